Background: an optimization exercise with open tools, aiming at small area, a short achievable clock period and few clock cycles per item. Do not read the settings as production practice.
The RTL was checked by simulation tests, not by an equivalence proof against the original design.
Order is by start time. A run may have started before the one above it ended, and the first run may already hold edits.
Not every run is shown, and edits may drop behaviour that the tests do not exercise.
No activity file was given, so power comes from the tool's default toggle rates.

<file path="flow/run.sh">
#!/bin/bash
# synth_recipe.tcl (not shown) runs the flow's synth.tcl, then flattens the netlist and writes it again
# the make line also repeats each setting of config.mk as NAME=value (left out here)
make -C /OpenROAD-flow-scripts/flow DESIGN_CONFIG=/design/flow/config.mk WORK_HOME=/design/flow/orfs CLKGATE_MAP_FILE= SYNTH_SCRIPT=/design/flow/synth_recipe.tcl finish
</file>
<file path="flow/config.mk">
export PLATFORM = sky130hd
export DESIGN_NAME = poly_actor
export DESIGN_NICKNAME = poly_actor
export VERILOG_FILES = /design/flow/design.v
export SDC_FILE = /design/flow/constraint.sdc
export NUM_CORES = 4
export LEC_CHECK = 0
export CAP_MARGIN = 30
export CORE_MARGIN = 2
export CORE_UTILIZATION = 35
export PLACE_DENSITY = 0.45
export SLEW_MARGIN = 40
export SYNTH_MEMORY_MAX_BITS = 8192
</file>
<file path="flow/constraint.sdc">
create_clock -name core_clock -period 8.5 [get_ports {clk}]
set_input_delay 1.7000 -clock core_clock [delete_from_list [all_inputs] [get_ports {clk}]]
set_output_delay 1.7000 -clock core_clock [all_outputs]
set_load 0.01 [all_outputs]
</file>
<file path="flow/design.v">
package poly_pkg;
    localparam int word_size = 16;
    localparam int slot_count = 8;
    localparam int max_coefs = 32;
    localparam int fifo_depth = 16;
    localparam int slot_bits = $clog2(slot_count);
    localparam int coef_bits = $clog2(max_coefs);    
    localparam int addr_bits = slot_bits + coef_bits;
    localparam int fifo_cw = $clog2(fifo_depth) + 1;
    localparam int cmd_bits = 8 + slot_bits + coef_bits;     
    localparam int tok_bits = word_size + 2;                 
    typedef enum logic [7:0] {
        op_stp = 8'h00,
        op_evp = 8'h01,
        op_evb = 8'h02,
        op_rst = 8'h03
    } opcode_t;
    typedef struct packed {
        opcode_t              opcode;
        logic [slot_bits-1:0] slot;
        logic [coef_bits-1:0] arg;   
    } cmd_word_t;
    typedef enum logic [1:0] {st_ok, st_no_poly, st_bad_opcode} status_t;
    typedef struct packed {
        logic [word_size-1:0] result;
        status_t              status;
    } out_token_t;
    typedef enum logic [3:0] {
        idle, get_cmd_start, get_cmd_wait, stp_start, stp_wait, evp_start, evp_wait,
        evb_start, evb_wait, evb_output, rst_slots, output_st
    } ctrl_state_t;
endpackage
`timescale 1ns/100ps
module token_fifo
#(
    parameter int width = 16,
    parameter int depth = 4          
)
(
    input  logic               clk,
    input  logic               rst,
    input  logic               wr_en,
    input  logic [width-1:0]   wr_data,
    input  logic               rd_en,
    output logic [width-1:0]   rd_data,
    output logic               valid,
    output logic               full
);
    localparam int aw = $clog2(depth);
    logic [width-1:0] mem [depth];
    logic [aw-1:0] wr_ptr;
    logic [aw-1:0] rd_ptr;
    logic [aw:0] count;
    logic do_wr;
    logic do_rd;
    assign full = count == (aw + 1)'(depth);
    assign valid = count != '0;
    assign do_wr = wr_en && !full;
    assign do_rd = rd_en && valid;
    assign rd_data = mem[rd_ptr];
    always_ff @(posedge clk or negedge rst)
    begin
        if (!rst)
        begin
            wr_ptr <= '0;
            rd_ptr <= '0;
            count <= '0;
        end
        else
        begin
            wr_ptr <= wr_ptr + aw'(do_wr);
            rd_ptr <= rd_ptr + aw'(do_rd);
            count <= count + (aw + 1)'(do_wr) - (aw + 1)'(do_rd);
        end
    end
    always_ff @(posedge clk)
    begin
        if (do_wr)
            mem[wr_ptr] <= wr_data;
    end
endmodule
`timescale 1ns/100ps
module coef_store
(
    input  logic                               clk,
    input  logic                               wr_en,
    input  logic [poly_pkg::slot_bits-1:0]     wr_slot,
    input  logic [4:0]                         wr_stage,
    input  logic [poly_pkg::word_size-1:0]     wr_data,
    input  logic [poly_pkg::slot_bits-1:0]     rd_slot,
    input  logic [2:0]                         rd_tap,
    output logic [poly_pkg::word_size-1:0]     rd_data
);
    localparam int w = poly_pkg::word_size;
    logic [8*32*w-1:0] ring;
    logic [64*w-1:0] taps;
    for (genvar s = 0; s < 8; s++)
    begin : g_slot
        for (genvar k = 0; k < 32; k++)
        begin : g_stage
            logic [w-1:0] q;
            if (k % 2 == 1)
            begin : g_wr
                always_ff @(posedge clk)
                begin
                    if (wr_en && wr_slot == 3'(s) && wr_stage == 5'(k))
                        q <= wr_data;
                    else
                        q <= ring[(s*32 + (k+31)%32)*w +: w];
                end
            end
            else
            begin : g_shift
                always_ff @(posedge clk)
                    q <= ring[(s*32 + (k+31)%32)*w +: w];
            end
            assign ring[(s*32 + k)*w +: w] = q;
        end
        for (genvar t = 0; t < 8; t++)
        begin : g_tap
            assign taps[(s*8 + t)*w +: w] = ring[(s*32 + 4*t)*w +: w];
        end
    end
    always_ff @(posedge clk)
        rd_data <= taps[{rd_slot, rd_tap}*w +: w];
endmodule
`timescale 1ns/100ps
module poly_actor
(
    input  logic                            clk,
    input  logic                            rst,
    input  logic                            cmd_req,
    input  poly_pkg::cmd_word_t             cmd_data,
    output logic                            cmd_ack,
    input  logic                            data_req,
    input  logic [poly_pkg::word_size-1:0]  data_in,
    output logic                            data_ack,
    output logic                            out_req,
    output poly_pkg::out_token_t            out_token,
    input  logic                            out_ack
);
    localparam int w = poly_pkg::word_size;
    localparam int lanes = 8;
    localparam int lw = $clog2(lanes);
    logic [1:0] in_req;
    logic [1:0] in_ack;
    logic [1:0] in_full;
    logic [1:0] in_wr;
    poly_pkg::cmd_word_t cq;
    logic cv;
    logic cmd_pop;
    logic [w-1:0] dq;
    logic dv;
    logic data_pop;
    assign in_req = {data_req, cmd_req};
    assign in_wr = in_req & ~in_ack & ~in_full;
    assign cmd_ack = in_ack[0];
    assign data_ack = in_ack[1];
    always_ff @(posedge clk or negedge rst)
    begin
        if (!rst)
            in_ack <= '0;
        else
            in_ack <= (in_ack & in_req) | in_wr;
    end
    token_fifo #(.width(poly_pkg::cmd_bits), .depth(2)) cmd_fifo_i
    (
        .clk(clk), .rst(rst), .wr_en(in_wr[0]), .wr_data(cmd_data), .rd_en(cmd_pop),
        .rd_data(cq), .valid(cv), .full(in_full[0])
    );
    token_fifo #(.width(w), .depth(8)) data_fifo_i
    (
        .clk(clk), .rst(rst), .wr_en(in_wr[1]), .wr_data(data_in), .rd_en(data_pop),
        .rd_data(dq), .valid(dv), .full(in_full[1])
    );
    logic [4:0] ph;
    logic [4:0] deg [poly_pkg::slot_count];
    logic [poly_pkg::slot_count-1:0] slot_ok;
    logic wr_en;
    logic [2:0] wr_slot;
    logic [4:0] wr_stage;
    logic [w-1:0] wr_data;
    logic [2:0] sel_slot;
    logic [2:0] sel_tap;
    logic [w-1:0] coef;
    coef_store store_i
    (
        .clk(clk), .wr_en(wr_en), .wr_slot(wr_slot), .wr_stage(wr_stage), .wr_data(wr_data),
        .rd_slot(sel_slot), .rd_tap(sel_tap), .rd_data(coef)
    );
    typedef enum logic [1:0] {q_idle, q_setup, q_eval} seq_state_t;
    typedef enum logic [1:0] {k_ok, k_none, k_bad} kind_t;
    typedef enum logic [1:0] {e_idle, e_pre, e_mac, e_done} eng_state_t;
    seq_state_t st;
    kind_t kind;
    logic [2:0] slot;
    logic [4:0] n;           
    logic [4:0] idx;         
    logic [5:0] rem;         
    logic [w-1:0] x_next [lanes];
    logic [lw:0] cnt_next;   
    eng_state_t est;
    logic [2:0] eng_slot;
    logic [lw:0] eng_cnt;
    logic [4:0] eng_n;
    logic [lw:0] prev_cnt;   
    logic [4:0] mcnt;
    logic first;
    logic copy_now;
    logic [w-1:0] x [lanes];
    logic [w-1:0] acc [lanes];
    logic [poly_pkg::tok_bits-1:0] res [lanes];
    logic [lw:0] res_cnt;
    logic [lw:0] res_ptr;
    logic res_free;
    logic stp_go;
    logic can_load;
    logic aligned;
    logic [4:0] tap_pos;
    logic launch;
    logic eng_last;
    logic do_copy;
    logic [5:0] cnt_cmd;
    assign res_free = res_cnt == '0;
    assign eng_last = est == e_mac && mcnt == '0;
    assign do_copy = (est == e_done && res_free) || copy_now;
    assign stp_go = st == q_setup && dv && !ph[0] ^ idx[0]
                    && !(est != e_idle && eng_slot == slot);
    assign can_load = st == q_eval && kind != k_bad && rem != '0 && dv
                      && (cnt_next != (lw + 1)'(lanes) || launch);
    assign tap_pos = ph + n + 5'd2;
    assign aligned = tap_pos[1:0] == 2'b00;
    always_comb
    begin
        launch = 1'b0;
        if (st == q_eval && cnt_next != '0)
        begin
            if (kind == k_ok)
                launch = aligned && (est == e_idle || (eng_last && res_free));
            else
                launch = est == e_idle && res_free;
        end
    end
    assign data_pop = stp_go || can_load;
    assign cmd_pop = st == q_idle && cv;
    assign cnt_cmd = cq.opcode == poly_pkg::op_evb ? {1'b0, cq.arg} : 6'd1;
    always_ff @(posedge clk or negedge rst)
    begin
        if (!rst)
        begin
            st <= q_idle;
            kind <= k_ok;
            slot <= '0;
            n <= '0;
            idx <= '0;
            rem <= '0;
            cnt_next <= '0;
            slot_ok <= '0;
            ph <= '0;
            wr_en <= 1'b0;
            for (int i = 0; i < poly_pkg::slot_count; i++)
                deg[i] <= '0;
        end
        else
        begin
            ph <= ph + 5'd1;
            wr_en <= stp_go;
            case (st)
                q_idle:
                begin
                    if (cv)
                    begin
                        slot <= cq.slot;
                        idx <= '0;
                        case (cq.opcode)
                            poly_pkg::op_stp:
                            begin
                                n <= cq.arg;
                                st <= q_setup;
                            end
                            poly_pkg::op_evp, poly_pkg::op_evb:
                            begin
                                n <= deg[cq.slot];
                                kind <= slot_ok[cq.slot] ? k_ok : k_none;
                                rem <= cnt_cmd;
                                if (cnt_cmd != '0)
                                    st <= q_eval;
                            end
                            poly_pkg::op_rst: slot_ok <= '0;
                            default:
                            begin
                                kind <= k_bad;
                                rem <= '0;
                                cnt_next <= 1;
                                st <= q_eval;
                            end
                        endcase
                    end
                end
                q_setup:
                begin
                    if (stp_go)
                    begin
                        idx <= idx + 5'd1;
                        if (idx == n)
                        begin
                            deg[slot] <= n;
                            slot_ok[slot] <= 1'b1;
                            st <= q_idle;
                        end
                    end
                end
                q_eval:
                begin
                    if (can_load)
                        rem <= rem - 6'd1;
                    if (launch)
                        cnt_next <= (lw + 1)'(can_load);
                    else if (can_load)
                        cnt_next <= cnt_next + 1'b1;
                    if (launch && !can_load && rem == '0)
                        st <= q_idle;
                end
                default: st <= q_idle;
            endcase
        end
    end
    always_ff @(posedge clk)
    begin
        wr_slot <= slot;
        wr_stage <= ph + idx + 5'd3;
        wr_data <= dq;
        if (can_load)
            x_next[launch ? '0 : cnt_next[lw-1:0]] <= dq;
    end
    always_ff @(posedge clk or negedge rst)
    begin
        if (!rst)
        begin
            est <= e_idle;
            eng_slot <= '0;
            eng_cnt <= '0;
            eng_n <= '0;
            prev_cnt <= '0;
            mcnt <= '0;
            first <= 1'b0;
            copy_now <= 1'b0;
            sel_slot <= '0;
            sel_tap <= '0;
        end
        else
        begin
            copy_now <= 1'b0;
            first <= est == e_pre;
            if (launch && kind == k_ok)
            begin
                est <= e_pre;
                eng_slot <= slot;
                eng_cnt <= cnt_next;
                prev_cnt <= eng_cnt;
                eng_n <= n;
                sel_slot <= slot;
                sel_tap <= tap_pos[4:2];
                copy_now <= eng_last;
            end
            else
            begin
                case (est)
                    e_pre:
                    begin
                        mcnt <= eng_n;
                        est <= e_mac;
                    end
                    e_mac:
                    begin
                        mcnt <= mcnt - 5'd1;
                        if (mcnt == '0)
                            est <= e_done;
                    end
                    e_done:
                    begin
                        if (res_free)
                            est <= e_idle;
                    end
                    default: est <= e_idle;
                endcase
            end
        end
    end
    for (genvar i = 0; i < lanes; i++)
    begin : g_lane
        always_ff @(posedge clk)
        begin
            if (launch && kind == k_ok)
                x[i] <= x_next[i];
            if (est == e_mac)
                acc[i] <= (first ? '0 : acc[i]) * x[i] + coef;
        end
    end
    always_ff @(posedge clk or negedge rst)
    begin
        if (!rst)
        begin
            res_cnt <= '0;
            res_ptr <= '0;
            out_req <= 1'b0;
        end
        else
        begin
            if (do_copy)
                res_cnt <= copy_now ? prev_cnt : eng_cnt;
            else if (launch && kind != k_ok)
                res_cnt <= cnt_next;
            if (!out_req && !out_ack && !res_free)
            begin
                out_req <= 1'b1;
                if (res_ptr + 1'b1 == res_cnt)
                begin
                    res_ptr <= '0;
                    res_cnt <= '0;
                end
                else
                    res_ptr <= res_ptr + 1'b1;
            end
            else if (out_ack)
                out_req <= 1'b0;
        end
    end
    always_ff @(posedge clk)
    begin
        if (!out_req && !out_ack && !res_free)
            out_token <= res[res_ptr[lw-1:0]];
        for (int i = 0; i < lanes; i++)
        begin
            if (do_copy)
                res[i] <= {acc[i], poly_pkg::st_ok};
            else if (launch && kind != k_ok)
                res[i] <= {16'h0000, kind == k_bad ? poly_pkg::st_bad_opcode : poly_pkg::st_no_poly};
        end
    end
endmodule
</file>
==> metrics.md, run 1 <==
| Metric | Value |
|---|---|
| Mapped Area | `~180,000 sq um` |
| Setup TNS | `0 ps` |
| Ys async rst share | `2.70%` |
| Seq cells post-synth | `4,962` |
| Die area | `about 530,000 sq um` |
| Final Wtd Congestion | `between 0.8 and 0.9` |
| Nets | `14.5k` |
| Commonest cells in the netlist | `4,138 x dfxtp_1, 2,135 x mux2_2, 1,160 x inv_1, 818 x nand2_1, 755 x fa_1` |
| RR Endpoint | `acc[7][15]$_DFFE_PP_` |
| PortBufs | `57` |
| Max clock buf depth | `4` |
| DRT Pass-1 Iters | `6` |
| Post-detail-place hpwl | `330,000 um` |
| Initial Util | `35.2%` |
| CORE AREA | `517,000 sq um` |
| Clock latency on the worst-skew pair | `1040 ps` |
| CTS hold repair buffers | `0` |
| CP Capture Type | `register` |
| WL final | `501,000 um` |
| Remaining Overflow, GRT | `0` |
| GRT Overall Usage | `18.9%` |
| Warnings from Yosys | `8` |
| Main synth FF type | `dfxtp_1` |
| Antenna Nets Post-Route | `0` |
| Max Freq | `between 0.1 and 0.15 GHz` |
| Area grow syn2layout | `15.6%` |
| Final setup fails | `0` |
| WHS Endpoint | `store_i.g_slot[3].g_stage[12].q[0]$_DFF_P_` |
| Slew HR | `37.3%` |
| Number of synthesized flops with an enable pin | `690` |
| Sequential share of the synthesized area | `58.8%` |
| Max Cap Viol | `0` |
| First-pass GRT wire length | `~730,000 um` |
| Die width | `just over 700 um` |
| Detailed-route wire length per cell | `24.3 um` |
| Critical path required time | `around 9300 ps` |
| Top cell type's share of synthesized area | `45.5%` |
| Fin. Hold Viols | `0` |
| Placed Area | `192,000 sq um` |
| Crit Path Class | `reg2reg` |
| Clock slew at reported path FFs | `approximately 60 ps` |
| Hold-critical path depth | `0` |
| H-tree depth | `6` |
| DRC marker count from the first detailed-route iteration | `roughly 4.7k` |
| Slew Limit Fails | `0` |
| Total CTS buffers | `538` |
| Post-Syn Nets | `14.3k` |
| Vias per cell | `4.63` |
| Post-CTS Repair Setup Buffers | `0` |
| Initial antenna violation count | `27` |
| Reg2Reg Setup Slack | `1730 ps` |
| Period utilisation layout | `79.7%` |
| Hold path startpoint | `store_i.g_slot[3].g_stage[11].q[0]$_DFF_P_` |
| Status | `finished clean` |
| Fraction of layout cells with a size suffix above 1 | `27.5%` |
| Largest net degree at the start of global routing | `slightly below 90` |
| Clock tree root buffer cell | `clkbuf_16` |
| Post-route cell area | `roughly 210,000 sq um` |
| Critical path startpoint category | `register` |
| CTS Sinks | `approximately 5.0k` |
| HP Class | `reg2reg` |
| Vias in the first global route | `approximately 100k` |
| Synth Instances | `13.1k` |
| Most numerous cell in the Yosys netlist | `dfxtp_1` |
| Leading area contributor after synthesis | `dfxtp_1` |
| Crit path max fanout | `39` |
| Top post-synthesis cells by area | `dfxtp_1 46%, mux2_2 13%, edfxtp_1 11%` |
| Rows | `between 200 and 300` |
| Netlist cell types | `74` |
| Clock skew | `77.6 ps` |
| Post_cts resized | `0` |
| Io pins | `58` |
| Die height | `725 um` |
| Via count | `95.5k` |
| Final critical-path required period | `6770 ps` |
| Critical path arrival | `between 7000 and 8000 ps` |
| Worst r2r src | `first$_DFF_PN0_` |
| RSZ-0062 raised after global routing | `false` |
| Syn Area/Cell | `around 14 sq um` |
| CTS tree | `done` |
| DRC violations left | `0` |
| R2R depth | `15` |
| Least-Margin Pin Slew | `937 ps` |
==> worst max-delay path: stages, from the launching register on <==
cell and delay [ps]:
dfrtp_4 710, buf_4 420, nor2b_1 750, nand2_1 170, fa_1 560, fa_1 440
fa_1 500, fa_1 570, fa_1 440, fa_1 500, inv_1 50, ha_1 340
a21o_1 210, a221o_1 400, a31oi_1 280, xnor2_1 120
==> cell families after synthesis <==
| kind of cell | synth area share, % |
|---|---|
| flip-flops | 58.8 |
| AO/OA/AOI/OAI | 1.29 |
| AND/OR/NAND/NOR | 4.99 |
| buffers and inverters | 3.80 |
| multiplexers | 17.9 |
| XOR/XNOR | 1.74 |
| adder cells (fa/ha/maj) | 11.5 |
==> through the flow <==
stage	hold slack [ps]	worst slack, ps	util, %	std cells
after floorplan	310	1730	-	13100
after global placement	310	1660	36.9	19600
after detailed placement	312	1760	37.2	19700
after CTS	279	1770	40.6	20600
after global routing	282	1440	40.7	20600
final	294	1730	40.7	20600
==> routing by layer <==
layer	share of wire, %	track usage (%)	vias to the layer above
met3	3.2	2.11	704
met1	45	24.6	49300
met4	3.0	5.41	2
met2	49	33.0	1572
met5	0.0026	0	-
li1	-	-	43900
==> how the worst max path moves through the flow <==
| stage | cells past startpoint | to | from |
|---|---|---|---|
| 3_3_place_gp | 20 | acc[7][14]$_DFFE_PP_ | first$_DFF_PN0_ |
| 5_1_grt | 21 | acc[4][14]$_DFFE_PP_ | first$_DFF_PN0_ |
| 4_1_cts | 19 | acc[5][14]$_DFFE_PP_ | first$_DFF_PN0_ |
| 6_report | 15 | acc[7][15]$_DFFE_PP_ | first$_DFF_PN0_ |
| 2_1_floorplan | 8 | eng_slot[0]$_DFFE_PN0P_ | est[0]$_DFFE_PN0P_ |
| 3_5_place_dp | 19 | acc[5][14]$_DFFE_PP_ | first$_DFF_PN0_ |
==> final cells by class <==
type	instances	area, sq um
diodes	13	32.5
flip-flops and latches	4962	107000
well taps	6916	8650
inverters	1161	4360
clock buffers	760	15400
fillers	48000	307000
repair buffers	296	3540
multi-input cells	6326	68900
clock inverters	199	2360
==> layout by cell type (no fill, tap or decap), types with 95 or more instances in the layout <==
cell,n
ha_1,464
clkbuf_1,121
edfxtp_1,690
nand2_1,808
a21oi_1,95
buf_4,145
inv_1,1160
and2_1,525
fa_1,755
nor2_1,125
clkbuf_16,549
dfxtp_1,4119
dfrtp_1,127
mux2_2,2125
xnor2_1,290
nor2b_1,112
mux4_2,371
==> flip-flops by register name, indices dropped and copies added, names as in the netlist, 5 cells and up <==
signal / flops
n: 5
rem: 6
store_i.g_slot.g_stage.q: 4096
data_fifo_i.mem: 128
mcnt: 5
out_token: 18
x_next: 128
slot_ok: 8
cmd_fifo_i.mem: 32
deg: 40
wr_data: 16
eng_n: 5
wr_stage: 5
acc: 128
idx: 5
store_i.rd_data: 16
res: 130
x: 128
ph: 5
Testbench counts, summed over its fixed seeds: cycles 14,308, items 3,097.
Power of run 1 is not shown: default switching activity piles up to over one toggle a cycle in this logic, so the estimate is an artifact.
==> run 2, diff against run 1 <==
--- a/flow/design.v
+++ b/flow/design.v
@@ -125,6 +125,593 @@
         rd_data <= taps[{rd_slot, rd_tap}*w +: w];
 endmodule
 `timescale 1ns/100ps
+module mac_csa
+(
+    input  logic [15:0] a,
+    input  logic [15:0] m,
+    input  logic [15:0] c1,
+    input  logic [15:0] c2,
+    output logic [15:0] s,
+    output logic [15:0] c
+);
+    logic t1;
+    logic t2;
+    logic t3;
+    logic t4;
+    logic t5;
+    logic t6;
+    logic t7;
+    logic t8;
+    logic t9;
+    logic t10;
+    logic t11;
+    logic t12;
+    logic t13;
+    logic t14;
+    logic t15;
+    logic t16;
+    logic t17;
+    logic t18;
+    logic t19;
+    logic t20;
+    logic t21;
+    logic t22;
+    logic t23;
+    logic t24;
+    logic t25;
+    logic t26;
+    logic t27;
+    logic t28;
+    logic t29;
+    logic t30;
+    logic t31;
+    logic t32;
+    logic t33;
+    logic t34;
+    logic t35;
+    logic t36;
+    logic t37;
+    logic t38;
+    logic t39;
+    logic t40;
+    logic t41;
+    logic t42;
+    logic t43;
+    logic t44;
+    logic t45;
+    logic t46;
+    logic t47;
+    logic t48;
+    logic t49;
+    logic t50;
+    logic t51;
+    logic t52;
+    logic t53;
+    logic t54;
+    logic t55;
+    logic t56;
+    logic t57;
+    logic t58;
+    logic t59;
+    logic t60;
+    logic t61;
+    logic t62;
+    logic t63;
+    logic t64;
+    logic t65;
+    logic t66;
+    logic t67;
+    logic t68;
+    logic t69;
+    logic t70;
+    logic t71;
+    logic t72;
+    logic t73;
+    logic t74;
+    logic t75;
+    logic t76;
+    logic t77;
+    logic t78;
+    logic t79;
+    logic t80;
+    logic t81;
+    logic t82;
+    logic t83;
+    logic t84;
+    logic t85;
+    logic t86;
+    logic t87;
+    logic t88;
+    logic t89;
+    logic t90;
+    logic t91;
+    logic t92;
+    logic t93;
+    logic t94;
+    logic t95;
+    logic t96;
+    logic t97;
+    logic t98;
+    logic t99;
+    logic t100;
+    logic t101;
+    logic t102;
+    logic t103;
+    logic t104;
+    logic t105;
+    logic t106;
+    logic t107;
+    logic t108;
+    logic t109;
+    logic t110;
+    logic t111;
+    logic t112;
+    logic t113;
+    logic t114;
+    logic t115;
+    logic t116;
+    logic t117;
+    logic t118;
+    logic t119;
+    logic t120;
+    logic t121;
+    logic t122;
+    logic t123;
+    logic t124;
+    logic t125;
+    logic t126;
+    logic t127;
+    logic t128;
+    logic t129;
+    logic t130;
+    logic t131;
+    logic t132;
+    logic t133;
+    logic t134;
+    logic t135;
+    logic t136;
+    logic t137;
+    logic t138;
+    logic t139;
+    logic t140;
+    logic t141;
+    logic t142;
+    logic t143;
+    logic t144;
+    logic t145;
+    logic t146;
+    logic t147;
+    logic t148;
+    logic t149;
+    logic t150;
+    logic t151;
+    logic t152;
+    logic t153;
+    logic t154;
+    logic t155;
+    logic t156;
+    logic t157;
+    logic t158;
+    logic t159;
+    logic t160;
+    logic t161;
+    logic t162;
+    logic t163;
+    logic t164;
+    logic t165;
+    logic t166;
+    logic t167;
+    logic t168;
+    logic t169;
+    logic t170;
+    logic t171;
+    logic t172;
+    logic t173;
+    logic t174;
+    logic t175;
+    logic t176;
+    logic t177;
+    logic t178;
+    logic t179;
+    logic t180;
+    logic t181;
+    logic t182;
+    logic t183;
+    logic t184;
+    logic t185;
+    logic t186;
+    logic t187;
+    logic t188;
+    logic t189;
+    logic t190;
+    logic t191;
+    logic t192;
+    logic t193;
+    logic t194;
+    logic t195;
+    logic t196;
+    logic t197;
+    logic t198;
+    logic t199;
+    logic t200;
+    logic t201;
+    logic t202;
+    logic t203;
+    logic t204;
+    logic t205;
+    logic t206;
+    logic t207;
+    logic t208;
+    logic t209;
+    logic t210;
+    logic t211;
+    logic t212;
+    logic t213;
+    logic t214;
+    logic t215;
+    logic t216;
+    logic t217;
+    logic t218;
+    logic t219;
+    logic t220;
+    logic t221;
+    logic t222;
+    logic t223;
+    logic t224;
+    logic t225;
+    logic t226;
+    logic t227;
+    logic t228;
+    logic t229;
+    logic t230;
+    logic t231;
+    logic t232;
+    logic t233;
+    logic t234;
+    logic t235;
+    logic t236;
+    logic t237;
+    logic t238;
+    logic t239;
+    logic t240;
+    logic t241;
+    logic t242;
+    logic t243;
+    logic t244;
+    logic t245;
+    logic t246;
+    logic t247;
+    logic t248;
+    logic t249;
+    logic t250;
+    logic t251;
+    logic t252;
+    logic t253;
+    logic t254;
+    logic t255;
+    logic t256;
+    logic t257;
+    logic t258;
+    logic t259;
+    logic t260;
+    logic t261;
+    logic t262;
+    logic t263;
+    logic t264;
+    logic t265;
+    logic t266;
+    logic t267;
+    logic t268;
+    logic t269;
+    logic t270;
+    logic t271;
+    logic t272;
+    assign t1 = (a[11] & m[0]) ^ (a[10] & m[1]);
+    assign t2 = (a[11] & m[0]) & (a[10] & m[1]);
+    assign t3 = (a[12] & m[0]) ^ (a[11] & m[1]) ^ (a[10] & m[2]);
+    assign t4 = ((a[12] & m[0]) & (a[11] & m[1])) | ((a[12] & m[0]) & (a[10] & m[2])) | ((a[11] & m[1]) & (a[10] & m[2]));
+    assign t5 = (a[9] & m[3]) ^ (a[8] & m[4]);
+    assign t6 = (a[9] & m[3]) & (a[8] & m[4]);
+    assign t7 = (a[13] & m[0]) ^ (a[12] & m[1]) ^ (a[11] & m[2]);
+    assign t8 = ((a[13] & m[0]) & (a[12] & m[1])) | ((a[13] & m[0]) & (a[11] & m[2])) | ((a[12] & m[1]) & (a[11] & m[2]));
+    assign t9 = (a[10] & m[3]) ^ (a[9] & m[4]) ^ (a[8] & m[5]);
+    assign t10 = ((a[10] & m[3]) & (a[9] & m[4])) | ((a[10] & m[3]) & (a[8] & m[5])) | ((a[9] & m[4]) & (a[8] & m[5]));
+    assign t11 = (a[7] & m[6]) ^ (a[6] & m[7]);
+    assign t12 = (a[7] & m[6]) & (a[6] & m[7]);
+    assign t13 = (a[14] & m[0]) ^ (a[13] & m[1]) ^ (a[12] & m[2]);
+    assign t14 = ((a[14] & m[0]) & (a[13] & m[1])) | ((a[14] & m[0]) & (a[12] & m[2])) | ((a[13] & m[1]) & (a[12] & m[2]));
+    assign t15 = (a[11] & m[3]) ^ (a[10] & m[4]) ^ (a[9] & m[5]);
+    assign t16 = ((a[11] & m[3]) & (a[10] & m[4])) | ((a[11] & m[3]) & (a[9] & m[5])) | ((a[10] & m[4]) & (a[9] & m[5]));
+    assign t17 = (a[8] & m[6]) ^ (a[7] & m[7]) ^ (a[6] & m[8]);
+    assign t18 = ((a[8] & m[6]) & (a[7] & m[7])) | ((a[8] & m[6]) & (a[6] & m[8])) | ((a[7] & m[7]) & (a[6] & m[8]));
+    assign t19 = (a[5] & m[9]) ^ (a[4] & m[10]);
+    assign t20 = (a[5] & m[9]) & (a[4] & m[10]);
+    assign t21 = (a[15] & m[0]) ^ (a[14] & m[1]) ^ (a[13] & m[2]);
+    assign t22 = ((a[15] & m[0]) & (a[14] & m[1])) | ((a[15] & m[0]) & (a[13] & m[2])) | ((a[14] & m[1]) & (a[13] & m[2]));
+    assign t23 = (a[12] & m[3]) ^ (a[11] & m[4]) ^ (a[10] & m[5]);
+    assign t24 = ((a[12] & m[3]) & (a[11] & m[4])) | ((a[12] & m[3]) & (a[10] & m[5])) | ((a[11] & m[4]) & (a[10] & m[5]));
+    assign t25 = (a[9] & m[6]) ^ (a[8] & m[7]) ^ (a[7] & m[8]);
+    assign t26 = ((a[9] & m[6]) & (a[8] & m[7])) | ((a[9] & m[6]) & (a[7] & m[8])) | ((a[8] & m[7]) & (a[7] & m[8]));
+    assign t27 = (a[6] & m[9]) ^ (a[5] & m[10]) ^ (a[4] & m[11]);
+    assign t28 = ((a[6] & m[9]) & (a[5] & m[10])) | ((a[6] & m[9]) & (a[4] & m[11])) | ((a[5] & m[10]) & (a[4] & m[11]));
+    assign t29 = (a[3] & m[12]) ^ (a[2] & m[13]);
+    assign t30 = (a[3] & m[12]) & (a[2] & m[13]);
+    assign t31 = (a[7] & m[0]) ^ (a[6] & m[1]);
+    assign t32 = (a[7] & m[0]) & (a[6] & m[1]);
+    assign t33 = (a[8] & m[0]) ^ (a[7] & m[1]) ^ (a[6] & m[2]);
+    assign t34 = ((a[8] & m[0]) & (a[7] & m[1])) | ((a[8] & m[0]) & (a[6] & m[2])) | ((a[7] & m[1]) & (a[6] & m[2]));
+    assign t35 = (a[5] & m[3]) ^ (a[4] & m[4]);
+    assign t36 = (a[5] & m[3]) & (a[4] & m[4]);
+    assign t37 = (a[9] & m[0]) ^ (a[8] & m[1]) ^ (a[7] & m[2]);
+    assign t38 = ((a[9] & m[0]) & (a[8] & m[1])) | ((a[9] & m[0]) & (a[7] & m[2])) | ((a[8] & m[1]) & (a[7] & m[2]));
+    assign t39 = (a[6] & m[3]) ^ (a[5] & m[4]) ^ (a[4] & m[5]);
+    assign t40 = ((a[6] & m[3]) & (a[5] & m[4])) | ((a[6] & m[3]) & (a[4] & m[5])) | ((a[5] & m[4]) & (a[4] & m[5]));
+    assign t41 = (a[3] & m[6]) ^ (a[2] & m[7]);
+    assign t42 = (a[3] & m[6]) & (a[2] & m[7]);
+    assign t43 = (a[10] & m[0]) ^ (a[9] & m[1]) ^ (a[8] & m[2]);
+    assign t44 = ((a[10] & m[0]) & (a[9] & m[1])) | ((a[10] & m[0]) & (a[8] & m[2])) | ((a[9] & m[1]) & (a[8] & m[2]));
+    assign t45 = (a[7] & m[3]) ^ (a[6] & m[4]) ^ (a[5] & m[5]);
+    assign t46 = ((a[7] & m[3]) & (a[6] & m[4])) | ((a[7] & m[3]) & (a[5] & m[5])) | ((a[6] & m[4]) & (a[5] & m[5]));
+    assign t47 = (a[4] & m[6]) ^ (a[3] & m[7]) ^ (a[2] & m[8]);
+    assign t48 = ((a[4] & m[6]) & (a[3] & m[7])) | ((a[4] & m[6]) & (a[2] & m[8])) | ((a[3] & m[7]) & (a[2] & m[8]));
+    assign t49 = (a[1] & m[9]) ^ (a[0] & m[10]);
+    assign t50 = (a[1] & m[9]) & (a[0] & m[10]);
+    assign t51 = t1 ^ (a[9] & m[2]) ^ (a[8] & m[3]);
+    assign t52 = (t1 & (a[9] & m[2])) | (t1 & (a[8] & m[3])) | ((a[9] & m[2]) & (a[8] & m[3]));
+    assign t53 = (a[7] & m[4]) ^ (a[6] & m[5]) ^ (a[5] & m[6]);
+    assign t54 = ((a[7] & m[4]) & (a[6] & m[5])) | ((a[7] & m[4]) & (a[5] & m[6])) | ((a[6] & m[5]) & (a[5] & m[6]));
+    assign t55 = (a[4] & m[7]) ^ (a[3] & m[8]) ^ (a[2] & m[9]);
+    assign t56 = ((a[4] & m[7]) & (a[3] & m[8])) | ((a[4] & m[7]) & (a[2] & m[9])) | ((a[3] & m[8]) & (a[2] & m[9]));
+    assign t57 = (a[1] & m[10]) ^ (a[0] & m[11]) ^ c1[11];
+    assign t58 = ((a[1] & m[10]) & (a[0] & m[11])) | ((a[1] & m[10]) & c1[11]) | ((a[0] & m[11]) & c1[11]);
+    assign t59 = t2 ^ t3 ^ t5;
+    assign t60 = (t2 & t3) | (t2 & t5) | (t3 & t5);
+    assign t61 = (a[7] & m[5]) ^ (a[6] & m[6]) ^ (a[5] & m[7]);
+    assign t62 = ((a[7] & m[5]) & (a[6] & m[6])) | ((a[7] & m[5]) & (a[5] & m[7])) | ((a[6] & m[6]) & (a[5] & m[7]));
+    assign t63 = (a[4] & m[8]) ^ (a[3] & m[9]) ^ (a[2] & m[10]);
+    assign t64 = ((a[4] & m[8]) & (a[3] & m[9])) | ((a[4] & m[8]) & (a[2] & m[10])) | ((a[3] & m[9]) & (a[2] & m[10]));
+    assign t65 = (a[1] & m[11]) ^ (a[0] & m[12]) ^ c1[12];
+    assign t66 = ((a[1] & m[11]) & (a[0] & m[12])) | ((a[1] & m[11]) & c1[12]) | ((a[0] & m[12]) & c1[12]);
+    assign t67 = t4 ^ t6 ^ t7;
+    assign t68 = (t4 & t6) | (t4 & t7) | (t6 & t7);
+    assign t69 = t9 ^ t11 ^ (a[5] & m[8]);
+    assign t70 = (t9 & t11) | (t9 & (a[5] & m[8])) | (t11 & (a[5] & m[8]));
+    assign t71 = (a[4] & m[9]) ^ (a[3] & m[10]) ^ (a[2] & m[11]);
+    assign t72 = ((a[4] & m[9]) & (a[3] & m[10])) | ((a[4] & m[9]) & (a[2] & m[11])) | ((a[3] & m[10]) & (a[2] & m[11]));
+    assign t73 = (a[1] & m[12]) ^ (a[0] & m[13]) ^ c1[13];
+    assign t74 = ((a[1] & m[12]) & (a[0] & m[13])) | ((a[1] & m[12]) & c1[13]) | ((a[0] & m[13]) & c1[13]);
+    assign t75 = t8 ^ t10 ^ t12;
+    assign t76 = (t8 & t10) | (t8 & t12) | (t10 & t12);
+    assign t77 = t13 ^ t15 ^ t17;
+    assign t78 = (t13 & t15) | (t13 & t17) | (t15 & t17);
+    assign t79 = t19 ^ (a[3] & m[11]) ^ (a[2] & m[12]);
+    assign t80 = (t19 & (a[3] & m[11])) | (t19 & (a[2] & m[12])) | ((a[3] & m[11]) & (a[2] & m[12]));
+    assign t81 = (a[1] & m[13]) ^ (a[0] & m[14]) ^ c1[14];
+    assign t82 = ((a[1] & m[13]) & (a[0] & m[14])) | ((a[1] & m[13]) & c1[14]) | ((a[0] & m[14]) & c1[14]);
+    assign t83 = t14 ^ t16 ^ t18;
+    assign t84 = (t14 & t16) | (t14 & t18) | (t16 & t18);
+    assign t85 = t20 ^ t21 ^ t23;
+    assign t86 = (t20 & t21) | (t20 & t23) | (t21 & t23);
+    assign t87 = t25 ^ t27 ^ t29;
+    assign t88 = (t25 & t27) | (t25 & t29) | (t27 & t29);
+    assign t89 = (a[1] & m[14]) ^ (a[0] & m[15]) ^ c1[15];
+    assign t90 = ((a[1] & m[14]) & (a[0] & m[15])) | ((a[1] & m[14]) & c1[15]) | ((a[0] & m[15]) & c1[15]);
+    assign t91 = (a[4] & m[0]) ^ (a[3] & m[1]);
+    assign t92 = (a[4] & m[0]) & (a[3] & m[1]);
+    assign t93 = (a[5] & m[0]) ^ (a[4] & m[1]) ^ (a[3] & m[2]);
+    assign t94 = ((a[5] & m[0]) & (a[4] & m[1])) | ((a[5] & m[0]) & (a[3] & m[2])) | ((a[4] & m[1]) & (a[3] & m[2]));
+    assign t95 = (a[2] & m[3]) ^ (a[1] & m[4]);
+    assign t96 = (a[2] & m[3]) & (a[1] & m[4]);
+    assign t97 = (a[6] & m[0]) ^ (a[5] & m[1]) ^ (a[4] & m[2]);
+    assign t98 = ((a[6] & m[0]) & (a[5] & m[1])) | ((a[6] & m[0]) & (a[4] & m[2])) | ((a[5] & m[1]) & (a[4] & m[2]));
+    assign t99 = (a[3] & m[3]) ^ (a[2] & m[4]) ^ (a[1] & m[5]);
+    assign t100 = ((a[3] & m[3]) & (a[2] & m[4])) | ((a[3] & m[3]) & (a[1] & m[5])) | ((a[2] & m[4]) & (a[1] & m[5]));
+    assign t101 = (a[0] & m[6]) ^ c1[6];
+    assign t102 = (a[0] & m[6]) & c1[6];
+    assign t103 = t31 ^ (a[5] & m[2]) ^ (a[4] & m[3]);
+    assign t104 = (t31 & (a[5] & m[2])) | (t31 & (a[4] & m[3])) | ((a[5] & m[2]) & (a[4] & m[3]));
+    assign t105 = (a[3] & m[4]) ^ (a[2] & m[5]) ^ (a[1] & m[6]);
+    assign t106 = ((a[3] & m[4]) & (a[2] & m[5])) | ((a[3] & m[4]) & (a[1] & m[6])) | ((a[2] & m[5]) & (a[1] & m[6]));
+    assign t107 = (a[0] & m[7]) ^ c1[7] ^ c2[7];
+    assign t108 = ((a[0] & m[7]) & c1[7]) | ((a[0] & m[7]) & c2[7]) | (c1[7] & c2[7]);
+    assign t109 = t32 ^ t33 ^ t35;
+    assign t110 = (t32 & t33) | (t32 & t35) | (t33 & t35);
+    assign t111 = (a[3] & m[5]) ^ (a[2] & m[6]) ^ (a[1] & m[7]);
+    assign t112 = ((a[3] & m[5]) & (a[2] & m[6])) | ((a[3] & m[5]) & (a[1] & m[7])) | ((a[2] & m[6]) & (a[1] & m[7]));
+    assign t113 = (a[0] & m[8]) ^ c1[8] ^ c2[8];
+    assign t114 = ((a[0] & m[8]) & c1[8]) | ((a[0] & m[8]) & c2[8]) | (c1[8] & c2[8]);
+    assign t115 = t34 ^ t36 ^ t37;
+    assign t116 = (t34 & t36) | (t34 & t37) | (t36 & t37);
+    assign t117 = t39 ^ t41 ^ (a[1] & m[8]);
+    assign t118 = (t39 & t41) | (t39 & (a[1] & m[8])) | (t41 & (a[1] & m[8]));
+    assign t119 = (a[0] & m[9]) ^ c1[9] ^ c2[9];
+    assign t120 = ((a[0] & m[9]) & c1[9]) | ((a[0] & m[9]) & c2[9]) | (c1[9] & c2[9]);
+    assign t121 = t38 ^ t40 ^ t42;
+    assign t122 = (t38 & t40) | (t38 & t42) | (t40 & t42);
+    assign t123 = t43 ^ t45 ^ t47;
+    assign t124 = (t43 & t45) | (t43 & t47) | (t45 & t47);
+    assign t125 = t49 ^ c1[10] ^ c2[10];
+    assign t126 = (t49 & c1[10]) | (t49 & c2[10]) | (c1[10] & c2[10]);
+    assign t127 = t44 ^ t46 ^ t48;
+    assign t128 = (t44 & t46) | (t44 & t48) | (t46 & t48);
+    assign t129 = t50 ^ t51 ^ t53;
+    assign t130 = (t50 & t51) | (t50 & t53) | (t51 & t53);
+    assign t131 = t55 ^ t57 ^ c2[11];
+    assign t132 = (t55 & t57) | (t55 & c2[11]) | (t57 & c2[11]);
+    assign t133 = t52 ^ t54 ^ t56;
+    assign t134 = (t52 & t54) | (t52 & t56) | (t54 & t56);
+    assign t135 = t58 ^ t59 ^ t61;
+    assign t136 = (t58 & t59) | (t58 & t61) | (t59 & t61);
+    assign t137 = t63 ^ t65 ^ c2[12];
+    assign t138 = (t63 & t65) | (t63 & c2[12]) | (t65 & c2[12]);
+    assign t139 = t60 ^ t62 ^ t64;
+    assign t140 = (t60 & t62) | (t60 & t64) | (t62 & t64);
+    assign t141 = t66 ^ t67 ^ t69;
+    assign t142 = (t66 & t67) | (t66 & t69) | (t67 & t69);
+    assign t143 = t71 ^ t73 ^ c2[13];
+    assign t144 = (t71 & t73) | (t71 & c2[13]) | (t73 & c2[13]);
+    assign t145 = t68 ^ t70 ^ t72;
+    assign t146 = (t68 & t70) | (t68 & t72) | (t70 & t72);
+    assign t147 = t74 ^ t75 ^ t77;
+    assign t148 = (t74 & t75) | (t74 & t77) | (t75 & t77);
+    assign t149 = t79 ^ t81 ^ c2[14];
+    assign t150 = (t79 & t81) | (t79 & c2[14]) | (t81 & c2[14]);
+    assign t151 = t76 ^ t78 ^ t80;
+    assign t152 = (t76 & t78) | (t76 & t80) | (t78 & t80);
+    assign t153 = t82 ^ t83 ^ t85;
+    assign t154 = (t82 & t83) | (t82 & t85) | (t83 & t85);
+    assign t155 = t87 ^ t89 ^ c2[15];
+    assign t156 = (t87 & t89) | (t87 & c2[15]) | (t89 & c2[15]);
+    assign t157 = (a[2] & m[0]) ^ (a[1] & m[1]);
+    assign t158 = (a[2] & m[0]) & (a[1] & m[1]);
+    assign t159 = (a[3] & m[0]) ^ (a[2] & m[1]) ^ (a[1] & m[2]);
+    assign t160 = ((a[3] & m[0]) & (a[2] & m[1])) | ((a[3] & m[0]) & (a[1] & m[2])) | ((a[2] & m[1]) & (a[1] & m[2]));
+    assign t161 = (a[0] & m[3]) ^ c1[3];
+    assign t162 = (a[0] & m[3]) & c1[3];
+    assign t163 = t91 ^ (a[2] & m[2]) ^ (a[1] & m[3]);
+    assign t164 = (t91 & (a[2] & m[2])) | (t91 & (a[1] & m[3])) | ((a[2] & m[2]) & (a[1] & m[3]));
+    assign t165 = (a[0] & m[4]) ^ c1[4] ^ c2[4];
+    assign t166 = ((a[0] & m[4]) & c1[4]) | ((a[0] & m[4]) & c2[4]) | (c1[4] & c2[4]);
+    assign t167 = t92 ^ t93 ^ t95;
+    assign t168 = (t92 & t93) | (t92 & t95) | (t93 & t95);
+    assign t169 = (a[0] & m[5]) ^ c1[5] ^ c2[5];
+    assign t170 = ((a[0] & m[5]) & c1[5]) | ((a[0] & m[5]) & c2[5]) | (c1[5] & c2[5]);
+    assign t171 = t94 ^ t96 ^ t97;
+    assign t172 = (t94 & t96) | (t94 & t97) | (t96 & t97);
+    assign t173 = t99 ^ t101 ^ c2[6];
+    assign t174 = (t99 & t101) | (t99 & c2[6]) | (t101 & c2[6]);
+    assign t175 = t98 ^ t100 ^ t102;
+    assign t176 = (t98 & t100) | (t98 & t102) | (t100 & t102);
+    assign t177 = t103 ^ t105 ^ t107;
+    assign t178 = (t103 & t105) | (t103 & t107) | (t105 & t107);
+    assign t179 = t104 ^ t106 ^ t108;
+    assign t180 = (t104 & t106) | (t104 & t108) | (t106 & t108);
+    assign t181 = t109 ^ t111 ^ t113;
+    assign t182 = (t109 & t111) | (t109 & t113) | (t111 & t113);
+    assign t183 = t110 ^ t112 ^ t114;
+    assign t184 = (t110 & t112) | (t110 & t114) | (t112 & t114);
+    assign t185 = t115 ^ t117 ^ t119;
+    assign t186 = (t115 & t117) | (t115 & t119) | (t117 & t119);
+    assign t187 = t116 ^ t118 ^ t120;
+    assign t188 = (t116 & t118) | (t116 & t120) | (t118 & t120);
+    assign t189 = t121 ^ t123 ^ t125;
+    assign t190 = (t121 & t123) | (t121 & t125) | (t123 & t125);
+    assign t191 = t122 ^ t124 ^ t126;
+    assign t192 = (t122 & t124) | (t122 & t126) | (t124 & t126);
+    assign t193 = t127 ^ t129 ^ t131;
+    assign t194 = (t127 & t129) | (t127 & t131) | (t129 & t131);
+    assign t195 = t128 ^ t130 ^ t132;
+    assign t196 = (t128 & t130) | (t128 & t132) | (t130 & t132);
+    assign t197 = t133 ^ t135 ^ t137;
+    assign t198 = (t133 & t135) | (t133 & t137) | (t135 & t137);
+    assign t199 = t134 ^ t136 ^ t138;
+    assign t200 = (t134 & t136) | (t134 & t138) | (t136 & t138);
+    assign t201 = t139 ^ t141 ^ t143;
+    assign t202 = (t139 & t141) | (t139 & t143) | (t141 & t143);
+    assign t203 = t140 ^ t142 ^ t144;
+    assign t204 = (t140 & t142) | (t140 & t144) | (t142 & t144);
+    assign t205 = t145 ^ t147 ^ t149;
+    assign t206 = (t145 & t147) | (t145 & t149) | (t147 & t149);
+    assign t207 = t146 ^ t148 ^ t150;
+    assign t208 = (t146 & t148) | (t146 & t150) | (t148 & t150);
+    assign t209 = t151 ^ t153 ^ t155;
+    assign t210 = (t151 & t153) | (t151 & t155) | (t153 & t155);
+    assign t211 = (a[1] & m[0]) ^ (a[0] & m[1]);
+    assign t212 = (a[1] & m[0]) & (a[0] & m[1]);
+    assign t213 = t157 ^ (a[0] & m[2]) ^ c1[2];
+    assign t214 = (t157 & (a[0] & m[2])) | (t157 & c1[2]) | ((a[0] & m[2]) & c1[2]);
+    assign t215 = t158 ^ t159 ^ t161;
+    assign t216 = (t158 & t159) | (t158 & t161) | (t159 & t161);
+    assign t217 = t160 ^ t162 ^ t163;
+    assign t218 = (t160 & t162) | (t160 & t163) | (t162 & t163);
+    assign t219 = t164 ^ t166 ^ t167;
+    assign t220 = (t164 & t166) | (t164 & t167) | (t166 & t167);
+    assign t221 = t168 ^ t170 ^ t171;
+    assign t222 = (t168 & t170) | (t168 & t171) | (t170 & t171);
+    assign t223 = t172 ^ t174 ^ t175;
+    assign t224 = (t172 & t174) | (t172 & t175) | (t174 & t175);
+    assign t225 = t176 ^ t178 ^ t179;
+    assign t226 = (t176 & t178) | (t176 & t179) | (t178 & t179);
+    assign t227 = t180 ^ t182 ^ t183;
+    assign t228 = (t180 & t182) | (t180 & t183) | (t182 & t183);
+    assign t229 = t184 ^ t186 ^ t187;
+    assign t230 = (t184 & t186) | (t184 & t187) | (t186 & t187);
+    assign t231 = t188 ^ t190 ^ t191;
+    assign t232 = (t188 & t190) | (t188 & t191) | (t190 & t191);
+    assign t233 = t192 ^ t194 ^ t195;
+    assign t234 = (t192 & t194) | (t192 & t195) | (t194 & t195);
+    assign t235 = t196 ^ t198 ^ t199;
+    assign t236 = (t196 & t198) | (t196 & t199) | (t198 & t199);
+    assign t237 = t200 ^ t202 ^ t203;
+    assign t238 = (t200 & t202) | (t200 & t203) | (t202 & t203);
+    assign t239 = t204 ^ t206 ^ t207;
+    assign t240 = (t204 & t206) | (t204 & t207) | (t206 & t207);
+    assign t241 = (a[0] & m[0]) ^ c1[0];
+    assign t242 = (a[0] & m[0]) & c1[0];
+    assign t243 = t211 ^ c1[1] ^ c2[1];
+    assign t244 = (t211 & c1[1]) | (t211 & c2[1]) | (c1[1] & c2[1]);
+    assign t245 = t212 ^ t213 ^ c2[2];
+    assign t246 = (t212 & t213) | (t212 & c2[2]) | (t213 & c2[2]);
+    assign t247 = t214 ^ t215 ^ c2[3];
+    assign t248 = (t214 & t215) | (t214 & c2[3]) | (t215 & c2[3]);
+    assign t249 = t216 ^ t217 ^ t165;
+    assign t250 = (t216 & t217) | (t216 & t165) | (t217 & t165);
+    assign t251 = t218 ^ t219 ^ t169;
+    assign t252 = (t218 & t219) | (t218 & t169) | (t219 & t169);
+    assign t253 = t220 ^ t221 ^ t173;
+    assign t254 = (t220 & t221) | (t220 & t173) | (t221 & t173);
+    assign t255 = t222 ^ t223 ^ t177;
+    assign t256 = (t222 & t223) | (t222 & t177) | (t223 & t177);
+    assign t257 = t224 ^ t225 ^ t181;
+    assign t258 = (t224 & t225) | (t224 & t181) | (t225 & t181);
+    assign t259 = t226 ^ t227 ^ t185;
+    assign t260 = (t226 & t227) | (t226 & t185) | (t227 & t185);
+    assign t261 = t228 ^ t229 ^ t189;
+    assign t262 = (t228 & t229) | (t228 & t189) | (t229 & t189);
+    assign t263 = t230 ^ t231 ^ t193;
+    assign t264 = (t230 & t231) | (t230 & t193) | (t231 & t193);
+    assign t265 = t232 ^ t233 ^ t197;
+    assign t266 = (t232 & t233) | (t232 & t197) | (t233 & t197);
+    assign t267 = t234 ^ t235 ^ t201;
+    assign t268 = (t234 & t235) | (t234 & t201) | (t235 & t201);
+    assign t269 = t236 ^ t237 ^ t205;
+    assign t270 = (t236 & t237) | (t236 & t205) | (t237 & t205);
+    assign t271 = t238 ^ t239 ^ t209;
+    assign t272 = (t238 & t239) | (t238 & t209) | (t239 & t209);
+    assign s[0] = t241;
+    assign c[0] = c2[0];
+    assign s[1] = t242;
+    assign c[1] = t243;
+    assign s[2] = t244;
+    assign c[2] = t245;
+    assign s[3] = t246;
+    assign c[3] = t247;
+    assign s[4] = t248;
+    assign c[4] = t249;
+    assign s[5] = t250;
+    assign c[5] = t251;
+    assign s[6] = t252;
+    assign c[6] = t253;
+    assign s[7] = t254;
+    assign c[7] = t255;
+    assign s[8] = t256;
+    assign c[8] = t257;
+    assign s[9] = t258;
+    assign c[9] = t259;
+    assign s[10] = t260;
+    assign c[10] = t261;
+    assign s[11] = t262;
+    assign c[11] = t263;
+    assign s[12] = t264;
+    assign c[12] = t265;
+    assign s[13] = t266;
+    assign c[13] = t267;
+    assign s[14] = t268;
+    assign c[14] = t269;
+    assign s[15] = t270;
+    assign c[15] = t271;
+endmodule
+`timescale 1ns/100ps
 module poly_actor
 (
     input  logic                            clk,
@@ -190,7 +777,8 @@
     );
     typedef enum logic [1:0] {q_idle, q_setup, q_eval} seq_state_t;
     typedef enum logic [1:0] {k_ok, k_none, k_bad} kind_t;
-    typedef enum logic [1:0] {e_idle, e_pre, e_mac, e_done} eng_state_t;
+    typedef enum logic [2:0] {e_idle, e_sq, e_wait, e_mac, e_fin, e_tail, e_done} eng_state_t;
+    typedef enum logic [1:0] {o_none, o_sq, o_chain, o_fin} op_t;
     seq_state_t st;
     kind_t kind;
     logic [2:0] slot;
@@ -205,8 +793,11 @@
     logic [4:0] eng_n;
     logic [lw:0] prev_cnt;   
     logic [4:0] mcnt;
-    logic first;
-    logic copy_now;
+    logic [1:0] zs;          
+    logic [1:0] cp;          
+    op_t op1;                
+    op_t p2;                 
+    logic [w-1:0] coef_b;
     logic [w-1:0] x [lanes];
     logic [w-1:0] acc [lanes];
     logic [poly_pkg::tok_bits-1:0] res [lanes];
@@ -222,8 +813,8 @@
     logic do_copy;
     logic [5:0] cnt_cmd;
     assign res_free = res_cnt == '0;
-    assign eng_last = est == e_mac && mcnt == '0;
-    assign do_copy = (est == e_done && res_free) || copy_now;
+    assign eng_last = est == e_fin;
+    assign do_copy = (est == e_done && res_free) || cp[1];
     assign stp_go = st == q_setup && dv && !ph[0] ^ idx[0]
                     && !(est != e_idle && eng_slot == slot);
     assign can_load = st == q_eval && kind != k_bad && rem != '0 && dv
@@ -343,40 +934,46 @@
             eng_n <= '0;
             prev_cnt <= '0;
             mcnt <= '0;
-            first <= 1'b0;
-            copy_now <= 1'b0;
+            zs <= '0;
+            p2 <= o_none;
+            cp <= '0;
             sel_slot <= '0;
             sel_tap <= '0;
         end
         else
         begin
-            copy_now <= 1'b0;
-            first <= est == e_pre;
+            p2 <= op1;
+            cp <= {cp[0], 1'b0};
+            zs <= {zs[0], 1'b0};
             if (launch && kind == k_ok)
             begin
-                est <= e_pre;
+                est <= e_sq;
                 eng_slot <= slot;
                 eng_cnt <= cnt_next;
                 prev_cnt <= eng_cnt;
                 eng_n <= n;
                 sel_slot <= slot;
                 sel_tap <= tap_pos[4:2];
-                copy_now <= eng_last;
+                cp[0] <= est == e_fin;
             end
             else
             begin
                 case (est)
-                    e_pre:
+                    e_sq: est <= e_wait;
+                    e_wait:
                     begin
                         mcnt <= eng_n;
+                        zs <= 2'b11;
                         est <= e_mac;
                     end
                     e_mac:
                     begin
                         mcnt <= mcnt - 5'd1;
                         if (mcnt == '0)
-                            est <= e_done;
+                            est <= e_fin;
                     end
+                    e_fin: est <= e_tail;
+                    e_tail: est <= e_done;
                     e_done:
                     begin
                         if (res_free)
@@ -387,14 +984,47 @@
             end
         end
     end
+    always_comb
+    begin
+        case (est)
+            e_sq: op1 = o_sq;
+            e_mac: op1 = o_chain;
+            e_fin: op1 = o_fin;
+            default: op1 = o_none;
+        endcase
+    end
+    always_ff @(posedge clk)
+    begin
+        coef_b <= coef;
+    end
     for (genvar i = 0; i < lanes; i++)
     begin : g_lane
+        logic [w-1:0] ma;
+        logic [w-1:0] mm;
+        logic [w-1:0] mc1;
+        logic [w-1:0] mc2;
+        logic [w-1:0] ts;
+        logic [w-1:0] tc;
+        logic [w-1:0] rs;
+        logic [w-1:0] rc;
+        logic [w-1:0] x2;
+        logic [w-1:0] sum;
+        assign ma = op1 == o_sq ? x[i] : (zs[1] ? '0 : acc[i]);
+        assign mm = op1 == o_chain ? x2 : x[i];
+        assign mc1 = op1 == o_chain ? coef_b : (op1 == o_fin ? rs : '0);
+        assign mc2 = op1 == o_fin ? rc : '0;
+        assign sum = rs + rc;
+        mac_csa csa_i (.a(ma), .m(mm), .c1(mc1), .c2(mc2), .s(ts), .c(tc));
         always_ff @(posedge clk)
         begin
             if (launch && kind == k_ok)
                 x[i] <= x_next[i];
-            if (est == e_mac)
-                acc[i] <= (first ? '0 : acc[i]) * x[i] + coef;
+            rs <= ts;
+            rc <= tc;
+            if (p2 == o_sq)
+                x2 <= sum;
+            if (p2 == o_chain || p2 == o_fin)
+                acc[i] <= sum;
         end
     end
     always_ff @(posedge clk or negedge rst)
@@ -408,7 +1038,7 @@
         else
         begin
             if (do_copy)
-                res_cnt <= copy_now ? prev_cnt : eng_cnt;
+                res_cnt <= cp[1] ? prev_cnt : eng_cnt;
             else if (launch && kind != k_ok)
                 res_cnt <= cnt_next;
             if (!out_req && !out_ack && !res_free)
==> run 2 against run 1 <==
Effect of this change: non-clock buffer count up 98; critical path type unchanged; setup slack worse by 40 ps; sequential share of layout area up 0.055 points; area after synthesis up 8.0%.
==> metrics.md, run 2 <==
| Metric | Value |
|---|---|
| Status | `finished clean` |
| Netlist cell types | `84` |
| Max clock buf depth | `4` |
| Slew HR | `35.2%` |
| DRC marker count from the first detailed-route iteration | `6,567` |
| Initial antenna violation count | `69` |
| Most common cell after layout, fill and taps aside | `dfxtp_1` |
| Area grow syn2layout | `16.1%` |
| Seq cells post-synth | `5,359` |
| Post-detail-place hpwl | `around 370,000 um` |
| Period utilisation layout | `80.2%` |
| Dpl cells | `~22k` |
| Crit path max fanout | `29` |
| Total CTS buffers | `581` |
| Largest register FFs | `4,096` |
| Sequential share of the synthesized area | `roughly three fifths` |
| Mapped Area | `between 150,000 and 200,000 sq um` |
| Post_cts resized | `0` |
| Clock slew at reported path FFs | `~60 ps` |
| Non-filler instance count after layout | `22.7k` |
| Top post-synthesis cells by area | `dfxtp_1 45%, edfxtp_1 12%, mux2_2 12%` |
| Finished Core Util | `roughly two fifths` |
| Least-Margin Pin Slew | `962 ps` |
| Critical path arrival | `7730 ps` |
| Final Wtd Congestion | `0.851` |
| Largest net degree at the start of global routing | `96` |
| Main synth FF type | `dfxtp_1` |
| Placed Area | `208,000 sq um` |
| Fill count | `52.6k` |
| CP Capture Type | `register` |
| Post-CTS Repair Setup Buffers | `0` |
| Max Cap Viol | `0` |
| Slew Limit Fails | `0` |
| Io pins | `58` |
| CTS hold repair buffers | `0` |
| Detailed-route wire length per cell | `24.7 um` |
| CTS tree | `done` |
| Synth Instances | `14.4k` |
| Post-route cell area | `about 230,000 sq um` |
| Die area | `568,000 sq um` |
| HP Class | `reg2reg` |
| Hold path startpoint | `store_i.g_slot[0].g_stage[9].q[4]$_DFF_P_` |
| Biggest regs | `store_i.g_slot.g_stage.q (4096), res (130)` |
| Via count | `106k` |
| Clock skew | `93.0 ps` |
| Post-Syn Nets | `15.6k` |
| Antenna Nets Post-Route | `0` |
| Worst r2r src | `est[2]$_DFFE_PN0P_` |
| CORE AREA | `560,000 sq um` |
| Die width | `753 um` |
| Clock tree root buffer cell | `clkbuf_16` |
| H-tree depth | `6` |
| Syn Area/Cell | `13.7 sq um` |
| Most numerous cell in the Yosys netlist | `dfxtp_1` |
| WL final | `561,000 um` |
| Vias in the first global route | `111k` |
| Cell Pwr Density | `325 nW/um^2` |
| Final critical-path required period | `6810 ps` |
| Vias per cell | `4.66` |
| Fraction of layout cells with a size suffix above 1 | `between 20 and 30%` |
| Top cell type's share of synthesized area | `between 40% and 50%` |
| Final setup fails | `0` |
| Leak | `around 93 nW` |
| GRT Overall Usage | `19.5%` |
| RSZ-0062 raised after global routing | `false` |
| Peak supply drop | `0.259 mV` |
| DRC violations left | `0` |
| Fin. Hold Viols | `0` |
| Commonest cells in the netlist | `4,402 x dfxtp_1, 2,145 x mux2_2, 1,039 x inv_1, 851 x fa_1, 848 x nor2_1` |
| First-pass GRT wire length | `811,000 um` |
| Crit Path Class | `reg2reg` |
| Remaining Overflow, GRT | `0` |
| Initial Util | `a little over a third` |
| DRT Pass-1 Iters | `7` |
| Critical path startpoint category | `register` |
| Nets | `15.9k` |
| Warnings from Yosys | `8` |
| Max Freq | `0.147 GHz` |
| Final Power | `74.1 mW` |
| Rows | `around 280` |
| Top reg by flops | `store_i.g_slot.g_stage.q` |
| Most frequent cells in the layout | `4,385 x dfxtp_1, 2,139 x mux2_2, 1,038 x inv_1` |
| PortBufs | `57` |
| Ys async rst share | `2.59%` |
| Setup TNS | `0 ps` |
| CTS Sinks | `5,359` |
| Clock latency on the worst-skew pair | `1080 ps` |
| CP startpoint | `est[2]$_DFFE_PN0P_` |
| Leading area contributor after synthesis | `dfxtp_1` |
| Critical path required time | `between 9000 and 10,000 ps` |
| Number of synthesized flops with an enable pin | `818` |
| Die height | `753 um` |
==> run 2: changes by cell type in the layout (fill, tap and decap cells not counted), moves of 147 or more <==
cell,previous run,this run
or2_2,0,185
ha_1,464,280
and2_1,525,174
dfxtp_1,4119,4385
a21oi_1,95,242
nor2_1,125,764
==> run 2: critical path, cell delays in order, from the launching register on <==
cell,delay (ps)
dfrtp_1,560
and3b_4,840
buf_4,470
mux2i_1,700
nor2_1,160
fa_1,560
inv_1,50
fa_1,480
inv_1,70
fa_1,540
inv_1,50
fa_1,420
fa_1,420
xnor2_1,160
xnor3_1,420
xnor2_1,190
xnor2_1,150
xnor2_1,150
xnor2_1,150
xnor2_1,130
==> run 2: layout make-up <==
type,instances,area [sq um],area share (%)
clock buffer,854,17100,7.51
timing repair buffer,394,4130,1.81
antenna,37,92.6,0.0406
clock inverter,207,2800,1.23
tap,7479,9360,4.10
sequential,5359,116000,50.9
multi-input combinational,7306,74600,32.7
inverter,1040,3910,1.71
==> run 2: logic make-up (layout without fill, tap and decap cells) <==
group	count (synthesis)	count (layout)	share of synthesized area [%]
and+or+nand+nor	2375	2375	5.57
xor gates and xnor gates	357	357	1.65
buffers and inverters	1732	2495	3.38
AOI/OAI and AO/OA	744	744	2.36
DFF	5359	5359	59.1
muxes	2697	2697	17.5
adders and majority gates	1133	1133	10.5
other	0	37	0
==> run 2: worst paths after layout <==
| path | to | slack [ps] | cells after the start |
|---|---|---|---|
| min reg2reg | store_i.g_slot[0].g_stage[10].q[4]$_DFF_P_ | 270 | 0 |
| min in group asynchronous | deg[6][2]$_DFFE_PN0P_ | 680 | 1 |
| max | g_lane[0].rc[15]$_DFF_P_ | 1690 | 19 |
| max reg2reg | g_lane[0].rc[15]$_DFF_P_ | 1690 | 19 |
| min | store_i.g_slot[0].g_stage[10].q[4]$_DFF_P_ | 270 | 0 |
| max in group asynchronous | data_fifo_i.rd_ptr[1]$_DFF_PN0_ | 6650 | 2 |
==> run 2: power by group <==
part / switching, mW / total [mW] / internal, mW
clock: 10.8 / 25.8 / 15.0
sequential: 1.41 / 29.1 / 27.7
combinational: 12.1 / 19.2 / 7.14
total: 24.3 / 74.1 / 49.8
==> run 2: metrics by stage <==
stage / hold slack, ps / setup slack, ps
detailed placement: 312 / 1770
finish: 274 / 1690
CTS: 269 / 1720
global placement: 310 / 1800
global route: 279 / 1280
floorplan: 310 / 1840
==> run 2: layer usage <==
metal,GRT usage (%),vias to the layer above,wire (um)
met5,0,-,13
met4,4.62,2,13200
met3,2.48,711,21200
met2,32.4,2067,266000
met1,27.1,54200,261000
li1,-,48800,-
Testbench counts for the RTL of run 2, summed over its fixed seeds: cycles 15,666, items 3,097.
==> run 3, diff against run 2 <==
==> flow/design.v (replaced) <==
package poly_pkg;
    localparam int word_size = 16;
    localparam int slot_count = 8;
    localparam int max_coefs = 32;
    localparam int fifo_depth = 16;
    localparam int slot_bits = $clog2(slot_count);
    localparam int coef_bits = $clog2(max_coefs);    
    localparam int addr_bits = slot_bits + coef_bits;
    localparam int fifo_cw = $clog2(fifo_depth) + 1;
    localparam int cmd_bits = 8 + slot_bits + coef_bits;     
    localparam int tok_bits = word_size + 2;                 
    typedef enum logic [7:0] {
        op_stp = 8'h00,
        op_evp = 8'h01,
        op_evb = 8'h02,
        op_rst = 8'h03
    } opcode_t;
    typedef struct packed {
        opcode_t              opcode;
        logic [slot_bits-1:0] slot;
        logic [coef_bits-1:0] arg;   
    } cmd_word_t;
    typedef enum logic [1:0] {st_ok, st_no_poly, st_bad_opcode} status_t;
    typedef struct packed {
        logic [word_size-1:0] result;
        status_t              status;
    } out_token_t;
    typedef enum logic [3:0] {
        idle, get_cmd_start, get_cmd_wait, stp_start, stp_wait, evp_start, evp_wait,
        evb_start, evb_wait, evb_output, rst_slots, output_st
    } ctrl_state_t;
endpackage
`timescale 1ns/100ps
module token_fifo
#(
    parameter int width = 16,
    parameter int depth = 4          
)
(
    input  logic               clk,
    input  logic               rst,
    input  logic               wr_en,
    input  logic [width-1:0]   wr_data,
    input  logic               rd_en,
    output logic [width-1:0]   rd_data,
    output logic               valid,
    output logic               full
);
    localparam int aw = $clog2(depth);
    logic [width-1:0] mem [depth];
    logic [aw-1:0] wr_ptr;
    logic [aw-1:0] rd_ptr;
    logic [aw:0] count;
    logic do_wr;
    logic do_rd;
    assign full = count == (aw + 1)'(depth);
    assign valid = count != '0;
    assign do_wr = wr_en && !full;
    assign do_rd = rd_en && valid;
    assign rd_data = mem[rd_ptr];
    always_ff @(posedge clk or negedge rst)
    begin
        if (!rst)
        begin
            wr_ptr <= '0;
            rd_ptr <= '0;
            count <= '0;
        end
        else
        begin
            wr_ptr <= wr_ptr + aw'(do_wr);
            rd_ptr <= rd_ptr + aw'(do_rd);
            count <= count + (aw + 1)'(do_wr) - (aw + 1)'(do_rd);
        end
    end
    always_ff @(posedge clk)
    begin
        if (do_wr)
            mem[wr_ptr] <= wr_data;
    end
endmodule
`timescale 1ns/100ps
module coef_store
(
    input  logic                               clk,
    input  logic                               wr_en,
    input  logic [poly_pkg::slot_bits-1:0]     wr_slot,
    input  logic [4:0]                         wr_stage,
    input  logic [poly_pkg::word_size-1:0]     wr_data,
    input  logic [poly_pkg::slot_bits-1:0]     rd_slot,
    input  logic [3:0]                         rd_tap,
    output logic [poly_pkg::word_size-1:0]     rd_data
);
    localparam int w = poly_pkg::word_size;
    logic [8*32*w-1:0] ring;
    logic [128*w-1:0] taps;
    for (genvar s = 0; s < 8; s++)
    begin : g_slot
        for (genvar k = 0; k < 32; k++)
        begin : g_stage
            logic [w-1:0] q;
            if (k % 2 == 1)
            begin : g_wr
                always_ff @(posedge clk)
                begin
                    if (wr_en && wr_slot == 3'(s) && wr_stage == 5'(k))
                        q <= wr_data;
                    else
                        q <= ring[(s*32 + (k+31)%32)*w +: w];
                end
            end
            else
            begin : g_shift
                always_ff @(posedge clk)
                    q <= ring[(s*32 + (k+31)%32)*w +: w];
            end
            assign ring[(s*32 + k)*w +: w] = q;
        end
        for (genvar t = 0; t < 16; t++)
        begin : g_tap
            assign taps[(s*16 + t)*w +: w] = ring[(s*32 + 2*t)*w +: w];
        end
    end
    always_ff @(posedge clk)
        rd_data <= taps[{rd_slot, rd_tap}*w +: w];
endmodule
`timescale 1ns/100ps
module mac_csa
(
    input  logic [15:0] a,
    input  logic [15:0] m,
    input  logic [15:0] c1,
    input  logic [15:0] c2,
    input  logic [15:0] c3,
    output logic [15:0] s0,
    output logic [15:0] s1,
    output logic [15:0] s2
);
    logic t1;
    logic t2;
    logic t3;
    logic t4;
    logic t5;
    logic t6;
    logic t7;
    logic t8;
    logic t9;
    logic t10;
    logic t11;
    logic t12;
    logic t13;
    logic t14;
    logic t15;
    logic t16;
    logic t17;
    logic t18;
    logic t19;
    logic t20;
    logic t21;
    logic t22;
    logic t23;
    logic t24;
    logic t25;
    logic t26;
    logic t27;
    logic t28;
    logic t29;
    logic t30;
    logic t31;
    logic t33;
    logic t35;
    logic t37;
    logic t39;
    logic t41;
    logic t43;
    logic t44;
    logic t45;
    logic t46;
    logic t47;
    logic t48;
    logic t49;
    logic t50;
    logic t51;
    logic t52;
    logic t53;
    logic t54;
    logic t55;
    logic t56;
    logic t57;
    logic t58;
    logic t59;
    logic t60;
    logic t61;
    logic t62;
    logic t63;
    logic t64;
    logic t65;
    logic t66;
    logic t67;
    logic t68;
    logic t69;
    logic t70;
    logic t71;
    logic t72;
    logic t73;
    logic t74;
    logic t75;
    logic t76;
    logic t77;
    logic t78;
    logic t79;
    logic t80;
    logic t81;
    logic t82;
    logic t83;
    logic t84;
    logic t85;
    logic t86;
    logic t87;
    logic t88;
    logic t89;
    logic t90;
    logic t91;
    logic t92;
    logic t93;
    logic t94;
    logic t95;
    logic t96;
    logic t97;
    logic t98;
    logic t99;
    logic t100;
    logic t101;
    logic t102;
    logic t103;
    logic t105;
    logic t107;
    logic t109;
    logic t111;
    logic t112;
    logic t113;
    logic t114;
    logic t115;
    logic t116;
    logic t117;
    logic t118;
    logic t119;
    logic t120;
    logic t121;
    logic t122;
    logic t123;
    logic t124;
    logic t125;
    logic t126;
    logic t127;
    logic t128;
    logic t129;
    logic t130;
    logic t131;
    logic t132;
    logic t133;
    logic t134;
    logic t135;
    logic t136;
    logic t137;
    logic t138;
    logic t139;
    logic t140;
    logic t141;
    logic t142;
    logic t143;
    logic t144;
    logic t145;
    logic t146;
    logic t147;
    logic t148;
    logic t149;
    logic t150;
    logic t151;
    logic t152;
    logic t153;
    logic t154;
    logic t155;
    logic t156;
    logic t157;
    logic t158;
    logic t159;
    logic t160;
    logic t161;
    logic t162;
    logic t163;
    logic t164;
    logic t165;
    logic t166;
    logic t167;
    logic t168;
    logic t169;
    logic t170;
    logic t171;
    logic t172;
    logic t173;
    logic t174;
    logic t175;
    logic t176;
    logic t177;
    logic t179;
    logic t181;
    logic t183;
    logic t184;
    logic t185;
    logic t186;
    logic t187;
    logic t188;
    logic t189;
    logic t190;
    logic t191;
    logic t192;
    logic t193;
    logic t194;
    logic t195;
    logic t196;
    logic t197;
    logic t198;
    logic t199;
    logic t200;
    logic t201;
    logic t202;
    logic t203;
    logic t204;
    logic t205;
    logic t206;
    logic t207;
    logic t208;
    logic t209;
    logic t210;
    logic t211;
    logic t212;
    logic t213;
    logic t214;
    logic t215;
    logic t216;
    logic t217;
    logic t218;
    logic t219;
    logic t220;
    logic t221;
    logic t222;
    logic t223;
    logic t224;
    logic t225;
    logic t226;
    logic t227;
    logic t228;
    logic t229;
    logic t230;
    logic t231;
    logic t232;
    logic t233;
    logic t234;
    logic t235;
    logic t236;
    logic t237;
    logic t239;
    logic t241;
    logic t242;
    logic t243;
    logic t244;
    logic t245;
    logic t246;
    logic t247;
    logic t248;
    logic t249;
    logic t250;
    logic t251;
    logic t252;
    logic t253;
    logic t254;
    logic t255;
    logic t256;
    logic t257;
    logic t258;
    logic t259;
    logic t260;
    logic t261;
    logic t262;
    logic t263;
    logic t264;
    logic t265;
    logic t266;
    logic t267;
    logic t268;
    logic t269;
    logic t270;
    logic t271;
    assign t1 = (a[10] & m[0]) ^ (a[9] & m[1]);
    assign t2 = (a[10] & m[0]) & (a[9] & m[1]);
    assign t3 = (a[11] & m[0]) ^ (a[10] & m[1]) ^ (a[9] & m[2]);
    assign t4 = ((a[11] & m[0]) & (a[10] & m[1])) | ((a[11] & m[0]) & (a[9] & m[2])) | ((a[10] & m[1]) & (a[9] & m[2]));
    assign t5 = (a[8] & m[3]) ^ (a[7] & m[4]);
    assign t6 = (a[8] & m[3]) & (a[7] & m[4]);
    assign t7 = (a[12] & m[0]) ^ (a[11] & m[1]) ^ (a[10] & m[2]);
    assign t8 = ((a[12] & m[0]) & (a[11] & m[1])) | ((a[12] & m[0]) & (a[10] & m[2])) | ((a[11] & m[1]) & (a[10] & m[2]));
    assign t9 = (a[9] & m[3]) ^ (a[8] & m[4]) ^ (a[7] & m[5]);
    assign t10 = ((a[9] & m[3]) & (a[8] & m[4])) | ((a[9] & m[3]) & (a[7] & m[5])) | ((a[8] & m[4]) & (a[7] & m[5]));
    assign t11 = (a[6] & m[6]) ^ (a[5] & m[7]);
    assign t12 = (a[6] & m[6]) & (a[5] & m[7]);
    assign t13 = (a[13] & m[0]) ^ (a[12] & m[1]) ^ (a[11] & m[2]);
    assign t14 = ((a[13] & m[0]) & (a[12] & m[1])) | ((a[13] & m[0]) & (a[11] & m[2])) | ((a[12] & m[1]) & (a[11] & m[2]));
    assign t15 = (a[10] & m[3]) ^ (a[9] & m[4]) ^ (a[8] & m[5]);
    assign t16 = ((a[10] & m[3]) & (a[9] & m[4])) | ((a[10] & m[3]) & (a[8] & m[5])) | ((a[9] & m[4]) & (a[8] & m[5]));
    assign t17 = (a[7] & m[6]) ^ (a[6] & m[7]) ^ (a[5] & m[8]);
    assign t18 = ((a[7] & m[6]) & (a[6] & m[7])) | ((a[7] & m[6]) & (a[5] & m[8])) | ((a[6] & m[7]) & (a[5] & m[8]));
    assign t19 = (a[4] & m[9]) ^ (a[3] & m[10]);
    assign t20 = (a[4] & m[9]) & (a[3] & m[10]);
    assign t21 = (a[14] & m[0]) ^ (a[13] & m[1]) ^ (a[12] & m[2]);
    assign t22 = ((a[14] & m[0]) & (a[13] & m[1])) | ((a[14] & m[0]) & (a[12] & m[2])) | ((a[13] & m[1]) & (a[12] & m[2]));
    assign t23 = (a[11] & m[3]) ^ (a[10] & m[4]) ^ (a[9] & m[5]);
    assign t24 = ((a[11] & m[3]) & (a[10] & m[4])) | ((a[11] & m[3]) & (a[9] & m[5])) | ((a[10] & m[4]) & (a[9] & m[5]));
    assign t25 = (a[8] & m[6]) ^ (a[7] & m[7]) ^ (a[6] & m[8]);
    assign t26 = ((a[8] & m[6]) & (a[7] & m[7])) | ((a[8] & m[6]) & (a[6] & m[8])) | ((a[7] & m[7]) & (a[6] & m[8]));
    assign t27 = (a[5] & m[9]) ^ (a[4] & m[10]) ^ (a[3] & m[11]);
    assign t28 = ((a[5] & m[9]) & (a[4] & m[10])) | ((a[5] & m[9]) & (a[3] & m[11])) | ((a[4] & m[10]) & (a[3] & m[11]));
    assign t29 = (a[2] & m[12]) ^ (a[1] & m[13]);
    assign t30 = (a[2] & m[12]) & (a[1] & m[13]);
    assign t31 = (a[15] & m[0]) ^ (a[14] & m[1]) ^ (a[13] & m[2]);
    assign t33 = (a[12] & m[3]) ^ (a[11] & m[4]) ^ (a[10] & m[5]);
    assign t35 = (a[9] & m[6]) ^ (a[8] & m[7]) ^ (a[7] & m[8]);
    assign t37 = (a[6] & m[9]) ^ (a[5] & m[10]) ^ (a[4] & m[11]);
    assign t39 = (a[3] & m[12]) ^ (a[2] & m[13]) ^ (a[1] & m[14]);
    assign t41 = (a[0] & m[15]) ^ c1[15];
    assign t43 = (a[6] & m[0]) ^ (a[5] & m[1]);
    assign t44 = (a[6] & m[0]) & (a[5] & m[1]);
    assign t45 = (a[7] & m[0]) ^ (a[6] & m[1]) ^ (a[5] & m[2]);
    assign t46 = ((a[7] & m[0]) & (a[6] & m[1])) | ((a[7] & m[0]) & (a[5] & m[2])) | ((a[6] & m[1]) & (a[5] & m[2]));
    assign t47 = (a[4] & m[3]) ^ (a[3] & m[4]);
    assign t48 = (a[4] & m[3]) & (a[3] & m[4]);
    assign t49 = (a[8] & m[0]) ^ (a[7] & m[1]) ^ (a[6] & m[2]);
    assign t50 = ((a[8] & m[0]) & (a[7] & m[1])) | ((a[8] & m[0]) & (a[6] & m[2])) | ((a[7] & m[1]) & (a[6] & m[2]));
    assign t51 = (a[5] & m[3]) ^ (a[4] & m[4]) ^ (a[3] & m[5]);
    assign t52 = ((a[5] & m[3]) & (a[4] & m[4])) | ((a[5] & m[3]) & (a[3] & m[5])) | ((a[4] & m[4]) & (a[3] & m[5]));
    assign t53 = (a[2] & m[6]) ^ (a[1] & m[7]);
    assign t54 = (a[2] & m[6]) & (a[1] & m[7]);
    assign t55 = (a[9] & m[0]) ^ (a[8] & m[1]) ^ (a[7] & m[2]);
    assign t56 = ((a[9] & m[0]) & (a[8] & m[1])) | ((a[9] & m[0]) & (a[7] & m[2])) | ((a[8] & m[1]) & (a[7] & m[2]));
    assign t57 = (a[6] & m[3]) ^ (a[5] & m[4]) ^ (a[4] & m[5]);
    assign t58 = ((a[6] & m[3]) & (a[5] & m[4])) | ((a[6] & m[3]) & (a[4] & m[5])) | ((a[5] & m[4]) & (a[4] & m[5]));
    assign t59 = (a[3] & m[6]) ^ (a[2] & m[7]) ^ (a[1] & m[8]);
    assign t60 = ((a[3] & m[6]) & (a[2] & m[7])) | ((a[3] & m[6]) & (a[1] & m[8])) | ((a[2] & m[7]) & (a[1] & m[8]));
    assign t61 = (a[0] & m[9]) ^ c1[9];
    assign t62 = (a[0] & m[9]) & c1[9];
    assign t63 = t1 ^ (a[8] & m[2]) ^ (a[7] & m[3]);
    assign t64 = (t1 & (a[8] & m[2])) | (t1 & (a[7] & m[3])) | ((a[8] & m[2]) & (a[7] & m[3]));
    assign t65 = (a[6] & m[4]) ^ (a[5] & m[5]) ^ (a[4] & m[6]);
    assign t66 = ((a[6] & m[4]) & (a[5] & m[5])) | ((a[6] & m[4]) & (a[4] & m[6])) | ((a[5] & m[5]) & (a[4] & m[6]));
    assign t67 = (a[3] & m[7]) ^ (a[2] & m[8]) ^ (a[1] & m[9]);
    assign t68 = ((a[3] & m[7]) & (a[2] & m[8])) | ((a[3] & m[7]) & (a[1] & m[9])) | ((a[2] & m[8]) & (a[1] & m[9]));
    assign t69 = (a[0] & m[10]) ^ c1[10] ^ c2[10];
    assign t70 = ((a[0] & m[10]) & c1[10]) | ((a[0] & m[10]) & c2[10]) | (c1[10] & c2[10]);
    assign t71 = t2 ^ t3 ^ t5;
    assign t72 = (t2 & t3) | (t2 & t5) | (t3 & t5);
    assign t73 = (a[6] & m[5]) ^ (a[5] & m[6]) ^ (a[4] & m[7]);
    assign t74 = ((a[6] & m[5]) & (a[5] & m[6])) | ((a[6] & m[5]) & (a[4] & m[7])) | ((a[5] & m[6]) & (a[4] & m[7]));
    assign t75 = (a[3] & m[8]) ^ (a[2] & m[9]) ^ (a[1] & m[10]);
    assign t76 = ((a[3] & m[8]) & (a[2] & m[9])) | ((a[3] & m[8]) & (a[1] & m[10])) | ((a[2] & m[9]) & (a[1] & m[10]));
    assign t77 = (a[0] & m[11]) ^ c1[11] ^ c2[11];
    assign t78 = ((a[0] & m[11]) & c1[11]) | ((a[0] & m[11]) & c2[11]) | (c1[11] & c2[11]);
    assign t79 = t4 ^ t6 ^ t7;
    assign t80 = (t4 & t6) | (t4 & t7) | (t6 & t7);
    assign t81 = t9 ^ t11 ^ (a[4] & m[8]);
    assign t82 = (t9 & t11) | (t9 & (a[4] & m[8])) | (t11 & (a[4] & m[8]));
    assign t83 = (a[3] & m[9]) ^ (a[2] & m[10]) ^ (a[1] & m[11]);
    assign t84 = ((a[3] & m[9]) & (a[2] & m[10])) | ((a[3] & m[9]) & (a[1] & m[11])) | ((a[2] & m[10]) & (a[1] & m[11]));
    assign t85 = (a[0] & m[12]) ^ c1[12] ^ c2[12];
    assign t86 = ((a[0] & m[12]) & c1[12]) | ((a[0] & m[12]) & c2[12]) | (c1[12] & c2[12]);
    assign t87 = t8 ^ t10 ^ t12;
    assign t88 = (t8 & t10) | (t8 & t12) | (t10 & t12);
    assign t89 = t13 ^ t15 ^ t17;
    assign t90 = (t13 & t15) | (t13 & t17) | (t15 & t17);
    assign t91 = t19 ^ (a[2] & m[11]) ^ (a[1] & m[12]);
    assign t92 = (t19 & (a[2] & m[11])) | (t19 & (a[1] & m[12])) | ((a[2] & m[11]) & (a[1] & m[12]));
    assign t93 = (a[0] & m[13]) ^ c1[13] ^ c2[13];
    assign t94 = ((a[0] & m[13]) & c1[13]) | ((a[0] & m[13]) & c2[13]) | (c1[13] & c2[13]);
    assign t95 = t14 ^ t16 ^ t18;
    assign t96 = (t14 & t16) | (t14 & t18) | (t16 & t18);
    assign t97 = t20 ^ t21 ^ t23;
    assign t98 = (t20 & t21) | (t20 & t23) | (t21 & t23);
    assign t99 = t25 ^ t27 ^ t29;
    assign t100 = (t25 & t27) | (t25 & t29) | (t27 & t29);
    assign t101 = (a[0] & m[14]) ^ c1[14] ^ c2[14];
    assign t102 = ((a[0] & m[14]) & c1[14]) | ((a[0] & m[14]) & c2[14]) | (c1[14] & c2[14]);
    assign t103 = t22 ^ t24 ^ t26;
    assign t105 = t28 ^ t30 ^ t31;
    assign t107 = t33 ^ t35 ^ t37;
    assign t109 = t39 ^ t41 ^ c2[15];
    assign t111 = (a[3] & m[0]) ^ (a[2] & m[1]);
    assign t112 = (a[3] & m[0]) & (a[2] & m[1]);
    assign t113 = (a[4] & m[0]) ^ (a[3] & m[1]) ^ (a[2] & m[2]);
    assign t114 = ((a[4] & m[0]) & (a[3] & m[1])) | ((a[4] & m[0]) & (a[2] & m[2])) | ((a[3] & m[1]) & (a[2] & m[2]));
    assign t115 = (a[1] & m[3]) ^ (a[0] & m[4]);
    assign t116 = (a[1] & m[3]) & (a[0] & m[4]);
    assign t117 = (a[5] & m[0]) ^ (a[4] & m[1]) ^ (a[3] & m[2]);
    assign t118 = ((a[5] & m[0]) & (a[4] & m[1])) | ((a[5] & m[0]) & (a[3] & m[2])) | ((a[4] & m[1]) & (a[3] & m[2]));
    assign t119 = (a[2] & m[3]) ^ (a[1] & m[4]) ^ (a[0] & m[5]);
    assign t120 = ((a[2] & m[3]) & (a[1] & m[4])) | ((a[2] & m[3]) & (a[0] & m[5])) | ((a[1] & m[4]) & (a[0] & m[5]));
    assign t121 = c1[5] ^ c2[5];
    assign t122 = c1[5] & c2[5];
    assign t123 = t43 ^ (a[4] & m[2]) ^ (a[3] & m[3]);
    assign t124 = (t43 & (a[4] & m[2])) | (t43 & (a[3] & m[3])) | ((a[4] & m[2]) & (a[3] & m[3]));
    assign t125 = (a[2] & m[4]) ^ (a[1] & m[5]) ^ (a[0] & m[6]);
    assign t126 = ((a[2] & m[4]) & (a[1] & m[5])) | ((a[2] & m[4]) & (a[0] & m[6])) | ((a[1] & m[5]) & (a[0] & m[6]));
    assign t127 = c1[6] ^ c2[6] ^ c3[6];
    assign t128 = (c1[6] & c2[6]) | (c1[6] & c3[6]) | (c2[6] & c3[6]);
    assign t129 = t44 ^ t45 ^ t47;
    assign t130 = (t44 & t45) | (t44 & t47) | (t45 & t47);
    assign t131 = (a[2] & m[5]) ^ (a[1] & m[6]) ^ (a[0] & m[7]);
    assign t132 = ((a[2] & m[5]) & (a[1] & m[6])) | ((a[2] & m[5]) & (a[0] & m[7])) | ((a[1] & m[6]) & (a[0] & m[7]));
    assign t133 = c1[7] ^ c2[7] ^ c3[7];
    assign t134 = (c1[7] & c2[7]) | (c1[7] & c3[7]) | (c2[7] & c3[7]);
    assign t135 = t46 ^ t48 ^ t49;
    assign t136 = (t46 & t48) | (t46 & t49) | (t48 & t49);
    assign t137 = t51 ^ t53 ^ (a[0] & m[8]);
    assign t138 = (t51 & t53) | (t51 & (a[0] & m[8])) | (t53 & (a[0] & m[8]));
    assign t139 = c1[8] ^ c2[8] ^ c3[8];
    assign t140 = (c1[8] & c2[8]) | (c1[8] & c3[8]) | (c2[8] & c3[8]);
    assign t141 = t50 ^ t52 ^ t54;
    assign t142 = (t50 & t52) | (t50 & t54) | (t52 & t54);
    assign t143 = t55 ^ t57 ^ t59;
    assign t144 = (t55 & t57) | (t55 & t59) | (t57 & t59);
    assign t145 = t61 ^ c2[9] ^ c3[9];
    assign t146 = (t61 & c2[9]) | (t61 & c3[9]) | (c2[9] & c3[9]);
    assign t147 = t56 ^ t58 ^ t60;
    assign t148 = (t56 & t58) | (t56 & t60) | (t58 & t60);
    assign t149 = t62 ^ t63 ^ t65;
    assign t150 = (t62 & t63) | (t62 & t65) | (t63 & t65);
    assign t151 = t67 ^ t69 ^ c3[10];
    assign t152 = (t67 & t69) | (t67 & c3[10]) | (t69 & c3[10]);
    assign t153 = t64 ^ t66 ^ t68;
    assign t154 = (t64 & t66) | (t64 & t68) | (t66 & t68);
    assign t155 = t70 ^ t71 ^ t73;
    assign t156 = (t70 & t71) | (t70 & t73) | (t71 & t73);
    assign t157 = t75 ^ t77 ^ c3[11];
    assign t158 = (t75 & t77) | (t75 & c3[11]) | (t77 & c3[11]);
    assign t159 = t72 ^ t74 ^ t76;
    assign t160 = (t72 & t74) | (t72 & t76) | (t74 & t76);
    assign t161 = t78 ^ t79 ^ t81;
    assign t162 = (t78 & t79) | (t78 & t81) | (t79 & t81);
    assign t163 = t83 ^ t85 ^ c3[12];
    assign t164 = (t83 & t85) | (t83 & c3[12]) | (t85 & c3[12]);
    assign t165 = t80 ^ t82 ^ t84;
    assign t166 = (t80 & t82) | (t80 & t84) | (t82 & t84);
    assign t167 = t86 ^ t87 ^ t89;
    assign t168 = (t86 & t87) | (t86 & t89) | (t87 & t89);
    assign t169 = t91 ^ t93 ^ c3[13];
    assign t170 = (t91 & t93) | (t91 & c3[13]) | (t93 & c3[13]);
    assign t171 = t88 ^ t90 ^ t92;
    assign t172 = (t88 & t90) | (t88 & t92) | (t90 & t92);
    assign t173 = t94 ^ t95 ^ t97;
    assign t174 = (t94 & t95) | (t94 & t97) | (t95 & t97);
    assign t175 = t99 ^ t101 ^ c3[14];
    assign t176 = (t99 & t101) | (t99 & c3[14]) | (t101 & c3[14]);
    assign t177 = t96 ^ t98 ^ t100;
    assign t179 = t102 ^ t103 ^ t105;
    assign t181 = t107 ^ t109 ^ c3[15];
    assign t183 = (a[1] & m[0]) ^ (a[0] & m[1]);
    assign t184 = (a[1] & m[0]) & (a[0] & m[1]);
    assign t185 = (a[2] & m[0]) ^ (a[1] & m[1]) ^ (a[0] & m[2]);
    assign t186 = ((a[2] & m[0]) & (a[1] & m[1])) | ((a[2] & m[0]) & (a[0] & m[2])) | ((a[1] & m[1]) & (a[0] & m[2]));
    assign t187 = c1[2] ^ c2[2];
    assign t188 = c1[2] & c2[2];
    assign t189 = t111 ^ (a[1] & m[2]) ^ (a[0] & m[3]);
    assign t190 = (t111 & (a[1] & m[2])) | (t111 & (a[0] & m[3])) | ((a[1] & m[2]) & (a[0] & m[3]));
    assign t191 = c1[3] ^ c2[3] ^ c3[3];
    assign t192 = (c1[3] & c2[3]) | (c1[3] & c3[3]) | (c2[3] & c3[3]);
    assign t193 = t112 ^ t113 ^ t115;
    assign t194 = (t112 & t113) | (t112 & t115) | (t113 & t115);
    assign t195 = c1[4] ^ c2[4] ^ c3[4];
    assign t196 = (c1[4] & c2[4]) | (c1[4] & c3[4]) | (c2[4] & c3[4]);
    assign t197 = t114 ^ t116 ^ t117;
    assign t198 = (t114 & t116) | (t114 & t117) | (t116 & t117);
    assign t199 = t119 ^ t121 ^ c3[5];
    assign t200 = (t119 & t121) | (t119 & c3[5]) | (t121 & c3[5]);
    assign t201 = t118 ^ t120 ^ t122;
    assign t202 = (t118 & t120) | (t118 & t122) | (t120 & t122);
    assign t203 = t123 ^ t125 ^ t127;
    assign t204 = (t123 & t125) | (t123 & t127) | (t125 & t127);
    assign t205 = t124 ^ t126 ^ t128;
    assign t206 = (t124 & t126) | (t124 & t128) | (t126 & t128);
    assign t207 = t129 ^ t131 ^ t133;
    assign t208 = (t129 & t131) | (t129 & t133) | (t131 & t133);
    assign t209 = t130 ^ t132 ^ t134;
    assign t210 = (t130 & t132) | (t130 & t134) | (t132 & t134);
    assign t211 = t135 ^ t137 ^ t139;
    assign t212 = (t135 & t137) | (t135 & t139) | (t137 & t139);
    assign t213 = t136 ^ t138 ^ t140;
    assign t214 = (t136 & t138) | (t136 & t140) | (t138 & t140);
    assign t215 = t141 ^ t143 ^ t145;
    assign t216 = (t141 & t143) | (t141 & t145) | (t143 & t145);
    assign t217 = t142 ^ t144 ^ t146;
    assign t218 = (t142 & t144) | (t142 & t146) | (t144 & t146);
    assign t219 = t147 ^ t149 ^ t151;
    assign t220 = (t147 & t149) | (t147 & t151) | (t149 & t151);
    assign t221 = t148 ^ t150 ^ t152;
    assign t222 = (t148 & t150) | (t148 & t152) | (t150 & t152);
    assign t223 = t153 ^ t155 ^ t157;
    assign t224 = (t153 & t155) | (t153 & t157) | (t155 & t157);
    assign t225 = t154 ^ t156 ^ t158;
    assign t226 = (t154 & t156) | (t154 & t158) | (t156 & t158);
    assign t227 = t159 ^ t161 ^ t163;
    assign t228 = (t159 & t161) | (t159 & t163) | (t161 & t163);
    assign t229 = t160 ^ t162 ^ t164;
    assign t230 = (t160 & t162) | (t160 & t164) | (t162 & t164);
    assign t231 = t165 ^ t167 ^ t169;
    assign t232 = (t165 & t167) | (t165 & t169) | (t167 & t169);
    assign t233 = t166 ^ t168 ^ t170;
    assign t234 = (t166 & t168) | (t166 & t170) | (t168 & t170);
    assign t235 = t171 ^ t173 ^ t175;
    assign t236 = (t171 & t173) | (t171 & t175) | (t173 & t175);
    assign t237 = t172 ^ t174 ^ t176;
    assign t239 = t177 ^ t179 ^ t181;
    assign t241 = (a[0] & m[0]) ^ c1[0];
    assign t242 = (a[0] & m[0]) & c1[0];
    assign t243 = t183 ^ c1[1] ^ c2[1];
    assign t244 = (t183 & c1[1]) | (t183 & c2[1]) | (c1[1] & c2[1]);
    assign t245 = t184 ^ t185 ^ t187;
    assign t246 = (t184 & t185) | (t184 & t187) | (t185 & t187);
    assign t247 = t186 ^ t188 ^ t189;
    assign t248 = (t186 & t188) | (t186 & t189) | (t188 & t189);
    assign t249 = t190 ^ t192 ^ t193;
    assign t250 = (t190 & t192) | (t190 & t193) | (t192 & t193);
    assign t251 = t194 ^ t196 ^ t197;
    assign t252 = (t194 & t196) | (t194 & t197) | (t196 & t197);
    assign t253 = t198 ^ t200 ^ t201;
    assign t254 = (t198 & t200) | (t198 & t201) | (t200 & t201);
    assign t255 = t202 ^ t204 ^ t205;
    assign t256 = (t202 & t204) | (t202 & t205) | (t204 & t205);
    assign t257 = t206 ^ t208 ^ t209;
    assign t258 = (t206 & t208) | (t206 & t209) | (t208 & t209);
    assign t259 = t210 ^ t212 ^ t213;
    assign t260 = (t210 & t212) | (t210 & t213) | (t212 & t213);
    assign t261 = t214 ^ t216 ^ t217;
    assign t262 = (t214 & t216) | (t214 & t217) | (t216 & t217);
    assign t263 = t218 ^ t220 ^ t221;
    assign t264 = (t218 & t220) | (t218 & t221) | (t220 & t221);
    assign t265 = t222 ^ t224 ^ t225;
    assign t266 = (t222 & t224) | (t222 & t225) | (t224 & t225);
    assign t267 = t226 ^ t228 ^ t229;
    assign t268 = (t226 & t228) | (t226 & t229) | (t228 & t229);
    assign t269 = t230 ^ t232 ^ t233;
    assign t270 = (t230 & t232) | (t230 & t233) | (t232 & t233);
    assign t271 = t234 ^ t236 ^ t237;
    assign s0[0] = t241;
    assign s1[0] = c2[0];
    assign s2[0] = c3[0];
    assign s0[1] = t242;
    assign s1[1] = t243;
    assign s2[1] = c3[1];
    assign s0[2] = t244;
    assign s1[2] = t245;
    assign s2[2] = c3[2];
    assign s0[3] = t246;
    assign s1[3] = t247;
    assign s2[3] = t191;
    assign s0[4] = t248;
    assign s1[4] = t249;
    assign s2[4] = t195;
    assign s0[5] = t250;
    assign s1[5] = t251;
    assign s2[5] = t199;
    assign s0[6] = t252;
    assign s1[6] = t253;
    assign s2[6] = t203;
    assign s0[7] = t254;
    assign s1[7] = t255;
    assign s2[7] = t207;
    assign s0[8] = t256;
    assign s1[8] = t257;
    assign s2[8] = t211;
    assign s0[9] = t258;
    assign s1[9] = t259;
    assign s2[9] = t215;
    assign s0[10] = t260;
    assign s1[10] = t261;
    assign s2[10] = t219;
    assign s0[11] = t262;
    assign s1[11] = t263;
    assign s2[11] = t223;
    assign s0[12] = t264;
    assign s1[12] = t265;
    assign s2[12] = t227;
    assign s0[13] = t266;
    assign s1[13] = t267;
    assign s2[13] = t231;
    assign s0[14] = t268;
    assign s1[14] = t269;
    assign s2[14] = t235;
    assign s0[15] = t270;
    assign s1[15] = t271;
    assign s2[15] = t239;
endmodule
`timescale 1ns/100ps
module poly_actor
(
    input  logic                            clk,
    input  logic                            rst,
    input  logic                            cmd_req,
    input  poly_pkg::cmd_word_t             cmd_data,
    output logic                            cmd_ack,
    input  logic                            data_req,
    input  logic [poly_pkg::word_size-1:0]  data_in,
    output logic                            data_ack,
    output logic                            out_req,
    output poly_pkg::out_token_t            out_token,
    input  logic                            out_ack
);
    localparam int w = poly_pkg::word_size;
    localparam int lanes = 8;
    localparam int lw = $clog2(lanes);
    logic [1:0] in_req;
    logic [1:0] in_ack;
    logic [1:0] in_full;
    logic [1:0] in_wr;
    poly_pkg::cmd_word_t cq;
    logic cv;
    logic cmd_pop;
    logic [w-1:0] dq;
    logic dv;
    logic data_pop;
    assign in_req = {data_req, cmd_req};
    assign in_wr = in_req & ~in_ack & ~in_full;
    assign cmd_ack = in_ack[0];
    assign data_ack = in_ack[1];
    always_ff @(posedge clk or negedge rst)
    begin
        if (!rst)
            in_ack <= '0;
        else
            in_ack <= (in_ack & in_req) | in_wr;
    end
    token_fifo #(.width(poly_pkg::cmd_bits), .depth(2)) cmd_fifo_i
    (
        .clk(clk), .rst(rst), .wr_en(in_wr[0]), .wr_data(cmd_data), .rd_en(cmd_pop),
        .rd_data(cq), .valid(cv), .full(in_full[0])
    );
    token_fifo #(.width(w), .depth(8)) data_fifo_i
    (
        .clk(clk), .rst(rst), .wr_en(in_wr[1]), .wr_data(data_in), .rd_en(data_pop),
        .rd_data(dq), .valid(dv), .full(in_full[1])
    );
    logic [4:0] ph;
    logic [4:0] deg [poly_pkg::slot_count];
    logic [poly_pkg::slot_count-1:0] slot_ok;
    logic wr_en;
    logic [2:0] wr_slot;
    logic [4:0] wr_stage;
    logic [w-1:0] wr_data;
    logic [2:0] sel_slot;
    logic [3:0] sel_tap;
    logic [w-1:0] coef_a;
    logic [w-1:0] coef_b;
    coef_store store_i
    (
        .clk(clk), .wr_en(wr_en), .wr_slot(wr_slot), .wr_stage(wr_stage), .wr_data(wr_data),
        .rd_slot(sel_slot), .rd_tap(sel_tap), .rd_data(coef_a)
    );
    typedef enum logic [1:0] {q_idle, q_setup, q_eval} seq_state_t;
    typedef enum logic [1:0] {k_ok, k_none, k_bad} kind_t;
    typedef enum logic [1:0] {a_idle, a_mac, a_fin} act_t;
    seq_state_t st;
    kind_t kind;
    logic [2:0] slot;
    logic [4:0] n;           
    logic [4:0] idx;         
    logic [5:0] rem;         
    logic [w-1:0] x_next [lanes];
    logic [w-1:0] x2_next [lanes];
    logic [lw:0] cnt_next;   
    act_t act;
    logic [1:0] pd;          
    logic [2:0] cur_slot;
    logic [4:0] new_n;
    logic [lw:0] new_cnt;
    logic [lw:0] eng_cnt;
    logic [lw:0] cpy_cnt;
    logic [4:0] mcnt;
    logic z1;                
    logic fin;               
    logic zero;
    logic [1:0] fq;          
    logic cpend;             
    logic [w-1:0] x [lanes];
    logic [w-1:0] x2 [lanes];
    logic [w-1:0] acc [lanes];
    logic [w-1:0] sq_a;
    logic [lw-1:0] sq_i;
    logic [lw-1:0] sq_j;
    logic sq_v;
    logic sq_w;
    logic [w-1:0] sq_t0;
    logic [w-1:0] sq_t1;
    logic [w-1:0] sq_t2;
    logic [w-1:0] sq_r0;
    logic [w-1:0] sq_r1;
    logic [w-1:0] sq_r2;
    logic [poly_pkg::tok_bits-1:0] res0 [lanes];
    logic [poly_pkg::tok_bits-1:0] res1 [lanes];
    logic [lw:0] res_cnt [2];
    logic [lw:0] res_ptr;
    logic wsel;
    logic rsel;
    logic res_free;          
    logic res_have;          
    logic res_wr;
    logic [lw:0] res_wr_cnt;
    logic stp_go;
    logic can_load;
    logic launch;
    logic launch_ok;
    logic eng_open;
    logic do_copy;
    logic [5:0] cnt_cmd;
    logic [4:0] tap_pos;
    assign res_free = res_cnt[wsel] == '0;
    assign res_have = res_cnt[rsel] != '0;
    assign res_wr = do_copy || (launch && kind != k_ok);
    assign res_wr_cnt = do_copy ? cpy_cnt : cnt_next;
    assign do_copy = (fq[1] || cpend) && res_free;
    assign eng_open = pd == '0 && (act == a_idle || act == a_fin || (act == a_mac && mcnt[4:1] == '0));
    assign stp_go = st == q_setup && dv && !ph[0] ^ idx[0]
                    && !((act != a_idle || pd != '0) && (cur_slot == slot || sel_slot == slot));
    assign tap_pos = ph + n + 5'd2;
    always_comb
    begin
        launch = 1'b0;
        if (st == q_eval && cnt_next != '0 && res_free)
        begin
            if (kind == k_ok)
                launch = eng_open && !tap_pos[0] && fq == '0 && !cpend;
            else
                launch = act == a_idle && pd == '0 && fq == '0 && !cpend;
        end
    end
    assign launch_ok = launch && kind == k_ok;
    assign can_load = st == q_eval && kind != k_bad && rem != '0 && dv && !launch_ok
                      && !pd[0] && (cnt_next != (lw + 1)'(lanes) || launch);
    assign data_pop = stp_go || can_load;
    assign cmd_pop = st == q_idle && cv;
    assign cnt_cmd = cq.opcode == poly_pkg::op_evb ? {1'b0, cq.arg} : 6'd1;
    always_ff @(posedge clk or negedge rst)
    begin
        if (!rst)
        begin
            st <= q_idle;
            kind <= k_ok;
            slot <= '0;
            n <= '0;
            idx <= '0;
            rem <= '0;
            cnt_next <= '0;
            slot_ok <= '0;
            ph <= '0;
            wr_en <= 1'b0;
            for (int i = 0; i < poly_pkg::slot_count; i++)
                deg[i] <= '0;
        end
        else
        begin
            ph <= ph + 5'd1;
            wr_en <= stp_go;
            case (st)
                q_idle:
                begin
                    if (cv)
                    begin
                        slot <= cq.slot;
                        idx <= '0;
                        case (cq.opcode)
                            poly_pkg::op_stp:
                            begin
                                n <= cq.arg;
                                st <= q_setup;
                            end
                            poly_pkg::op_evp, poly_pkg::op_evb:
                            begin
                                n <= deg[cq.slot];
                                kind <= slot_ok[cq.slot] ? k_ok : k_none;
                                rem <= cnt_cmd;
                                if (cnt_cmd != '0)
                                    st <= q_eval;
                            end
                            poly_pkg::op_rst: slot_ok <= '0;
                            default:
                            begin
                                kind <= k_bad;
                                rem <= '0;
                                cnt_next <= 1;
                                st <= q_eval;
                            end
                        endcase
                    end
                end
                q_setup:
                begin
                    if (stp_go)
                    begin
                        idx <= idx + 5'd1;
                        if (idx == n)
                        begin
                            deg[slot] <= n;
                            slot_ok[slot] <= 1'b1;
                            st <= q_idle;
                        end
                    end
                end
                q_eval:
                begin
                    if (can_load)
                        rem <= rem - 6'd1;
                    if (launch)
                        cnt_next <= (lw + 1)'(can_load);
                    else if (can_load)
                        cnt_next <= cnt_next + 1'b1;
                    if (launch && !can_load && rem == '0)
                        st <= q_idle;
                end
                default: st <= q_idle;
            endcase
        end
    end
    always_ff @(posedge clk)
    begin
        wr_slot <= slot;
        wr_stage <= ph + idx + 5'd3;
        wr_data <= dq;
        if (can_load)
            x_next[launch ? '0 : cnt_next[lw-1:0]] <= dq;
        sq_a <= dq;
        sq_i <= launch ? '0 : cnt_next[lw-1:0];
        sq_j <= sq_i;
        sq_r0 <= sq_t0;
        sq_r1 <= sq_t1;
        sq_r2 <= sq_t2;
        if (sq_w)
            x2_next[sq_j] <= sq_r0 + sq_r1 + sq_r2;
    end
    always_ff @(posedge clk or negedge rst)
    begin
        if (!rst)
        begin
            sq_v <= 1'b0;
            sq_w <= 1'b0;
        end
        else
        begin
            sq_v <= can_load;
            sq_w <= sq_v;
        end
    end
    mac_csa sq_csa_i
    (
        .a(sq_a), .m(sq_a), .c1('0), .c2('0), .c3('0), .s0(sq_t0), .s1(sq_t1), .s2(sq_t2)
    );
    always_ff @(posedge clk or negedge rst)
    begin
        if (!rst)
        begin
            act <= a_idle;
            pd <= '0;
            cur_slot <= '0;
            new_n <= '0;
            new_cnt <= '0;
            eng_cnt <= '0;
            cpy_cnt <= '0;
            mcnt <= '0;
            z1 <= 1'b0;
            fin <= 1'b0;
            zero <= 1'b0;
            fq <= '0;
            cpend <= 1'b0;
            sel_slot <= '0;
            sel_tap <= '0;
        end
        else
        begin
            pd <= {pd[0], launch_ok};
            if (launch_ok)
            begin
                new_n <= n;
                new_cnt <= cnt_next;
                sel_slot <= slot;
                sel_tap <= tap_pos[4:1];
            end
            fq <= {fq[0], act == a_fin};
            cpend <= (fq[1] || cpend) && !res_free;
            if (act == a_fin)
                cpy_cnt <= eng_cnt;
            if (pd[1])
            begin
                act <= a_mac;
                mcnt <= new_n;
                eng_cnt <= new_cnt;
                cur_slot <= sel_slot;
            end
            else if (act == a_mac)
            begin
                mcnt <= mcnt - 5'd1;
                if (mcnt == '0)
                    act <= a_fin;
            end
            else
                act <= a_idle;
            fin <= !pd[1] && act == a_mac && mcnt == '0;
            z1 <= pd[1];
            zero <= pd[1] || z1;
        end
    end
    always_ff @(posedge clk)
    begin
        coef_b <= coef_a;
    end
    for (genvar i = 0; i < lanes; i++)
    begin : g_lane
        logic [w-1:0] ma;
        logic [w-1:0] mm;
        logic [w-1:0] mc1;
        logic [w-1:0] mc2;
        logic [w-1:0] mc3;
        logic [w-1:0] t0;
        logic [w-1:0] t1;
        logic [w-1:0] t2;
        logic [w-1:0] r0;
        logic [w-1:0] r1;
        logic [w-1:0] r2;
        logic busy;
        assign ma = zero ? '0 : acc[i];
        assign mm = fin ? x[i] : x2[i];
        assign mc1 = fin ? r0 : coef_b;
        assign mc2 = fin ? r1 : '0;
        assign mc3 = fin ? r2 : '0;
        mac_csa csa_i
        (
            .a(ma), .m(mm), .c1(mc1), .c2(mc2), .c3(mc3), .s0(t0), .s1(t1), .s2(t2)
        );
        always_ff @(posedge clk or negedge rst)
        begin
            if (!rst)
                busy <= 1'b0;
            else
                busy <= act != a_idle;
        end
        always_ff @(posedge clk)
        begin
            if (pd[1])
            begin
                x[i] <= x_next[i];
                x2[i] <= x2_next[i];
            end
            r0 <= t0;
            r1 <= t1;
            r2 <= t2;
            if (busy)
                acc[i] <= r0 + r1 + r2;
        end
    end
    always_ff @(posedge clk or negedge rst)
    begin
        if (!rst)
        begin
            res_cnt[0] <= '0;
            res_cnt[1] <= '0;
            res_ptr <= '0;
            wsel <= 1'b0;
            rsel <= 1'b0;
            out_req <= 1'b0;
        end
        else
        begin
            if (res_wr)
            begin
                res_cnt[wsel] <= res_wr_cnt;
                wsel <= !wsel;
            end
            if (!out_req && !out_ack && res_have)
            begin
                out_req <= 1'b1;
                if (res_ptr + 1'b1 == res_cnt[rsel])
                begin
                    res_ptr <= '0;
                    res_cnt[rsel] <= '0;
                    rsel <= !rsel;
                end
                else
                    res_ptr <= res_ptr + 1'b1;
            end
            else if (out_ack)
                out_req <= 1'b0;
        end
    end
    always_ff @(posedge clk)
    begin
        if (!out_req && !out_ack && res_have)
            out_token <= rsel ? res1[res_ptr[lw-1:0]] : res0[res_ptr[lw-1:0]];
        for (int i = 0; i < lanes; i++)
        begin
            if (res_wr && !wsel)
                res0[i] <= do_copy ? {acc[i], poly_pkg::st_ok}
                           : {16'h0000, kind == k_bad ? poly_pkg::st_bad_opcode : poly_pkg::st_no_poly};
            if (res_wr && wsel)
                res1[i] <= do_copy ? {acc[i], poly_pkg::st_ok}
                           : {16'h0000, kind == k_bad ? poly_pkg::st_bad_opcode : poly_pkg::st_no_poly};
        end
    end
endmodule
==> run 3 against run 2 <==
Effect of this change: routed wire length up 19%; synthesized cell count up 6.2%; largest cell class unchanged; area after synthesis up 11%; power down 10%; combinational power down 51%; maximum frequency up 30%; flip-flop and latch count up 409; utilization down 0.34 points; setup slack better by 1600 ps; sequential share of layout area down 0.46 points.
==> metrics.md, run 3 <==
| Metric | Value |
|---|---|
| Initial Util | `35.1%` |
| Fin. Hold Viols | `0` |
| Vias per cell | `4.78` |
| Vias in the first global route | `123k` |
| Post-Syn Nets | `16.7k` |
| Die width | `794 um` |
| Post-route cell area | `252,000 sq um` |
| Io pins | `58` |
| Post-CTS Repair Setup Buffers | `0` |
| Slew HR | `42.3%` |
| Largest net degree at the start of global routing | `about 140` |
| CTS hold repair buffers | `0` |
| Slew Limit Fails | `0` |
| Placed Area | `roughly 230,000 sq um` |
| PortBufs | `57` |
| Initial antenna violation count | `80` |
| Top cell type's share of synthesized area | `41.7%` |
| Crit path max fanout | `90` |
| Post-detail-place hpwl | `457,000 um` |
| Commonest cells in the netlist | `4,549 x dfxtp_1, 2,130 x mux2_2, 1,062 x edfxtp_1, 1,007 x fa_1, 883 x nor2_1` |
| Gate power share | `14.2%` |
| H-tree depth | `6` |
| First-pass GRT wire length | `947,000 um` |
| Fraction of layout cells with a size suffix above 1 | `27.1%` |
| Rows | `290` |
| CP Capture Type | `register` |
| DRC violations left | `0` |
| Sw power | `19.2 mW` |
| Mapped Area | `218,000 sq um` |
| Clock skew | `about 83 ps` |
| Compound-Gate Fraction of Synth Area | `1.72%` |
| Non-filler instance count after layout | `~24k` |
| Period utilisation layout | `a little over 60%` |
| Die height | `794 um` |
| DRT Pass-1 Iters | `7` |
| XOR/XNOR Fraction of Synth Area | `about 1.7%` |
| Largest family of logic cells by synthesized area | `multiplexers` |
| Internal | `roughly 48 mW` |
| Leak | `~100 nW` |
| Area grow syn2layout | `15.2%` |
| Netlist cell types | `77` |
| Top post-synthesis cells by area | `dfxtp_1 42%, edfxtp_1 15%, mux2_2 11%` |
| Syn Area/Cell | `about 14 sq um` |
| Remaining Overflow, GRT | `0` |
| HP Class | `reg2reg` |
| Crit Path Class | `reg2reg` |
| Status | `finished clean` |
| Nets | `16.9k` |
| Biggest regs | `store_i.g_slot.g_stage.q (4096), res0 (130), res1 (130)` |
| Reg power frac | `44.6%` |
| Seq cells post-synth | `5,768` |
| CORE AREA | `~620,000 sq um` |
| Post_cts resized | `0` |
| Max Freq | `about 0.19 GHz` |
| RSZ-0062 raised after global routing | `false` |
| Least-Margin Pin Slew | `841 ps` |
| Most numerous cell in the Yosys netlist | `dfxtp_1` |
| Largest register FFs | `4,096` |
| Max clock buf depth | `4` |
| Final Power | `66.7 mW` |
| Top reg by flops | `store_i.g_slot.g_stage.q` |
| WL final | `around 670,000 um` |
| DRC marker count from the first detailed-route iteration | `approximately 7.6k` |
| Clock latency on the worst-skew pair | `1120 ps` |
| Clock power frac | `41.2%` |
| WHS | `between 200 and 300 ps` |
| CTS Sinks | `5,768` |
| Most common cell after layout, fill and taps aside | `dfxtp_1` |
| Adder-Cell Fraction of Synth Area | `11.2%` |
| Cell Pwr Density | `265 nW/um^2` |
| Post-synthesis mux area share | `between 10% and 20%` |
| Critical path arrival | `about 6200 ps` |
| Via count | `117k` |
| Detailed-route wire length per cell | `27.4 um` |
| Peak supply drop | `0.720 mV` |
| Sequential share of the synthesized area | `58.1%` |
| Simple-gate share of the synthesized area | `5.40%` |
| Antenna Nets Post-Route | `0` |
| Clock tree root buffer cell | `clkbuf_16` |
| Sw Ratio | `28.7%` |
| GRT Overall Usage | `20.9%` |
| Final critical-path required period | `~5200 ps` |
| Fill count | `58.0k` |
| CTS tree | `done` |
| Warnings from Yosys | `18` |
| Total CTS buffers | `623` |
| Setup TNS | `0 ps` |
| Critical path startpoint category | `register` |
| Critical path required time | `9510 ps` |
| Clock slew at reported path FFs | `~60 ps` |
| Ys async rst share | `2.72%` |
| Leading area contributor after synthesis | `dfxtp_1` |
| Dpl cells | `about 23k` |
| Main synth FF type | `dfxtp_1` |
| Synth Instances | `approximately 15k` |
| Die area | `630,000 sq um` |
| Final Wtd Congestion | `0.814` |
| Final setup fails | `0` |
| Number of synthesized flops with an enable pin | `1,062` |
| Max Cap Viol | `0` |
| Most frequent cells in the layout | `4,532 x dfxtp_1, 2,119 x mux2_2, 1,062 x edfxtp_1` |
==> run 3: worst max-delay path, stage by stage, from the launching register on <==
cell	delay, ps
dfrtp_4	800
buf_12	500
buf_4	480
mux2i_1	570
nor3b_1	130
fa_1	500
fa_1	530
inv_1	60
fa_1	540
inv_1	50
fa_1	400
xnor2_1	170
xnor2_1	150
xnor2_1	130
==> run 3: layout make-up <==
| class | instances | area, sq um | area share [%] |
|---|---|---|---|
| flip-flops and latches | 5768 | 127000 | 50.5 |
| multi-input cells | 7891 | 86200 | 34.3 |
| clock buffers | 926 | 18100 | 7.21 |
| well taps | 8322 | 10400 | 4.14 |
| repair buffers | 379 | 3720 | 1.48 |
| inverters | 823 | 3090 | 1.23 |
| clock inverters | 210 | 2690 | 1.07 |
| diodes | 116 | 290 | 0.115 |
==> run 3: power groups by stage <==
stage	clock, mW	sequential, mW	combinational (mW)
floorplan	0	29.6	4.46
global placement	0	30.5	8.97
detailed placement	0	30.4	9.66
CTS	28.2	29.8	9.70
global route	29.3	29.8	10.1
finish	27.5	29.8	9.44
==> run 3: final timing paths <==
path,startpoint,endpoint,slack (ps),cells after the start
max in group asynchronous,rst,rsel$_DFFE_PN0P_,6610,2
min in group asynchronous,rst,in_ack[1]$_DFF_PN0_,620,1
setup / recovery,fin$_DFF_PN0_,g_lane[7].r1[15]$_DFF_P_,3270,13
setup reg to reg,fin$_DFF_PN0_,g_lane[7].r1[15]$_DFF_P_,3270,13
hold reg to reg,store_i.g_slot[5].g_stage[27].q[5]$_DFF_P_,store_i.g_slot[5].g_stage[28].q[5]$_DFF_P_,260,0
hold / removal,store_i.g_slot[5].g_stage[27].q[5]$_DFF_P_,store_i.g_slot[5].g_stage[28].q[5]$_DFF_P_,260,0
==> run 3: cells by family (layout without fill, tap and decap cells) <==
family          count (synthesis)  in the layout
compound gates                586            586
xor+xnor                      422            422
fa+ha+maj                    1345           1345
buf+inv                      1624           2338
flops                        5768           5768
mux                          2995           2995
other cells                     1            117
simple gates                 2542           2542
==> run 3: metal layers <==
layer	GRT usage [%]	wire length, um	up-vias
met5	0	0	-
met4	6.04	19600	0
met3	2.47	25500	769
met2	37.0	340000	2341
met1	26.9	285000	60800
li1	-	-	52800
==> run 3: through the flow <==
step                      utilization (%)  worst slack [ps]
after floorplan                         -              2210
after global placement               36.8              3250
after detailed placement             37.0              3280
after CTS                            40.3              3260
after global routing                 40.4              3010
final                                40.4              3270
Testbench counts for the RTL of run 3, summed over its fixed seeds: cycles 13,476, items 3,097.
==> run 4, diff against run 3 <==
--- a/flow/config.mk
+++ b/flow/config.mk
@@ -5,9 +5,11 @@
 export SDC_FILE = /design/flow/constraint.sdc
 export NUM_CORES = 4
 export LEC_CHECK = 0
+export ABC_CLOCK_PERIOD_IN_PS = 3800
 export CAP_MARGIN = 30
 export CORE_MARGIN = 2
 export CORE_UTILIZATION = 35
 export PLACE_DENSITY = 0.45
+export SETUP_SLACK_MARGIN = 4.6
 export SLEW_MARGIN = 40
 export SYNTH_MEMORY_MAX_BITS = 8192
==> run 4 against run 3 <==
Effect of this change: routed wire length rose by 2.8%; largest power group unchanged; sequential power about the same; power fell by 0.29%; hold slack better by 32 ps; first-iteration DRC count rose by 4.8%; final cell count is 0.83% higher; maximum frequency up 23%; largest cell class unchanged; critical path depth is 2 higher; still clean on timing, DRC and antenna.
==> metrics.md, run 4 <==
| Metric | Value |
|---|---|
| Period utilisation layout | `between 40% and 50%` |
| Area grow syn2layout | `17.7%` |
| CTS tree | `done` |
| Critical path startpoint category | `register` |
| Initial antenna violation count | `60` |
| Peak supply drop | `0.360 mV` |
| Most numerous cell in the Yosys netlist | `dfxtp_1` |
| Clock tree root buffer cell | `clkbuf_16` |
| Io pins | `58` |
| Total CTS buffers | `614` |
| Seq cells post-synth | `5,768` |
| Largest register FFs | `~4k` |
| DRT Pass-1 Iters | `6` |
| Vias in the first global route | `roughly 130k` |
| Sequential share of the synthesized area | `58.1%` |
| Least-Margin Pin Slew | `between 900 and 1000 ps` |
| Clock latency on the worst-skew pair | `approximately 1100 ps` |
| Critical path required time | `~9500 ps` |
| Initial Util | `approximately a third` |
| Max Cap Viol | `0` |
| Biggest regs | `store_i.g_slot.g_stage.q (4096), res0 (130), res1 (130)` |
| Rows | `290` |
| Slew HR | `37.1%` |
| Die height | `between 700 and 800 um` |
| Vias per cell | `4.81` |
| First-pass GRT wire length | `973,000 um` |
| Via count | `~120k` |
| Crit path max fanout | `7` |
| CORE AREA | `roughly 620,000 sq um` |
| Antenna Nets Post-Route | `0` |
| Post-detail-place hpwl | `462,000 um` |
| Remaining Overflow, GRT | `0` |
| Status | `finished clean` |
| H-tree depth | `6` |
| R2R depth | `15` |
| Final setup fails | `0` |
| Clock slew at reported path FFs | `60 ps` |
| Nets | `17.1k` |
| Largest net degree at the start of global routing | `134` |
| CTS Sinks | `5,768` |
| Dpl ws | `3100 ps` |
| Main synth FF type | `dfxtp_1` |
| Top reg by flops | `store_i.g_slot.g_stage.q` |
| Top post-synthesis cells by area | `dfxtp_1 42%, edfxtp_1 15%, mux2_2 11%` |
| RSZ-0062 raised after global routing | `true` |
| CTS hold repair buffers | `0` |
| PortBufs | `57` |
| Commonest cells in the netlist | `4,549 x dfxtp_1, 2,130 x mux2_2, 1,062 x edfxtp_1, 1,007 x fa_1, 883 x nor2_1` |
| Slew Limit Fails | `0` |
| HP Class | `reg2reg` |
| Synth Instances | `15.3k` |
| DRC violations left | `0` |
| Post-Syn Nets | `16.7k` |
| Crit Path Class | `reg2reg` |
| Max Freq | `0.236 GHz` |
| Syn Area/Cell | `between 10 and 15 sq um` |
| Clock skew | `roughly 69 ps` |
| Fraction of layout cells with a size suffix above 1 | `30.8%` |
| Most common cell after layout, fill and taps aside | `dfxtp_1` |
| Cell Pwr Density | `259 nW/um^2` |
| Final Wtd Congestion | `slightly above 0.8` |
| Mapped Area | `between 200,000 and 250,000 sq um` |
| GRT Overall Usage | `between 20% and 30%` |
| Final critical-path required period | `4240 ps` |
| Leading area contributor after synthesis | `dfxtp_1` |
| Detailed-route wire length per cell | `28.0 um` |
| Hold-critical path depth | `0` |
| Warnings from Yosys | `18` |
| DRC marker count from the first detailed-route iteration | `8,015` |
| Leak | `102 nW` |
| Critical path arrival | `5190 ps` |
| Ys async rst share | `2.72%` |
| Netlist cell types | `77` |
| Top cell type's share of synthesized area | `41.7%` |
| Most frequent cells in the layout | `4,530 x dfxtp_1, 2,096 x mux2_2, 1,062 x edfxtp_1` |
| Die area | `630,000 sq um` |
| Setup ws final | `4260 ps` |
| Max clock buf depth | `4` |
| Fin. Hold Viols | `0` |
| CP Capture Type | `register` |
| Number of synthesized flops with an enable pin | `between 1k and 1.5k` |
| WL final | `689,000 um` |
| Setup TNS | `0 ps` |
| Die width | `around 790 um` |
## run 4: cell types whose count changed in the layout (fill, tap and decap cells not counted), moves of 40 or more
cell,previous run,this run
diode_2,116,49
buf_16,16,65
buf_4,257,391
buf_6,16,57
mux2i_4,2,53
inv_2,2,72
fa_1,1007,902
inv_1,820,748
nor2_1,793,753
fa_2,0,105
## run 4: area by class of cell
type | count | area [sq um]
flip-flops and latches | 5768 | 127000
multi-input cells | 7891 | 88100
clock inverters | 230 | 2850
diodes | 49 | 123
clock buffers | 885 | 17800
well taps | 8322 | 10400
inverters | 823 | 3100
repair buffers | 671 | 7870
fillers | 57600 | 365000
## run 4: critical path: stages, from the launching register on
cell	delay, ps
dfrtp_4	520
buf_4	160
buf_12	120
buf_16	140
buf_8	130
mux2_4	340
and2_4	160
fa_1	520
fa_1	600
inv_2	50
fa_1	490
inv_2	50
fa_2	400
xor2_2	170
xnor2_2	150
xnor2_1	130
## run 4: through the flow
step | hold WS [ps] | util [%] | total power, mW | instances | area [sq um]
after floorplan | 310 | - | 34.1 | 15300 | 219000
after global placement | 310 | 36.9 | 39.5 | 23100 | 230000
after detailed placement | 312 | 37.2 | 39.9 | 23200 | 232000
after CTS | 296 | 41.0 | 67.4 | 24500 | 256000
after global routing | 309 | 41.3 | 68.9 | 24600 | 257000
final | 297 | 41.3 | 66.5 | 24600 | 257000
## run 4: per-layer routing
layer	vias up	track usage (%)	share of wire (%)	routed length [um]
met5	-	0	0.0036	25
met4	4	5.76	3.0	20800
met3	897	2.32	3.3	22800
met2	2223	38.1	51	349000
met1	62100	27.8	43	297000
li1	53400	-	-	-
## run 4: path summary, 6_finish.rpt
path	to	slack [ps]	start
max	g_lane[2].r1[15]$_DFF_P_	4260	fin$_DFF_PN0_
min	store_i.g_slot[6].g_stage[6].q[10]$_DFF_P_	300	store_i.g_slot[6].g_stage[5].q[10]$_DFF_P_
max reg2reg	g_lane[2].r1[15]$_DFF_P_	4260	fin$_DFF_PN0_
min reg2reg	store_i.g_slot[6].g_stage[6].q[10]$_DFF_P_	300	store_i.g_slot[6].g_stage[5].q[10]$_DFF_P_
max in group asynchronous	fin$_DFF_PN0_	6700	rst
min in group asynchronous	in_ack[1]$_DFF_PN0_	570	rst
## run 4: power breakdown
group / switching, mW / internal (mW)
Combinational: 6.82 / 2.77
Sequential: 0.788 / 28.8
Clock: 11.5 / 15.8
## run 4: what timing repair did
action                                  in CTS  in global routing
pin swaps                                   95                114
endpoints found under the setup margin     284                331
gates resized for setup                    311                199
gates cloned                                25                  6
setup buffers                              171                 71
## run 4: kinds of logic (layout without fill, tap and decap cells)
family,Yosys count,in the layout,synth area share (%)
flops,5768,5768,58.1
mux,2995,2995,19.0
simple gates,2542,2542,5.40
buf+inv,1624,2609,2.86
fa+ha+maj,1345,1345,11.2
compound gates,586,586,1.72
xor+xnor,422,422,1.72
other cells,1,50,0.00172
==> run 5, diff against run 4 <==
==> flow/design.v (replaced) <==
package poly_pkg;
    localparam int word_size = 16;
    localparam int slot_count = 8;
    localparam int max_coefs = 32;
    localparam int fifo_depth = 16;
    localparam int slot_bits = $clog2(slot_count);
    localparam int coef_bits = $clog2(max_coefs);    
    localparam int addr_bits = slot_bits + coef_bits;
    localparam int fifo_cw = $clog2(fifo_depth) + 1;
    localparam int cmd_bits = 8 + slot_bits + coef_bits;     
    localparam int tok_bits = word_size + 2;                 
    typedef enum logic [7:0] {
        op_stp = 8'h00,
        op_evp = 8'h01,
        op_evb = 8'h02,
        op_rst = 8'h03
    } opcode_t;
    typedef struct packed {
        opcode_t              opcode;
        logic [slot_bits-1:0] slot;
        logic [coef_bits-1:0] arg;   
    } cmd_word_t;
    typedef enum logic [1:0] {st_ok, st_no_poly, st_bad_opcode} status_t;
    typedef struct packed {
        logic [word_size-1:0] result;
        status_t              status;
    } out_token_t;
    typedef enum logic [3:0] {
        idle, get_cmd_start, get_cmd_wait, stp_start, stp_wait, evp_start, evp_wait,
        evb_start, evb_wait, evb_output, rst_slots, output_st
    } ctrl_state_t;
endpackage
`timescale 1ns/100ps
module token_fifo
#(
    parameter int width = 16,
    parameter int depth = 4          
)
(
    input  logic               clk,
    input  logic               rst,
    input  logic               wr_en,
    input  logic [width-1:0]   wr_data,
    input  logic               rd_en,
    output logic [width-1:0]   rd_data,
    output logic               valid,
    output logic               full
);
    localparam int aw = $clog2(depth);
    logic [width-1:0] mem [depth];
    logic [aw-1:0] wr_ptr;
    logic [aw-1:0] rd_ptr;
    logic [aw:0] count;
    logic do_wr;
    logic do_rd;
    assign full = count == (aw + 1)'(depth);
    assign valid = count != '0;
    assign do_wr = wr_en && !full;
    assign do_rd = rd_en && valid;
    assign rd_data = mem[rd_ptr];
    always_ff @(posedge clk or negedge rst)
    begin
        if (!rst)
        begin
            wr_ptr <= '0;
            rd_ptr <= '0;
            count <= '0;
        end
        else
        begin
            wr_ptr <= wr_ptr + aw'(do_wr);
            rd_ptr <= rd_ptr + aw'(do_rd);
            count <= count + (aw + 1)'(do_wr) - (aw + 1)'(do_rd);
        end
    end
    always_ff @(posedge clk)
    begin
        if (do_wr)
            mem[wr_ptr] <= wr_data;
    end
endmodule
`timescale 1ns/100ps
module coef_store
(
    input  logic                               clk,
    input  logic                               wr_en,
    input  logic [poly_pkg::slot_bits-1:0]     wr_slot,
    input  logic [4:0]                         wr_stage,
    input  logic [poly_pkg::word_size-1:0]     wr_data,
    input  logic [3:0]                         rd_tap,
    output logic [8*poly_pkg::word_size-1:0]   rd_data      
);
    localparam int w = poly_pkg::word_size;
    logic [8*32*w-1:0] ring;
    for (genvar s = 0; s < 8; s++)
    begin : g_slot
        for (genvar k = 0; k < 32; k++)
        begin : g_stage
            logic [w-1:0] q;
            if (k % 2 == 1)
            begin : g_wr
                always_ff @(posedge clk)
                begin
                    if (wr_en && wr_slot == 3'(s) && wr_stage == 5'(k))
                        q <= wr_data;
                    else
                        q <= ring[(s*32 + (k+31)%32)*w +: w];
                end
            end
            else
            begin : g_shift
                always_ff @(posedge clk)
                    q <= ring[(s*32 + (k+31)%32)*w +: w];
            end
            assign ring[(s*32 + k)*w +: w] = q;
        end
        logic [16*w-1:0] taps;
        for (genvar t = 0; t < 16; t++)
        begin : g_tap
            assign taps[t*w +: w] = ring[(s*32 + 2*t)*w +: w];
        end
        logic [w-1:0] tq;
        always_ff @(posedge clk)
            tq <= taps[rd_tap*w +: w];
        assign rd_data[s*w +: w] = tq;
    end
endmodule
`timescale 1ns/100ps
module mac_csa
(
    input  logic [15:0] a,
    input  logic [15:0] m,
    input  logic [15:0] c1,
    output logic [15:0] s0,
    output logic [15:0] s1,
    output logic [15:0] s2
);
    logic t1;
    logic t2;
    logic t3;
    logic t4;
    logic t5;
    logic t6;
    logic t7;
    logic t8;
    logic t9;
    logic t10;
    logic t11;
    logic t12;
    logic t13;
    logic t15;
    logic t17;
    logic t19;
    logic t21;
    logic t22;
    logic t23;
    logic t24;
    logic t25;
    logic t26;
    logic t27;
    logic t28;
    logic t29;
    logic t30;
    logic t31;
    logic t32;
    logic t33;
    logic t34;
    logic t35;
    logic t36;
    logic t37;
    logic t38;
    logic t39;
    logic t40;
    logic t41;
    logic t42;
    logic t43;
    logic t44;
    logic t45;
    logic t46;
    logic t47;
    logic t48;
    logic t49;
    logic t50;
    logic t51;
    logic t52;
    logic t53;
    logic t54;
    logic t55;
    logic t56;
    logic t57;
    logic t58;
    logic t59;
    logic t60;
    logic t61;
    logic t62;
    logic t63;
    logic t64;
    logic t65;
    logic t67;
    logic t69;
    logic t71;
    logic t73;
    logic t74;
    logic t75;
    logic t76;
    logic t77;
    logic t78;
    logic t79;
    logic t80;
    logic t81;
    logic t82;
    logic t83;
    logic t84;
    logic t85;
    logic t86;
    logic t87;
    logic t88;
    logic t89;
    logic t90;
    logic t91;
    logic t92;
    logic t93;
    logic t94;
    logic t95;
    logic t96;
    logic t97;
    logic t98;
    logic t99;
    logic t100;
    logic t101;
    logic t102;
    logic t103;
    logic t104;
    logic t105;
    logic t106;
    logic t107;
    logic t108;
    logic t109;
    logic t110;
    logic t111;
    logic t112;
    logic t113;
    logic t114;
    logic t115;
    logic t116;
    logic t117;
    logic t118;
    logic t119;
    logic t120;
    logic t121;
    logic t122;
    logic t123;
    logic t124;
    logic t125;
    logic t126;
    logic t127;
    logic t129;
    logic t131;
    logic t133;
    logic t134;
    logic t135;
    logic t136;
    logic t137;
    logic t138;
    logic t139;
    logic t140;
    logic t141;
    logic t142;
    logic t143;
    logic t144;
    logic t145;
    logic t146;
    logic t147;
    logic t148;
    logic t149;
    logic t150;
    logic t151;
    logic t152;
    logic t153;
    logic t154;
    logic t155;
    logic t156;
    logic t157;
    logic t158;
    logic t159;
    logic t160;
    logic t161;
    logic t162;
    logic t163;
    logic t164;
    logic t165;
    logic t166;
    logic t167;
    logic t168;
    logic t169;
    logic t170;
    logic t171;
    logic t172;
    logic t173;
    logic t174;
    logic t175;
    logic t176;
    logic t177;
    logic t178;
    logic t179;
    logic t181;
    logic t183;
    logic t184;
    logic t185;
    logic t186;
    logic t187;
    logic t188;
    logic t189;
    logic t190;
    logic t191;
    logic t192;
    logic t193;
    logic t194;
    logic t195;
    logic t196;
    logic t197;
    logic t198;
    logic t199;
    logic t200;
    logic t201;
    logic t202;
    logic t203;
    logic t204;
    logic t205;
    logic t206;
    logic t207;
    logic t208;
    logic t209;
    assign t1 = (a[12] & m[0]) ^ (a[11] & m[1]);
    assign t2 = (a[12] & m[0]) & (a[11] & m[1]);
    assign t3 = (a[13] & m[0]) ^ (a[12] & m[1]) ^ (a[11] & m[2]);
    assign t4 = ((a[13] & m[0]) & (a[12] & m[1])) | ((a[13] & m[0]) & (a[11] & m[2])) | ((a[12] & m[1]) & (a[11] & m[2]));
    assign t5 = (a[10] & m[3]) ^ (a[9] & m[4]);
    assign t6 = (a[10] & m[3]) & (a[9] & m[4]);
    assign t7 = (a[14] & m[0]) ^ (a[13] & m[1]) ^ (a[12] & m[2]);
    assign t8 = ((a[14] & m[0]) & (a[13] & m[1])) | ((a[14] & m[0]) & (a[12] & m[2])) | ((a[13] & m[1]) & (a[12] & m[2]));
    assign t9 = (a[11] & m[3]) ^ (a[10] & m[4]) ^ (a[9] & m[5]);
    assign t10 = ((a[11] & m[3]) & (a[10] & m[4])) | ((a[11] & m[3]) & (a[9] & m[5])) | ((a[10] & m[4]) & (a[9] & m[5]));
    assign t11 = (a[8] & m[6]) ^ (a[7] & m[7]);
    assign t12 = (a[8] & m[6]) & (a[7] & m[7]);
    assign t13 = (a[15] & m[0]) ^ (a[14] & m[1]) ^ (a[13] & m[2]);
    assign t15 = (a[12] & m[3]) ^ (a[11] & m[4]) ^ (a[10] & m[5]);
    assign t17 = (a[9] & m[6]) ^ (a[8] & m[7]) ^ (a[7] & m[8]);
    assign t19 = (a[6] & m[9]) ^ (a[5] & m[10]);
    assign t21 = (a[8] & m[0]) ^ (a[7] & m[1]);
    assign t22 = (a[8] & m[0]) & (a[7] & m[1]);
    assign t23 = (a[9] & m[0]) ^ (a[8] & m[1]) ^ (a[7] & m[2]);
    assign t24 = ((a[9] & m[0]) & (a[8] & m[1])) | ((a[9] & m[0]) & (a[7] & m[2])) | ((a[8] & m[1]) & (a[7] & m[2]));
    assign t25 = (a[6] & m[3]) ^ (a[5] & m[4]);
    assign t26 = (a[6] & m[3]) & (a[5] & m[4]);
    assign t27 = (a[10] & m[0]) ^ (a[9] & m[1]) ^ (a[8] & m[2]);
    assign t28 = ((a[10] & m[0]) & (a[9] & m[1])) | ((a[10] & m[0]) & (a[8] & m[2])) | ((a[9] & m[1]) & (a[8] & m[2]));
    assign t29 = (a[7] & m[3]) ^ (a[6] & m[4]) ^ (a[5] & m[5]);
    assign t30 = ((a[7] & m[3]) & (a[6] & m[4])) | ((a[7] & m[3]) & (a[5] & m[5])) | ((a[6] & m[4]) & (a[5] & m[5]));
    assign t31 = (a[4] & m[6]) ^ (a[3] & m[7]);
    assign t32 = (a[4] & m[6]) & (a[3] & m[7]);
    assign t33 = (a[11] & m[0]) ^ (a[10] & m[1]) ^ (a[9] & m[2]);
    assign t34 = ((a[11] & m[0]) & (a[10] & m[1])) | ((a[11] & m[0]) & (a[9] & m[2])) | ((a[10] & m[1]) & (a[9] & m[2]));
    assign t35 = (a[8] & m[3]) ^ (a[7] & m[4]) ^ (a[6] & m[5]);
    assign t36 = ((a[8] & m[3]) & (a[7] & m[4])) | ((a[8] & m[3]) & (a[6] & m[5])) | ((a[7] & m[4]) & (a[6] & m[5]));
    assign t37 = (a[5] & m[6]) ^ (a[4] & m[7]) ^ (a[3] & m[8]);
    assign t38 = ((a[5] & m[6]) & (a[4] & m[7])) | ((a[5] & m[6]) & (a[3] & m[8])) | ((a[4] & m[7]) & (a[3] & m[8]));
    assign t39 = (a[2] & m[9]) ^ (a[1] & m[10]);
    assign t40 = (a[2] & m[9]) & (a[1] & m[10]);
    assign t41 = t1 ^ (a[10] & m[2]) ^ (a[9] & m[3]);
    assign t42 = (t1 & (a[10] & m[2])) | (t1 & (a[9] & m[3])) | ((a[10] & m[2]) & (a[9] & m[3]));
    assign t43 = (a[8] & m[4]) ^ (a[7] & m[5]) ^ (a[6] & m[6]);
    assign t44 = ((a[8] & m[4]) & (a[7] & m[5])) | ((a[8] & m[4]) & (a[6] & m[6])) | ((a[7] & m[5]) & (a[6] & m[6]));
    assign t45 = (a[5] & m[7]) ^ (a[4] & m[8]) ^ (a[3] & m[9]);
    assign t46 = ((a[5] & m[7]) & (a[4] & m[8])) | ((a[5] & m[7]) & (a[3] & m[9])) | ((a[4] & m[8]) & (a[3] & m[9]));
    assign t47 = (a[2] & m[10]) ^ (a[1] & m[11]) ^ (a[0] & m[12]);
    assign t48 = ((a[2] & m[10]) & (a[1] & m[11])) | ((a[2] & m[10]) & (a[0] & m[12])) | ((a[1] & m[11]) & (a[0] & m[12]));
    assign t49 = t2 ^ t3 ^ t5;
    assign t50 = (t2 & t3) | (t2 & t5) | (t3 & t5);
    assign t51 = (a[8] & m[5]) ^ (a[7] & m[6]) ^ (a[6] & m[7]);
    assign t52 = ((a[8] & m[5]) & (a[7] & m[6])) | ((a[8] & m[5]) & (a[6] & m[7])) | ((a[7] & m[6]) & (a[6] & m[7]));
    assign t53 = (a[5] & m[8]) ^ (a[4] & m[9]) ^ (a[3] & m[10]);
    assign t54 = ((a[5] & m[8]) & (a[4] & m[9])) | ((a[5] & m[8]) & (a[3] & m[10])) | ((a[4] & m[9]) & (a[3] & m[10]));
    assign t55 = (a[2] & m[11]) ^ (a[1] & m[12]) ^ (a[0] & m[13]);
    assign t56 = ((a[2] & m[11]) & (a[1] & m[12])) | ((a[2] & m[11]) & (a[0] & m[13])) | ((a[1] & m[12]) & (a[0] & m[13]));
    assign t57 = t4 ^ t6 ^ t7;
    assign t58 = (t4 & t6) | (t4 & t7) | (t6 & t7);
    assign t59 = t9 ^ t11 ^ (a[6] & m[8]);
    assign t60 = (t9 & t11) | (t9 & (a[6] & m[8])) | (t11 & (a[6] & m[8]));
    assign t61 = (a[5] & m[9]) ^ (a[4] & m[10]) ^ (a[3] & m[11]);
    assign t62 = ((a[5] & m[9]) & (a[4] & m[10])) | ((a[5] & m[9]) & (a[3] & m[11])) | ((a[4] & m[10]) & (a[3] & m[11]));
    assign t63 = (a[2] & m[12]) ^ (a[1] & m[13]) ^ (a[0] & m[14]);
    assign t64 = ((a[2] & m[12]) & (a[1] & m[13])) | ((a[2] & m[12]) & (a[0] & m[14])) | ((a[1] & m[13]) & (a[0] & m[14]));
    assign t65 = t8 ^ t10 ^ t12;
    assign t67 = t13 ^ t15 ^ t17;
    assign t69 = t19 ^ (a[4] & m[11]) ^ (a[3] & m[12]);
    assign t71 = (a[2] & m[13]) ^ (a[1] & m[14]) ^ (a[0] & m[15]);
    assign t73 = (a[5] & m[0]) ^ (a[4] & m[1]);
    assign t74 = (a[5] & m[0]) & (a[4] & m[1]);
    assign t75 = (a[6] & m[0]) ^ (a[5] & m[1]) ^ (a[4] & m[2]);
    assign t76 = ((a[6] & m[0]) & (a[5] & m[1])) | ((a[6] & m[0]) & (a[4] & m[2])) | ((a[5] & m[1]) & (a[4] & m[2]));
    assign t77 = (a[3] & m[3]) ^ (a[2] & m[4]);
    assign t78 = (a[3] & m[3]) & (a[2] & m[4]);
    assign t79 = (a[7] & m[0]) ^ (a[6] & m[1]) ^ (a[5] & m[2]);
    assign t80 = ((a[7] & m[0]) & (a[6] & m[1])) | ((a[7] & m[0]) & (a[5] & m[2])) | ((a[6] & m[1]) & (a[5] & m[2]));
    assign t81 = (a[4] & m[3]) ^ (a[3] & m[4]) ^ (a[2] & m[5]);
    assign t82 = ((a[4] & m[3]) & (a[3] & m[4])) | ((a[4] & m[3]) & (a[2] & m[5])) | ((a[3] & m[4]) & (a[2] & m[5]));
    assign t83 = (a[1] & m[6]) ^ (a[0] & m[7]);
    assign t84 = (a[1] & m[6]) & (a[0] & m[7]);
    assign t85 = t21 ^ (a[6] & m[2]) ^ (a[5] & m[3]);
    assign t86 = (t21 & (a[6] & m[2])) | (t21 & (a[5] & m[3])) | ((a[6] & m[2]) & (a[5] & m[3]));
    assign t87 = (a[4] & m[4]) ^ (a[3] & m[5]) ^ (a[2] & m[6]);
    assign t88 = ((a[4] & m[4]) & (a[3] & m[5])) | ((a[4] & m[4]) & (a[2] & m[6])) | ((a[3] & m[5]) & (a[2] & m[6]));
    assign t89 = (a[1] & m[7]) ^ (a[0] & m[8]) ^ c1[8];
    assign t90 = ((a[1] & m[7]) & (a[0] & m[8])) | ((a[1] & m[7]) & c1[8]) | ((a[0] & m[8]) & c1[8]);
    assign t91 = t22 ^ t23 ^ t25;
    assign t92 = (t22 & t23) | (t22 & t25) | (t23 & t25);
    assign t93 = (a[4] & m[5]) ^ (a[3] & m[6]) ^ (a[2] & m[7]);
    assign t94 = ((a[4] & m[5]) & (a[3] & m[6])) | ((a[4] & m[5]) & (a[2] & m[7])) | ((a[3] & m[6]) & (a[2] & m[7]));
    assign t95 = (a[1] & m[8]) ^ (a[0] & m[9]) ^ c1[9];
    assign t96 = ((a[1] & m[8]) & (a[0] & m[9])) | ((a[1] & m[8]) & c1[9]) | ((a[0] & m[9]) & c1[9]);
    assign t97 = t24 ^ t26 ^ t27;
    assign t98 = (t24 & t26) | (t24 & t27) | (t26 & t27);
    assign t99 = t29 ^ t31 ^ (a[2] & m[8]);
    assign t100 = (t29 & t31) | (t29 & (a[2] & m[8])) | (t31 & (a[2] & m[8]));
    assign t101 = (a[1] & m[9]) ^ (a[0] & m[10]) ^ c1[10];
    assign t102 = ((a[1] & m[9]) & (a[0] & m[10])) | ((a[1] & m[9]) & c1[10]) | ((a[0] & m[10]) & c1[10]);
    assign t103 = t28 ^ t30 ^ t32;
    assign t104 = (t28 & t30) | (t28 & t32) | (t30 & t32);
    assign t105 = t33 ^ t35 ^ t37;
    assign t106 = (t33 & t35) | (t33 & t37) | (t35 & t37);
    assign t107 = t39 ^ (a[0] & m[11]) ^ c1[11];
    assign t108 = (t39 & (a[0] & m[11])) | (t39 & c1[11]) | ((a[0] & m[11]) & c1[11]);
    assign t109 = t34 ^ t36 ^ t38;
    assign t110 = (t34 & t36) | (t34 & t38) | (t36 & t38);
    assign t111 = t40 ^ t41 ^ t43;
    assign t112 = (t40 & t41) | (t40 & t43) | (t41 & t43);
    assign t113 = t45 ^ t47 ^ c1[12];
    assign t114 = (t45 & t47) | (t45 & c1[12]) | (t47 & c1[12]);
    assign t115 = t42 ^ t44 ^ t46;
    assign t116 = (t42 & t44) | (t42 & t46) | (t44 & t46);
    assign t117 = t48 ^ t49 ^ t51;
    assign t118 = (t48 & t49) | (t48 & t51) | (t49 & t51);
    assign t119 = t53 ^ t55 ^ c1[13];
    assign t120 = (t53 & t55) | (t53 & c1[13]) | (t55 & c1[13]);
    assign t121 = t50 ^ t52 ^ t54;
    assign t122 = (t50 & t52) | (t50 & t54) | (t52 & t54);
    assign t123 = t56 ^ t57 ^ t59;
    assign t124 = (t56 & t57) | (t56 & t59) | (t57 & t59);
    assign t125 = t61 ^ t63 ^ c1[14];
    assign t126 = (t61 & t63) | (t61 & c1[14]) | (t63 & c1[14]);
    assign t127 = t58 ^ t60 ^ t62;
    assign t129 = t64 ^ t65 ^ t67;
    assign t131 = t69 ^ t71 ^ c1[15];
    assign t133 = (a[3] & m[0]) ^ (a[2] & m[1]);
    assign t134 = (a[3] & m[0]) & (a[2] & m[1]);
    assign t135 = (a[4] & m[0]) ^ (a[3] & m[1]) ^ (a[2] & m[2]);
    assign t136 = ((a[4] & m[0]) & (a[3] & m[1])) | ((a[4] & m[0]) & (a[2] & m[2])) | ((a[3] & m[1]) & (a[2] & m[2]));
    assign t137 = (a[1] & m[3]) ^ (a[0] & m[4]);
    assign t138 = (a[1] & m[3]) & (a[0] & m[4]);
    assign t139 = t73 ^ (a[3] & m[2]) ^ (a[2] & m[3]);
    assign t140 = (t73 & (a[3] & m[2])) | (t73 & (a[2] & m[3])) | ((a[3] & m[2]) & (a[2] & m[3]));
    assign t141 = (a[1] & m[4]) ^ (a[0] & m[5]) ^ c1[5];
    assign t142 = ((a[1] & m[4]) & (a[0] & m[5])) | ((a[1] & m[4]) & c1[5]) | ((a[0] & m[5]) & c1[5]);
    assign t143 = t74 ^ t75 ^ t77;
    assign t144 = (t74 & t75) | (t74 & t77) | (t75 & t77);
    assign t145 = (a[1] & m[5]) ^ (a[0] & m[6]) ^ c1[6];
    assign t146 = ((a[1] & m[5]) & (a[0] & m[6])) | ((a[1] & m[5]) & c1[6]) | ((a[0] & m[6]) & c1[6]);
    assign t147 = t76 ^ t78 ^ t79;
    assign t148 = (t76 & t78) | (t76 & t79) | (t78 & t79);
    assign t149 = t81 ^ t83 ^ c1[7];
    assign t150 = (t81 & t83) | (t81 & c1[7]) | (t83 & c1[7]);
    assign t151 = t80 ^ t82 ^ t84;
    assign t152 = (t80 & t82) | (t80 & t84) | (t82 & t84);
    assign t153 = t85 ^ t87 ^ t89;
    assign t154 = (t85 & t87) | (t85 & t89) | (t87 & t89);
    assign t155 = t86 ^ t88 ^ t90;
    assign t156 = (t86 & t88) | (t86 & t90) | (t88 & t90);
    assign t157 = t91 ^ t93 ^ t95;
    assign t158 = (t91 & t93) | (t91 & t95) | (t93 & t95);
    assign t159 = t92 ^ t94 ^ t96;
    assign t160 = (t92 & t94) | (t92 & t96) | (t94 & t96);
    assign t161 = t97 ^ t99 ^ t101;
    assign t162 = (t97 & t99) | (t97 & t101) | (t99 & t101);
    assign t163 = t98 ^ t100 ^ t102;
    assign t164 = (t98 & t100) | (t98 & t102) | (t100 & t102);
    assign t165 = t103 ^ t105 ^ t107;
    assign t166 = (t103 & t105) | (t103 & t107) | (t105 & t107);
    assign t167 = t104 ^ t106 ^ t108;
    assign t168 = (t104 & t106) | (t104 & t108) | (t106 & t108);
    assign t169 = t109 ^ t111 ^ t113;
    assign t170 = (t109 & t111) | (t109 & t113) | (t111 & t113);
    assign t171 = t110 ^ t112 ^ t114;
    assign t172 = (t110 & t112) | (t110 & t114) | (t112 & t114);
    assign t173 = t115 ^ t117 ^ t119;
    assign t174 = (t115 & t117) | (t115 & t119) | (t117 & t119);
    assign t175 = t116 ^ t118 ^ t120;
    assign t176 = (t116 & t118) | (t116 & t120) | (t118 & t120);
    assign t177 = t121 ^ t123 ^ t125;
    assign t178 = (t121 & t123) | (t121 & t125) | (t123 & t125);
    assign t179 = t122 ^ t124 ^ t126;
    assign t181 = t127 ^ t129 ^ t131;
    assign t183 = (a[2] & m[0]) ^ (a[1] & m[1]);
    assign t184 = (a[2] & m[0]) & (a[1] & m[1]);
    assign t185 = t133 ^ (a[1] & m[2]) ^ (a[0] & m[3]);
    assign t186 = (t133 & (a[1] & m[2])) | (t133 & (a[0] & m[3])) | ((a[1] & m[2]) & (a[0] & m[3]));
    assign t187 = t134 ^ t135 ^ t137;
    assign t188 = (t134 & t135) | (t134 & t137) | (t135 & t137);
    assign t189 = t136 ^ t138 ^ t139;
    assign t190 = (t136 & t138) | (t136 & t139) | (t138 & t139);
    assign t191 = t140 ^ t142 ^ t143;
    assign t192 = (t140 & t142) | (t140 & t143) | (t142 & t143);
    assign t193 = t144 ^ t146 ^ t147;
    assign t194 = (t144 & t146) | (t144 & t147) | (t146 & t147);
    assign t195 = t148 ^ t150 ^ t151;
    assign t196 = (t148 & t150) | (t148 & t151) | (t150 & t151);
    assign t197 = t152 ^ t154 ^ t155;
    assign t198 = (t152 & t154) | (t152 & t155) | (t154 & t155);
    assign t199 = t156 ^ t158 ^ t159;
    assign t200 = (t156 & t158) | (t156 & t159) | (t158 & t159);
    assign t201 = t160 ^ t162 ^ t163;
    assign t202 = (t160 & t162) | (t160 & t163) | (t162 & t163);
    assign t203 = t164 ^ t166 ^ t167;
    assign t204 = (t164 & t166) | (t164 & t167) | (t166 & t167);
    assign t205 = t168 ^ t170 ^ t171;
    assign t206 = (t168 & t170) | (t168 & t171) | (t170 & t171);
    assign t207 = t172 ^ t174 ^ t175;
    assign t208 = (t172 & t174) | (t172 & t175) | (t174 & t175);
    assign t209 = t176 ^ t178 ^ t179;
    assign s0[0] = (a[0] & m[0]);
    assign s1[0] = c1[0];
    assign s2[0] = 1'b0;
    assign s0[1] = (a[1] & m[0]);
    assign s1[1] = (a[0] & m[1]);
    assign s2[1] = c1[1];
    assign s0[2] = t183;
    assign s1[2] = (a[0] & m[2]);
    assign s2[2] = c1[2];
    assign s0[3] = t184;
    assign s1[3] = t185;
    assign s2[3] = c1[3];
    assign s0[4] = t186;
    assign s1[4] = t187;
    assign s2[4] = c1[4];
    assign s0[5] = t188;
    assign s1[5] = t189;
    assign s2[5] = t141;
    assign s0[6] = t190;
    assign s1[6] = t191;
    assign s2[6] = t145;
    assign s0[7] = t192;
    assign s1[7] = t193;
    assign s2[7] = t149;
    assign s0[8] = t194;
    assign s1[8] = t195;
    assign s2[8] = t153;
    assign s0[9] = t196;
    assign s1[9] = t197;
    assign s2[9] = t157;
    assign s0[10] = t198;
    assign s1[10] = t199;
    assign s2[10] = t161;
    assign s0[11] = t200;
    assign s1[11] = t201;
    assign s2[11] = t165;
    assign s0[12] = t202;
    assign s1[12] = t203;
    assign s2[12] = t169;
    assign s0[13] = t204;
    assign s1[13] = t205;
    assign s2[13] = t173;
    assign s0[14] = t206;
    assign s1[14] = t207;
    assign s2[14] = t177;
    assign s0[15] = t208;
    assign s1[15] = t209;
    assign s2[15] = t181;
endmodule
`timescale 1ns/100ps
module poly_actor
(
    input  logic                            clk,
    input  logic                            rst,
    input  logic                            cmd_req,
    input  poly_pkg::cmd_word_t             cmd_data,
    output logic                            cmd_ack,
    input  logic                            data_req,
    input  logic [poly_pkg::word_size-1:0]  data_in,
    output logic                            data_ack,
    output logic                            out_req,
    output poly_pkg::out_token_t            out_token,
    input  logic                            out_ack
);
    localparam int w = poly_pkg::word_size;
    localparam int lanes = 8;
    localparam int lw = $clog2(lanes);
    logic [1:0] in_req;
    logic [1:0] in_ack;
    logic [1:0] in_full;
    logic [1:0] in_wr;
    poly_pkg::cmd_word_t cq;
    logic cv;
    logic cmd_pop;
    logic [w-1:0] dq;
    logic dv;
    logic data_pop;
    assign in_req = {data_req, cmd_req};
    assign in_wr = in_req & ~in_ack & ~in_full;
    assign cmd_ack = in_ack[0];
    assign data_ack = in_ack[1];
    always_ff @(posedge clk or negedge rst)
    begin
        if (!rst)
            in_ack <= '0;
        else
            in_ack <= (in_ack & in_req) | in_wr;
    end
    token_fifo #(.width(poly_pkg::cmd_bits), .depth(2)) cmd_fifo_i
    (
        .clk(clk), .rst(rst), .wr_en(in_wr[0]), .wr_data(cmd_data), .rd_en(cmd_pop),
        .rd_data(cq), .valid(cv), .full(in_full[0])
    );
    token_fifo #(.width(w), .depth(8)) data_fifo_i
    (
        .clk(clk), .rst(rst), .wr_en(in_wr[1]), .wr_data(data_in), .rd_en(data_pop),
        .rd_data(dq), .valid(dv), .full(in_full[1])
    );
    logic [4:0] ph;
    logic [4:0] deg [poly_pkg::slot_count];
    logic [poly_pkg::slot_count-1:0] slot_ok;
    logic wr_en;
    logic [2:0] wr_slot;
    logic [4:0] wr_stage;
    logic [w-1:0] wr_data;
    logic [3:0] sel_tap;
    logic [8*w-1:0] sv;      
    coef_store store_i
    (
        .clk(clk), .wr_en(wr_en), .wr_slot(wr_slot), .wr_stage(wr_stage), .wr_data(wr_data),
        .rd_tap(sel_tap), .rd_data(sv)
    );
    typedef enum logic [1:0] {q_idle, q_setup, q_eval, q_bad} seq_state_t;
    typedef enum logic [1:0] {a_idle, a_mac, a_fin} act_t;
    seq_state_t st;
    logic [2:0] slot;
    logic [4:0] n;           
    logic [1:0] stat;        
    logic [4:0] idx;         
    logic [5:0] rem;         
    logic [w-1:0] x_next [lanes];
    logic [w-1:0] x2_next [lanes];
    logic [4:0] tn [lanes];
    logic [2:0] tsl [lanes];
    logic [1:0] tst [lanes];
    logic [lw:0] cnt_next;
    logic [4:0] nmax;
    logic [7:0] pend_mask;   
    act_t act;
    logic [1:0] pd;          
    logic pdb;               
    logic [7:0] grp_mask;    
    logic [4:0] new_n;
    logic [lw:0] new_cnt;
    logic [lw:0] eng_cnt;
    logic [lw:0] cpy_cnt;
    logic [4:0] mcnt;
    logic [4:0] ib;          
    logic z1;                
    logic z2;                
    logic finn;              
    logic f2;                
    logic n0;                
    logic [1:0] fq;          
    logic cpend;             
    logic [w-1:0] acc [lanes];
    logic [1:0] fst [lanes];
    logic [w-1:0] sq_a;
    logic [lw-1:0] sq_i;
    logic [lw-1:0] sq_j;
    logic sq_v;
    logic sq_w;
    logic [w-1:0] sq_t0;
    logic [w-1:0] sq_t1;
    logic [w-1:0] sq_t2;
    logic [w-1:0] sq_r0;
    logic [w-1:0] sq_r1;
    logic [w-1:0] sq_r2;
    logic [poly_pkg::tok_bits-1:0] res0 [lanes];
    logic [poly_pkg::tok_bits-1:0] res1 [lanes];
    logic [lw:0] res_cnt [2];
    logic [lw:0] res_ptr;
    logic wsel;
    logic rsel;
    logic res_free;          
    logic res_have;          
    logic stp_go;
    logic room;
    logic can_load;
    logic add_bad;
    logic add;
    logic launch;
    logic eng_open;
    logic do_copy;
    logic [5:0] cnt_cmd;
    logic [4:0] tap_pos;
    assign res_free = res_cnt[wsel] == '0;
    assign res_have = res_cnt[rsel] != '0;
    assign do_copy = (fq[1] || cpend) && res_free;
    assign finn = act == a_mac && mcnt == '0;
    assign eng_open = !pdb && (act == a_idle || act == a_fin || (act == a_mac && mcnt[4:1] == '0));
    assign stp_go = st == q_setup && dv && !ph[0] ^ idx[0] && !(grp_mask[slot] || pend_mask[slot]);
    assign tap_pos = ph + nmax + 5'd2;
    assign launch = cnt_next != '0 && eng_open && !tap_pos[0] && res_free && fq == '0 && !cpend;
    assign room = cnt_next != (lw + 1)'(lanes) && !launch && !pd[0];
    assign can_load = st == q_eval && dv && room;
    assign add_bad = st == q_bad && room;
    assign add = can_load || add_bad;
    assign data_pop = stp_go || can_load;
    assign cmd_pop = st == q_idle && cv;
    assign cnt_cmd = cq.opcode == poly_pkg::op_evb ? {1'b0, cq.arg} : 6'd1;
    always_ff @(posedge clk or negedge rst)
    begin
        if (!rst)
        begin
            st <= q_idle;
            slot <= '0;
            n <= '0;
            stat <= poly_pkg::st_ok;
            idx <= '0;
            rem <= '0;
            cnt_next <= '0;
            nmax <= '0;
            pend_mask <= '0;
            slot_ok <= '0;
            ph <= '0;
            wr_en <= 1'b0;
            for (int i = 0; i < poly_pkg::slot_count; i++)
                deg[i] <= '0;
        end
        else
        begin
            ph <= ph + 5'd1;
            wr_en <= stp_go;
            if (launch)
            begin
                cnt_next <= '0;
                nmax <= '0;
                pend_mask <= '0;
            end
            else if (add)
            begin
                cnt_next <= cnt_next + 1'b1;
                if (stat == poly_pkg::st_ok)
                begin
                    if (n > nmax)
                        nmax <= n;
                    pend_mask[slot] <= 1'b1;
                end
            end
            case (st)
                q_idle:
                begin
                    if (cv)
                    begin
                        slot <= cq.slot;
                        idx <= '0;
                        case (cq.opcode)
                            poly_pkg::op_stp:
                            begin
                                n <= cq.arg;
                                st <= q_setup;
                            end
                            poly_pkg::op_evp, poly_pkg::op_evb:
                            begin
                                n <= slot_ok[cq.slot] ? deg[cq.slot] : '0;
                                stat <= slot_ok[cq.slot] ? poly_pkg::st_ok : poly_pkg::st_no_poly;
                                rem <= cnt_cmd;
                                if (cnt_cmd != '0)
                                    st <= q_eval;
                            end
                            poly_pkg::op_rst: slot_ok <= '0;
                            default:
                            begin
                                n <= '0;
                                stat <= poly_pkg::st_bad_opcode;
                                st <= q_bad;
                            end
                        endcase
                    end
                end
                q_setup:
                begin
                    if (stp_go)
                    begin
                        idx <= idx + 5'd1;
                        if (idx == n)
                        begin
                            deg[slot] <= n;
                            slot_ok[slot] <= 1'b1;
                            st <= q_idle;
                        end
                    end
                end
                q_eval:
                begin
                    if (can_load)
                    begin
                        rem <= rem - 6'd1;
                        if (rem == 6'd1)
                            st <= q_idle;
                    end
                end
                q_bad:
                begin
                    if (add_bad)
                        st <= q_idle;
                end
                default: st <= q_idle;
            endcase
        end
    end
    always_ff @(posedge clk)
    begin
        wr_slot <= slot;
        wr_stage <= ph + idx + 5'd3;
        wr_data <= dq;
        if (add)
        begin
            x_next[cnt_next[lw-1:0]] <= dq;
            tn[cnt_next[lw-1:0]] <= n;
            tsl[cnt_next[lw-1:0]] <= slot;
            tst[cnt_next[lw-1:0]] <= stat;
        end
        sq_a <= dq;
        sq_i <= cnt_next[lw-1:0];
        sq_j <= sq_i;
        sq_r0 <= sq_t0;
        sq_r1 <= sq_t1;
        sq_r2 <= sq_t2;
        if (sq_w)
            x2_next[sq_j] <= sq_r0 + sq_r1 + sq_r2;
    end
    always_ff @(posedge clk or negedge rst)
    begin
        if (!rst)
        begin
            sq_v <= 1'b0;
            sq_w <= 1'b0;
        end
        else
        begin
            sq_v <= can_load;
            sq_w <= sq_v;
        end
    end
    mac_csa sq_csa_i
    (
        .a(sq_a), .m(sq_a), .c1('0), .s0(sq_t0), .s1(sq_t1), .s2(sq_t2)
    );
    always_ff @(posedge clk or negedge rst)
    begin
        if (!rst)
        begin
            act <= a_idle;
            pd <= '0;
            pdb <= 1'b0;
            grp_mask <= '0;
            new_n <= '0;
            new_cnt <= '0;
            eng_cnt <= '0;
            cpy_cnt <= '0;
            mcnt <= '0;
            ib <= '0;
            z1 <= 1'b0;
            z2 <= 1'b0;
            f2 <= 1'b0;
            n0 <= 1'b0;
            fq <= '0;
            cpend <= 1'b0;
            sel_tap <= '0;
        end
        else
        begin
            pd <= {pd[0], launch};
            pdb <= launch || pd[0];
            if (launch)
            begin
                new_n <= nmax;
                new_cnt <= cnt_next;
                sel_tap <= tap_pos[4:1];
                grp_mask <= pend_mask;
            end
            else if (act != a_mac && !pdb)
                grp_mask <= '0;
            ib <= pd[0] ? new_n : ib - 5'd1;
            fq <= {fq[0], act == a_fin};
            cpend <= (fq[1] || cpend) && !res_free;
            if (act == a_fin)
                cpy_cnt <= eng_cnt;
            if (pd[1])
            begin
                act <= a_mac;
                mcnt <= new_n;
                eng_cnt <= new_cnt;
            end
            else if (act == a_mac)
            begin
                mcnt <= mcnt - 5'd1;
                if (mcnt == '0)
                    act <= a_fin;
            end
            else
                act <= a_idle;
            z1 <= pd[1];
            z2 <= z1;
            f2 <= act == a_fin;
            if (pd[1])
                n0 <= new_n == '0;
        end
    end
    for (genvar i = 0; i < lanes; i++)
    begin : g_lane
        logic [w-1:0] x;
        logic [w-1:0] x2;
        logic [w-1:0] m;
        logic [4:0] ln;
        logic [2:0] lsl;
        logic [1:0] lst;
        logic [w-1:0] lc;
        logic [w-1:0] t0;
        logic [w-1:0] t1;
        logic [w-1:0] t2;
        logic [w-1:0] r0;
        logic [w-1:0] r1;
        logic [w-1:0] r2;
        logic [w-1:0] e;
        logic [w-1:0] u0;
        logic [w-1:0] u1;
        logic [w-1:0] v0;
        logic [w-1:0] v1;
        logic busy;
        assign e = f2 ? acc[i] : '0;
        assign u0 = r0 ^ r1 ^ r2;
        assign u1 = {(r0[w-2:0] & r1[w-2:0]) | (r0[w-2:0] & r2[w-2:0]) | (r1[w-2:0] & r2[w-2:0]), 1'b0};
        assign v0 = u0 ^ u1 ^ e;
        assign v1 = {(u0[w-2:0] & u1[w-2:0]) | (u0[w-2:0] & e[w-2:0]) | (u1[w-2:0] & e[w-2:0]), 1'b0};
        mac_csa csa_i
        (
            .a(acc[i]), .m(m), .c1(lc), .s0(t0), .s1(t1), .s2(t2)
        );
        always_ff @(posedge clk or negedge rst)
        begin
            if (!rst)
                busy <= 1'b0;
            else
                busy <= act != a_idle;
        end
        always_ff @(posedge clk)
        begin
            if (pd[0])
            begin
                ln <= tn[i];
                lsl <= tsl[i];
            end
            if (pd[1])
            begin
                x <= x_next[i];
                x2 <= x2_next[i];
                lst <= tst[i];
            end
            if (pd[1])
                m <= '0;
            else if (finn)
                m <= n0 ? '0 : x;
            else if (z2)
                m <= x2;
            if (act == a_fin)
                fst[i] <= lst;
            lc <= finn || ib > ln ? '0 : sv[lsl*w +: w];
            r0 <= t0;
            r1 <= t1;
            r2 <= t2;
            if (busy)
                acc[i] <= v0 + v1;
        end
    end
    always_ff @(posedge clk or negedge rst)
    begin
        if (!rst)
        begin
            res_cnt[0] <= '0;
            res_cnt[1] <= '0;
            res_ptr <= '0;
            wsel <= 1'b0;
            rsel <= 1'b0;
            out_req <= 1'b0;
        end
        else
        begin
            if (do_copy)
            begin
                res_cnt[wsel] <= cpy_cnt;
                wsel <= !wsel;
            end
            if (!out_req && !out_ack && res_have)
            begin
                out_req <= 1'b1;
                if (res_ptr + 1'b1 == res_cnt[rsel])
                begin
                    res_ptr <= '0;
                    res_cnt[rsel] <= '0;
                    rsel <= !rsel;
                end
                else
                    res_ptr <= res_ptr + 1'b1;
            end
            else if (out_ack)
                out_req <= 1'b0;
        end
    end
    always_ff @(posedge clk)
    begin
        if (!out_req && !out_ack && res_have)
            out_token <= rsel ? res1[res_ptr[lw-1:0]] : res0[res_ptr[lw-1:0]];
        for (int i = 0; i < lanes; i++)
        begin
            if (do_copy && !wsel)
                res0[i] <= {fst[i] == poly_pkg::st_ok ? acc[i] : 16'h0000, fst[i]};
            if (do_copy && wsel)
                res1[i] <= {fst[i] == poly_pkg::st_ok ? acc[i] : 16'h0000, fst[i]};
        end
    end
endmodule
==> flow/config.mk (replaced) <==
export PLATFORM = sky130hd
export DESIGN_NAME = poly_actor
export DESIGN_NICKNAME = poly_actor
export VERILOG_FILES = /design/flow/design.v
export SDC_FILE = /design/flow/constraint.sdc
export NUM_CORES = 4
export LEC_CHECK = 0
export ABC_CLOCK_PERIOD_IN_PS = 3500
export CAP_MARGIN = 30
export CORE_MARGIN = 2
export CORE_UTILIZATION = 35
export PLACE_DENSITY = 0.45
export SETUP_SLACK_MARGIN = 5
export SLEW_MARGIN = 40
export SYNTH_MEMORY_MAX_BITS = 8192
==> run 5 against run 4 <==
Effect of this change: still clean; register-to-register slack improved by 520 ps; setup slack gained 520 ps; sequential share of layout area increased by 1.2 points; area after synthesis grew 10%; clock power up 9.9%; clock-buffer cell count rose by 149; critical path type unchanged; largest power group unchanged.
==> metrics.md, run 5 <==
| Metric | Value |
|---|---|
| Area grow syn2layout | `16.2%` |
| Warnings from Yosys | `16` |
| Status | `finished clean` |
| Final critical-path required period | `3720 ps` |
| RSZ-0062 raised after global routing | `true` |
| Critical path startpoint category | `register` |
| Antenna Nets Post-Route | `0` |
| CP startpoint | `fq[0]$_DFF_PN0_` |
| Register area | `around 140,000 sq um` |
| DRC violations left | `0` |
| Leading area contributor after synthesis | `dfxtp_1` |
| DRC marker count from the first detailed-route iteration | `9,800` |
| Die area | `693,000 sq um` |
| Syn Area/Cell | `14.5 sq um` |
| Max Cap Viol | `0` |
| Rows | `304` |
| Fraction of layout cells with a size suffix above 1 | `29.1%` |
| Fin. Hold Viols | `0` |
| Top cell type's share of synthesized area | `between 40% and 50%` |
| Crit path max fanout | `6` |
| Max incr delay on CP | `530 ps` |
| CTS tree | `done` |
| Die width | `833 um` |
| Dpl cells | `roughly 25k` |
| CTS Sinks | `6,370` |
| Top reg by flops | `store_i.g_slot.g_stage.q` |
| R2R depth | `14` |
| Post-detail-place hpwl | `469,000 um` |
| Clock slew at reported path FFs | `60 ps` |
| Critical path required time | `9320 ps` |
| Peak supply drop | `a little over 0.5 mV` |
| Largest net degree at the start of global routing | `152` |
| Critical path endpoint | `acc[0][15]$_DFFE_PP_` |
| WL final | `742,000 um` |
| Nets | `18.3k` |
| Main synth FF type | `dfxtp_1` |
| Final setup fails | `0` |
| Leak | `between 100 and 150 nW` |
| Clock latency on the worst-skew pair | `1130 ps` |
| CP Capture Type | `register` |
| Ys async rst share | `2.79%` |
| Final Wtd Congestion | `between 0.8 and 0.9` |
| Vias in the first global route | `between 100k and 150k` |
| Critical path arrival | `4550 ps` |
| Commonest cells in the netlist | `4,926 x dfxtp_1, 2,101 x mux2_2, 1,266 x edfxtp_1, 956 x and2_1, 918 x fa_1` |
| Non-filler instance count after layout | `26.6k` |
| Most common cell after layout, fill and taps aside | `dfxtp_1` |
| Seq cells post-synth | `6,370` |
| Critical path's slowest cell | `fa_1` |
| Via count | `~130k` |
| HP Class | `reg2reg` |
| Post-Syn Nets | `17.9k` |
| PortBufs | `57` |
| Clock tree root buffer cell | `clkbuf_16` |
| Most numerous cell in the Yosys netlist | `dfxtp_1` |
| Largest register FFs | `4,096` |
| Worst r2r src | `fq[0]$_DFF_PN0_` |
| First-pass GRT wire length | `between 1,000,000 and 1,500,000 um` |
| Area of the multi-input gates | `94,500 sq um` |
| Fill count | `around 63k` |
| RR Endpoint | `acc[0][15]$_DFFE_PP_` |
| GRT Overall Usage | `20.9%` |
| Number of synthesized flops with an enable pin | `1,266` |
| Top post-synthesis cells by area | `dfxtp_1 41%, edfxtp_1 16%, mux2_2 9.8%` |
| DRT Pass-1 Iters | `7` |
| Final Power | `85.0 mW` |
| Remaining Overflow, GRT | `0` |
| Mapped Area | `roughly 240,000 sq um` |
| Reg2Reg Setup Slack | `4780 ps` |
| Slew HR | `32.1%` |
| Crit path cell chain | `buf_16 > buf_4 > nand2_4 > fa_1 > inv_1 > ha_2 > inv_2 > fa_2 > nor2b_1 > o31a_1 > o41a_1 > o311a_4 > o2111a_1 > a211o_1` |
| Synth Instances | `between 15k and 20k` |
| Total CTS buffers | `684` |
| Slew Limit Fails | `0` |
| Setup TNS | `0 ps` |
| Most frequent cells in the layout | `4,871 x dfxtp_1, 2,087 x mux2_2, 1,266 x edfxtp_1` |
| Crit Path Class | `reg2reg` |
| Initial Util | `35.1%` |
| Netlist cell types | `between 80 and 90` |
| Clock skew | `82.4 ps` |
| Max clock buf depth | `4` |
| Biggest regs | `store_i.g_slot.g_stage.q (4096), res0 (144), res1 (144)` |
| Least-Margin Pin Slew | `roughly 1000 ps` |
| Vias per cell | `slightly below 5` |
| Io pins | `58` |
| Die height | `833 um` |
| Max Freq | `about 0.27 GHz` |
| H-tree depth | `6` |
| Period utilisation layout | `a little over two fifths` |
| CORE AREA | `685,000 sq um` |
| Sequential share of the synthesized area | `between 50% and 60%` |
| Cell Pwr Density | `305 nW/um^2` |
| Detailed-route wire length per cell | `27.9 um` |
| Initial antenna violation count | `98` |
## run 5: cell count changes after synthesis, sizes merged, moves of 116 or more
cell,previous run,this run
and2,354,956
dfxtp,4549,4926
edfxtp,1062,1266
mux2i,126,278
mux4,710,917
nand2b,173,33
nor2,883,457
nor2b,172,48
nor3,55,171
## run 5: how the worst min path moves through the flow
stage | from | endpoint | slack, ps | depth (start not counted)
global route | store_i.g_slot[6].g_stage[1].q[7]$_DFF_P_ | store_i.g_slot[6].g_stage[2].q[7]$_DFF_P_ | 300 | 0
global placement | store_i.g_slot[2].g_stage[29].q[4]$_DFF_P_ | store_i.g_slot[2].g_stage[30].q[4]$_DFF_P_ | 310 | 0
detailed placement | store_i.g_slot[0].g_stage[25].q[7]$_DFF_P_ | store_i.g_slot[0].g_stage[26].q[7]$_DFF_P_ | 310 | 0
CTS | store_i.g_slot[6].g_stage[23].q[2]$_DFF_P_ | store_i.g_slot[6].g_stage[24].q[2]$_DFF_P_ | 300 | 0
floorplan | g_lane[0].lc[0]$_SDFF_PP0_ | g_lane[0].r1[0]$_DFF_P_ | 310 | 0
finish | store_i.g_slot[6].g_stage[23].q[2]$_DFF_P_ | store_i.g_slot[6].g_stage[24].q[2]$_DFF_P_ | 290 | 0
## run 5: final cells by class
| class | count | area share [%] |
|---|---|---|
| Tap cell | 9027 | 4.05 |
| Sequential cell | 6370 | 50.6 |
| Multi-Input combinational cell | 8456 | 33.9 |
| Clock buffer | 1034 | 7.20 |
| Antenna cell | 71 | 0.0637 |
| Inverter | 848 | 1.14 |
| Timing Repair Buffer | 600 | 2.13 |
| Clock inverter | 224 | 0.938 |
## run 5: kinds of logic (layout without fill, tap and decap cells)
| logic type | after synthesis | after routing | share of synthesized area (%) |
|---|---|---|---|
| flops | 6370 | 6370 | 58.7 |
| other cells | 0 | 71 | 0 |
| compound gates | 842 | 842 | 2.31 |
| fa+ha+maj | 1289 | 1289 | 9.58 |
| buf+inv | 1760 | 2706 | 2.84 |
| mux | 3296 | 3296 | 19.6 |
| xor+xnor | 405 | 405 | 1.48 |
| simple gates | 2624 | 2624 | 5.48 |
## run 5: worst max-delay path: cells and delay by family, from the launching register on
kind,cells,cell delay (ps)
AO/OA/AOI/OAI,5,1490
adder cells (fa/ha/maj),3,900
buffers and inverters,4,410
flip-flops,1,520
AND/OR/NAND/NOR,2,90
## run 5: where the power goes
part           total, mW  internal (mW)  switching (mW)
registers           35.5           33.6            1.93
clock network       30.0           17.5            12.5
logic               19.5           6.50            13.0
total               85.0           57.6            27.4
## run 5: metrics by stage
step	util, %	worst slack (ps)	hold slack (ps)	instance area, sq um
5_1_grt	40.7	4660	302	279000
6_report	40.8	4780	292	279000
3_5_place_dp	36.9	3990	312	253000
2_1_floorplan	-	3380	310	241000
4_1_cts	40.5	4740	296	277000
3_3_place_gp	36.8	3970	310	252000
## run 5: what timing repair did
| item | CTS | global route |
|---|---|---|
| setup buffers | 63 | 94 |
| pin swaps | 54 | 119 |
| gates resized for setup | 221 | 181 |
| gates cloned | 4 | 6 |
| setup endpoints to repair | 321 | 303 |
| hold buffers | 0 | 0 |
## run 5: layer usage
metal	global-route usage, %	vias up	share of wire (%)
met2	34.0	3108	46
met4	5.57	12	2.8
li1	-	58700	-
met1	29.6	68700	46
met5	0	-	0.010
met3	2.60	968	4.5
Testbench counts for the RTL of run 5, summed over its fixed seeds: cycles 11,358, items 3,097.
==> run 6, diff against run 5 <==
--- a/flow/design.v
+++ b/flow/design.v
@@ -671,7 +671,6 @@
     logic f2;                
     logic n0;                
     logic [1:0] fq;          
-    logic cpend;             
     logic [w-1:0] acc [lanes];
     logic [1:0] fst [lanes];
     logic [w-1:0] sq_a;
@@ -703,14 +702,14 @@
     logic do_copy;
     logic [5:0] cnt_cmd;
     logic [4:0] tap_pos;
-    assign res_free = res_cnt[wsel] == '0;
+    assign res_free = act == a_idle ? res_cnt[wsel] == '0 : res_cnt[!wsel] == '0;
     assign res_have = res_cnt[rsel] != '0;
-    assign do_copy = (fq[1] || cpend) && res_free;
+    assign do_copy = fq[1];
     assign finn = act == a_mac && mcnt == '0;
     assign eng_open = !pdb && (act == a_idle || act == a_fin || (act == a_mac && mcnt[4:1] == '0));
     assign stp_go = st == q_setup && dv && !ph[0] ^ idx[0] && !(grp_mask[slot] || pend_mask[slot]);
     assign tap_pos = ph + nmax + 5'd2;
-    assign launch = cnt_next != '0 && eng_open && !tap_pos[0] && res_free && fq == '0 && !cpend;
+    assign launch = cnt_next != '0 && eng_open && !tap_pos[0] && res_free && fq == '0;
     assign room = cnt_next != (lw + 1)'(lanes) && !launch && !pd[0];
     assign can_load = st == q_eval && dv && room;
     assign add_bad = st == q_bad && room;
@@ -876,7 +875,6 @@
             f2 <= 1'b0;
             n0 <= 1'b0;
             fq <= '0;
-            cpend <= 1'b0;
             sel_tap <= '0;
         end
         else
@@ -894,7 +892,6 @@
                 grp_mask <= '0;
             ib <= pd[0] ? new_n : ib - 5'd1;
             fq <= {fq[0], act == a_fin};
-            cpend <= (fq[1] || cpend) && !res_free;
             if (act == a_fin)
                 cpy_cnt <= eng_cnt;
             if (pd[1])
@@ -918,6 +915,37 @@
                 n0 <= new_n == '0;
         end
     end
+    function automatic logic [w-1:0] ks_add(input logic [w-1:0] a, input logic [w-1:0] b);
+        logic [w-1:0] g;
+        logic [w-1:0] p;
+        logic [w-1:0] gg;
+        logic [w-1:0] pp;
+        logic [w-1:0] gn;
+        logic [w-1:0] pn;
+        g = a & b;
+        p = a ^ b;
+        gg = g;
+        pp = p;
+        for (int d = 1; d < w; d = d * 2)
+        begin
+            for (int k = 0; k < w; k++)
+            begin
+                if (k >= d)
+                begin
+                    gn[k] = gg[k] | (pp[k] & gg[k-d]);
+                    pn[k] = pp[k] & pp[k-d];
+                end
+                else
+                begin
+                    gn[k] = gg[k];
+                    pn[k] = pp[k];
+                end
+            end
+            gg = gn;
+            pp = pn;
+        end
+        ks_add = p ^ {gg[w-2:0], 1'b0};
+    endfunction
     for (genvar i = 0; i < lanes; i++)
     begin : g_lane
         logic [w-1:0] x;
@@ -938,7 +966,6 @@
         logic [w-1:0] u1;
         logic [w-1:0] v0;
         logic [w-1:0] v1;
-        logic busy;
         assign e = f2 ? acc[i] : '0;
         assign u0 = r0 ^ r1 ^ r2;
         assign u1 = {(r0[w-2:0] & r1[w-2:0]) | (r0[w-2:0] & r2[w-2:0]) | (r1[w-2:0] & r2[w-2:0]), 1'b0};
@@ -948,13 +975,6 @@
         (
             .a(acc[i]), .m(m), .c1(lc), .s0(t0), .s1(t1), .s2(t2)
         );
-        always_ff @(posedge clk or negedge rst)
-        begin
-            if (!rst)
-                busy <= 1'b0;
-            else
-                busy <= act != a_idle;
-        end
         always_ff @(posedge clk)
         begin
             if (pd[0])
@@ -980,8 +1000,7 @@
             r0 <= t0;
             r1 <= t1;
             r2 <= t2;
-            if (busy)
-                acc[i] <= v0 + v1;
+            acc[i] <= ks_add(v0, v1);
         end
     end
     always_ff @(posedge clk or negedge rst)
==> run 6 against run 5 <==
Effect of this change: synthesized cell count fell by 0.85%; clock skew fell by 1.6 ps; largest power group unchanged; sequential power rose by 2%; area after synthesis fell by 0.80%; critical path depth fell by 1; highest routed layer unchanged; utilization is 0.14 points lower; routed wire length shrank 1.8%; clock power barely moved; power is 0.23% higher; first-iteration DRC count fell by 3.1%; maximum frequency is 6.2% higher; flip-flop and latch count is 2 lower; still clean on timing, DRC and antenna.
==> metrics.md, run 6 <==
| Metric | Value |
|---|---|
| Least-Margin Pin Slew | `941 ps` |
| Top reg by flops | `store_i.g_slot.g_stage.q` |
| Top cell type's share of synthesized area | `a little over two fifths` |
| Initial antenna violation count | `86` |
| Io pins | `slightly below 60` |
| Die area | `688,000 sq um` |
| DRT Pass-1 Iters | `6` |
| H-tree depth | `6` |
| Die height | `829 um` |
| Most numerous cell in the Yosys netlist | `dfxtp_1` |
| CTS Sinks | `6,368` |
| DRC violations left | `0` |
| Detailed-route wire length per cell | `between 20 and 30 um` |
| Final Wtd Congestion | `between 0.8 and 0.9` |
| Worst r2r src | `fq[0]$_DFF_PN0_` |
| Critical path arrival | `roughly 4600 ps` |
| First-pass GRT wire length | `1,030,000 um` |
| Crit Path Class | `reg2reg` |
| Biggest regs | `store_i.g_slot.g_stage.q (4096), res0 (144), res1 (144)` |
| Remaining Overflow, GRT | `0` |
| Clock latency on the worst-skew pair | `1160 ps` |
| Vias per cell | `4.89` |
| Clock power frac | `35.5%` |
| CTS hold repair buffers | `0` |
| Via count | `129k` |
| GRT Overall Usage | `just over 20%` |
| Final critical-path required period | `3510 ps` |
| Ys async rst share | `~2.8%` |
| Netlist cell types | `89` |
| Placed Area | `between 200,000 and 300,000 sq um` |
| Hold path startpoint | `store_i.g_slot[1].g_stage[9].q[6]$_DFF_P_` |
| Adder-Cell Fraction of Synth Area | `9.65%` |
| Commonest cells in the netlist | `5,054 x dfxtp_1, 2,096 x mux2_2, 1,138 x edfxtp_1, 967 x and2_1, 934 x mux4_2` |
| Slew HR | `35.5%` |
| Compound-Gate Fraction of Synth Area | `a little under 2%` |
| Vias in the first global route | `135k` |
| Clock tree root buffer cell | `clkbuf_16` |
| Hold-critical path depth | `0` |
| Number of synthesized flops with an enable pin | `1,138` |
| Gate power share | `22.0%` |
| Post-detail-place hpwl | `474,000 um` |
| Largest family of logic cells by synthesized area | `multiplexers` |
| Setup TNS | `0 ps` |
| RSZ-0062 raised after global routing | `true` |
| Reg2Reg Setup Slack | `4990 ps` |
| Dpl ws | `4030 ps` |
| Critical path startpoint category | `register` |
| Total CTS buffers | `687` |
| Most frequent cells in the layout | `4,965 x dfxtp_1, 2,089 x mux2_2, 1,138 x edfxtp_1` |
| Setup ws final | `4990 ps` |
| PortBufs | `57` |
| Nets | `18.1k` |
| Critical path required time | `roughly 9600 ps` |
| CP Capture Type | `register` |
| Mapped Area | `238,000 sq um` |
| Synth Instances | `16.4k` |
| Peak supply drop | `0.514 mV` |
| Initial Util | `35.1%` |
| Status | `finished clean` |
| Largest net degree at the start of global routing | `155` |
| WHS Endpoint | `store_i.g_slot[1].g_stage[10].q[6]$_DFF_P_` |
| Max clock buf depth | `4` |
| RR Endpoint | `acc[5][13]$_DFF_P_` |
| Simple-gate share of the synthesized area | `5.53%` |
| Sw power | `between 20 and 30 mW` |
| HP Class | `reg2reg` |
| R2R depth | `13` |
| Syn Area/Cell | `roughly 14 sq um` |
| Area grow syn2layout | `15.8%` |
| XOR/XNOR Fraction of Synth Area | `between 1.5 and 2%` |
| Post-route cell area | `between 200,000 and 300,000 sq um` |
| Top post-synthesis cells by area | `dfxtp_1 42%, edfxtp_1 14%, mux2_2 9.9%` |
| Slew Limit Fails | `0` |
| WHS | `292 ps` |
| Crit path max fanout | `6` |
| Sequential share of the synthesized area | `58.6%` |
| Clock slew at reported path FFs | `about 60 ps` |
| Reg power frac | `around 43%` |
| Rows | `about 300` |
| Fraction of layout cells with a size suffix above 1 | `28.7%` |
| DRC marker count from the first detailed-route iteration | `9,493` |
| Main synth FF type | `dfxtp_1` |
| Largest register FFs | `4,096` |
| Fin. Hold Viols | `0` |
| Period utilisation layout | `41.2%` |
| CORE AREA | `between 600,000 and 700,000 sq um` |
| Clock skew | `80.7 ps` |
| Max Cap Viol | `0` |
| Leak | `111 nW` |
| Cell Pwr Density | `309 nW/um^2` |
| Leading area contributor after synthesis | `dfxtp_1` |
| Seq cells post-synth | `6,368` |
| WL final | `729,000 um` |
| Warnings from Yosys | `16` |
| Internal | `approximately 57 mW` |
| CTS tree | `done` |
| Max Freq | `0.285 GHz` |
| Final setup fails | `0` |
| Die width | `a little over 800 um` |
| Post-synthesis mux area share | `20.0%` |
| Sw Ratio | `32.9%` |
| Most common cell after layout, fill and taps aside | `dfxtp_1` |
| Post-Syn Nets | `17.8k` |
| Antenna Nets Post-Route | `0` |
[run 6: timing repair]
item                                    4_1_cts  5_1_grt
gates resized for setup                     215      130
pin swaps                                    15       58
hold endpoints to repair                      0        0
endpoints found under the setup margin      347      138
gates cloned                                  4        4
setup buffers                                30       32
[run 6: routing by layer]
layer | GRT usage (%) | part of all wire, % | up-vias
li1 | - | - | 57600
met3 | 2.67 | 4.3 | 935
met4 | 5.35 | 2.9 | 10
met5 | 0 | 0.0095 | -
met1 | 29.0 | 46 | 67700
met2 | 34.0 | 47 | 2781
[run 6: logic make-up (layout without fill, tap and decap cells)]
| group | Yosys count | after routing |
|---|---|---|
| multiplexers | 3323 | 3323 |
| AO/OA/AOI/OAI | 708 | 708 |
| AND/OR/NAND/NOR | 2635 | 2635 |
| flip-flops | 6368 | 6368 |
| adder cells (fa/ha/maj) | 1289 | 1289 |
| XOR/XNOR | 422 | 422 |
| buffers and inverters | 1700 | 2563 |
| other | 0 | 101 |
[run 6: final cells by class]
type / count / area, sq um
antenna: 101 / 253
sequential: 6368 / 140000
clock inverter: 242 / 3070
timing repair buffer: 492 / 5030
clock buffer: 1024 / 19900
fill: 62600 / 404000
inverter: 805 / 3060
tap: 8997 / 11300
multi-input combinational: 8377 / 93500
[run 6: worst max path at each step]
stage / start / to / slack [ps]
6_report: fq[0]$_DFF_PN0_ / acc[5][13]$_DFF_P_ / 4990
5_1_grt: fq[0]$_DFF_PN0_ / acc[1][13]$_DFF_P_ / 4890
4_1_cts: fq[0]$_DFF_PN0_ / acc[5][13]$_DFF_P_ / 4880
3_5_place_dp: fq[0]$_DFF_PN0_ / acc[5][13]$_DFF_P_ / 4030
3_3_place_gp: fq[0]$_DFF_PN0_ / acc[0][13]$_DFF_P_ / 4000
2_1_floorplan: pd[1]$_DFF_PN0_ / g_lane[7].m[13]$_SDFFE_PP0P_ / 4310
[run 6: critical path, stage by stage (launching register included)]
cell and delay (ps):
dfrtp_4 520, buf_12 170, buf_12 150, buf_16 150
and2_1 150, fa_1 420, ha_1 340, nor2b_1 150
o21ai_2 200, a21boi_2 100, or4b_4 510, a31o_2 260
a21oi_2 150, xnor2_1 120
[run 6: metrics by stage]
| stage | power [mW] | instances | utilization [%] |
|---|---|---|---|
| finish | 85.2 | 26400 | 40.6 |
| global route | 88.6 | 26400 | 40.6 |
| CTS | 85.9 | 26300 | 40.4 |
| detailed placement | 55.2 | 25000 | 36.9 |
| global placement | 54.8 | 24900 | 36.8 |
| floorplan | 44.5 | 16400 | - |
[run 6: power by group through the flow]
stage | sequential (mW) | combinational (mW) | clock (mW)
floorplan | 35.1 | 9.46 | 0
global placement | 37.3 | 17.5 | 0
detailed placement | 37.0 | 18.1 | 0
CTS | 36.3 | 18.7 | 31.0
global route | 36.4 | 19.9 | 32.2
finish | 36.2 | 18.7 | 30.2
Testbench counts for the RTL of run 6, summed over its fixed seeds: cycles 11,494, items 3,097.
==> run 7, diff against run 6 <==
--- a/flow/design.v
+++ b/flow/design.v
@@ -668,7 +668,6 @@
     logic z1;                
     logic z2;                
     logic finn;              
-    logic f2;                
     logic n0;                
     logic [1:0] fq;          
     logic [w-1:0] acc [lanes];
@@ -872,7 +871,6 @@
             ib <= '0;
             z1 <= 1'b0;
             z2 <= 1'b0;
-            f2 <= 1'b0;
             n0 <= 1'b0;
             fq <= '0;
             sel_tap <= '0;
@@ -910,7 +908,6 @@
                 act <= a_idle;
             z1 <= pd[1];
             z2 <= z1;
-            f2 <= act == a_fin;
             if (pd[1])
                 n0 <= new_n == '0;
         end
@@ -949,7 +946,6 @@
     for (genvar i = 0; i < lanes; i++)
     begin : g_lane
         logic [w-1:0] x;
-        logic [w-1:0] x2;
         logic [w-1:0] m;
         logic [4:0] ln;
         logic [2:0] lsl;
@@ -962,11 +958,12 @@
         logic [w-1:0] r1;
         logic [w-1:0] r2;
         logic [w-1:0] e;
+        logic [w-1:0] sum2;
         logic [w-1:0] u0;
         logic [w-1:0] u1;
         logic [w-1:0] v0;
         logic [w-1:0] v1;
-        assign e = f2 ? acc[i] : '0;
+        assign sum2 = ks_add(v0, v1);
         assign u0 = r0 ^ r1 ^ r2;
         assign u1 = {(r0[w-2:0] & r1[w-2:0]) | (r0[w-2:0] & r2[w-2:0]) | (r1[w-2:0] & r2[w-2:0]), 1'b0};
         assign v0 = u0 ^ u1 ^ e;
@@ -985,7 +982,6 @@
             if (pd[1])
             begin
                 x <= x_next[i];
-                x2 <= x2_next[i];
                 lst <= tst[i];
             end
             if (pd[1])
@@ -993,14 +989,15 @@
             else if (finn)
                 m <= n0 ? '0 : x;
             else if (z2)
-                m <= x2;
+                m <= x2_next[i];     
             if (act == a_fin)
                 fst[i] <= lst;
             lc <= finn || ib > ln ? '0 : sv[lsl*w +: w];
             r0 <= t0;
             r1 <= t1;
             r2 <= t2;
-            acc[i] <= ks_add(v0, v1);
+            acc[i] <= sum2;
+            e <= act == a_fin ? sum2 : '0;
         end
     end
     always_ff @(posedge clk or negedge rst)
==> run 7 against run 6 <==
Effect of this change: still clean; synthesized cell count grew 0.91%; die area down 0.37%; critical path depth fell by 12; hold slack worse by 15 ps; clock power about the same; flip-flop and latch count increased by 8; critical endpoint is now out_token[4]; largest cell class unchanged; largest power group unchanged.
==> metrics.md, run 7 <==
| Metric | Value |
|---|---|
| Most numerous cell in the Yosys netlist | `dfxtp_1` |
| Largest net degree at the start of global routing | `153` |
| Crit Path Class | `reg2out` |
| Critical path startpoint category | `register` |
| Io pins | `58` |
| Met2 Wirelength | `339,000 um` |
| RSZ-0062 raised after global routing | `true` |
| Top cell type's share of synthesized area | `between 40% and 50%` |
| Adder-Cell Fraction of Synth Area | `9.69%` |
| Netlist cell types | `76` |
| Critical path arrival | `1860 ps` |
| Status | `finished clean` |
| Clock tree root buffer cell | `clkbuf_16` |
| Number of synthesized flops with an enable pin | `1,018` |
| Die area | `685,000 sq um` |
| Finished Core Util | `about two fifths` |
| WL final | `726,000 um` |
| Seq cells post-synth | `6,376` |
| Initial antenna violation count | `roughly 100` |
| Clock slew at reported path FFs | `60 ps` |
| Crit path max fanout | `1` |
| Hold-critical path depth | `0` |
| Commonest cells in the netlist | `5,182 x dfxtp_1, 2,100 x mux2_2, 1,018 x edfxtp_1, 955 x and2_1, 918 x fa_1` |
| Fin. Hold Viols | `0` |
| Nets | `18.2k` |
| Vias per cell | `slightly below 5` |
| Synth Instances | `16.6k` |
| WHS Endpoint | `store_i.g_slot[2].g_stage[10].q[3]$_DFF_P_` |
| WL met1 | `330,000 um` |
| Peak supply drop | `0.547 mV` |
| DRC marker count from the first detailed-route iteration | `around 9.5k` |
| Post-detail-place hpwl | `467,000 um` |
| Vias in the first global route | `roughly 140k` |
| Clock skew | `between 100 and 150 ps` |
| CTS hold repair buffers | `0` |
| Reg2Reg Setup Slack | `5110 ps` |
| Initial Util | `35.1%` |
| CTS Sinks | `6,376` |
| Period utilisation layout | `a little over two fifths` |
| Most frequent cells in the layout | `5,087 x dfxtp_1, 2,088 x mux2_2, 1,018 x edfxtp_1` |
| Sequential share of the synthesized area | `58.4%` |
| Final Power | `81.9 mW` |
| Main synth FF type | `dfxtp_1` |
| R2R depth | `10` |
| HP Class | `reg2reg` |
| Max incr delay on CP | `520 ps` |
| Slew HR | `38.1%` |
| Critical path's slowest cell | `edfxtp_1` |
| H-tree depth | `6` |
| Top reg by flops | `store_i.g_slot.g_stage.q` |
| Max Cap Viol | `0` |
| Hold path startpoint | `store_i.g_slot[2].g_stage[9].q[3]$_DFF_P_` |
| PortBufs | `57` |
| Total CTS buffers | `a little under 700` |
| Final setup fails | `0` |
| Least-Margin Pin Slew | `929 ps` |
| Metal3 WL | `34,100 um` |
| Leading area contributor after synthesis | `dfxtp_1` |
| DRC violations left | `0` |
| First-pass GRT wire length | `1,030,000 um` |
| Die width | `828 um` |
| Buf+Inv Stages, Crit Path | `1` |
| Rows | `302` |
| Area grow syn2layout | `15.5%` |
| Critical path required time | `6800 ps` |
| Largest register FFs | `a little over 4k` |
| Antenna Nets Post-Route | `0` |
| Mapped Area | `237,000 sq um` |
| Leak | `about 110 nW` |
| Max Freq | `between 0.2 and 0.3 GHz` |
| CTS tree | `done` |
| Via count | `about 130k` |
| CP Capture Type | `output pin` |
| XOR/XNOR Fraction of Synth Area | `1.55%` |
| Setup TNS | `0 ps` |
| Post-synthesis mux area share | `19.9%` |
| CORE AREA | `676,000 sq um` |
| Biggest regs | `store_i.g_slot.g_stage.q (4096), res0 (144), res1 (144)` |
| Worst r2r src | `sq_r0[5]$_DFF_P_` |
| Final critical-path required period | `3560 ps` |
| Clock latency on the worst-skew pair | `about 1100 ps` |
| GRT Overall Usage | `between 20% and 30%` |
| Warnings from Yosys | `16` |
| Slew Limit Fails | `0` |
| Compound-Gate Fraction of Synth Area | `under 10%` |
| Top post-synthesis cells by area | `dfxtp_1 44%, edfxtp_1 13%, mux2_2 10%` |
| Ys async rst share | `2.76%` |
| Largest family of logic cells by synthesized area | `multiplexers` |
| Simple-gate share of the synthesized area | `5.51%` |
| DRT Pass-1 Iters | `8` |
| RR Endpoint | `x2_next[0][13]$_DFFE_PP_` |
| Crit path cell chain | `buf_2` |
| Fraction of layout cells with a size suffix above 1 | `27.9%` |
| Detailed-route wire length per cell | `27.5 um` |
| Final Wtd Congestion | `0.819` |
| CP delay by family, top | `flip-flops` |
| Most common cell after layout, fill and taps aside | `dfxtp_1` |
| Cell Pwr Density | `299 nW/um^2` |
| WHS | `277 ps` |
| Post-Syn Nets | `17.9k` |
| Remaining Overflow, GRT | `0` |
| Die height | `828 um` |
| Max clock buf depth | `4` |
| Top sig layer | `met5` |
| Syn Area/Cell | `roughly 14 sq um` |
[run 7: changes by cell type after synthesis, sizes merged, moves of 18 or more]
| cell | delta |
|---|---|
| inv | +34 |
| a21o | +26 |
| o211ai | +21 |
| nand4 | +42 |
| buf | -103 |
| o21ai | +69 |
| mux4 | -22 |
| edfxtp | -120 |
| dfxtp | +128 |
| clkbuf | +106 |
| a31oi | -18 |
| xnor2 | -21 |
| nand3 | -49 |
| xor2 | +18 |
[run 7: per-stage QoR]
step                      setup WS (ps)  instances  instance area [sq um]
after global routing               4870      26400                 274000
after detailed placement           4130      25100                 250000
after global placement             4040      25100                 249000
after CTS                          4800      26300                 274000
after floorplan                    4410      16600                 238000
final                              4940      26400                 274000
[run 7: kinds of logic (layout without fill, tap and decap cells)]
| logic type | after synthesis | count (layout) |
|---|---|---|
| and+or+nand+nor | 2641 | 2642 |
| AOI/OAI and AO/OA | 817 | 817 |
| adders and majority gates | 1289 | 1289 |
| DFF | 6376 | 6376 |
| buffers and inverters | 1737 | 2537 |
| other | 0 | 76 |
| muxes | 3316 | 3316 |
| xor gates and xnor gates | 419 | 419 |
[run 7: power breakdown]
part / internal, mW / switching [mW] / leakage [nW]
Sequential: 33.2 / 2.21 / 53.4
Clock: 17.3 / 12.7 / 11.2
Combinational: 5.14 / 11.3 / 45.7
Total: 55.6 / 26.3 / 110
[run 7: area by class of cell]
cell class,instances,area (sq um)
flip-flops and latches,6376,139000
fillers,62700,402000
repair inverters,2,17.5
diodes,76,190
repair buffers,448,4310
well taps,8968,11200
clock buffers,1004,19800
inverters,839,3180
clock inverters,244,3090
multi-input cells,8483,93500
[run 7: how the worst max path moves through the flow]
stage	end	slack (ps)	depth (start not counted)	from
after floorplan	tn[2][0]$_DFFE_PP_	4410	6	wsel$_DFFE_PN0P_
after global placement	sq_r1[13]$_DFF_P_	4040	10	sq_a[9]$_DFF_P_
after detailed placement	sq_r1[13]$_DFF_P_	4130	10	sq_a[9]$_DFF_P_
after CTS	out_token[4]	4800	1	out_token[4]$_DFFE_PP_
after global routing	out_token[4]	4870	1	out_token[4]$_DFFE_PP_
final	out_token[4]	4940	1	out_token[4]$_DFFE_PP_
[run 7: routing by layer]
layer	vias to the layer above	track usage, %
met1	67700	28.8
li1	57900	-
met3	977	2.97
met2	2928	34.2
met5	-	0
met4	8	5.99
[run 7: what timing repair did]
action / in CTS / in global routing
pin swaps: 5 / 17
cloned: 0 / 3
setup buffers: 17 / 12
resized for setup: 176 / 100
setup endpoints to repair: 320 / 148
Testbench counts for the RTL of run 7, summed over its fixed seeds: cycles 11,494, items 3,097.
==> run 8, diff against run 7 <==
--- a/flow/config.mk
+++ b/flow/config.mk
@@ -8,8 +8,9 @@
 export ABC_CLOCK_PERIOD_IN_PS = 3500
 export CAP_MARGIN = 30
 export CORE_MARGIN = 2
-export CORE_UTILIZATION = 35
-export PLACE_DENSITY = 0.45
+export CORE_UTILIZATION = 50
+export PLACE_DENSITY = 0.6
 export SETUP_SLACK_MARGIN = 5
 export SLEW_MARGIN = 40
 export SYNTH_MEMORY_MAX_BITS = 8192
+export TNS_END_PERCENT = 5
==> run 8 against run 7 <==
Effect of this change: still clean on timing, DRC and antenna; power is 2.2% lower; utilization is 16 points higher; hold slack better by 11 ps; clock-buffer cell count is 74 lower; clock skew is 62 ps lower; clock power is 5% lower; critical endpoint is now out_token[3].
==> metrics.md, run 8 <==
| Metric | Value |
|---|---|
| Mapped Area | `237,000 sq um` |
| Final setup fails | `0` |
| First-pass GRT wire length | `943,000 um` |
| Ys async rst share | `2.76%` |
| Crit Path Class | `reg2out` |
| Sequential share of the synthesized area | `58.4%` |
| Fin. Hold Viols | `0` |
| Placed Area | `around 250,000 sq um` |
| Post-Syn Nets | `17.9k` |
| Reg2Reg Setup Slack | `4920 ps` |
| Critical path startpoint category | `register` |
| Fraction of layout cells with a size suffix above 1 | `27.0%` |
| Clock latency on the worst-skew pair | `roughly 1100 ps` |
| Die height | `a little under 700 um` |
| R2R depth | `11` |
| Worst r2r src | `g_lane[5].m[2]$_SDFFE_PP0P_` |
| CTS Sinks | `6,376` |
| Synth Instances | `16.6k` |
| Biggest regs | `store_i.g_slot.g_stage.q (4096), res0 (144), res1 (144)` |
| Max Cap Viol | `0` |
| Commonest cells in the netlist | `5,182 x dfxtp_1, 2,100 x mux2_2, 1,018 x edfxtp_1, 955 x and2_1, 918 x fa_1` |
| RR Endpoint | `g_lane[5].r1[15]$_DFF_P_` |
| Detailed-route wire length per cell | `27.7 um` |
| Largest register FFs | `about 4.1k` |
| Via count | `roughly 130k` |
| Fill count | `37.8k` |
| DRT Pass-1 Iters | `6` |
| Max Freq | `0.273 GHz` |
| WHS Endpoint | `store_i.g_slot[0].g_stage[12].q[4]$_DFF_P_` |
| HP Class | `reg2reg` |
| Period utilisation layout | `between 40% and 50%` |
| Seq cells post-synth | `6,376` |
| Main synth FF type | `dfxtp_1` |
| Rows | `about 250` |
| Final Power | `between 80 and 90 mW` |
| Crit path cell chain | `clkdlybuf4s50_1` |
| PortBufs | `57` |
| Most common cell after layout, fill and taps aside | `dfxtp_1` |
| CP delay by family, top | `buffers and inverters` |
| Io pins | `a little under 60` |
| Leading area contributor after synthesis | `dfxtp_1` |
| Remaining Overflow, GRT | `0` |
| Top reg by flops | `store_i.g_slot.g_stage.q` |
| GRT Overall Usage | `26.9%` |
| Die width | `about 700 um` |
| CP Capture Type | `output pin` |
| Vias per cell | `5.51` |
| Area grow syn2layout | `13.4%` |
| Largest net degree at the start of global routing | `between 100 and 150` |
| Slew Limit Fails | `0` |
| CTS tree | `done` |
| Top cell type's share of synthesized area | `between 40% and 50%` |
| Clock skew | `about 63 ps` |
| Netlist cell types | `76` |
| Initial antenna violation count | `between 70 and 80` |
| RSZ-0062 raised after global routing | `true` |
| Syn Area/Cell | `about 14 sq um` |
| Top post-synthesis cells by area | `dfxtp_1 44%, edfxtp_1 13%, mux2_2 10%` |
| Peak supply drop | `around 0.66 mV` |
| Setup TNS | `0 ps` |
| Antenna Nets Post-Route | `0` |
| DRC violations left | `0` |
| Max incr delay on CP | `between 500 and 600 ps` |
| Nets | `18.1k` |
| Most numerous cell in the Yosys netlist | `dfxtp_1` |
| Clock slew at reported path FFs | `70 ps` |
| Hold path startpoint | `store_i.g_slot[0].g_stage[11].q[4]$_DFF_P_` |
| Cell Pwr Density | `around 300 nW/um^2` |
| H-tree depth | `6` |
| Die area | `just under 500,000 sq um` |
| Critical path required time | `6800 ps` |
| Critical path arrival | `1960 ps` |
| Dpl ws | `approximately 4200 ps` |
| Clock tree root buffer cell | `clkbuf_16` |
| Least-Margin Pin Slew | `953 ps` |
| Final Wtd Congestion | `0.875` |
| Critical path's slowest cell | `clkdlybuf4s50_1` |
| Vias in the first global route | `about 130k` |
| Post-detail-place hpwl | `422,000 um` |
| WL final | `653,000 um` |
| Initial Util | `between 50% and 60%` |
| Most frequent cells in the layout | `5,145 x dfxtp_1, 2,090 x mux2_2, 1,018 x edfxtp_1` |
| Total CTS buffers | `between 600 and 700` |
| Post-route cell area | `269,000 sq um` |
| CORE AREA | `474,000 sq um` |
| DRC marker count from the first detailed-route iteration | `11.7k` |
| Buf+Inv Stages, Crit Path | `1` |
| Final critical-path required period | `3660 ps` |
| Warnings from Yosys | `16` |
| Number of synthesized flops with an enable pin | `1,018` |
| Max clock buf depth | `4` |
| Setup ws final | `4840 ps` |
| Status | `finished clean` |
| Crit path max fanout | `1` |
| Slew HR | `34.7%` |
| Hold-critical path depth | `0` |
| Leak | `110 nW` |
## run 8: cell counts after synthesis
Identical to the previous run, type by type.
## run 8: per-layer routing
| metal | share of wire (%) | global-route usage, % |
|---|---|---|
| met5 | 0.0098 | 0 |
| met4 | 4.0 | 10.4 |
| met3 | 6.1 | 4.13 |
| met2 | 46 | 42.8 |
| met1 | 44 | 37.2 |
## run 8: what timing repair did
action | in CTS | in global routing
endpoints found under the hold margin | 0 | 0
pin swaps | 1 | 15
resized for setup | 35 | 67
setup buffers | 13 | 12
endpoints found under the setup margin | 258 | 289
gates cloned | 2 | 2
hold buffers | 0 | 0
## run 8: worst max-delay path by stage
stage,to,startpoint,slack (ps),cells after the start
after floorplan,tn[0][0]$_DFFE_PP_,pd[0]$_DFF_PN0_,3380,4
after global placement,sq_r1[14]$_DFF_P_,sq_a[11]$_DFF_P_,3880,9
after detailed placement,sq_r1[14]$_DFF_P_,sq_a[11]$_DFF_P_,4150,9
after CTS,data_fifo_i.count[1]$_DFF_PN0_,res_cnt[0][1]$_DFF_PN0_,4730,13
after global routing,g_lane[5].r1[15]$_DFF_P_,g_lane[5].m[2]$_SDFFE_PP0P_,4770,11
final,out_token[3],out_token[3]$_DFFE_PP_,4840,1
## run 8: kinds of logic after synthesis
kind of cell | after synthesis | synth area share, %
fa+ha+maj | 1289 | 9.69
simple gates | 2641 | 5.51
xor+xnor | 419 | 1.55
flops | 6376 | 58.4
buf+inv | 1737 | 2.75
compound gates | 817 | 2.21
mux | 3316 | 19.9
## run 8: final cells by class
type / instances / area (sq um) / share of cell area, %
Inverter: 839 / 3170 / 1.18
Clock inverter: 243 / 2970 / 1.10
Timing Repair Buffer: 421 / 4330 / 1.61
Tap cell: 6247 / 7820 / 2.90
Timing Repair inverter: 2 / 17.5 / 0.00651
Clock buffer: 930 / 18700 / 6.93
Multi-Input combinational cell: 8482 / 93200 / 34.6
Antenna cell: 70 / 175 / 0.0651
Sequential cell: 6376 / 139000 / 51.6
## run 8: power breakdown
group	internal, mW	total (mW)	leakage (nW)	switching, mW
Clock	16.7	28.7	10.6	12.0
Combinational	4.93	15.9	45.6	11.0
Sequential	33.2	35.4	53.4	2.28
## run 8: per-stage QoR
stage	util (%)	cells	hold WS (ps)
after global placement	51.8	22300	309
after global routing	56.8	23600	305
after detailed placement	52.0	22300	312
final	56.8	23600	288
after floorplan	-	16600	310
after CTS	56.7	23500	284
==> run 9, diff against run 8 <==
--- a/flow/config.mk
+++ b/flow/config.mk
@@ -8,9 +8,10 @@
 export ABC_CLOCK_PERIOD_IN_PS = 3500
 export CAP_MARGIN = 30
 export CORE_MARGIN = 2
-export CORE_UTILIZATION = 50
-export PLACE_DENSITY = 0.6
+export CORE_UTILIZATION = 35
+export CTS_CLUSTER_DIAMETER = 80
+export CTS_CLUSTER_SIZE = 20
+export PLACE_DENSITY = 0.45
 export SETUP_SLACK_MARGIN = 5
 export SLEW_MARGIN = 40
 export SYNTH_MEMORY_MAX_BITS = 8192
-export TNS_END_PERCENT = 5
==> run 9 against run 8 <==
Effect of this change: clock power decreased by 28%; synthesized cell count unchanged; routed wire length increased by 10%; global-route usage decreased by 6.2 points; register-to-register slack improved by 80 ps; combinational power increased by 4%; critical path depth unchanged; cell area decreased by 1.9%; flip-flop and latch count unchanged; via count decreased by 2.3%; sequential power about the same; power decreased by 9.5%; largest cell class unchanged; highest routed layer unchanged.
==> metrics.md, run 9 <==
| Metric | Value |
|---|---|
| Sequential share of the synthesized area | `58.4%` |
| Post-route cell area | `264,000 sq um` |
| H-tree depth | `5` |
| Metal3 WL | `30,100 um` |
| Total CTS buffers | `slightly above 400` |
| Least-Margin Pin Slew | `983 ps` |
| Crit path cell chain | `buf_2` |
| Biggest regs | `store_i.g_slot.g_stage.q (4096), res0 (144), res1 (144)` |
| Die width | `828 um` |
| Critical path startpoint category | `register` |
| PortBufs | `between 50 and 60` |
| Die area | `between 600,000 and 700,000 sq um` |
| Sw power | `24.4 mW` |
| GRT Overall Usage | `roughly a fifth` |
| Dpl cells | `25.1k` |
| CTS tree | `done` |
| Most frequent cells in the layout | `5,089 x dfxtp_1, 2,088 x mux2_2, 1,018 x edfxtp_1` |
| Max clock buf depth | `4` |
| Post-detail-place hpwl | `467,000 um` |
| Initial antenna violation count | `107` |
| Top post-synthesis cells by area | `dfxtp_1 44%, edfxtp_1 13%, mux2_2 10%` |
| Final Wtd Congestion | `0.819` |
| Commonest cells in the netlist | `5,182 x dfxtp_1, 2,100 x mux2_2, 1,018 x edfxtp_1, 955 x and2_1, 918 x fa_1` |
| Detailed-route wire length per cell | `27.9 um` |
| Critical path arrival | `approximately 1800 ps` |
| Ys async rst share | `2.76%` |
| Met2 Wirelength | `between 300,000 and 400,000 um` |
| Top sig layer | `met5` |
| Slew HR | `about 34%` |
| Vias in the first global route | `132k` |
| Clock slew at reported path FFs | `80 ps` |
| Reg power frac | `48.8%` |
| Number of synthesized flops with an enable pin | `1,018` |
| Warnings from Yosys | `16` |
| Clock latency on the worst-skew pair | `1070 ps` |
| Die height | `828 um` |
| WL met1 | `~330,000 um` |
| Largest net degree at the start of global routing | `153` |
| RSZ-0062 raised after global routing | `true` |
| Vias per cell | `about 4.9` |
| Internal | `48.0 mW` |
| Largest register FFs | `between 4k and 5k` |
| Placed Area | `250,000 sq um` |
| Post-Syn Nets | `17.9k` |
| Initial Util | `35.1%` |
| Final setup fails | `0` |
| Top cell type's share of synthesized area | `approximately 44%` |
| Top reg by flops | `store_i.g_slot.g_stage.q` |
| Leading area contributor after synthesis | `dfxtp_1` |
| Crit path max fanout | `1` |
| WHS | `273 ps` |
| Netlist cell types | `76` |
| Critical path's slowest cell | `edfxtp_1` |
| Leak | `105 nW` |
| Reg2Reg Setup Slack | `5000 ps` |
| Period utilisation layout | `41.3%` |
| Gate power share | `22.7%` |
| Clock skew | `between 100 and 150 ps` |
| Clock power frac | `28.5%` |
| Clock tree root buffer cell | `clkbuf_16` |
| DRC violations left | `0` |
| Crit Path Class | `reg2out` |
| Via count | `127k` |
| Syn Area/Cell | `14.3 sq um` |
| Area of the multi-input gates | `93,500 sq um` |
| Antenna Nets Post-Route | `0` |
| Setup TNS | `0 ps` |
| Most numerous cell in the Yosys netlist | `dfxtp_1` |
| Io pins | `58` |
| WL final | `720,000 um` |
| Final critical-path required period | `3510 ps` |
| CTS hold repair buffers | `0` |
| First-pass GRT wire length | `1,020,000 um` |
| Synth Instances | `16.6k` |
| Peak supply drop | `0.552 mV` |
| Nets | `approximately 18k` |
| Main synth FF type | `dfxtp_1` |
| Status | `finished clean` |
| Max Cap Viol | `0` |
| CP delay by family, top | `flip-flops` |
| CTS Sinks | `6,376` |
| Rows | `~300` |
| Fraction of layout cells with a size suffix above 1 | `26.1%` |
| Remaining Overflow, GRT | `0` |
| Cell Pwr Density | `274 nW/um^2` |
| Area grow syn2layout | `11.3%` |
| Max Freq | `0.285 GHz` |
| DRC marker count from the first detailed-route iteration | `approximately 9.7k` |
| Most common cell after layout, fill and taps aside | `dfxtp_1` |
| Seq cells post-synth | `6,376` |
| DRT Pass-1 Iters | `6` |
| Fin. Hold Viols | `0` |
| Critical path required time | `6800 ps` |
| HP Class | `reg2reg` |
| Non-filler instance count after layout | `25.8k` |
| Max incr delay on CP | `~530 ps` |
| Mapped Area | `between 200,000 and 250,000 sq um` |
| CORE AREA | `676,000 sq um` |
| Register area | `approximately 140,000 sq um` |
| CP Capture Type | `output pin` |
| Final Power | `just over 70 mW` |
| Buf+Inv Stages, Crit Path | `1` |
| Slew Limit Fails | `0` |
| Fill count | `63.3k` |
| Sw Ratio | `33.7%` |
-- run 9: changes by cell type in the layout (fill, tap and decap cells not counted), sizes merged, moves of 5 or more --
cell	delta
clkdlybuf4s50	-12
clkinvlp	-6
inv	+17
bufinv	-30
clkdlybuf4s15	+5
clkbuf	-434
clkinv	-90
buf	+50
dlygate4sd2	-7
diode	+20
-- run 9: logic make-up after synthesis --
kind of cell,count (synthesis),share of synthesized area (%)
xor+xnor,419,1.55
simple gates,2641,5.51
compound gates,817,2.21
buf+inv,1737,2.75
mux,3316,19.9
flops,6376,58.4
fa+ha+maj,1289,9.69
-- run 9: repair_timing --
item | CTS | global route
gates cloned | 1 | 2
resized for setup | 175 | 101
pin swaps | 6 | 19
setup buffers | 15 | 21
endpoints found under the setup margin | 325 | 158
-- run 9: final cells by class --
cell class	count	share of cell area [%]
Inverter	839	1.20
Clock inverter	134	0.688
Tap cell	8968	4.25
Antenna cell	90	0.0852
Clock buffer	496	4.14
Timing Repair inverter	2	0.00663
Multi-Input combinational cell	8483	35.4
Timing Repair Buffer	454	1.65
Sequential cell	6376	52.6
-- run 9: per-layer routing --
metal,vias up,GRT usage (%)
met5,-,0
met4,8,5.47
met3,788,2.65
met2,2680,34.2
met1,66700,28.7
li1,57000,-
-- run 9: power groups by stage --
stage / Sequential, mW / Combinational, mW / Clock (mW)
after floorplan: 34.5 / 8.51 / 0
after global placement: 36.2 / 15.8 / 0
after detailed placement: 36.2 / 16.1 / 0
after CTS: 35.4 / 16.5 / 21.3
after global routing: 35.5 / 17.5 / 22.4
final: 35.3 / 16.5 / 20.7
-- run 9: final timing paths --
check / from / to / cells past startpoint
hold reg to reg: g_lane[3].lc[1]$_SDFF_PP0_ / g_lane[3].r2[1]$_DFF_P_ / 0
max in group asynchronous: rst / pd[0]$_DFF_PN0_ / 2
setup / recovery: out_token[2]$_DFFE_PP_ / out_token[2] / 1
min in group asynchronous: rst / out_req$_DFFE_PN0P_ / 1
hold / removal: g_lane[3].lc[1]$_SDFF_PP0_ / g_lane[3].r2[1]$_DFF_P_ / 0
setup reg to reg: res_ptr[0]$_DFFE_PN0P_ / out_token[17]$_DFFE_PP_ / 7
-- run 9: stage by stage --
step / worst slack [ps] / util, %
detailed placement: 4130 / 37.0
floorplan: 4410 / -
finish: 4990 / 39.1
CTS: 4840 / 39.0
global route: 4910 / 39.0
global placement: 4040 / 36.9
==> run 10, diff against run 9 <==
--- a/flow/config.mk
+++ b/flow/config.mk
@@ -5,12 +5,11 @@
 export SDC_FILE = /design/flow/constraint.sdc
 export NUM_CORES = 4
 export LEC_CHECK = 0
+export ABC_AREA = 1
 export ABC_CLOCK_PERIOD_IN_PS = 3500
 export CAP_MARGIN = 30
 export CORE_MARGIN = 2
 export CORE_UTILIZATION = 35
-export CTS_CLUSTER_DIAMETER = 80
-export CTS_CLUSTER_SIZE = 20
 export PLACE_DENSITY = 0.45
 export SETUP_SLACK_MARGIN = 5
 export SLEW_MARGIN = 40
==> run 10 against run 9 <==
Effect of this change: now fails the layout checks on antenna violations; via count rose by 32%; utilization rose by 0.97 points; critical path type unchanged; non-clock buffer count fell by 19; clock skew fell by 42 ps; setup slack improved by 78 ps.
==> metrics.md, run 10 <==
| Metric | Value |
|---|---|
| RSZ-0062 raised after global routing | `false` |
| Synth Instances | `about 24k` |
| Most frequent cells in the layout | `5,121 x dfxtp_1, 4,366 x nand2_1, 3,500 x o21ai_0` |
| Crit path cell chain | `clkdlybuf4s15_2` |
| Fill count | `66.8k` |
| Post-detail-place hpwl | `501,000 um` |
| Fin. Hold Viols | `0` |
| CORE AREA | `677,000 sq um` |
| Status | `failed layout checks` |
| Number of synthesized flops with an enable pin | `1,018` |
| Final critical-path required period | `3440 ps` |
| Max Cap Viol | `0` |
| Warnings from Yosys | `16` |
| Mapped Area | `238,000 sq um` |
| Vias per cell | `5.01` |
| Max incr delay on CP | `360 ps` |
| Main synth FF type | `dfxtp_1` |
| Detailed-route wire length per cell | `23.6 um` |
| Via count | `168k` |
| Clock tree root buffer cell | `clkbuf_16` |
| Top reg by flops | `store_i.g_slot.g_stage.q` |
| Die width | `829 um` |
| Sequential share of the synthesized area | `about three fifths` |
| Top cell type's share of synthesized area | `43.6%` |
| Slew Limit Fails | `0` |
| Vias in the first global route | `163k` |
| Nets | `25.2k` |
| Crit Path Class | `reg2out` |
| CP Capture Type | `output pin` |
| Ys async rst share | `2.76%` |
| CTS hold repair buffers | `0` |
| GRT Overall Usage | `about 22%` |
| Clock skew | `~80 ps` |
| Io pins | `58` |
| H-tree depth | `6` |
| Area grow syn2layout | `13.8%` |
| Max clock buf depth | `4` |
| Netlist cell types | `56` |
| Antenna Nets Post-Route | `1` |
| Top post-synthesis cells by area | `dfxtp_1 44%, edfxtp_1 13%, fa_1 7.7%` |
| Seq cells post-synth | `6,376` |
| Final Wtd Congestion | `0.884` |
| CP delay by family, top | `flip-flops` |
| Max Freq | `0.291 GHz` |
| Clock latency on the worst-skew pair | `1170 ps` |
| Initial antenna violation count | `79` |
| Initial Util | `35.2%` |
| Buf+Inv Stages, Crit Path | `1` |
| PortBufs | `57` |
| Rows | `302` |
| Least-Margin Pin Slew | `1010 ps` |
| Largest register FFs | `4,096` |
| Setup TNS | `0 ps` |
| Syn Area/Cell | `around 9.7 sq um` |
| Biggest regs | `store_i.g_slot.g_stage.q (4096), res0 (144), res1 (144)` |
| Leading area contributor after synthesis | `dfxtp_1` |
| Reg2Reg Setup Slack | `approximately 5100 ps` |
| CTS Sinks | `6,376` |
| Critical path arrival | `between 1500 and 2000 ps` |
| DRC marker count from the first detailed-route iteration | `14.9k` |
| DRC violations left | `0` |
| Clock slew at reported path FFs | `60 ps` |
| Most common cell after layout, fill and taps aside | `dfxtp_1` |
| Critical path startpoint category | `register` |
| Remaining Overflow, GRT | `0` |
| Fraction of layout cells with a size suffix above 1 | `7.22%` |
| HP Class | `reg2reg` |
| Critical path's slowest cell | `edfxtp_1` |
| First-pass GRT wire length | `1,150,000 um` |
| Final setup fails | `0` |
| Crit path max fanout | `1` |
| Largest net degree at the start of global routing | `around 160` |
| Slew HR | `around a third` |
| DRT Pass-1 Iters | `6` |
| Period utilisation layout | `about 40%` |
| Critical path required time | `6800 ps` |
| Die height | `829 um` |
| WL final | `roughly 800,000 um` |
| SO Faults | `antenna violations` |
| Die area | `687,000 sq um` |
| Commonest cells in the netlist | `5,182 x dfxtp_1, 4,430 x nand2_1, 3,503 x o21ai_0, 2,083 x inv_1, 2,009 x nor2_1` |
| Total CTS buffers | `~680` |
| CTS tree | `done` |
| Post-Syn Nets | `~26k` |
| Most numerous cell in the Yosys netlist | `dfxtp_1` |
## run 10: worst reg2reg max path: stages (launching register included)
cell,delay (ps)
dfrtp_4,450
buf_4,560
buf_4,630
buf_4,670
nor2_1,110
o21ai_0,790
## run 10: per-stage QoR
step                setup slack [ps]  instance area (sq um)  hold slack (ps)  cells  util (%)
finish                          5060                 271000              271  33500      40.0
global route                    4980                 271000              275  33400      40.0
CTS                             4970                 270000              259  33400      39.9
detailed placement              4360                 247000              312  32100      36.5
global placement                4380                 247000              309  32100      36.4
floorplan                       4100                 238000              310  24400         -
## run 10: metal layers
layer / track usage, % / up-vias / share of wire, %
li1: - / 78700 / -
met1: 31.4 / 82600 / 46
met2: 35.8 / 4974 / 45
met3: 2.86 / 1270 / 5.9
met4: 7.28 / 18 / 3.6
met5: 0 / - / 0.015
## run 10: layout make-up
class / count / area (sq um) / area share [%]
flip-flops and latches: 6376 / 139000 / 51.2
well taps: 8968 / 11200 / 4.14
clock buffers: 998 / 19800 / 7.31
diodes: 71 / 178 / 0.0655
repair buffers: 435 / 3990 / 1.47
inverters: 2113 / 8090 / 2.98
clock inverters: 240 / 3100 / 1.14
multi-input cells: 14300 / 85800 / 31.7
## run 10: logic make-up (layout without fill, tap and decap cells)
| logic type | after synthesis | after routing | share of synthesized area, % |
|---|---|---|---|
| fa+ha+maj | 1287 | 1287 | 9.66 |
| mux | 14 | 14 | 0.0588 |
| other cells | 0 | 71 | 0 |
| flops | 6376 | 6376 | 58.3 |
| buf+inv | 3780 | 3786 | 6.07 |
| simple gates | 6827 | 6827 | 11.1 |
| xor+xnor | 383 | 383 | 1.41 |
| compound gates | 5763 | 5763 | 13.5 |
## run 10: what timing repair did
action,CTS,global route
gates resized for setup,112,68
setup buffers,5,20
setup endpoints to repair,198,278
pin swaps,2,15
## run 10: path summary, 6_finish.rpt
path	from	endpoint	depth (start not counted)
hold reg to reg	store_i.g_slot[7].g_stage[11].q[8]$_DFF_P_	store_i.g_slot[7].g_stage[12].q[8]$_DFF_P_	0
setup reg to reg	sel_tap[2]$_DFFE_PN0N_	store_i.g_slot[0].tq[15]$_DFF_P_	5
hold / removal	store_i.g_slot[7].g_stage[11].q[8]$_DFF_P_	store_i.g_slot[7].g_stage[12].q[8]$_DFF_P_	0
max in group asynchronous	rst	pd[0]$_DFF_PN0_	3
min in group asynchronous	rst	res_ptr[0]$_DFFE_PN0P_	1
setup / recovery	out_token[7]$_DFFE_PP_	out_token[7]	1
Power of run 10 is not shown: the default activity estimate is doubtful for this run.
==> run 11, diff against run 10 <==
--- a/flow/config.mk
+++ b/flow/config.mk
@@ -10,6 +10,8 @@
 export CAP_MARGIN = 30
 export CORE_MARGIN = 2
 export CORE_UTILIZATION = 35
+export CTS_CLUSTER_DIAMETER = 80
+export CTS_CLUSTER_SIZE = 20
 export PLACE_DENSITY = 0.45
 export SETUP_SLACK_MARGIN = 5
 export SLEW_MARGIN = 40
==> run 11 against run 10 <==
Effect of this change: via count is 1.6% lower; flip-flop and latch count stayed put; critical path type unchanged; final cell count is 1.9% lower; utilization is 1.6 points lower; maximum frequency is 0.21% lower; global-route usage is 0.20 points lower; first-iteration DRC count is 0.23% lower; highest routed layer unchanged; now clean on timing, DRC and antenna.
==> metrics.md, run 11 <==
| Metric | Value |
|---|---|
| CTS tree | `done` |
| Crit Path Class | `reg2out` |
| DRT Pass-1 Iters | `6` |
| Max incr delay on CP | `360 ps` |
| WL final | `784,000 um` |
| Final setup fails | `0` |
| Biggest regs | `store_i.g_slot.g_stage.q (4096), res0 (144), res1 (144)` |
| Critical path's slowest cell | `edfxtp_1` |
| GRT Overall Usage | `about 22%` |
| Seq cells post-synth | `6,376` |
| Vias per cell | `approximately 5` |
| Die area | `687,000 sq um` |
| Least-Margin Pin Slew | `between 1000 and 1500 ps` |
| Post-detail-place hpwl | `501,000 um` |
| Sequential share of the synthesized area | `between 50% and 60%` |
| Synth Instances | `24.4k` |
| Commonest cells in the netlist | `5,182 x dfxtp_1, 4,430 x nand2_1, 3,503 x o21ai_0, 2,083 x inv_1, 2,009 x nor2_1` |
| Post-Syn Nets | `25.8k` |
| Die height | `829 um` |
| HP Class | `reg2reg` |
| Die width | `829 um` |
| Status | `finished clean` |
| Slew HR | `between 20% and 30%` |
| Initial Util | `35.2%` |
| CP Capture Type | `output pin` |
| Initial antenna violation count | `76` |
| Mapped Area | `238,000 sq um` |
| Most common cell after layout, fill and taps aside | `dfxtp_1` |
| Final critical-path required period | `3440 ps` |
| Clock tree root buffer cell | `clkbuf_16` |
| RSZ-0062 raised after global routing | `true` |
| Most frequent cells in the layout | `5,123 x dfxtp_1, 4,367 x nand2_1, 3,500 x o21ai_0` |
| Period utilisation layout | `40.5%` |
| Max Cap Viol | `0` |
| Total CTS buffers | `394` |
| DRC violations left | `0` |
| Max clock buf depth | `4` |
| Clock slew at reported path FFs | `80 ps` |
| PortBufs | `57` |
| Number of synthesized flops with an enable pin | `a little over 1k` |
| Crit path cell chain | `dlygate4sd2_1` |
| Critical path arrival | `around 1700 ps` |
| Crit path max fanout | `1` |
| CTS hold repair buffers | `0` |
| Slew Limit Fails | `0` |
| Final Wtd Congestion | `0.884` |
| Vias in the first global route | `160k` |
| First-pass GRT wire length | `1,140,000 um` |
| Buf+Inv Stages, Crit Path | `1` |
| Antenna Nets Post-Route | `0` |
| Syn Area/Cell | `9.75 sq um` |
| Main synth FF type | `dfxtp_1` |
| H-tree depth | `5` |
| Top reg by flops | `store_i.g_slot.g_stage.q` |
| Max Freq | `about 0.29 GHz` |
| Fraction of layout cells with a size suffix above 1 | `5.12%` |
| Remaining Overflow, GRT | `0` |
| Clock latency on the worst-skew pair | `1120 ps` |
| Detailed-route wire length per cell | `23.9 um` |
| Via count | `~160k` |
| Largest net degree at the start of global routing | `between 150 and 200` |
| Clock skew | `92.9 ps` |
| Critical path required time | `6800 ps` |
| Most numerous cell in the Yosys netlist | `dfxtp_1` |
| Warnings from Yosys | `16` |
| Ys async rst share | `2.76%` |
| Leading area contributor after synthesis | `dfxtp_1` |
| Setup TNS | `0 ps` |
| Io pins | `58` |
| Nets | `around 25k` |
| Top post-synthesis cells by area | `dfxtp_1 44%, edfxtp_1 13%, fa_1 7.7%` |
| CORE AREA | `677,000 sq um` |
| Netlist cell types | `56` |
| Rows | `302` |
| Critical path startpoint category | `register` |
| Area grow syn2layout | `9.29%` |
| Fin. Hold Viols | `0` |
| Largest register FFs | `4,096` |
| CTS Sinks | `6,376` |
| Top cell type's share of synthesized area | `between 40% and 50%` |
| CP delay by family, top | `flip-flops` |
| DRC marker count from the first detailed-route iteration | `14.9k` |
-- run 11: logic make-up (layout without fill, tap and decap cells) --
kind of cell | Yosys count | in the layout | share of synthesized area [%]
flops | 6376 | 6376 | 58.3
xor+xnor | 383 | 383 | 1.41
buf+inv | 3780 | 3154 | 6.07
simple gates | 6827 | 6828 | 11.1
other cells | 0 | 54 | 0
fa+ha+maj | 1287 | 1287 | 9.66
mux | 14 | 14 | 0.0588
compound gates | 5763 | 5763 | 13.5
-- run 11: cell type report --
class                           instances  area (sq um)
Fill cell                           67600        417000
Clock inverter                        111          1450
Multi-Input combinational cell      14300         85800
Antenna cell                           54           135
Sequential cell                      6376        139000
Tap cell                             8968         11200
Clock buffer                          495         10600
Inverter                             2113          8090
Timing Repair Buffer                  435          4060
-- run 11: worst paths after layout --
kind,startpoint,end,slack [ps],depth (start not counted)
max,out_token[17]$_DFFE_PP_,out_token[17],5060,1
min,store_i.g_slot[4].g_stage[19].q[13]$_DFF_P_,store_i.g_slot[4].g_stage[20].q[13]$_DFF_P_,280,0
max reg2reg,sel_tap[2]$_DFFE_PN0N_,store_i.g_slot[0].tq[15]$_DFF_P_,5060,5
min reg2reg,store_i.g_slot[4].g_stage[19].q[13]$_DFF_P_,store_i.g_slot[4].g_stage[20].q[13]$_DFF_P_,280,0
max in group asynchronous,rst,sel_tap[1]$_DFFE_PN0N_,6520,3
min in group asynchronous,rst,in_ack[1]$_DFF_PN0_,510,1
-- run 11: routing by layer --
metal	global-route usage, %	part of all wire (%)
met1	31.3	46
met2	35.6	45
met3	2.46	5.2
met4	7.09	3.6
met5	0	0.015
-- run 11: metrics by stage --
step | area (sq um) | setup WS [ps] | instances | hold slack (ps) | utilization [%]
after floorplan | 238000 | 4100 | 24400 | 310 | -
after global placement | 247000 | 4380 | 32100 | 309 | 36.4
after detailed placement | 247000 | 4360 | 32100 | 312 | 36.5
after CTS | 260000 | 5000 | 32700 | 273 | 38.3
after global routing | 260000 | 4930 | 32800 | 274 | 38.4
final | 260000 | 5060 | 32800 | 282 | 38.4
-- run 11: timing repair --
action,4_1_cts,5_1_grt
setup endpoints to repair,208,288
setup buffers,7,18
pin swaps,4,14
resized for setup,83,62
gates cloned,0,1
Power of run 11 is not shown: the default activity estimate is doubtful for this run.
==> run 12, diff against run 11 <==
--- a/flow/config.mk
+++ b/flow/config.mk
@@ -10,8 +10,8 @@
 export CAP_MARGIN = 30
 export CORE_MARGIN = 2
 export CORE_UTILIZATION = 35
-export CTS_CLUSTER_DIAMETER = 80
-export CTS_CLUSTER_SIZE = 20
+export CTS_CLUSTER_DIAMETER = 90
+export CTS_CLUSTER_SIZE = 24
 export PLACE_DENSITY = 0.45
 export SETUP_SLACK_MARGIN = 5
 export SLEW_MARGIN = 40
==> run 12 against run 11 <==
Effect of this change: clock-buffer cell count shrank 97; routed wire length fell by 0.24%; register-to-register slack improved by 40 ps; global-route usage hardly changed; first-iteration DRC count hardly changed; critical path type unchanged; critical endpoint is now out_token[7].
==> metrics.md, run 12 <==
| Metric | Value |
|---|---|
| Status | `finished clean` |
| Via count | `164k` |
| RSZ-0062 raised after global routing | `true` |
| Io pins | `58` |
| Initial antenna violation count | `71` |
| Die width | `829 um` |
| Max clock buf depth | `4` |
| DRT Pass-1 Iters | `5` |
| Top cell type's share of synthesized area | `43.6%` |
| Setup ws final | `5070 ps` |
| Clock latency on the worst-skew pair | `1120 ps` |
| Sequential share of the synthesized area | `58.3%` |
| Period utilisation layout | `40.4%` |
| Crit path max fanout | `1` |
| Least-Margin Pin Slew | `1000 ps` |
| Most frequent cells in the layout | `5,121 x dfxtp_1, 4,367 x nand2_1, 3,500 x o21ai_0` |
| Largest net degree at the start of global routing | `about 160` |
| GRT met2 Usage | `35.6%` |
| Slew HR | `33.2%` |
| Ys async rst share | `2.76%` |
| PortBufs | `57` |
| Leading area contributor after synthesis | `dfxtp_1` |
| Post-Syn Nets | `25.8k` |
| Synth Instances | `24.4k` |
| Gr busiest metal | `met2` |
| CP delay by family, top | `flip-flops` |
| Critical path's slowest cell | `edfxtp_1` |
| Setup TNS | `0 ps` |
| Clock tree root buffer cell | `clkbuf_16` |
| Syn Area/Cell | `about 9.7 sq um` |
| Largest register FFs | `4,096` |
| Max incr delay on CP | `370 ps` |
| Nets | `24.9k` |
| DRC marker count from the first detailed-route iteration | `14.9k` |
| Initial Util | `between 30% and 40%` |
| Crit Path Class | `reg2out` |
| Total CTS buffers | `330` |
| Final Wtd Congestion | `0.884` |
| Post-detail-place hpwl | `roughly 500,000 um` |
| Max Freq | `0.291 GHz` |
| Clock slew at reported path FFs | `100 ps` |
| Clock skew | `93.2 ps` |
| Biggest regs | `store_i.g_slot.g_stage.q (4096), res0 (144), res1 (144)` |
| HP Class | `reg2reg` |
| Slew Limit Fails | `0` |
| CTS Sinks | `6,376` |
| Final setup fails | `0` |
| Remaining Overflow, GRT | `0` |
| Critical path arrival | `1730 ps` |
| Seq cells post-synth | `6,376` |
| Dpl ws | `between 4000 and 5000 ps` |
| Area grow syn2layout | `8.41%` |
| Buf+Inv Stages, Crit Path | `1` |
| Critical path startpoint category | `register` |
| Met3 Track Usage GR | `under 10%` |
| Main synth FF type | `dfxtp_1` |
| Die area | `between 600,000 and 700,000 sq um` |
| CTS tree | `done` |
| Fraction of layout cells with a size suffix above 1 | `4.79%` |
| GRT Overall Usage | `22.1%` |
| Final critical-path required period | `3430 ps` |
| WL final | `783,000 um` |
| Die height | `about 830 um` |
| Rows | `slightly above 300` |
| Number of synthesized flops with an enable pin | `just over 1k` |
| Detailed-route wire length per cell | `23.9 um` |
| Vias per cell | `5.01` |
| Vias in the first global route | `159k` |
| Fill count | `67.8k` |
| CORE AREA | `a little under 700,000 sq um` |
| First-pass GRT wire length | `1,130,000 um` |
| Netlist cell types | `56` |
| Most common cell after layout, fill and taps aside | `dfxtp_1` |
| Max Cap Viol | `0` |
| GRT met1 Usage | `between 30% and 40%` |
| Commonest cells in the netlist | `5,182 x dfxtp_1, 4,430 x nand2_1, 3,503 x o21ai_0, 2,083 x inv_1, 2,009 x nor2_1` |
| Fin. Hold Viols | `0` |
| Most numerous cell in the Yosys netlist | `dfxtp_1` |
| Antenna Nets Post-Route | `0` |
| Critical path required time | `slightly below 7000 ps` |
| Warnings from Yosys | `16` |
| Mapped Area | `238,000 sq um` |
| Top reg by flops | `store_i.g_slot.g_stage.q` |
| DRC violations left | `0` |
| Top post-synthesis cells by area | `dfxtp_1 44%, edfxtp_1 13%, fa_1 7.7%` |
| H-tree depth | `5` |
| CP Capture Type | `output pin` |
| Crit path cell chain | `dlygate4sd2_1` |
run 12: cell families after synthesis:
kind of cell             count (synthesis)  share of synthesized area, %
AND/OR/NAND/NOR                       6827                          11.1
XOR/XNOR                               383                          1.41
AO/OA/AOI/OAI                         5763                          13.5
buffers and inverters                 3780                          6.07
adder cells (fa/ha/maj)               1287                          9.66
flip-flops                            6376                          58.3
multiplexers                            14                        0.0588
run 12: final timing paths:
path                       cells past startpoint  slack (ps)                                          to                                  startpoint
setup / recovery                               1        5070                                out_token[7]                      out_token[7]$_DFFE_PP_
hold / removal                                 0         290  store_i.g_slot[5].g_stage[26].q[5]$_DFF_P_  store_i.g_slot[5].g_stage[25].q[5]$_DFF_P_
setup reg to reg                               7        5100            store_i.g_slot[6].tq[14]$_DFF_P_                      sel_tap[0]$_DFFE_PN0N_
hold reg to reg                                0         290  store_i.g_slot[5].g_stage[26].q[5]$_DFF_P_  store_i.g_slot[5].g_stage[25].q[5]$_DFF_P_
max in group asynchronous                      3        6500                      sel_tap[2]$_DFFE_PN0N_                                         rst
min in group asynchronous                      1         510                     res_cnt[0][3]$_DFF_PN0_                                         rst
run 12: metrics by stage:
stage / instance area (sq um) / std cells / utilization [%] / hold WS (ps)
finish: 258000 / 32700 / 38.1 / 287
floorplan: 238000 / 24400 / - / 310
global placement: 247000 / 32100 / 36.4 / 309
detailed placement: 247000 / 32100 / 36.5 / 312
global route: 258000 / 32700 / 38.1 / 291
CTS: 257000 / 32600 / 38.0 / 263
run 12: per-layer routing:
layer,up-vias,routed length [um]
met5,-,41
met4,6,27800
met2,4117,353000
met1,81400,363000
li1,77500,-
met3,939,38800
run 12: area by class of cell:
cell class / count / area, sq um / area share, %
Sequential cell: 6376 / 139000 / 53.8
Multi-Input combinational cell: 14300 / 85800 / 33.3
Tap cell: 8968 / 11200 / 4.35
Clock buffer: 398 / 8790 / 3.40
Inverter: 2113 / 8070 / 3.13
Timing Repair Buffer: 431 / 4000 / 1.55
Clock inverter: 95 / 1220 / 0.471
Antenna cell: 70 / 175 / 0.0679
Timing Repair inverter: 1 / 5.00 / 0.00194
run 12: repair_timing:
action	4_1_cts	5_1_grt
pin swaps	4	16
gates resized for setup	78	70
hold buffers	0	0
cloned	0	1
endpoints found under the setup margin	204	358
setup buffers	7	15
Power of run 12 is not shown: the default activity estimate is doubtful for this run.

[separate check: timing with driven ports]
No port has a modelled driver above. Below, the same layouts with a new extraction and two added sets of constraints.
Step 1, drivers: a clkbuf_16 drives clk and a buf_2 each remaining input, both assumed.
Step 2, shift: input delay + t, output delay - t, t = (earliest + latest rising clock arrival at the registers) / 2. This alone moves slack from input paths to output paths.
a / b / c = ideal ports / drivers / drivers and shift; a / b = the first two.
run | shift t [ns] | setup WS [ns] | worst setup path at the end | worst slew at a driven data input, ns
run 1 | 1.115 | 1.727 / 1.727 / 1.727 | register to register | 0.06
run 2 | 1.144 | 1.686 / 1.686 / 1.686 | register to register | 0.05
run 3 | 1.196 | 3.274 / 3.274 / 3.274 | register to register | 0.10
run 4 | 1.208 | 4.258 / 4.258 / 4.258 | register to register | 0.09
run 5 | 1.203 | 4.776 / 4.776 / 4.769 | input to register | 0.07
run 6 | 1.244 | 4.994 / 4.994 / 4.652 | input to register | 0.10
run 7 | 1.206 | 4.938 / 4.813 / 4.580 | input to register | 0.06
run 8 | 1.184 | 4.843 / 4.726 / 4.779 | input to register | 0.07
run 9 | 1.137 | 4.987 / 4.856 / 4.586 | input to register | 0.07
run 10 | 1.229 | 5.064 / 4.963 / 4.566 | input to register | 0.05
run 11 | 1.180 | 5.057 / 4.955 / 4.684 | input to register | 0.05
run 12 | 1.174 | 5.067 / 4.966 / 4.614 | input to register | 0.05
For run 10, which loses most, drivers alone change the setup slack by -0.101 ns; drivers and shift together by -0.498 ns.
